This design comes from an exercise in tuning for small area and few clock cycles per item on the open sky130 flow, not from production work.
At most, simulation tests tie the RTL to the original design; equivalence was not proved.
Runs are listed by start time; runs that overlapped did not see each other's results, and the first one shown may already differ from the original design.
Not every run is shown, and edits may drop behaviour that the tests do not exercise.
The RTL of runs 2, 3 and 9 was laid out without a check of its function.

--- flow/run.sh ---
#!/bin/bash
# synth_recipe.tcl (not shown) runs the flow's synth.tcl, then flattens the netlist and writes it again
# the make line also repeats each setting of config.mk as NAME=value (left out here)
make -C /OpenROAD-flow-scripts/flow DESIGN_CONFIG=/design/flow/config.mk WORK_HOME=/design/flow/orfs CLKGATE_MAP_FILE= SYNTH_SCRIPT=/design/flow/synth_recipe.tcl finish
--- flow/config.mk ---
export PLATFORM = sky130hd
export DESIGN_NAME = note_hue_to_rgb_colour
export DESIGN_NICKNAME = note_hue_to_rgb_colour
export VERILOG_FILES = /design/flow/design.v
export SDC_FILE = /design/flow/constraint.sdc
export NUM_CORES = 4
export LEC_CHECK = 0
export CAP_MARGIN = 20
export CORE_MARGIN = 2
export CORE_UTILIZATION = 40
export SLEW_MARGIN = 20
--- flow/constraint.sdc ---
create_clock -name core_clock -period 17.0 [get_ports {clk}]
set_input_delay 3.4000 -clock core_clock [delete_from_list [all_inputs] [get_ports {clk}]]
set_output_delay 3.4000 -clock core_clock [all_outputs]
set_load 0.01 [all_outputs]
--- flow/design.v ---
package nhc_pkg;
	localparam int unsigned NOTE_W    = 7;
	localparam int unsigned CHAN_W    = 8;
	localparam int unsigned SEG_W     = 8;
	localparam int unsigned HUE_W     = 9;
	localparam int unsigned REM_W     = 6;
	localparam int unsigned SPAN_W    = 6;
	localparam int unsigned NUM_W     = 18;
	localparam int unsigned QUOT_W    = 9;
	localparam int unsigned VS_W      = 16;
	localparam int unsigned CNUM_W    = 22;
	localparam int unsigned RECIP_W   = 23;
	localparam int unsigned PROD_W    = CNUM_W + RECIP_W;
	localparam logic [HUE_W-1:0]  HUE_SHIFT   = 9'd120;
	localparam logic [HUE_W-1:0]  FULL_TURN   = 9'd360;
	localparam logic [HUE_W-1:0]  SECTOR_SPAN = 9'd60;
	localparam logic [13:0]       CHANNEL_DIV = 14'd15300;
	localparam logic [RECIP_W-1:0] RECIP       = 23'd4491470;
	localparam int unsigned        RECIP_SHIFT = 36;
	localparam logic [SEG_W-1:0] SEG_RESET = 8'd12;
	localparam logic REG_SEGMENT_COUNT = 1'b0;
	typedef enum logic [2:0] {
		SEC_RED_GUP,
		SEC_GRN_RDN,
		SEC_GRN_BUP,
		SEC_BLU_GDN,
		SEC_BLU_RUP,
		SEC_RED_BDN
	} nhc_sector_t;
	typedef struct packed {
		logic ld_s6;
		logic ld_s7;
	} nhc_ctl_t;
endpackage
module nhc_channel (
	input  logic                          clk,
	input  nhc_pkg::nhc_ctl_t             ctl,
	input  logic [nhc_pkg::CNUM_W-1:0]    vk,
	input  logic [nhc_pkg::VS_W-1:0]      vs,
	input  logic [nhc_pkg::SPAN_W-1:0]    j,
	output logic [nhc_pkg::CHAN_W-1:0]    value
);
	logic [nhc_pkg::CNUM_W-1:0] vsj;
	logic [nhc_pkg::CNUM_W-1:0] num_s6;
	logic [nhc_pkg::PROD_W-1:0] prod;
	logic [nhc_pkg::CHAN_W-1:0] value_s7;
	assign vsj = nhc_pkg::CNUM_W'(vs) * nhc_pkg::CNUM_W'(j);
	assign prod = nhc_pkg::PROD_W'(num_s6) * nhc_pkg::PROD_W'(nhc_pkg::RECIP);
	always_ff @(posedge clk) begin
		if (ctl.ld_s6) begin
			num_s6 <= vk - vsj;
		end
		if (ctl.ld_s7) begin
			value_s7 <= prod[nhc_pkg::RECIP_SHIFT +: nhc_pkg::CHAN_W];
		end
	end
	assign value = value_s7;
endmodule
module note_hue_to_rgb_colour (
	input  logic                          clk,
	input  logic                          arst_n,
	input  logic                          psel,
	input  logic                          penable,
	input  logic                          pwrite,
	input  logic [2:0]                    paddr,
	input  logic [31:0]                   pwdata,
	output logic [31:0]                   prdata,
	output logic                          pready,
	input  logic                          note_valid,
	output logic                          note_ready,
	input  logic [nhc_pkg::NOTE_W-1:0]    note_number,
	input  logic [nhc_pkg::CHAN_W-1:0]    saturation,
	input  logic [nhc_pkg::CHAN_W-1:0]    brightness,
	input  logic [nhc_pkg::CHAN_W-1:0]    opacity,
	output logic                          rgb_valid,
	input  logic                          rgb_ready,
	output logic [nhc_pkg::CHAN_W-1:0]    red,
	output logic [nhc_pkg::CHAN_W-1:0]    green,
	output logic [nhc_pkg::CHAN_W-1:0]    blue,
	output logic [nhc_pkg::CHAN_W-1:0]    alpha_out
);
	localparam int unsigned NW = nhc_pkg::NOTE_W;
	localparam int unsigned SW = nhc_pkg::SEG_W;
	localparam int unsigned CW = nhc_pkg::CHAN_W;
	localparam int unsigned HW = nhc_pkg::HUE_W;
	localparam int unsigned QW = nhc_pkg::QUOT_W;
	localparam int unsigned UW = nhc_pkg::NUM_W;
	localparam int unsigned KW = nhc_pkg::CNUM_W;
	localparam int unsigned JW = nhc_pkg::SPAN_W;
	localparam int unsigned VW = nhc_pkg::VS_W;
	localparam int unsigned HI_STEPS = 5;
	localparam int unsigned LO_STEPS = QW - HI_STEPS;
	logic [SW-1:0] seg_q;
	logic [SW-1:0] seg_eff;
	logic          cfg_wr;
	logic vld_s1, vld_s2, vld_s3, vld_s4, vld_s5, vld_s6, vld_s7;
	logic ld1, ld2, ld3, ld4, ld5, ld6, ld7;
	logic [SW-1:0]   r_s1;
	logic [VW-1:0]   vs_s1, vs_s2, vs_s3, vs_s4, vs_s5;
	logic [CW-1:0]   v_s1;
	logic [CW-1:0]   a_s1, a_s2, a_s3, a_s4, a_s5, a_s6, a_s7;
	logic [KW-1:0]   vk_s2, vk_s3, vk_s4, vk_s5;
	logic [UW-1:0]   num_s2;
	logic [QW-1:0]   rem_s3;
	logic [HI_STEPS-1:0] qh_s3;
	logic [LO_STEPS-1:0] lo_s3;
	logic [QW-1:0]   base_s4;
	logic [JW-1:0]   jr_s5, jg_s5, jb_s5;
	logic [SW-1:0]   mod_c;
	logic [UW-1:0]   num_c;
	logic [QW-1:0]   rem_hi_c;
	logic [HI_STEPS-1:0] qh_c;
	logic [LO_STEPS-1:0] ql_c;
	logic [HW:0]     sum_c;
	logic [HW-1:0]   hue_c;
	logic [HW-1:0]   off_c;
	logic [JW-1:0]   hrem_c;
	logic [JW-1:0]   span_c;
	logic [JW-1:0]   jr_c, jg_c, jb_c;
	nhc_pkg::nhc_sector_t sector_c;
	nhc_pkg::nhc_ctl_t    ctl;
	assign pready  = 1'b1;
	assign cfg_wr  = psel && penable && pwrite && pready
		&& (paddr[2] == nhc_pkg::REG_SEGMENT_COUNT);
	assign seg_eff = (seg_q == '0) ? SW'(1) : seg_q;
	always_ff @(posedge clk or negedge arst_n) begin
		if (!arst_n) begin
			seg_q <= nhc_pkg::SEG_RESET;
		end else if (cfg_wr) begin
			seg_q <= pwdata[SW-1:0];
		end
	end
	always_comb begin
		prdata = '0;
		if (paddr[2] == nhc_pkg::REG_SEGMENT_COUNT) begin
			prdata = {{(32-SW){1'b0}}, seg_q};
		end
	end
	assign ld7 = !vld_s7 || rgb_ready;
	assign ld6 = !vld_s6 || ld7;
	assign ld5 = !vld_s5 || ld6;
	assign ld4 = !vld_s4 || ld5;
	assign ld3 = !vld_s3 || ld4;
	assign ld2 = !vld_s2 || ld3;
	assign ld1 = !vld_s1 || ld2;
	assign note_ready = ld1;
	assign rgb_valid  = vld_s7;
	always_ff @(posedge clk or negedge arst_n) begin
		if (!arst_n) begin
			vld_s1 <= 1'b0;
			vld_s2 <= 1'b0;
			vld_s3 <= 1'b0;
			vld_s4 <= 1'b0;
			vld_s5 <= 1'b0;
			vld_s6 <= 1'b0;
			vld_s7 <= 1'b0;
		end else begin
			if (ld1) vld_s1 <= note_valid;
			if (ld2) vld_s2 <= vld_s1;
			if (ld3) vld_s3 <= vld_s2;
			if (ld4) vld_s4 <= vld_s3;
			if (ld5) vld_s5 <= vld_s4;
			if (ld6) vld_s6 <= vld_s5;
			if (ld7) vld_s7 <= vld_s6;
		end
	end
	always_comb begin
		logic [SW:0] t;
		logic [SW:0] acc;
		acc = '0;
		for (int i = NW - 1; i >= 0; i--) begin
			t = {acc[SW-1:0], note_number[i]};
			if (t >= {1'b0, seg_eff}) begin
				acc = t - {1'b0, seg_eff};
			end else begin
				acc = t;
			end
		end
		mod_c = acc[SW-1:0];
	end
	assign num_c = UW'(r_s1) * UW'({nhc_pkg::FULL_TURN, 1'b0}) + UW'(seg_eff);
	always_comb begin
		logic [QW:0] t;
		logic [QW-1:0] acc;
		acc  = num_s2[UW-1 -: QW];
		qh_c = '0;
		for (int i = 0; i < HI_STEPS; i++) begin
			t = {acc, num_s2[QW-1-i]};
			if (t >= {1'b0, seg_eff, 1'b0}) begin
				t = t - {1'b0, seg_eff, 1'b0};
				qh_c[HI_STEPS-1-i] = 1'b1;
			end
			acc = t[QW-1:0];
		end
		rem_hi_c = acc;
	end
	always_comb begin
		logic [QW:0] t;
		logic [QW-1:0] acc;
		acc  = rem_s3;
		ql_c = '0;
		for (int i = 0; i < LO_STEPS; i++) begin
			t = {acc, lo_s3[LO_STEPS-1-i]};
			if (t >= {1'b0, seg_eff, 1'b0}) begin
				t = t - {1'b0, seg_eff, 1'b0};
				ql_c[LO_STEPS-1-i] = 1'b1;
			end
			acc = t[QW-1:0];
		end
	end
	always_comb begin
		sum_c = {1'b0, base_s4} + {1'b0, nhc_pkg::HUE_SHIFT};
		if (sum_c >= {1'b0, nhc_pkg::FULL_TURN}) begin
			sum_c = sum_c - {1'b0, nhc_pkg::FULL_TURN};
		end
		hue_c = sum_c[HW-1:0];
		if (hue_c < nhc_pkg::SECTOR_SPAN) begin
			sector_c = nhc_pkg::SEC_RED_GUP;
			off_c    = '0;
		end else if (hue_c < HW'(2 * nhc_pkg::SECTOR_SPAN)) begin
			sector_c = nhc_pkg::SEC_GRN_RDN;
			off_c    = nhc_pkg::SECTOR_SPAN;
		end else if (hue_c < HW'(3 * nhc_pkg::SECTOR_SPAN)) begin
			sector_c = nhc_pkg::SEC_GRN_BUP;
			off_c    = HW'(2 * nhc_pkg::SECTOR_SPAN);
		end else if (hue_c < HW'(4 * nhc_pkg::SECTOR_SPAN)) begin
			sector_c = nhc_pkg::SEC_BLU_GDN;
			off_c    = HW'(3 * nhc_pkg::SECTOR_SPAN);
		end else if (hue_c < HW'(5 * nhc_pkg::SECTOR_SPAN)) begin
			sector_c = nhc_pkg::SEC_BLU_RUP;
			off_c    = HW'(4 * nhc_pkg::SECTOR_SPAN);
		end else begin
			sector_c = nhc_pkg::SEC_RED_BDN;
			off_c    = HW'(5 * nhc_pkg::SECTOR_SPAN);
		end
	end
	assign hrem_c = JW'(hue_c - off_c);
	assign span_c = nhc_pkg::SECTOR_SPAN[JW-1:0];
	always_comb begin
		unique case (sector_c)
			nhc_pkg::SEC_RED_GUP: begin
				jr_c = '0;
				jg_c = span_c - hrem_c;
				jb_c = span_c;
			end
			nhc_pkg::SEC_GRN_RDN: begin
				jr_c = hrem_c;
				jg_c = '0;
				jb_c = span_c;
			end
			nhc_pkg::SEC_GRN_BUP: begin
				jr_c = span_c;
				jg_c = '0;
				jb_c = span_c - hrem_c;
			end
			nhc_pkg::SEC_BLU_GDN: begin
				jr_c = span_c;
				jg_c = hrem_c;
				jb_c = '0;
			end
			nhc_pkg::SEC_BLU_RUP: begin
				jr_c = span_c - hrem_c;
				jg_c = span_c;
				jb_c = '0;
			end
			nhc_pkg::SEC_RED_BDN: begin
				jr_c = '0;
				jg_c = span_c;
				jb_c = hrem_c;
			end
			default: begin
				jr_c = '0;
				jg_c = '0;
				jb_c = '0;
			end
		endcase
	end
	always_ff @(posedge clk) begin
		if (ld1) begin
			r_s1  <= mod_c;
			vs_s1 <= VW'(saturation) * VW'(brightness);
			v_s1  <= brightness;
			a_s1  <= opacity;
		end
		if (ld2) begin
			num_s2 <= num_c;
			vk_s2  <= KW'(v_s1) * KW'(nhc_pkg::CHANNEL_DIV);
			vs_s2  <= vs_s1;
			a_s2   <= a_s1;
		end
		if (ld3) begin
			rem_s3 <= rem_hi_c;
			qh_s3  <= qh_c;
			lo_s3  <= num_s2[LO_STEPS-1:0];
			vk_s3  <= vk_s2;
			vs_s3  <= vs_s2;
			a_s3   <= a_s2;
		end
		if (ld4) begin
			base_s4 <= {qh_s3, ql_c};
			vk_s4   <= vk_s3;
			vs_s4   <= vs_s3;
			a_s4    <= a_s3;
		end
		if (ld5) begin
			jr_s5 <= jr_c;
			jg_s5 <= jg_c;
			jb_s5 <= jb_c;
			vk_s5 <= vk_s4;
			vs_s5 <= vs_s4;
			a_s5  <= a_s4;
		end
		if (ld6) begin
			a_s6 <= a_s5;
		end
		if (ld7) begin
			a_s7 <= a_s6;
		end
	end
	assign ctl.ld_s6 = ld6;
	assign ctl.ld_s7 = ld7;
	nhc_channel u_red (
		.clk   (clk),
		.ctl   (ctl),
		.vk    (vk_s5),
		.vs    (vs_s5),
		.j     (jr_s5),
		.value (red)
	);
	nhc_channel u_green (
		.clk   (clk),
		.ctl   (ctl),
		.vk    (vk_s5),
		.vs    (vs_s5),
		.j     (jg_s5),
		.value (green)
	);
	nhc_channel u_blue (
		.clk   (clk),
		.ctl   (ctl),
		.vk    (vk_s5),
		.vs    (vs_s5),
		.j     (jb_s5),
		.value (blue)
	);
	assign alpha_out = a_s7;
endmodule
==> results of run 1 <==
flip-flops by register name, indices dropped and copies added, names as in the netlist, 9 cells and up:
name,cells
u_blue.num_s6,22
u_green.num_s6,22
u_red.num_s6,22
vk_s2,20
vk_s3,20
vk_s4,20
vk_s5,20
num_s2,18
vs_s1,16
vs_s2,16
vs_s3,16
vs_s4,16
vs_s5,16
base_s4,9
rem_s3,9
metrics by stage:
stage | setup slack [ns] | instances
final | 0.760 | 6903
after global routing | -0.0177 | 6903
after CTS | 0.347 | 6902
after detailed placement | -0.283 | 6819
after global placement | -0.119 | 6819
after floorplan | 1.02 | 5009
critical path: cells and delay by family:
family	cells	cell delay [ns]
compound gates	23	5.14
simple gates	9	1.95
fa+ha+maj	8	2.15
mux	8	2.29
buf+inv	10	1.68
layout make-up:
class	instances	area, um2	share of cell area, %
Inverter	1069	4010	6.97
Sequential cell	400	11900	20.7
Timing Repair Buffer	151	1370	2.37
Multi-Input combinational cell	3445	36600	63.6
Clock inverter	26	279	0.485
Clock buffer	57	1190	2.07
Tap cell	1755	2200	3.81
per-layer routing:
layer	global-route usage, %	wire length [um]	vias up
li1	-	-	16700
met1	23.0	52100	16700
met2	28.7	52400	444
met3	1.78	3330	117
met4	3.51	2110	0
met5	0	0	-
logic make-up (layout without fill, tap and decap cells):
| logic type | after synthesis | in the layout |
|---|---|---|
| xor gates and xnor gates | 208 | 208 |
| AOI/OAI and AO/OA | 596 | 596 |
| DFF | 400 | 400 |
| muxes | 93 | 93 |
| and+or+nand+nor | 922 | 922 |
| other | 2 | 25 |
| adders and majority gates | 1601 | 1601 |
| buffers and inverters | 1164 | 1303 |
cells in the final DEF, fill, tap and decap left out, types with 13 or more instances in the layout:
cell type	count
nand2_1	312
or2_2	16
mux2_2	70
nand4_1	27
o21ai_0	112
nand2b_1	29
and2_1	154
and3_1	18
xnor2_1	154
nor2_1	145
nor2b_1	51
mux2i_1	18
a211oi_1	16
a21boi_0	19
buf_4	62
o31ai_1	13
o21a_1	26
dfrtp_1	13
or3_1	19
o211ai_1	15
conb_1	25
o21bai_1	16
clkdlybuf4s50_1	88
clkbuf_16	46
ha_1	951
xor2_1	54
nor3_1	52
inv_1	1065
edfxtp_1	385
a21oi_1	164
a21o_1	87
nand3_1	41
fa_1	650
worst paths after layout:
| kind | start | to | slack (ns) | cells past startpoint |
|---|---|---|---|---|
| worst max-delay path | note_number[6] | r_s1[7]$_DFFE_PP_ | 0.76 | 58 |
| worst min-delay path | vk_s4[7]$_DFFE_PP_ | vk_s5[7]$_DFFE_PP_ | 0.41 | 0 |
| worst max register to register | seg_q[5]$_DFFE_PN0P_ | r_s1[7]$_DFFE_PP_ | 2.53 | 60 |
| worst min register to register | vk_s4[7]$_DFFE_PP_ | vk_s5[7]$_DFFE_PP_ | 0.41 | 0 |
| max in group asynchronous | arst_n | vld_s3$_DFFE_PN0P_ | 13.15 | 1 |
| min in group asynchronous | arst_n | seg_q[0]$_DFFE_PN0P_ | 3.28 | 1 |
timing repair:
action | 4_1_cts | 5_1_grt
setup buffers | 0 | 1
endpoints found under the setup margin | 0 | 8
gates resized for setup | 0 | 12
endpoints found under the hold margin | 0 | 0
==> results.txt, run 1 <==
* Pins over their slew limit at 0
* Vias per cell at 4.93
* Synth top area cells: fa_1 (25%), ha_1 (23%), edfxtp_1 (22%), inv_1 (7.6%), xnor2_1 (2.6%)
* Die Wd at 367 um
* Row count at 133
* Max Fclk at 61.6 MHz
* Initial DRC count at 1537
* Setup TNS at 0 ns
* Largest stage delay, worst path at 0.44 ns
* Crit-path slowest cell: a2111oi_0
* Antenna Cells at 0
* Final setup violating endpoints at 0
* Critical Path Source Type: input port
* Vias at 34000
* H-tree levels at 2
* Largest net degree at the start of global routing at 74
* Routability cong. at 0.864
* DRT antenna net count at 0
* Ys Warns at 2
* Worst Skew at 0.0256 ns
* # IOs at 140
* Largest family of logic cells by synthesized area: adder cells
* Status: finished clean
* Nets at 6787
* Fillers at 12500
* Worst-path fanout max at 9
* Simple-gate area share of the yosys netlist at 8.82%
* First-pass GRT wire length at 185000 um
* Clock buffer depth at 3
* Core ar. at 131000 um2
* Finished Core Util at 43.9%
* Root buffer cell: clkbuf_16
* Die ar. at 135000 um2
* TritonCTS clock tree: done
* Die Height at 367 um
* Number of hold buffers added after cts at 0
* Commonest cells in the netlist: inv_1 (1067), ha_1 (951), fa_1 (650)
* Cells after Synth at 4986
* Worst-Skew Late Latency at 0.63 ns
* Worst Path Required at 17.37 ns
* Crit end category: flip-flop
* Min Hold Slack at 0.412 ns
* GR Util All Layers at 16.8%
* Initial antenna violation count at 1
* Sequential area share after synthesis at 22.6%
* EDFF count, synth at 385
* Starting Density at 40.2%
* Multiplexer share of the synthesized area at 1.98%
* Share of layout cells above drive strength 1 at 5.24%
* Final Cycle Share at 95.5%
* Most frequent cell after synthesis: inv_1
* Worst Hold Class: reg2reg
* Main flop type after synthesis: edfxtp_1
* Worst-path clk slew at 0.06 ns
* GRT overflow at 0
* Post-route cell area at 57600 um2
* # port buffers at 88
* Area growth, synth to finish at 8.99%
* Critical Path AT at 16.61 ns
* CTS Buf Count at 46
* Post-DP Area at 56000 um2
* Post-synth top area share at 24.6%
* Area leader, netlist: fa_1
* Flop and latch count out of synthesis at 400
* Fin. Hold Viols at 0
* Synth cell types at 93
* Xor and xnor area share after synthesis at 3.45%
* Async SR Flop Fraction at 3.75%
* WS Path Type: in2reg
* Adder-cell share of the synthesized area at 47.2%
* Post-synthesis area per instance at 10.6 um2
* Tmin final at 16.24 ns
* Most common cell on crit path: ha_1
* Post-route DRC at 0
* Drt first pass iters at 5
* Routed wire length per instance at 15.9 um
* Rel. slew slack at 28.7%
* Worst Max-Slew Pin Slew at 1.07 ns
* Vias in the first global route at 36300
* Clock sinks at 400
* Total wire length at 110000 um
* # Max-Cap Violations at 0
* Mapped Area at 52800 um2
* DP HPWL at 90000 um
* Compound-Gate Fraction of Synth Area at 7.49%
Testbench counts, summed over its fixed seeds: cycles 16,496, items 16,384.
Power of run 1 is not shown: default switching activity piles up to over one toggle a cycle in this logic, so the estimate is an artifact.
==> run 2: changes to the inputs <==
==> flow/design.v (replaced) <==
package nhc_pkg;
	localparam int unsigned NOTE_W = 7;
	localparam int unsigned CHAN_W = 8;
	localparam int unsigned SEG_W  = 8;
	localparam logic [SEG_W-1:0] SEG_RESET = 8'd12;
	function automatic logic [16:0] add16(input logic [15:0] a, input logic [15:0] b, input logic ci);
		logic c;
		logic [15:0] s;
		c = ci;
		for (int i = 0; i < 16; i++) begin
			s[i] = a[i] ^ b[i] ^ c;
			c    = (a[i] & b[i]) | (a[i] & c) | (b[i] & c);
		end
		add16 = {c, s};
	endfunction
	function automatic logic [16:0] sub16(input logic [15:0] a, input logic [15:0] b);
		sub16 = add16(a, ~b, 1'b1);
	endfunction
	function automatic logic [15:0] mul8x8(input logic [7:0] a, input logic [7:0] b);
		logic [15:0] s, c, pp, ns, nc;
		s = '0;
		c = '0;
		for (int i = 0; i < 8; i++) begin
			pp = '0;
			for (int k = 0; k < 8; k++) pp[i+k] = a[k] & b[i];
			for (int k = 0; k < 16; k++) begin
				ns[k] = s[k] ^ c[k] ^ pp[k];
				nc[k] = (s[k] & c[k]) | (s[k] & pp[k]) | (c[k] & pp[k]);
			end
			s = ns;
			c = {nc[14:0], 1'b0};
		end
		mul8x8 = add16(s, c, 1'b0);
	endfunction
	function automatic logic [13:0] mul8x6(input logic [7:0] a, input logic [5:0] b);
		logic [15:0] s, c, pp, ns, nc;
		s = '0;
		c = '0;
		for (int i = 0; i < 6; i++) begin
			pp = '0;
			for (int k = 0; k < 8; k++) pp[i+k] = a[k] & b[i];
			for (int k = 0; k < 16; k++) begin
				ns[k] = s[k] ^ c[k] ^ pp[k];
				nc[k] = (s[k] & c[k]) | (s[k] & pp[k]) | (c[k] & pp[k]);
			end
			s = ns;
			c = {nc[14:0], 1'b0};
		end
		mul8x6 = 14'(add16(s, c, 1'b0));
	endfunction
	function automatic logic [31:0] csa16(input logic [15:0] a, input logic [15:0] b, input logic [15:0] c);
		logic [15:0] s, k;
		for (int i = 0; i < 16; i++) begin
			s[i] = a[i] ^ b[i] ^ c[i];
			k[i] = (a[i] & b[i]) | (a[i] & c[i]) | (b[i] & c[i]);
		end
		csa16 = {k[14:0], 1'b0, s};
	endfunction
	function automatic logic [16:0] add3(input logic [15:0] a, input logic [15:0] b, input logic [15:0] c,
			input logic ci);
		logic [31:0] t;
		t = csa16(a, b, c);
		add3 = add16(t[15:0], t[31:16], ci);
	endfunction
	function automatic logic [16:0] add4(input logic [15:0] a, input logic [15:0] b, input logic [15:0] c,
			input logic [15:0] d, input logic ci);
		logic [31:0] t;
		t = csa16(a, b, c);
		add4 = add3(t[15:0], t[31:16], d, ci);
	endfunction
	function automatic logic [15:0] madd86(input logic [7:0] a, input logic [5:0] b, input logic [15:0] c,
			input logic [15:0] d);
		logic [15:0] s, k, pp;
		logic [31:0] t;
		s = c;
		k = d;
		for (int i = 0; i < 6; i++) begin
			pp = '0;
			for (int n = 0; n < 8; n++) pp[i+n] = a[n] & b[i];
			t = csa16(s, k, pp);
			s = t[15:0];
			k = t[31:16];
		end
		madd86 = 16'(add16(s, k, 1'b0));
	endfunction
endpackage
module note_hue_to_rgb_colour (
	input  logic                          clk,
	input  logic                          arst_n,
	input  logic                          psel,
	input  logic                          penable,
	input  logic                          pwrite,
	input  logic [2:0]                    paddr,
	input  logic [31:0]                   pwdata,
	output logic [31:0]                   prdata,
	output logic                          pready,
	input  logic                          note_valid,
	output logic                          note_ready,
	input  logic [nhc_pkg::NOTE_W-1:0]    note_number,
	input  logic [nhc_pkg::CHAN_W-1:0]    saturation,
	input  logic [nhc_pkg::CHAN_W-1:0]    brightness,
	input  logic [nhc_pkg::CHAN_W-1:0]    opacity,
	output logic                          rgb_valid,
	input  logic                          rgb_ready,
	output logic [nhc_pkg::CHAN_W-1:0]    red,
	output logic [nhc_pkg::CHAN_W-1:0]    green,
	output logic [nhc_pkg::CHAN_W-1:0]    blue,
	output logic [nhc_pkg::CHAN_W-1:0]    alpha_out
);
	logic [7:0] seg_q;
	logic [7:0] seg;
	assign pready = 1'b1;
	assign prdata = paddr[2] ? 32'd0 : {24'd0, seg_q};
	assign seg = {seg_q[7:1], seg_q[0] | (seg_q == 8'd0)};
	always_ff @(posedge clk or negedge arst_n) begin
		if (!arst_n) begin
			seg_q <= nhc_pkg::SEG_RESET;
		end else if (psel && penable && pwrite && !paddr[2]) begin
			seg_q <= pwdata[7:0];
		end
	end
	logic [4:1] vld, ld;
	assign ld[1] = !vld[1] || ld[2];
	assign ld[2] = !vld[2] || ld[3];
	assign ld[3] = !vld[3] || ld[4];
	assign ld[4] = !vld[4] || rgb_ready;
	assign note_ready = ld[1];
	assign rgb_valid  = vld[4];
	always_ff @(posedge clk or negedge arst_n) begin
		if (!arst_n) begin
			vld <= '0;
		end else begin
			if (ld[1]) vld[1] <= note_valid;
			if (ld[2]) vld[2] <= vld[1];
			if (ld[3]) vld[3] <= vld[2];
			if (ld[4]) vld[4] <= vld[3];
		end
	end
	logic [6:0] note_c;
	logic [7:0] s_c, v_c, alpha_c;
	assign note_c = note_number;
	assign s_c = saturation;
	assign v_c = brightness;
	assign alpha_c = opacity;
	logic [3:0] m4_c;
	logic [7:0] r_c;
	logic [2:0] a_c;
	logic [7:0] b_c;
	logic [13:0] z_c;
	logic [7:0] qa5_c;
	logic [0:0] qq5_c;
	logic [4:0] zr5_c;
	logic [7:0] qa4_c;
	logic [1:0] qq4_c;
	logic [3:0] zr4_c;
	logic [7:0] qa3_c;
	logic [2:0] qq3_c;
	logic [2:0] zr3_c;
	logic [15:0] p_c;
	logic [7:0] p1_c;
	logic [7:0] p0_c;
	logic [7:0] c60_c;
	logic [7:0] qa2_c;
	logic [3:0] qq2_c;
	logic [1:0] zr2_c;
	logic [7:0] qa1_c;
	logic [4:0] qq1_c;
	logic [0:0] zr1_c;
	logic [5:0] q_c;
	logic [2:0] sec_c;
	logic [5:0] j_c;
	logic [13:0] k0_c;
	logic [13:0] t_c;
	logic [7:0] x8_c;
	logic [3:0] m_c;
	logic [0:0] nz_c;
	logic [7:0] red_c;
	logic [7:0] green_c;
	logic [7:0] blue_c;
	logic [7:0] s_q1;
	logic [7:0] v_q1;
	logic [7:0] alpha_q1;
	logic [7:0] r_q1;
	logic [7:0] s_q2;
	logic [7:0] v_q2;
	logic [7:0] alpha_q2;
	logic [2:0] a_q2;
	logic [7:0] qa4_q2;
	logic [1:0] qq4_q2;
	logic [3:0] zr4_q2;
	logic [7:0] v_q3;
	logic [7:0] alpha_q3;
	logic [7:0] p1_q3;
	logic [7:0] p0_q3;
	logic [7:0] c60_q3;
	logic [2:0] sec_q3;
	logic [5:0] j_q3;
	logic [7:0] v_q4;
	logic [7:0] alpha_q4;
	logic [7:0] c60_q4;
	logic [2:0] sec_q4;
	logic [13:0] t_q4;
	always_comb begin
		logic [7:0] acc, t;
		logic [16:0] d;
		acc = '0;
		for (int i = 6; i >= 3; i--) begin
			t = {acc[6:0], note_c[i]} & 8'((1 << (7 - i)) - 1);
			d = nhc_pkg::sub16({8'b0, t}, {8'b0, seg});
			if (d[16]) acc = d[7:0] & 8'((1 << (7 - i)) - 1);
			else acc = t;
		end
		m4_c = acc[3:0];
	end
	always_comb begin
		logic [7:0] acc, t;
		logic [16:0] d;
		acc = {4'b0, m4_c};
		for (int i = 2; i >= 0; i--) begin
			t = {acc[6:0], note_c[i]} & 8'((1 << (7 - i)) - 1);
			d = nhc_pkg::sub16({8'b0, t}, {8'b0, seg});
			if (d[16]) acc = d[7:0] & 8'((1 << (7 - i)) - 1);
			else acc = t;
		end
		r_c = acc;
	end
	always_ff @(posedge clk) begin
		if (ld[1] && note_valid) begin
			s_q1 <= s_c;
			v_q1 <= v_c;
			alpha_q1 <= alpha_c;
			r_q1 <= r_c;
		end
	end
	always_comb begin
		logic [10:0] t;
		logic [16:0] d;
		t = 11'(nhc_pkg::add16({6'b0, r_q1, 2'b00}, {7'b0, r_q1, 1'b0}, 1'b0));
		d = nhc_pkg::add3({6'b0, r_q1, 2'b00}, {7'b0, r_q1, 1'b0}, ~{6'b0, seg, 2'b00}, 1'b1);
		a_c[2] = d[16];
		if (d[16]) t = d[10:0];
		d = nhc_pkg::sub16({5'b0, t}, {7'b0, seg, 1'b0});
		a_c[1] = d[16];
		if (d[16]) t = d[10:0];
		d = nhc_pkg::sub16({5'b0, t}, {8'b0, seg});
		a_c[0] = d[16];
		if (d[16]) t = d[10:0];
		b_c = t[7:0];
	end
	always_comb begin
		logic [16:0] u;
		u = nhc_pkg::add3({2'b0, b_c, 6'b0}, ~{6'b0, b_c, 2'b0}, {9'b0, seg[7:1]}, 1'b1);
		z_c = u[13:0];
	end
	always_comb begin
		logic [7:0] acc;
		logic [5:0] zr;
		logic [8:0] t;
		logic [16:0] d;
		acc = z_c[13:6];
		zr = z_c[5:0];
		t = {acc, zr[5]};
		d = nhc_pkg::sub16({7'b0, t}, {8'b0, seg});
		qa5_c = d[16] ? d[7:0] : t[7:0];
		qq5_c = d[16];
		zr5_c = zr[4:0];
	end
	always_comb begin
		logic [7:0] acc;
		logic [5:0] zr;
		logic [8:0] t;
		logic [16:0] d;
		acc = qa5_c;
		zr = 6'(zr5_c);
		t = {acc, zr[4]};
		d = nhc_pkg::sub16({7'b0, t}, {8'b0, seg});
		qa4_c = d[16] ? d[7:0] : t[7:0];
		qq4_c = {qq5_c, d[16]};
		zr4_c = zr[3:0];
	end
	always_ff @(posedge clk) begin
		if (ld[2] && vld[1]) begin
			s_q2 <= s_q1;
			v_q2 <= v_q1;
			alpha_q2 <= alpha_q1;
			a_q2 <= a_c;
			qa4_q2 <= qa4_c;
			qq4_q2 <= qq4_c;
			zr4_q2 <= zr4_c;
		end
	end
	always_comb begin
		logic [7:0] acc;
		logic [5:0] zr;
		logic [8:0] t;
		logic [16:0] d;
		acc = qa4_q2;
		zr = 6'(zr4_q2);
		t = {acc, zr[3]};
		d = nhc_pkg::sub16({7'b0, t}, {8'b0, seg});
		qa3_c = d[16] ? d[7:0] : t[7:0];
		qq3_c = {qq4_q2, d[16]};
		zr3_c = zr[2:0];
	end
	assign p_c = nhc_pkg::mul8x8(s_q2, v_q2);
	always_comb begin
		logic [16:0] ab;
		logic ge;
		ab = nhc_pkg::add16({8'b0, p_c[15:8]}, {8'b0, p_c[7:0]}, 1'b0);
		ge = ab[8] | (ab[7:0] == 8'hff);
		p1_c = 8'(nhc_pkg::add16({8'b0, p_c[15:8]}, 16'd0, ge));
		p0_c = 8'(nhc_pkg::add16({8'b0, ab[7:0]}, 16'd0, ge));
	end
	assign c60_c = 8'(nhc_pkg::add16({8'b0, v_q2}, ~{8'b0, p1_c}, (p0_c == 8'd0)));
	always_comb begin
		logic [7:0] acc;
		logic [5:0] zr;
		logic [8:0] t;
		logic [16:0] d;
		acc = qa3_c;
		zr = 6'(zr3_c);
		t = {acc, zr[2]};
		d = nhc_pkg::sub16({7'b0, t}, {8'b0, seg});
		qa2_c = d[16] ? d[7:0] : t[7:0];
		qq2_c = {qq3_c, d[16]};
		zr2_c = zr[1:0];
	end
	always_comb begin
		logic [7:0] acc;
		logic [5:0] zr;
		logic [8:0] t;
		logic [16:0] d;
		acc = qa2_c;
		zr = 6'(zr2_c);
		t = {acc, zr[1]};
		d = nhc_pkg::sub16({7'b0, t}, {8'b0, seg});
		qa1_c = d[16] ? d[7:0] : t[7:0];
		qq1_c = {qq2_c, d[16]};
		zr1_c = zr[0:0];
	end
	always_comb begin
		logic [7:0] acc;
		logic [5:0] zr;
		logic [8:0] t;
		logic [16:0] d;
		acc = qa1_c;
		zr = 6'(zr1_c);
		t = {acc, zr[0]};
		d = nhc_pkg::sub16({7'b0, t}, {8'b0, seg});
		q_c = {qq1_c, d[16]};
	end
	always_comb begin
		logic ovf;
		logic [2:0] sb;
		logic [5:0] rm;
		ovf = (q_c == 6'd60);
		rm = ovf ? 6'd0 : q_c;
		sb = a_q2 + {2'b0, ovf};
		case (sb)
			3'd0: sec_c = 3'd2;
			3'd1: sec_c = 3'd3;
			3'd2: sec_c = 3'd4;
			3'd3: sec_c = 3'd5;
			3'd4: sec_c = 3'd0;
			default: sec_c = 3'd1;
		endcase
		j_c = sec_c[0] ? rm : 6'(nhc_pkg::sub16(16'd60, {10'b0, rm}));
	end
	always_ff @(posedge clk) begin
		if (ld[3] && vld[2]) begin
			v_q3 <= v_q2;
			alpha_q3 <= alpha_q2;
			p1_q3 <= p1_c;
			p0_q3 <= p0_c;
			c60_q3 <= c60_c;
			sec_q3 <= sec_c;
			j_q3 <= j_c;
		end
	end
	assign k0_c = 14'(nhc_pkg::madd86(p0_q3, j_q3, 16'd0, 16'd0));
	always_comb begin
		logic [1:0] ck;
		logic cy;
		cy = 1'b0;
		for (int i = 0; i < 8; i++) begin
			logic hb;
			hb = (i < 6) ? k0_c[8+i] : 1'b0;
			cy = (hb & k0_c[i]) | (hb & cy) | (k0_c[i] & cy);
		end
		ck = (k0_c == 14'd0) ? 2'd0 : cy ? 2'd2 : 2'd1;
		t_c = 14'(nhc_pkg::madd86(p1_q3, j_q3, {10'b0, k0_c[13:8]}, {14'b0, ck}));
	end
	always_ff @(posedge clk) begin
		if (ld[4] && vld[3]) begin
			v_q4 <= v_q3;
			alpha_q4 <= alpha_q3;
			c60_q4 <= c60_q3;
			sec_q4 <= sec_q3;
			t_q4 <= t_c;
		end
	end
	always_comb begin
		logic [11:0] x;
		logic [5:0] m1;
		logic [4:0] m2;
		x = t_q4[13:2];
		m1 = 6'(nhc_pkg::add3({12'b0, x[11:8]}, {12'b0, x[7:4]}, {12'b0, x[3:0]}, 1'b0));
		m2 = 5'(nhc_pkg::add16({14'b0, m1[5:4]}, {12'b0, m1[3:0]}, 1'b0));
		m_c = (m2 >= 5'd15) ? 4'(m2 - 5'd15) : m2[3:0];
		nz_c = (t_q4[1:0] != 2'b0) || (m_c != 4'd0);
		x8_c = x[7:0];
	end
	always_comb begin
		logic [7:0] cj;
		cj = 8'(nhc_pkg::add4({8'b0, v_q4}, {8'b0, x8_c}, {8'b0, x8_c[3:0], 4'b0}, {8'b0, ~{m_c, m_c}}, !nz_c));
		case (sec_q4)
			3'd0:    begin red_c = v_q4;   green_c = cj;  blue_c = c60_q4; end
			3'd1:    begin red_c = cj;  green_c = v_q4;   blue_c = c60_q4; end
			3'd2:    begin red_c = c60_q4; green_c = v_q4;   blue_c = cj;  end
			3'd3:    begin red_c = c60_q4; green_c = cj;  blue_c = v_q4;   end
			3'd4:    begin red_c = cj;  green_c = c60_q4; blue_c = v_q4;   end
			default: begin red_c = v_q4;   green_c = c60_q4; blue_c = cj;  end
		endcase
	end
	assign red = red_c;
	assign green = green_c;
	assign blue = blue_c;
	assign alpha_out = alpha_q4;
endmodule
==> results.txt, run 2 <==
* Xor and xnor area share after synthesis at 1.18%
* Most common cell on crit path: fa_2
* Post-Place Cells at 2033
* Max reg flops at 14
* GR Util All Layers at 16.8%
* Worst-path clk slew at 0.07 ns
* Met3 Track Usage GR at 2.61%
* Multiplexer share of the synthesized area at 5.65%
* H-tree levels at 4
* RSZ-0062 raised after global routing: true
* DRT antenna net count at 0
* Async SR Flop Fraction at 6.90%
* Reg area at 5170 um2
* Commonest cells after routing, fill and taps aside: inv_1 (242), fa_1 (214), edfxtp_1 (162), nand2_1 (134), buf_4 (93)
* Rel. slew slack at 30.4%
* Ys Warns at 1
* Area growth, synth to finish at 17.7%
* Routed wire length per instance at 15.7 um
* Most frequent cell after synthesis: fa_1
* Flop and latch count out of synthesis at 174
* Simple-gate area share of the yosys netlist at 9.70%
* CTS Buf Count at 17
* Final Cycle Share at 104%
* Status: failed layout checks
* Cells after Synth at 1404
* Worst Skew at 0.0130 ns
* Biggest register: t_q4
* Final setup violating endpoints at 9
* Worst-path fanout max at 7
* Vias in the first global route at 11100
* EDFF count, synth at 162
* Pins over their slew limit at 0
* Synth cell types at 70
* GRT overflow at 0
* Core ar. at 39900 um2
* Compound-Gate Fraction of Synth Area at 5.40%
* Footprint of the multi-input gates at 10200 um2
* Crit-path slowest cell: dfrtp_2
* Met1 Track Usage GR at 22.1%
* Final Worst Setup Slack at -0.693 ns
* Largest net degree at the start of global routing at 50
* DP HPWL at 26200 um
* WS Path Type: reg2reg
* Initial DRC count at 645
* Fin cells at 2104
* Die Wd at 206 um
* Reg2Reg Depth at 83
* Clock buffer depth at 2
* Tmin final at 17.69 ns
* Share of layout cells above drive strength 1 at 16.4%
* Worst Max-Slew Pin Slew at 1.04 ns
* Die Height at 206 um
* Critical Path Source Type: flip-flop
* Nets at 1982
* Fillers at 3626
* Clock sinks at 174
* Die ar. at 42300 um2
* Sequential area share after synthesis at 31.7%
* Adder-cell share of the synthesized area at 38.3%
* Routability cong. at 0.816
* Fin. Hold Viols at 0
* Largest family of logic cells by synthesized area: adder cells
* Synth top area cells: fa_1 (31%), edfxtp_1 (30%), ha_1 (6.7%), inv_1 (5.8%), nand2_1 (3.2%)
* Main flop type after synthesis: edfxtp_1
* # IOs at 140
* WHS Path Cells at 0
* First-pass GRT wire length at 55300 um
* Crit end category: flip-flop
* Row count at 73
* Met2 usage at 29.0%
* Commonest cells in the netlist: fa_1 (255), inv_1 (253), edfxtp_1 (162)
* Failing Checks: setup timing
* Largest stage delay, worst path at 0.43 ns
* Worst Path Required at 17.20 ns
* Mapped Area at 16300 um2
* Most common cell after layout, fill and taps aside: inv_1
* Post-route DRC at 0
* Busiest layer in global routing: met2
* Worst-Skew Late Latency at 0.44 ns
* Root buffer cell: clkbuf_16
* Post-synthesis area per instance at 11.6 um2
* Worst Hold Class: reg2reg
* Total wire length at 33100 um
* Vias per cell at 4.87
* TritonCTS clock tree: done
* # Max-Cap Violations at 0
* Vias at 10300
* # port buffers at 88
* Initial antenna violation count at 0
* Max Fclk at 56.5 MHz
* Post-synth top area share at 31.3%
* Area leader, netlist: fa_1
* Antenna Cells at 0
* Starting Density at 40.8%
* Critical Path AT at 17.89 ns
* Drt first pass iters at 5
## run 2: cell count changes in the layout (fill, tap and decap cells not counted), moves of 144 or more
cell      delta
edfxtp_1   -223
fa_1       -436
ha_1       -869
inv_1      -823
nand2_1    -178
xnor2_1    -144
## run 2: cells by family after synthesis
logic type	after synthesis
AOI/OAI and AO/OA	139
xor gates and xnor gates	20
adders and majority gates	347
buffers and inverters	316
DFF	174
muxes	86
other	2
and+or+nand+nor	320
## run 2: worst max-delay path, delay by kind of cell (launching register included)
| kind | cells | cell delay [ns] |
|---|---|---|
| muxes | 3 | 0.61 |
| buffers and inverters | 34 | 3.57 |
| AOI/OAI and AO/OA | 6 | 1.13 |
| DFF | 1 | 0.43 |
| adders and majority gates | 33 | 10.73 |
| and+or+nand+nor | 7 | 0.95 |
## run 2: metal layers
layer | routed length (um) | vias up
met5 | 0 | -
met4 | 548 | 0
met3 | 798 | 29
met2 | 16900 | 130
met1 | 14900 | 5235
li1 | - | 4858
## run 2: layout make-up
cell class                      count  share of cell area [%]
Multi-Input combinational cell    937                    53.2
Sequential cell                   174                    27.0
Timing Repair Buffer              183                    8.44
Inverter                          254                    4.99
Tap cell                          525                    3.43
Clock buffer                       17                    2.22
Clock inverter                     14                   0.777
## run 2: worst paths after layout
| kind | start | to | slack [ns] |
|---|---|---|---|
| worst max-delay path | seg_q[6]$_DFFE_PN0P_ | qa4_q2[5]$_DFFE_PP_ | -0.69 |
| worst min-delay path | s_q1[7]$_DFFE_PP_ | s_q2[7]$_DFFE_PP_ | 0.42 |
| worst max register to register | seg_q[6]$_DFFE_PN0P_ | qa4_q2[5]$_DFFE_PP_ | -0.69 |
| worst min register to register | s_q1[7]$_DFFE_PP_ | s_q2[7]$_DFFE_PP_ | 0.42 |
| max in group asynchronous | arst_n | seg_q[5]$_DFFE_PN0P_ | 13.18 |
| min in group asynchronous | arst_n | seg_q[1]$_DFFE_PN0P_ | 3.36 |
## run 2: metrics by stage
step / cell area (um2) / setup TNS (ns) / utilization (%) / hold slack (ns) / worst slack [ns]
after floorplan: 16600 / -11.25 / - / 0.400 / -1.33
after global placement: 18200 / -6.60 / 45.5 / 0.400 / -0.764
after detailed placement: 18200 / -8.79 / 45.6 / 0.405 / -1.01
after CTS: 19000 / -7.56 / 47.7 / 0.420 / -0.882
after global routing: 19200 / -10.57 / 48.0 / 0.426 / -1.22
final: 19200 / -5.94 / 48.0 / 0.420 / -0.693
## run 2: timing repair
| item | CTS | global route |
|---|---|---|
| hold buffers | 0 | 0 |
| setup buffers | 35 | 6 |
| pin swaps | 10 | 4 |
| setup endpoints to repair | 9 | 9 |
| gates resized for setup | 6 | 26 |
Power of run 2 is left out for the same reason.
==> run 3: changes to the inputs <==
--- a/flow/design.v
+++ b/flow/design.v
@@ -119,13 +119,12 @@
 			seg_q <= pwdata[7:0];
 		end
 	end
-	logic [4:1] vld, ld;
+	logic [3:1] vld, ld;
 	assign ld[1] = !vld[1] || ld[2];
 	assign ld[2] = !vld[2] || ld[3];
-	assign ld[3] = !vld[3] || ld[4];
-	assign ld[4] = !vld[4] || rgb_ready;
+	assign ld[3] = !vld[3] || rgb_ready;
 	assign note_ready = ld[1];
-	assign rgb_valid  = vld[4];
+	assign rgb_valid  = vld[3];
 	always_ff @(posedge clk or negedge arst_n) begin
 		if (!arst_n) begin
 			vld <= '0;
@@ -133,7 +132,6 @@
 			if (ld[1]) vld[1] <= note_valid;
 			if (ld[2]) vld[2] <= vld[1];
 			if (ld[3]) vld[3] <= vld[2];
-			if (ld[4]) vld[4] <= vld[3];
 		end
 	end
 	logic [6:0] note_c;
@@ -147,33 +145,17 @@
 	logic [2:0] a_c;
 	logic [7:0] b_c;
 	logic [13:0] z_c;
-	logic [7:0] qa5_c;
-	logic [0:0] qq5_c;
-	logic [4:0] zr5_c;
-	logic [7:0] qa4_c;
-	logic [1:0] qq4_c;
-	logic [3:0] zr4_c;
-	logic [7:0] qa3_c;
-	logic [2:0] qq3_c;
-	logic [2:0] zr3_c;
+	logic [7:0] qa_c;
+	logic [2:0] qh_c;
+	logic [2:0] zl_c;
 	logic [15:0] p_c;
 	logic [7:0] p1_c;
 	logic [7:0] p0_c;
-	logic [7:0] c60_c;
-	logic [7:0] qa2_c;
-	logic [3:0] qq2_c;
-	logic [1:0] zr2_c;
-	logic [7:0] qa1_c;
-	logic [4:0] qq1_c;
-	logic [0:0] zr1_c;
 	logic [5:0] q_c;
 	logic [2:0] sec_c;
 	logic [5:0] j_c;
 	logic [13:0] k0_c;
 	logic [13:0] t_c;
-	logic [7:0] x8_c;
-	logic [3:0] m_c;
-	logic [0:0] nz_c;
 	logic [7:0] red_c;
 	logic [7:0] green_c;
 	logic [7:0] blue_c;
@@ -185,21 +167,15 @@
 	logic [7:0] v_q2;
 	logic [7:0] alpha_q2;
 	logic [2:0] a_q2;
-	logic [7:0] qa4_q2;
-	logic [1:0] qq4_q2;
-	logic [3:0] zr4_q2;
+	logic [7:0] qa_q2;
+	logic [2:0] qh_q2;
+	logic [2:0] zl_q2;
 	logic [7:0] v_q3;
 	logic [7:0] alpha_q3;
 	logic [7:0] p1_q3;
 	logic [7:0] p0_q3;
-	logic [7:0] c60_q3;
 	logic [2:0] sec_q3;
 	logic [5:0] j_q3;
-	logic [7:0] v_q4;
-	logic [7:0] alpha_q4;
-	logic [7:0] c60_q4;
-	logic [2:0] sec_q4;
-	logic [13:0] t_q4;
 	always_comb begin
 		logic [7:0] acc, t;
 		logic [16:0] d;
@@ -253,30 +229,18 @@
 		z_c = u[13:0];
 	end
 	always_comb begin
-		logic [7:0] acc;
-		logic [5:0] zr;
 		logic [8:0] t;
-		logic [16:0] d;
-		acc = z_c[13:6];
-		zr = z_c[5:0];
-		t = {acc, zr[5]};
-		d = nhc_pkg::sub16({7'b0, t}, {8'b0, seg});
-		qa5_c = d[16] ? d[7:0] : t[7:0];
-		qq5_c = d[16];
-		zr5_c = zr[4:0];
-	end
-	always_comb begin
 		logic [7:0] acc;
-		logic [5:0] zr;
-		logic [8:0] t;
 		logic [16:0] d;
-		acc = qa5_c;
-		zr = 6'(zr5_c);
-		t = {acc, zr[4]};
-		d = nhc_pkg::sub16({7'b0, t}, {8'b0, seg});
-		qa4_c = d[16] ? d[7:0] : t[7:0];
-		qq4_c = {qq5_c, d[16]};
-		zr4_c = zr[3:0];
+		acc = z_c[13:6];
+		for (int i = 5; i >= 3; i--) begin
+			t = {acc, z_c[i]};
+			d = nhc_pkg::sub16({7'b0, t}, {8'b0, seg});
+			qh_c[i-3] = d[16];
+			acc = d[16] ? d[7:0] : t[7:0];
+		end
+		qa_c = acc;
+		zl_c = z_c[2:0];
 	end
 	always_ff @(posedge clk) begin
 		if (ld[2] && vld[1]) begin
@@ -284,24 +248,11 @@
 			v_q2 <= v_q1;
 			alpha_q2 <= alpha_q1;
 			a_q2 <= a_c;
-			qa4_q2 <= qa4_c;
-			qq4_q2 <= qq4_c;
-			zr4_q2 <= zr4_c;
+			qa_q2 <= qa_c;
+			qh_q2 <= qh_c;
+			zl_q2 <= zl_c;
 		end
 	end
-	always_comb begin
-		logic [7:0] acc;
-		logic [5:0] zr;
-		logic [8:0] t;
-		logic [16:0] d;
-		acc = qa4_q2;
-		zr = 6'(zr4_q2);
-		t = {acc, zr[3]};
-		d = nhc_pkg::sub16({7'b0, t}, {8'b0, seg});
-		qa3_c = d[16] ? d[7:0] : t[7:0];
-		qq3_c = {qq4_q2, d[16]};
-		zr3_c = zr[2:0];
-	end
 	assign p_c = nhc_pkg::mul8x8(s_q2, v_q2);
 	always_comb begin
 		logic [16:0] ab;
@@ -311,43 +262,18 @@
 		p1_c = 8'(nhc_pkg::add16({8'b0, p_c[15:8]}, 16'd0, ge));
 		p0_c = 8'(nhc_pkg::add16({8'b0, ab[7:0]}, 16'd0, ge));
 	end
-	assign c60_c = 8'(nhc_pkg::add16({8'b0, v_q2}, ~{8'b0, p1_c}, (p0_c == 8'd0)));
-	always_comb begin
-		logic [7:0] acc;
-		logic [5:0] zr;
-		logic [8:0] t;
-		logic [16:0] d;
-		acc = qa3_c;
-		zr = 6'(zr3_c);
-		t = {acc, zr[2]};
-		d = nhc_pkg::sub16({7'b0, t}, {8'b0, seg});
-		qa2_c = d[16] ? d[7:0] : t[7:0];
-		qq2_c = {qq3_c, d[16]};
-		zr2_c = zr[1:0];
-	end
 	always_comb begin
-		logic [7:0] acc;
-		logic [5:0] zr;
 		logic [8:0] t;
-		logic [16:0] d;
-		acc = qa2_c;
-		zr = 6'(zr2_c);
-		t = {acc, zr[1]};
-		d = nhc_pkg::sub16({7'b0, t}, {8'b0, seg});
-		qa1_c = d[16] ? d[7:0] : t[7:0];
-		qq1_c = {qq2_c, d[16]};
-		zr1_c = zr[0:0];
-	end
-	always_comb begin
 		logic [7:0] acc;
-		logic [5:0] zr;
-		logic [8:0] t;
 		logic [16:0] d;
-		acc = qa1_c;
-		zr = 6'(zr1_c);
-		t = {acc, zr[0]};
-		d = nhc_pkg::sub16({7'b0, t}, {8'b0, seg});
-		q_c = {qq1_c, d[16]};
+		acc = qa_q2;
+		q_c[5:3] = qh_q2;
+		for (int i = 2; i >= 0; i--) begin
+			t = {acc, zl_q2[i]};
+			d = nhc_pkg::sub16({7'b0, t}, {8'b0, seg});
+			q_c[i] = d[16];
+			acc = d[16] ? d[7:0] : t[7:0];
+		end
 	end
 	always_comb begin
 		logic ovf;
@@ -372,7 +298,6 @@
 			alpha_q3 <= alpha_q2;
 			p1_q3 <= p1_c;
 			p0_q3 <= p0_c;
-			c60_q3 <= c60_c;
 			sec_q3 <= sec_c;
 			j_q3 <= j_c;
 		end
@@ -390,40 +315,31 @@
 		ck = (k0_c == 14'd0) ? 2'd0 : cy ? 2'd2 : 2'd1;
 		t_c = 14'(nhc_pkg::madd86(p1_q3, j_q3, {10'b0, k0_c[13:8]}, {14'b0, ck}));
 	end
-	always_ff @(posedge clk) begin
-		if (ld[4] && vld[3]) begin
-			v_q4 <= v_q3;
-			alpha_q4 <= alpha_q3;
-			c60_q4 <= c60_q3;
-			sec_q4 <= sec_q3;
-			t_q4 <= t_c;
-		end
-	end
 	always_comb begin
 		logic [11:0] x;
 		logic [5:0] m1;
 		logic [4:0] m2;
-		x = t_q4[13:2];
+		logic [3:0] m;
+		logic nz;
+		logic [7:0] cj, c60;
+		x = t_c[13:2];
 		m1 = 6'(nhc_pkg::add3({12'b0, x[11:8]}, {12'b0, x[7:4]}, {12'b0, x[3:0]}, 1'b0));
 		m2 = 5'(nhc_pkg::add16({14'b0, m1[5:4]}, {12'b0, m1[3:0]}, 1'b0));
-		m_c = (m2 >= 5'd15) ? 4'(m2 - 5'd15) : m2[3:0];
-		nz_c = (t_q4[1:0] != 2'b0) || (m_c != 4'd0);
-		x8_c = x[7:0];
-	end
-	always_comb begin
-		logic [7:0] cj;
-		cj = 8'(nhc_pkg::add4({8'b0, v_q4}, {8'b0, x8_c}, {8'b0, x8_c[3:0], 4'b0}, {8'b0, ~{m_c, m_c}}, !nz_c));
-		case (sec_q4)
-			3'd0:    begin red_c = v_q4;   green_c = cj;  blue_c = c60_q4; end
-			3'd1:    begin red_c = cj;  green_c = v_q4;   blue_c = c60_q4; end
-			3'd2:    begin red_c = c60_q4; green_c = v_q4;   blue_c = cj;  end
-			3'd3:    begin red_c = c60_q4; green_c = cj;  blue_c = v_q4;   end
-			3'd4:    begin red_c = cj;  green_c = c60_q4; blue_c = v_q4;   end
-			default: begin red_c = v_q4;   green_c = c60_q4; blue_c = cj;  end
+		m = (m2 >= 5'd15) ? 4'(m2 - 5'd15) : m2[3:0];
+		nz = (t_c[1:0] != 2'b0) || (m != 4'd0);
+		cj = 8'(nhc_pkg::add4({8'b0, v_q3}, {8'b0, x[7:0]}, {8'b0, x[3:0], 4'b0}, {8'b0, ~{m, m}}, !nz));
+		c60 = 8'(nhc_pkg::add16({8'b0, v_q3}, ~{8'b0, p1_q3}, (p0_q3 == 8'd0)));
+		case (sec_q3)
+			3'd0:    begin red_c = v_q3;   green_c = cj;  blue_c = c60; end
+			3'd1:    begin red_c = cj;  green_c = v_q3;   blue_c = c60; end
+			3'd2:    begin red_c = c60; green_c = v_q3;   blue_c = cj;  end
+			3'd3:    begin red_c = c60; green_c = cj;  blue_c = v_q3;   end
+			3'd4:    begin red_c = cj;  green_c = c60; blue_c = v_q3;   end
+			default: begin red_c = v_q3;   green_c = c60; blue_c = cj;  end
 		endcase
 	end
 	assign red = red_c;
 	assign green = green_c;
 	assign blue = blue_c;
-	assign alpha_out = alpha_q4;
+	assign alpha_out = alpha_q3;
 endmodule
==> results.txt, run 3 <==
* Cells after Synth at 1339
* Vias at 9833
* Met2 wire len at 16000 um
* Die Height at 196 um
* Area leader, netlist: fa_1
* Commonest cells after routing, fill and taps aside: inv_1 (220), fa_1 (175), buf_4 (137), nand2_1 (130), edfxtp_1 (113)
* Post-synthesis area per instance at 11.0 um2
* Ys Warns at 1
* Setup TNS at -97.52 ns
* WS Path Type: reg2out
* GR Util All Layers at 17.7%
* Highest metal used: met4
* WL met3 at 801 um
* Number of hold buffers added after cts at 0
* Commonest cells in the netlist: inv_1 (264), fa_1 (254), nand2_1 (132)
* Antenna Cells at 0
* CTS Buf Count at 17
* Main flop type after synthesis: edfxtp_1
* H-tree levels at 4
* Starting Density at 40.4%
* Final Cycle Share at 123%
* Die ar. at 38300 um2
* Mapped Area at 14700 um2
* Hold Path End: alpha_q2[3]$_DFFE_PP_
* Synth cell types at 64
* M1 WL at 14400 um
* WHS Path Cells at 0
* RSZ-0062 raised after global routing: true
* Fin. Hold Viols at 0
* Worst setup path startpoint: j_q3[1]$_DFFE_PP_
* Crit-path slowest cell: fa_2
* Drt first pass iters at 5
* Min Hold Slack at 0.418 ns
* First-pass GRT wire length at 53700 um
* Worst hold start: alpha_q1[3]$_DFFE_PP_
* Pins over their slew limit at 0
* Worst Max-Slew Pin Slew at 1.10 ns
* # port buffers at 88
* Most common cell on crit path: fa_2
* Failing Checks: setup timing
* Flop and latch count out of synthesis at 124
* Initial antenna violation count at 0
* Synth top area cells: fa_1 (35%), edfxtp_1 (23%), ha_1 (7.5%), inv_1 (6.7%), nand2_1 (3.4%)
* GRT overflow at 0
* Routability cong. at 0.838
* Max Fclk at 47.7 MHz
* Sequential area share after synthesis at 24.9%
* Final setup violating endpoints at 34
* Die Wd at 196 um
* Reg2Reg Depth at 83
* Row count at 70
* Worst flop-to-flop path startpoint: seg_q[5]$_DFFE_PN0P_
* TritonCTS clock tree: done
* R2R Setup Slk at -3.54 ns
* Clock buffer depth at 2
* Routed wire length per instance at 15.4 um
* Largest net degree at the start of global routing at 60
* # IOs at 140
* EDFF count, synth at 113
* Final Worst Setup Slack at -3.96 ns
* Worst-path clk slew at 0.06 ns
* Tmin final at 20.96 ns
* Area growth, synth to finish at 24.1%
* Initial DRC count at 436
* Worst Hold Class: reg2reg
* Crit end category: primary output
* Core ar. at 36400 um2
* Worst Path Required at 13.60 ns
* Clock sinks at 124
* Vias in the first global route at 10800
* Nets at 1978
* Total wire length at 31600 um
* Root buffer cell: clkbuf_16
* Worst r2r dst: qa_q2[3]$_DFFE_PP_
* Share of layout cells above drive strength 1 at 28.6%
* Worst Skew at 0.0116 ns
* Async SR Flop Fraction at 8.87%
* Post-route DRC at 0
* DP HPWL at 25600 um
* Post-synth top area share at 34.6%
* Rel. slew slack at 26.6%
* Status: failed layout checks
* Vias per cell at 4.81
* Critical Path Source Type: flip-flop
* DRT antenna net count at 0
* Worst-path fanout max at 5
* Most frequent cell after synthesis: inv_1
* Worst-Skew Late Latency at 0.43 ns
* Most common cell after layout, fill and taps aside: inv_1
* # Max-Cap Violations at 0
* Largest stage delay, worst path at 0.53 ns
* Critical Path AT at 17.56 ns
[run 3: cell types whose count changed in the layout (fill, tap and decap cells not counted), sizes merged, moves of 9 or more]
cell / before / now
a22oi: 2 / 15
buf: 95 / 175
clkdlybuf4s50: 88 / 64
edfxtp: 162 / 113
inv: 261 / 271
nor2: 42 / 51
[run 3: per-layer routing]
layer  track usage (%)  vias to the layer above
met2              30.9                      141
li1                  -                     4694
met3              2.03                       25
met1              23.5                     4973
met4              4.71                        0
met5                 0                        -
[run 3: logic make-up (layout without fill, tap and decap cells)]
kind of cell	Yosys count	count (layout)	synth area share, %
simple gates	299	299	9.77
buf+inv	324	538	9.08
fa+ha+maj	348	348	42.4
compound gates	135	135	5.95
flops	124	124	24.9
mux	86	86	6.39
xor+xnor	21	21	1.36
other cells	2	25	0.0510
[run 3: layout make-up]
| type | count | area, um2 |
|---|---|---|
| Clock buffer | 18 | 429 |
| Clock inverter | 14 | 161 |
| Tap cell | 468 | 586 |
| Sequential cell | 124 | 3680 |
| Multi-Input combinational cell | 914 | 10400 |
| Fill cell | 3277 | 18200 |
| Inverter | 265 | 1000 |
| Timing Repair Buffer | 241 | 1980 |
[run 3: worst max-delay path: cells and delay by family, from the launching register on]
family / cells / cell delay [ns]
buffers and inverters: 22 / 1.29
AOI/OAI and AO/OA: 4 / 0.57
xor gates and xnor gates: 4 / 0.60
adders and majority gates: 42 / 13.60
DFF: 1 / 0.45
and+or+nand+nor: 3 / 0.64
[run 3: metrics by stage]
step / cells / worst slack, ns / cell area (um2) / utilization, %
floorplan: 1362 / -3.79 / 15200 / -
global placement: 1983 / -4.12 / 17200 / 47.3
detailed placement: 1983 / -4.39 / 17200 / 47.3
CTS: 2035 / -4.05 / 18100 / 49.6
global route: 2044 / -4.55 / 18300 / 50.1
finish: 2044 / -3.96 / 18300 / 50.1
[run 3: worst max path at each step]
stage                               endpoint  slack, ns  cells after the start
after floorplan           qa_q2[2]$_DFFE_PP_      -3.79                     88
after global routing                  red[7]      -4.55                     79
after CTS                             red[7]      -4.05                     76
after detailed placement              red[7]      -4.39                     78
after global placement                red[7]      -4.12                     78
final                                 red[7]      -3.96                     75
[run 3: repair_timing]
action / CTS / global route
setup endpoints to repair: 34 / 34
pin swaps: 76 / 18
setup buffers: 20 / 9
resized for setup: 143 / 37
Power of run 3 is left out for the same reason.
==> run 4: changes to the inputs <==
--- a/flow/design.v
+++ b/flow/design.v
@@ -107,24 +107,26 @@
 	output logic [nhc_pkg::CHAN_W-1:0]    blue,
 	output logic [nhc_pkg::CHAN_W-1:0]    alpha_out
 );
-	logic [7:0] seg_q;
 	logic [7:0] seg;
+	logic       seg_zero;
 	assign pready = 1'b1;
-	assign prdata = paddr[2] ? 32'd0 : {24'd0, seg_q};
-	assign seg = {seg_q[7:1], seg_q[0] | (seg_q == 8'd0)};
+	assign prdata = (paddr[2] || seg_zero) ? 32'd0 : {24'd0, seg};
 	always_ff @(posedge clk or negedge arst_n) begin
 		if (!arst_n) begin
-			seg_q <= nhc_pkg::SEG_RESET;
+			seg      <= nhc_pkg::SEG_RESET;
+			seg_zero <= 1'b0;
 		end else if (psel && penable && pwrite && !paddr[2]) begin
-			seg_q <= pwdata[7:0];
+			seg      <= {pwdata[7:1], pwdata[0] | (pwdata[7:0] == 8'd0)};
+			seg_zero <= (pwdata[7:0] == 8'd0);
 		end
 	end
-	logic [3:1] vld, ld;
+	logic [4:1] vld, ld;
 	assign ld[1] = !vld[1] || ld[2];
 	assign ld[2] = !vld[2] || ld[3];
-	assign ld[3] = !vld[3] || rgb_ready;
+	assign ld[3] = !vld[3] || ld[4];
+	assign ld[4] = !vld[4] || rgb_ready;
 	assign note_ready = ld[1];
-	assign rgb_valid  = vld[3];
+	assign rgb_valid  = vld[4];
 	always_ff @(posedge clk or negedge arst_n) begin
 		if (!arst_n) begin
 			vld <= '0;
@@ -132,6 +134,7 @@
 			if (ld[1]) vld[1] <= note_valid;
 			if (ld[2]) vld[2] <= vld[1];
 			if (ld[3]) vld[3] <= vld[2];
+			if (ld[4]) vld[4] <= vld[3];
 		end
 	end
 	logic [6:0] note_c;
@@ -145,17 +148,33 @@
 	logic [2:0] a_c;
 	logic [7:0] b_c;
 	logic [13:0] z_c;
-	logic [7:0] qa_c;
-	logic [2:0] qh_c;
-	logic [2:0] zl_c;
+	logic [7:0] qa5_c;
+	logic [0:0] qq5_c;
+	logic [4:0] zr5_c;
+	logic [7:0] qa4_c;
+	logic [1:0] qq4_c;
+	logic [3:0] zr4_c;
+	logic [7:0] qa3_c;
+	logic [2:0] qq3_c;
+	logic [2:0] zr3_c;
 	logic [15:0] p_c;
 	logic [7:0] p1_c;
 	logic [7:0] p0_c;
+	logic [7:0] qa2_c;
+	logic [3:0] qq2_c;
+	logic [1:0] zr2_c;
+	logic [7:0] qa1_c;
+	logic [4:0] qq1_c;
+	logic [0:0] zr1_c;
 	logic [5:0] q_c;
 	logic [2:0] sec_c;
 	logic [5:0] j_c;
+	logic [7:0] c60_c;
 	logic [13:0] k0_c;
 	logic [13:0] t_c;
+	logic [7:0] x8_c;
+	logic [3:0] m_c;
+	logic [0:0] nz_c;
 	logic [7:0] red_c;
 	logic [7:0] green_c;
 	logic [7:0] blue_c;
@@ -167,15 +186,22 @@
 	logic [7:0] v_q2;
 	logic [7:0] alpha_q2;
 	logic [2:0] a_q2;
-	logic [7:0] qa_q2;
-	logic [2:0] qh_q2;
-	logic [2:0] zl_q2;
+	logic [7:0] qa5_q2;
+	logic [0:0] qq5_q2;
+	logic [4:0] zr5_q2;
 	logic [7:0] v_q3;
 	logic [7:0] alpha_q3;
+	logic [2:0] a_q3;
 	logic [7:0] p1_q3;
 	logic [7:0] p0_q3;
-	logic [2:0] sec_q3;
-	logic [5:0] j_q3;
+	logic [7:0] qa1_q3;
+	logic [4:0] qq1_q3;
+	logic [0:0] zr1_q3;
+	logic [7:0] v_q4;
+	logic [7:0] alpha_q4;
+	logic [2:0] sec_q4;
+	logic [7:0] c60_q4;
+	logic [13:0] t_q4;
 	always_comb begin
 		logic [7:0] acc, t;
 		logic [16:0] d;
@@ -215,12 +241,12 @@
 		d = nhc_pkg::add3({6'b0, r_q1, 2'b00}, {7'b0, r_q1, 1'b0}, ~{6'b0, seg, 2'b00}, 1'b1);
 		a_c[2] = d[16];
 		if (d[16]) t = d[10:0];
-		d = nhc_pkg::sub16({5'b0, t}, {7'b0, seg, 1'b0});
+		d = nhc_pkg::sub16({6'b0, t[9:0]}, {7'b0, seg, 1'b0});
 		a_c[1] = d[16];
-		if (d[16]) t = d[10:0];
-		d = nhc_pkg::sub16({5'b0, t}, {8'b0, seg});
+		t = {1'b0, d[16] ? d[9:0] : t[9:0]};
+		d = nhc_pkg::sub16({7'b0, t[8:0]}, {8'b0, seg});
 		a_c[0] = d[16];
-		if (d[16]) t = d[10:0];
+		if (d[16]) t = {2'b0, d[8:0]};
 		b_c = t[7:0];
 	end
 	always_comb begin
@@ -229,18 +255,17 @@
 		z_c = u[13:0];
 	end
 	always_comb begin
-		logic [8:0] t;
 		logic [7:0] acc;
+		logic [5:0] zr;
+		logic [8:0] t;
 		logic [16:0] d;
 		acc = z_c[13:6];
-		for (int i = 5; i >= 3; i--) begin
-			t = {acc, z_c[i]};
-			d = nhc_pkg::sub16({7'b0, t}, {8'b0, seg});
-			qh_c[i-3] = d[16];
-			acc = d[16] ? d[7:0] : t[7:0];
-		end
-		qa_c = acc;
-		zl_c = z_c[2:0];
+		zr = z_c[5:0];
+		t = {acc, zr[5]};
+		d = nhc_pkg::sub16({7'b0, t}, {8'b0, seg});
+		qa5_c = d[16] ? d[7:0] : t[7:0];
+		qq5_c = d[16];
+		zr5_c = zr[4:0];
 	end
 	always_ff @(posedge clk) begin
 		if (ld[2] && vld[1]) begin
@@ -248,11 +273,37 @@
 			v_q2 <= v_q1;
 			alpha_q2 <= alpha_q1;
 			a_q2 <= a_c;
-			qa_q2 <= qa_c;
-			qh_q2 <= qh_c;
-			zl_q2 <= zl_c;
+			qa5_q2 <= qa5_c;
+			qq5_q2 <= qq5_c;
+			zr5_q2 <= zr5_c;
 		end
 	end
+	always_comb begin
+		logic [7:0] acc;
+		logic [5:0] zr;
+		logic [8:0] t;
+		logic [16:0] d;
+		acc = qa5_q2;
+		zr = 6'(zr5_q2);
+		t = {acc, zr[4]};
+		d = nhc_pkg::sub16({7'b0, t}, {8'b0, seg});
+		qa4_c = d[16] ? d[7:0] : t[7:0];
+		qq4_c = {qq5_q2, d[16]};
+		zr4_c = zr[3:0];
+	end
+	always_comb begin
+		logic [7:0] acc;
+		logic [5:0] zr;
+		logic [8:0] t;
+		logic [16:0] d;
+		acc = qa4_c;
+		zr = 6'(zr4_c);
+		t = {acc, zr[3]};
+		d = nhc_pkg::sub16({7'b0, t}, {8'b0, seg});
+		qa3_c = d[16] ? d[7:0] : t[7:0];
+		qq3_c = {qq4_c, d[16]};
+		zr3_c = zr[2:0];
+	end
 	assign p_c = nhc_pkg::mul8x8(s_q2, v_q2);
 	always_comb begin
 		logic [16:0] ab;
@@ -263,25 +314,61 @@
 		p0_c = 8'(nhc_pkg::add16({8'b0, ab[7:0]}, 16'd0, ge));
 	end
 	always_comb begin
+		logic [7:0] acc;
+		logic [5:0] zr;
 		logic [8:0] t;
+		logic [16:0] d;
+		acc = qa3_c;
+		zr = 6'(zr3_c);
+		t = {acc, zr[2]};
+		d = nhc_pkg::sub16({7'b0, t}, {8'b0, seg});
+		qa2_c = d[16] ? d[7:0] : t[7:0];
+		qq2_c = {qq3_c, d[16]};
+		zr2_c = zr[1:0];
+	end
+	always_comb begin
 		logic [7:0] acc;
+		logic [5:0] zr;
+		logic [8:0] t;
 		logic [16:0] d;
-		acc = qa_q2;
-		q_c[5:3] = qh_q2;
-		for (int i = 2; i >= 0; i--) begin
-			t = {acc, zl_q2[i]};
-			d = nhc_pkg::sub16({7'b0, t}, {8'b0, seg});
-			q_c[i] = d[16];
-			acc = d[16] ? d[7:0] : t[7:0];
+		acc = qa2_c;
+		zr = 6'(zr2_c);
+		t = {acc, zr[1]};
+		d = nhc_pkg::sub16({7'b0, t}, {8'b0, seg});
+		qa1_c = d[16] ? d[7:0] : t[7:0];
+		qq1_c = {qq2_c, d[16]};
+		zr1_c = zr[0:0];
+	end
+	always_ff @(posedge clk) begin
+		if (ld[3] && vld[2]) begin
+			v_q3 <= v_q2;
+			alpha_q3 <= alpha_q2;
+			a_q3 <= a_q2;
+			p1_q3 <= p1_c;
+			p0_q3 <= p0_c;
+			qa1_q3 <= qa1_c;
+			qq1_q3 <= qq1_c;
+			zr1_q3 <= zr1_c;
 		end
 	end
 	always_comb begin
+		logic [7:0] acc;
+		logic [5:0] zr;
+		logic [8:0] t;
+		logic [16:0] d;
+		acc = qa1_q3;
+		zr = 6'(zr1_q3);
+		t = {acc, zr[0]};
+		d = nhc_pkg::sub16({7'b0, t}, {8'b0, seg});
+		q_c = {qq1_q3, d[16]};
+	end
+	always_comb begin
 		logic ovf;
 		logic [2:0] sb;
 		logic [5:0] rm;
 		ovf = (q_c == 6'd60);
 		rm = ovf ? 6'd0 : q_c;
-		sb = a_q2 + {2'b0, ovf};
+		sb = a_q3 + {2'b0, ovf};
 		case (sb)
 			3'd0: sec_c = 3'd2;
 			3'd1: sec_c = 3'd3;
@@ -292,17 +379,8 @@
 		endcase
 		j_c = sec_c[0] ? rm : 6'(nhc_pkg::sub16(16'd60, {10'b0, rm}));
 	end
-	always_ff @(posedge clk) begin
-		if (ld[3] && vld[2]) begin
-			v_q3 <= v_q2;
-			alpha_q3 <= alpha_q2;
-			p1_q3 <= p1_c;
-			p0_q3 <= p0_c;
-			sec_q3 <= sec_c;
-			j_q3 <= j_c;
-		end
-	end
-	assign k0_c = 14'(nhc_pkg::madd86(p0_q3, j_q3, 16'd0, 16'd0));
+	assign c60_c = 8'(nhc_pkg::add16({8'b0, v_q3}, ~{8'b0, p1_q3}, (p0_q3 == 8'd0)));
+	assign k0_c = 14'(nhc_pkg::madd86(p0_q3, j_c, 16'd0, 16'd0));
 	always_comb begin
 		logic [1:0] ck;
 		logic cy;
@@ -313,33 +391,42 @@
 			cy = (hb & k0_c[i]) | (hb & cy) | (k0_c[i] & cy);
 		end
 		ck = (k0_c == 14'd0) ? 2'd0 : cy ? 2'd2 : 2'd1;
-		t_c = 14'(nhc_pkg::madd86(p1_q3, j_q3, {10'b0, k0_c[13:8]}, {14'b0, ck}));
+		t_c = 14'(nhc_pkg::madd86(p1_q3, j_c, {10'b0, k0_c[13:8]}, {14'b0, ck}));
+	end
+	always_ff @(posedge clk) begin
+		if (ld[4] && vld[3]) begin
+			v_q4 <= v_q3;
+			alpha_q4 <= alpha_q3;
+			sec_q4 <= sec_c;
+			c60_q4 <= c60_c;
+			t_q4 <= t_c;
+		end
 	end
 	always_comb begin
 		logic [11:0] x;
 		logic [5:0] m1;
 		logic [4:0] m2;
-		logic [3:0] m;
-		logic nz;
-		logic [7:0] cj, c60;
-		x = t_c[13:2];
+		x = t_q4[13:2];
 		m1 = 6'(nhc_pkg::add3({12'b0, x[11:8]}, {12'b0, x[7:4]}, {12'b0, x[3:0]}, 1'b0));
 		m2 = 5'(nhc_pkg::add16({14'b0, m1[5:4]}, {12'b0, m1[3:0]}, 1'b0));
-		m = (m2 >= 5'd15) ? 4'(m2 - 5'd15) : m2[3:0];
-		nz = (t_c[1:0] != 2'b0) || (m != 4'd0);
-		cj = 8'(nhc_pkg::add4({8'b0, v_q3}, {8'b0, x[7:0]}, {8'b0, x[3:0], 4'b0}, {8'b0, ~{m, m}}, !nz));
-		c60 = 8'(nhc_pkg::add16({8'b0, v_q3}, ~{8'b0, p1_q3}, (p0_q3 == 8'd0)));
-		case (sec_q3)
-			3'd0:    begin red_c = v_q3;   green_c = cj;  blue_c = c60; end
-			3'd1:    begin red_c = cj;  green_c = v_q3;   blue_c = c60; end
-			3'd2:    begin red_c = c60; green_c = v_q3;   blue_c = cj;  end
-			3'd3:    begin red_c = c60; green_c = cj;  blue_c = v_q3;   end
-			3'd4:    begin red_c = cj;  green_c = c60; blue_c = v_q3;   end
-			default: begin red_c = v_q3;   green_c = c60; blue_c = cj;  end
+		m_c = (m2 >= 5'd15) ? 4'(m2 - 5'd15) : m2[3:0];
+		nz_c = (t_q4[1:0] != 2'b0) || (m_c != 4'd0);
+		x8_c = x[7:0];
+	end
+	always_comb begin
+		logic [7:0] cj;
+		cj = 8'(nhc_pkg::add4({8'b0, v_q4}, {8'b0, x8_c}, {8'b0, x8_c[3:0], 4'b0}, {8'b0, ~{m_c, m_c}}, !nz_c));
+		case (sec_q4)
+			3'd0:    begin red_c = v_q4;   green_c = cj;  blue_c = c60_q4; end
+			3'd1:    begin red_c = cj;  green_c = v_q4;   blue_c = c60_q4; end
+			3'd2:    begin red_c = c60_q4; green_c = v_q4;   blue_c = cj;  end
+			3'd3:    begin red_c = c60_q4; green_c = cj;  blue_c = v_q4;   end
+			3'd4:    begin red_c = cj;  green_c = c60_q4; blue_c = v_q4;   end
+			default: begin red_c = v_q4;   green_c = c60_q4; blue_c = cj;  end
 		endcase
 	end
 	assign red = red_c;
 	assign green = green_c;
 	assign blue = blue_c;
-	assign alpha_out = alpha_q3;
+	assign alpha_out = alpha_q4;
 endmodule
--- a/flow/config.mk
+++ b/flow/config.mk
@@ -7,5 +7,6 @@
 export LEC_CHECK = 0
 export CAP_MARGIN = 20
 export CORE_MARGIN = 2
-export CORE_UTILIZATION = 40
+export CORE_UTILIZATION = 70
+export PLACE_DENSITY = 0.8
 export SLEW_MARGIN = 20
==> results.txt, run 4 <==
* Worst-path fanout max at 13
* Rel. slew slack at 35.6%
* Max reg flops at 14
* Crit end category: flip-flop
* Vias per cell at 5.66
* Worst Max-Slew Pin Slew at 0.967 ns
* Most common cell on crit path: fa_1
* Post-synth top area share at 31.5%
* DP HPWL at 24200 um
* TritonCTS clock tree: done
* Most frequent cell after synthesis: inv_1
* Antenna Cells at 0
* Status: finished clean
* Routed wire length per instance at 17.2 um
* Simple-gate area share of the yosys netlist at 9.65%
* Vias at 10500
* Worst Hold Class: reg2reg
* Area growth, synth to finish at 11.5%
* Share of layout cells above drive strength 1 at 7.73%
* Commonest cells in the netlist: inv_1 (265), fa_1 (258), edfxtp_1 (162)
* Nets at 1928
* DRT antenna net count at 0
* Multiplexer share of the synthesized area at 5.39%
* Adder-cell share of the synthesized area at 38.0%
* Starting Density at 70.5%
* Worst Skew at 0.0191 ns
* Vias in the first global route at 11300
* Total wire length at 31800 um
* Post-route cell area at 18300 um2
* Async SR Flop Fraction at 7.43%
* Cells after Synth at 1420
* Finished Core Util at 78.6%
* Row count at 56
* Ys Warns at 1
* Critical Path Source Type: flip-flop
* Final Cycle Share at 95.7%
* Flop and latch count out of synthesis at 175
* Routability cong. at 0.852
* Number of hold buffers added after cts at 0
* Die ar. at 24700 um2
* GR Util All Layers at 28.1%
* RSZ-0062 raised after global routing: false
* Pins over their slew limit at 0
* Clock buffer depth at 2
* Max Fclk at 61.4 MHz
* Post-route DRC at 0
* Largest net degree at the start of global routing at 50
* R2R Setup Slk at 0.73 ns
* # Max-Cap Violations at 0
* First-pass GRT wire length at 53600 um
* Synth top area cells: fa_1 (31%), edfxtp_1 (30%), ha_1 (6.3%), inv_1 (6.1%), nand2_1 (3.3%)
* Post-DP Area at 17600 um2
* Fin. Hold Viols at 0
* Initial DRC count at 769
* Post-synthesis area per instance at 11.5 um2
* # port buffers at 88
* Tmin final at 16.27 ns
* # IOs at 140
* Worst Path Required at 17.18 ns
* GRT overflow at 0
* Reg2Reg Depth at 62
* Largest family of logic cells by synthesized area: adder cells
* Root buffer cell: clkbuf_16
* Mapped Area at 16400 um2
* Worst-Skew Late Latency at 0.45 ns
* Die Height at 157 um
* Xor and xnor area share after synthesis at 0.908%
* Die Wd at 157 um
* Setup TNS at 0 ns
* Critical Path AT at 16.45 ns
* WHS Path Cells at 0
* Commonest cells after routing, fill and taps aside: inv_1 (265), fa_1 (257), edfxtp_1 (162), nand2_1 (143), clkdlybuf4s50_1 (88)
* Area leader, netlist: fa_1
* Largest stage delay, worst path at 0.56 ns
* Worst-path clk slew at 0.09 ns
* Synth cell types at 78
* Biggest register: t_q4
* EDFF count, synth at 162
* Clock sinks at 175
* Most common cell after layout, fill and taps aside: inv_1
* Core ar. at 23300 um2
* Crit-path slowest cell: fa_1
* Compound-Gate Fraction of Synth Area at 6.16%
* Sequential area share after synthesis at 31.7%
* Final setup violating endpoints at 0
* Drt first pass iters at 6
* Main flop type after synthesis: edfxtp_1
* Initial antenna violation count at 0
* WS Path Type: reg2reg
* H-tree levels at 4
* CTS Buf Count at 17
==> run 4: cell types whose count changed after synthesis, moves of 9 or more <==
cell / before / now
edfxtp_1: 113 / 162
nor2_1: 51 / 33
a22oi_1: 15 / 2
nor2b_1: 5 / 18
and2_1: 70 / 59
nand2_1: 132 / 143
o22ai_1: 14 / 23
==> run 4: final cells by class <==
type,instances,area [um2]
inverter,269,1010
multi-input combinational,940,9980
tap,319,399
clock inverter,15,223
clock buffer,17,425
timing repair buffer,111,1070
sequential,175,5190
fill,1443,4970
==> run 4: what timing repair did <==
action                     CTS  global route
gates resized for setup      0             3
setup buffers                0             2
setup endpoints to repair    0             8
==> run 4: kinds of logic after synthesis <==
logic type      after synthesis
fa+ha+maj                   344
buf+inv                     328
simple gates                319
flops                       175
compound gates              154
mux                          81
xor+xnor                     17
other cells                   2
==> run 4: worst max-delay path: cells and delay by family, from the launching register on <==
family | cells | cell delay [ns]
fa+ha+maj | 33 | 11.43
flops | 1 | 0.43
buf+inv | 15 | 1.31
simple gates | 5 | 1.29
mux | 3 | 0.66
compound gates | 6 | 0.90
==> run 4: routing by layer <==
layer  share of wire [%]  vias up  track usage [%]
li1                    -     4767                -
met1                  42     5333             36.7
met2                  52      294             49.6
met3                 4.5       58             3.77
met4                 2.1        0             9.00
met5                   0        -                0
==> run 4: final timing paths <==
check	from	endpoint
min in group asynchronous	arst_n	seg[4]$_DFFE_PN0P_
worst max register to register	r_q1[1]$_DFFE_PP_	qa5_q2[5]$_DFFE_PP_
worst min register to register	alpha_q2[0]$_DFFE_PP_	alpha_q3[0]$_DFFE_PP_
worst min-delay path	alpha_q2[0]$_DFFE_PP_	alpha_q3[0]$_DFFE_PP_
worst max-delay path	r_q1[1]$_DFFE_PP_	qa5_q2[5]$_DFFE_PP_
max in group asynchronous	arst_n	vld[3]$_DFFE_PN0P_
==> run 4: through the flow <==
step                cells  worst slack (ns)  hold slack (ns)
floorplan            1443             0.949            0.400
global placement     1811              1.03            0.401
detailed placement   1811             0.707            0.405
CTS                  1843             0.498            0.414
global route         1846            0.0445            0.432
finish               1846             0.726            0.417
Testbench counts for the RTL of run 4, summed over its fixed seeds: cycles 16,448, items 16,384.
Power of run 4 is left out for the same reason.
==> run 5: changes to the inputs <==
--- a/flow/config.mk
+++ b/flow/config.mk
@@ -7,6 +7,5 @@
 export LEC_CHECK = 0
 export CAP_MARGIN = 20
 export CORE_MARGIN = 2
-export CORE_UTILIZATION = 70
-export PLACE_DENSITY = 0.8
+export CORE_UTILIZATION = 40
 export SLEW_MARGIN = 20
==> results.txt, run 5 <==
* Reg2Reg Depth at 54
* Hold Path End: alpha_q4[3]$_DFFE_PP_
* Ys Warns at 1
* Tmin final at 16.16 ns
* Synth cell types at 78
* Adder-cell share of the synthesized area at 38.0%
* Largest net degree at the start of global routing at 50
* Vias in the first global route at 10700
* Status: finished clean
* Rel. slew slack at 35.1%
* DP HPWL at 25200 um
* Most common cell on crit path: fa_1
* Fillers at 3693
* Row count at 74
* Critical Path Source Type: flip-flop
* Fin. Hold Viols at 0
* Final Cycle Share at 95.1%
* Main flop type after synthesis: edfxtp_1
* Worst Skew at 0.0103 ns
* Worst-Skew Late Latency at 0.44 ns
* Biggest register: t_q4
* Routability cong. at 0.821
* Worst r2r dst: qa5_q2[5]$_DFFE_PP_
* Crit-path slowest cell: fa_1
* Core ar. at 40600 um2
* H-tree levels at 4
* Die Height at 206 um
* Critical Path AT at 16.35 ns
* Synth top area cells: fa_1 (31%), edfxtp_1 (30%), ha_1 (6.3%), inv_1 (6.1%), nand2_1 (3.3%)
* R2R Setup Slk at 0.84 ns
* Worst-path fanout max at 12
* Setup bufs post-CTS at 0
* Post-synth top area share at 31.5%
* Worst flop-to-flop path startpoint: r_q1[0]$_DFFE_PP_
* Largest family of logic cells by synthesized area: adder cells
* Root buffer cell: clkbuf_16
* Die ar. at 42600 um2
* Worst hold start: alpha_q3[3]$_DFFE_PP_
* Area leader, netlist: fa_1
* Most common cell after layout, fill and taps aside: inv_1
* Async SR Flop Fraction at 7.43%
* DRT antenna net count at 0
* Multiplexer share of the synthesized area at 5.39%
* Post-synthesis area per instance at 11.5 um2
* Clock buffer depth at 2
* Initial antenna violation count at 0
* Drt first pass iters at 5
* Clock sinks at 175
* Crit end category: flip-flop
* WS Path Type: reg2reg
* Initial DRC count at 616
* Xor and xnor area share after synthesis at 0.908%
* Area growth, synth to finish at 12.9%
* GRT overflow at 0
* CTS Buf Count at 17
* Vias per cell at 4.87
* Compound-Gate Fraction of Synth Area at 6.16%
* Sequential area share after synthesis at 31.7%
* Share of layout cells above drive strength 1 at 7.58%
* TritonCTS clock tree: done
* RSZ-0062 raised after global routing: false
* Total wire length at 31500 um
* Routed wire length per instance at 15.3 um
* Worst Path Required at 17.19 ns
* Commonest cells after routing, fill and taps aside: inv_1 (265), fa_1 (258), edfxtp_1 (162), nand2_1 (143), clkdlybuf4s50_1 (88)
* WHS Path Cells at 0
* Largest stage delay, worst path at 0.55 ns
* Max Fclk at 61.9 MHz
* Cells after Synth at 1420
* Commonest cells in the netlist: inv_1 (265), fa_1 (258), edfxtp_1 (162)
* Nets at 1931
* Starting Density at 40.3%
* Mapped Area at 16400 um2
* Pins over their slew limit at 0
* # port buffers at 88
* Worst Max-Slew Pin Slew at 0.974 ns
* GR Util All Layers at 16.2%
* Vias at 10000
* Post-route DRC at 0
* Simple-gate area share of the yosys netlist at 9.65%
* # IOs at 140
* Flop and latch count out of synthesis at 175
* Die Wd at 206 um
* Worst-path clk slew at 0.07 ns
* Most frequent cell after synthesis: inv_1
* EDFF count, synth at 162
* Number of hold buffers added after cts at 0
* # Max-Cap Violations at 0
* Final setup violating endpoints at 0
* First-pass GRT wire length at 53900 um
* Antenna Cells at 0
* Worst Hold Class: reg2reg
* Max reg flops at 14
* Setup TNS at 0 ns
-- run 5: logic make-up after synthesis --
group / Yosys count
compound gates: 154
xor+xnor: 17
fa+ha+maj: 344
buf+inv: 328
flops: 175
mux: 81
other cells: 2
simple gates: 319
-- run 5: worst max path at each step --
stage                        from  cells past startpoint                   to
2_1_floorplan  seg[2]$_DFFE_PN1P_                     55  qa5_q2[5]$_DFFE_PP_
3_3_place_gp       note_number[6]                     45    r_q1[6]$_DFFE_PP_
3_5_place_dp       note_number[6]                     45    r_q1[6]$_DFFE_PP_
4_1_cts         r_q1[0]$_DFFE_PP_                     54  qa5_q2[5]$_DFFE_PP_
5_1_grt         r_q1[0]$_DFFE_PP_                     61  qa5_q2[5]$_DFFE_PP_
6_report        r_q1[0]$_DFFE_PP_                     54  qa5_q2[5]$_DFFE_PP_
-- run 5: area by class of cell --
type,count,area [um2],area share [%]
Multi-Input combinational cell,940,9970,53.9
Clock inverter,14,173,0.932
Tap cell,532,666,3.59
Clock buffer,18,429,2.32
Inverter,269,1010,5.45
Sequential cell,175,5190,28.0
Timing Repair Buffer,114,1080,5.81
-- run 5: timing repair --
item,CTS,global route
resized for setup,0,1
endpoints found under the hold margin,0,0
endpoints found under the setup margin,0,1
-- run 5: critical path, delay by kind of cell, from the launching register on --
| kind | cells | cell delay (ns) |
|---|---|---|
| muxes | 3 | 0.71 |
| DFF | 1 | 0.45 |
| AOI/OAI and AO/OA | 4 | 0.72 |
| adders and majority gates | 35 | 12.84 |
| buffers and inverters | 9 | 0.84 |
| and+or+nand+nor | 3 | 0.39 |
-- run 5: stage by stage --
step           hold slack (ns)  instances  utilization [%]  setup WS [ns]  instance area, um2
2_1_floorplan            0.400       1443                -          0.949               16500
3_3_place_gp             0.401       2030             44.1          0.989               17900
3_5_place_dp             0.405       2030             44.1          0.755               17900
4_1_cts                  0.415       2062             45.5          0.723               18500
5_1_grt                  0.429       2062             45.6         0.0688               18500
6_report                 0.417       2062             45.6          0.836               18500
-- run 5: layer usage --
layer | part of all wire [%] | up-vias | global-route usage, %
li1 | - | 4770 | -
met1 | 47 | 5096 | 22.1
met2 | 49 | 139 | 27.0
met3 | 2.3 | 35 | 2.07
met4 | 1.9 | 0 | 4.77
met5 | 0 | - | 0
Power of run 5 is left out for the same reason.
==> run 6: changes to the inputs <==
==> flow/flow/run.sh (new file) <==
#!/bin/bash
# lay out with the standard flow, port buffers of the smallest buffer cell
export BUFFER_PORTS_ARGS="-buffer_cell sky130_fd_sc_hd__buf_1"
bash standard.sh > standard.log 2>&1
==> flow/standard.sh (new file) <==
#!/bin/bash
# synth_recipe.tcl (not shown) runs the flow's synth.tcl, then flattens the netlist and writes it again
# the make line also repeats each setting of config.mk as NAME=value (left out here)
make -C /OpenROAD-flow-scripts/flow DESIGN_CONFIG=/design/flow/config.mk WORK_HOME=/design/flow/orfs CLKGATE_MAP_FILE= SYNTH_SCRIPT=/design/flow/synth_recipe.tcl "${@:-finish}"
removed: flow/run.sh
==> results.txt, run 6 <==
* Root buffer cell: clkbuf_16
* Drt first pass iters at 5
* Most common cell after layout, fill and taps aside: inv_1
* Area growth, synth to finish at 9.64%
* Antenna Cells at 0
* GR Util All Layers at 16.0%
* Async SR Flop Fraction at 7.43%
* WP buf/inv at 13
* Main flop type after synthesis: edfxtp_1
* Commonest cells after routing, fill and taps aside: inv_1 (265), fa_1 (258), edfxtp_1 (162), nand2_1 (143), buf_1 (88)
* RSZ-0062 raised after global routing: false
* Rel. slew slack at 34.7%
* Largest net degree at the start of global routing at 50
* Clock buffer depth at 2
* Worst-path fanout max at 12
* Critical Path Source Type: flip-flop
* Area leader, netlist: fa_1
* Worst-Skew Late Latency at 0.45 ns
* Synth top area cells: fa_1 (31%), edfxtp_1 (30%), ha_1 (6.3%), inv_1 (6.1%), nand2_1 (3.3%)
* # IOs at 140
* # Max-Cap Violations at 0
* Worst Max-Slew Pin Slew at 0.980 ns
* Post-synth top area share at 31.5%
* Max reg flops at 14
* TritonCTS clock tree: done
* Number of hold buffers added after cts at 0
* Post-synthesis area per instance at 11.5 um2
* Vias per cell at 4.89
* Most frequent cell after synthesis: inv_1
* Nets at 1930
* Post_cts resized at 0
* Met3 Track Usage GR at 2.08%
* Vias at 10100
* Worst Path Required at 17.20 ns
* Post-route DRC at 0
* Setup TNS at 0 ns
* Largest delay contributor family on the critical path: adder cells
* Largest stage delay, worst path at 0.56 ns
* Tmin final at 16.08 ns
* Initial DRC count at 537
* Crit end category: flip-flop
* Core ar. at 40600 um2
* Flop and latch count out of synthesis at 175
* GRT overflow at 0
* Status: finished clean
* Critical Path AT at 16.28 ns
* Die Height at 206 um
* Setup bufs post-CTS at 0
* DP HPWL at 24600 um
* # port buffers at 88
* Biggest register: t_q4
* Routed wire length per instance at 14.9 um
* Pins over their slew limit at 0
* Row count at 74
* Most common cell on crit path: fa_1
* Crit-path slowest cell: fa_1
* Die ar. at 42600 um2
* Share of layout cells above drive strength 1 at 7.65%
* H-tree levels at 4
* Vias in the first global route at 10600
* Initial antenna violation count at 0
* Total wire length at 30800 um
* Worst-path clk slew at 0.07 ns
* Worst Skew at 0.0133 ns
* DRT antenna net count at 0
* Ys Warns at 1
* Max Fclk at 62.2 MHz
* Final setup violating endpoints at 0
* Met2 usage at 26.3%
* Synth cell types at 78
* Met1 Track Usage GR at 21.8%
* Mapped Area at 16400 um2
* Starting Density at 40.3%
* CTS Buf Count at 17
* Routability cong. at 0.822
* Final Cycle Share at 94.6%
* EDFF count, synth at 162
* First-pass GRT wire length at 53000 um
* Sequential area share after synthesis at 31.7%
* Clock sinks at 175
* Worst Hold Class: reg2reg
* Cells after Synth at 1420
* Die Wd at 206 um
* WS Path Type: reg2reg
* Busiest layer in global routing: met2
* Commonest cells in the netlist: inv_1 (265), fa_1 (258), edfxtp_1 (162)
* Fin. Hold Viols at 0
-- run 6: cell counts after synthesis --
Identical to the previous run, type by type.
-- run 6: area by class of cell --
type | count | area, um2
clock buffer | 18 | 429
clock inverter | 14 | 195
fill | 3707 | 22700
inverter | 269 | 1010
multi-input combinational | 940 | 9970
sequential | 175 | 5190
tap | 532 | 666
timing repair buffer | 113 | 518
-- run 6: cell families after synthesis --
kind of cell | after synthesis | share of synthesized area [%]
xor+xnor | 17 | 0.908
compound gates | 154 | 6.16
other cells | 2 | 0.0458
fa+ha+maj | 344 | 38.0
mux | 81 | 5.39
simple gates | 319 | 9.65
buf+inv | 328 | 8.18
flops | 175 | 31.7
-- run 6: per-layer routing --
metal / share of wire (%) / vias up
li1: - / 4763
met1: 46 / 5117
met2: 49 / 162
met3: 2.8 / 43
met4: 2.4 / 0
met5: 0 / -
-- run 6: path summary, 6_finish.rpt --
kind,to,from,cells past startpoint,slack (ns)
worst min register to register,s_q2[7]$_DFFE_PP_,s_q1[7]$_DFFE_PP_,0,0.42
worst max register to register,qa5_q2[5]$_DFFE_PP_,r_q1[0]$_DFFE_PP_,61,0.92
worst max-delay path,qa5_q2[5]$_DFFE_PP_,r_q1[0]$_DFFE_PP_,61,0.92
min in group asynchronous,seg_zero$_DFFE_PN0P_,arst_n,1,3.04
max in group asynchronous,vld[3]$_DFFE_PN0P_,arst_n,1,13.41
worst min-delay path,s_q2[7]$_DFFE_PP_,s_q1[7]$_DFFE_PP_,0,0.42
-- run 6: worst register-to-register path: cells and delay by family, from the launching register on --
kind	cells	cell delay, ns
flops	1	0.45
buf+inv	13	1.12
mux	3	0.73
compound gates	5	0.73
simple gates	6	1.47
fa+ha+maj	34	11.33
-- run 6: metrics by stage --
| step | setup WS, ns | utilization, % | instances | hold slack [ns] | area (um2) |
|---|---|---|---|---|---|
| final | 0.917 | 44.2 | 2061 | 0.420 | 18000 |
| after global routing | 0.0907 | 44.2 | 2061 | 0.424 | 18000 |
| after CTS | 0.772 | 44.2 | 2061 | 0.420 | 18000 |
| after detailed placement | 0.810 | 42.7 | 2029 | 0.405 | 17300 |
| after global placement | 1.01 | 42.7 | 2029 | 0.400 | 17300 |
| after floorplan | 0.949 | - | 1443 | 0.400 | 16500 |
Power of run 6 is left out for the same reason.
==> run 7: changes to the inputs <==
==> flow/flow/run.sh (replaced) <==
#!/bin/bash
# the standard flow, with two changes: synthesis skips the early abc pass of yosys's synth
# (the full adders are extracted from the design as written), and port buffers use buf_1
export SYNTH_ARGS="-noabc"
export BUFFER_PORTS_ARGS="-buffer_cell sky130_fd_sc_hd__buf_1"
bash standard.sh > standard.log 2>&1
--- a/flow/config.mk
+++ b/flow/config.mk
@@ -5,6 +5,7 @@
 export SDC_FILE = /design/flow/constraint.sdc
 export NUM_CORES = 4
 export LEC_CHECK = 0
+export ABC_AREA = 1
 export CAP_MARGIN = 20
 export CORE_MARGIN = 2
 export CORE_UTILIZATION = 40
==> results.txt, run 7 <==
* Vias in the first global route at 10700
* GRT overflow at 0
* Final setup violating endpoints at 0
* Fillers at 3621
* Largest stage delay, worst path at 0.53 ns
* Synth top area cells: fa_1 (33%), edfxtp_1 (31%), ha_1 (7.1%), nand2_1 (6.1%), inv_1 (5.8%)
* Crit-path slowest cell: fa_1
* Reg area at 5190 um2
* Post-route DRC at 0
* Die Wd at 202 um
* Nets at 1938
* Largest family of logic cells by synthesized area: adder cells
* Synth cell types at 47
* EDFF count, synth at 162
* Footprint of the multi-input gates at 9310 um2
* TritonCTS clock tree: done
* Crit end category: flip-flop
* Vias per cell at 4.82
* Adder-cell share of the synthesized area at 40.3%
* Multiplexer share of the synthesized area at 0.510%
* # port buffers at 88
* Commonest cells in the netlist: fa_1 (260), nand2_1 (257), inv_1 (243)
* Async SR Flop Fraction at 7.43%
* Sequential area share after synthesis at 33.1%
* Status: finished clean
* Worst Skew at 0.00886 ns
* Post-synthesis area per instance at 10.9 um2
* Largest net degree at the start of global routing at 50
* Pins over their slew limit at 0
* Hold Path End: s_q2[4]$_DFFE_PP_
* Worst Max-Slew Pin Slew at 0.973 ns
* Biggest register: t_q4
* Clock sinks at 175
* Xor and xnor area share after synthesis at 1.00%
* Reg2Reg Depth at 51
* DRT antenna net count at 0
* Tmin final at 16.24 ns
* Drt first pass iters at 5
* Mapped Area at 15700 um2
* Post-Place Cells at 2014
* Compound-Gate Fraction of Synth Area at 5.77%
* Rel. slew slack at 35.2%
* WHS Path Cells at 0
* Max Fclk at 61.6 MHz
* Commonest cells after routing, fill and taps aside: fa_1 (259), nand2_1 (257), inv_1 (240), edfxtp_1 (162), nor2_1 (101)
* Setup bufs post-CTS at 0
* Row count at 72
* Die ar. at 40800 um2
* Area leader, netlist: fa_1
* RSZ-0062 raised after global routing: false
* Worst-path clk slew at 0.07 ns
* Fin cells at 2045
* # Max-Cap Violations at 0
* Worst-Skew Late Latency at 0.45 ns
* Post_cts resized at 0
* Worst-path fanout max at 15
* H-tree levels at 4
* First-pass GRT wire length at 53200 um
* WS Path Type: reg2reg
* Post-synth top area share at 33.2%
* Setup TNS at 0 ns
* Starting Density at 40.6%
* Area growth, synth to finish at 9.45%
* Worst hold start: s_q1[4]$_DFFE_PP_
* Routed wire length per instance at 15.2 um
* DP HPWL at 24300 um
* Worst flop-to-flop path startpoint: r_q1[2]$_DFFE_PP_
* Most common cell on crit path: fa_1
* Most frequent cell after synthesis: fa_1
* Number of hold buffers added after cts at 0
* Total wire length at 31000 um
* Routability cong. at 0.818
* Critical Path Source Type: flip-flop
* Antenna Cells at 0
* CTS Buf Count at 17
* Initial antenna violation count at 0
* Initial DRC count at 507
* GR Util All Layers at 16.5%
* Fin. Hold Viols at 0
* # IOs at 140
* Worst Hold Class: reg2reg
* Share of layout cells above drive strength 1 at 4.91%
* Worst Path Required at 17.21 ns
* Worst r2r dst: qa5_q2[7]$_DFFE_PP_
* Vias at 9861
* Main flop type after synthesis: edfxtp_1
* Die Height at 202 um
* Final Cycle Share at 95.6%
* R2R Setup Slk at 0.76 ns
* Most common cell after layout, fill and taps aside: fa_1
* Simple-gate area share of the yosys netlist at 11.1%
* Core ar. at 38600 um2
* Root buffer cell: clkbuf_16
* Flop and latch count out of synthesis at 175
* Clock buffer depth at 2
* Max reg flops at 14
* Critical Path AT at 16.46 ns
* Cells after Synth at 1434
* Ys Warns at 1
run 7: cell count changes after synthesis, moves of 22 or more:
cell	previous run	this run
nand2_1	143	257
nor2_1	33	103
and2_1	59	1
mux2i_1	43	8
a21oi_1	38	67
mux2_2	29	0
inv_1	265	243
run 7: per-stage QoR:
step | instance area [um2] | hold WS (ns) | setup WS, ns | utilization [%]
finish | 17200 | 0.415 | 0.756 | 44.4
detailed placement | 16500 | 0.405 | 0.514 | 42.7
global placement | 16500 | 0.400 | 0.724 | 42.7
floorplan | 15800 | 0.400 | 0.382 | -
global route | 17200 | 0.425 | 0.0147 | 44.4
CTS | 17100 | 0.417 | 0.503 | 44.4
run 7: kinds of logic (layout without fill, tap and decap cells):
kind of cell / after synthesis / after routing
AOI/OAI and AO/OA: 153 / 153
buffers and inverters: 312 / 382
muxes: 8 / 8
other: 2 / 25
adders and majority gates: 349 / 349
and+or+nand+nor: 417 / 417
xor gates and xnor gates: 18 / 18
DFF: 175 / 175
run 7: layout make-up:
type                            instances  area share (%)
Clock buffer                           17            2.48
Clock inverter                         13            1.19
Inverter                              250            5.49
Multi-Input combinational cell        970            54.2
Sequential cell                       175            30.2
Tap cell                              518            3.77
Timing Repair Buffer                  102            2.61
run 7: how the worst max path moves through the flow:
stage,startpoint,to,cells past startpoint
2_1_floorplan,seg[1]$_DFFE_PN0P_,qa5_q2[5]$_DFFE_PP_,55
3_3_place_gp,seg[1]$_DFFE_PN0P_,qa5_q2[7]$_DFFE_PP_,51
3_5_place_dp,note_number[6],r_q1[6]$_DFFE_PP_,48
4_1_cts,seg[1]$_DFFE_PN0P_,qa5_q2[0]$_DFFE_PP_,51
5_1_grt,r_q1[1]$_DFFE_PP_,qa5_q2[7]$_DFFE_PP_,51
6_report,r_q1[2]$_DFFE_PP_,qa5_q2[7]$_DFFE_PP_,51
run 7: worst max-delay path, delay by kind of cell (launching register included):
kind | cells | cell delay [ns]
compound gates | 3 | 0.39
fa+ha+maj | 35 | 13.86
buf+inv | 6 | 0.57
flops | 1 | 0.52
simple gates | 7 | 0.64
run 7: routing by layer:
layer  global-route usage (%)  up-vias  part of all wire, %
met5                        0        -                    0
met4                     4.15        0                  1.3
met3                     3.05       43                  4.1
met2                     27.5      196                   49
met1                     22.3     4952                   46
li1                         -     4670                    -
Power of run 7 is left out for the same reason.
==> run 8: changes to the inputs <==
--- a/flow/design.v
+++ b/flow/design.v
@@ -13,6 +13,12 @@
 		end
 		add16 = {c, s};
 	endfunction
+	function automatic logic carry8(input logic [7:0] a, input logic [7:0] b, input logic ci);
+		logic c;
+		c = ci;
+		for (int i = 0; i < 8; i++) c = (a[i] & b[i]) | (a[i] & c) | (b[i] & c);
+		carry8 = c;
+	endfunction
 	function automatic logic [16:0] sub16(input logic [15:0] a, input logic [15:0] b);
 		sub16 = add16(a, ~b, 1'b1);
 	endfunction
@@ -148,22 +154,22 @@
 	logic [2:0] a_c;
 	logic [7:0] b_c;
 	logic [13:0] z_c;
-	logic [7:0] qa5_c;
+	logic [8:0] qa5_c;
 	logic [0:0] qq5_c;
 	logic [4:0] zr5_c;
-	logic [7:0] qa4_c;
+	logic [8:0] qa4_c;
 	logic [1:0] qq4_c;
 	logic [3:0] zr4_c;
-	logic [7:0] qa3_c;
+	logic [8:0] qa3_c;
 	logic [2:0] qq3_c;
 	logic [2:0] zr3_c;
 	logic [15:0] p_c;
 	logic [7:0] p1_c;
 	logic [7:0] p0_c;
-	logic [7:0] qa2_c;
+	logic [8:0] qa2_c;
 	logic [3:0] qq2_c;
 	logic [1:0] zr2_c;
-	logic [7:0] qa1_c;
+	logic [8:0] qa1_c;
 	logic [4:0] qq1_c;
 	logic [0:0] zr1_c;
 	logic [5:0] q_c;
@@ -186,7 +192,7 @@
 	logic [7:0] v_q2;
 	logic [7:0] alpha_q2;
 	logic [2:0] a_q2;
-	logic [7:0] qa5_q2;
+	logic [8:0] qa5_q2;
 	logic [0:0] qq5_q2;
 	logic [4:0] zr5_q2;
 	logic [7:0] v_q3;
@@ -194,7 +200,7 @@
 	logic [2:0] a_q3;
 	logic [7:0] p1_q3;
 	logic [7:0] p0_q3;
-	logic [7:0] qa1_q3;
+	logic [8:0] qa1_q3;
 	logic [4:0] qq1_q3;
 	logic [0:0] zr1_q3;
 	logic [7:0] v_q4;
@@ -255,16 +261,16 @@
 		z_c = u[13:0];
 	end
 	always_comb begin
-		logic [7:0] acc;
+		logic [8:0] r, t, n;
 		logic [5:0] zr;
-		logic [8:0] t;
 		logic [16:0] d;
-		acc = z_c[13:6];
+		r = {1'b0, z_c[13:6]};
 		zr = z_c[5:0];
-		t = {acc, zr[5]};
-		d = nhc_pkg::sub16({7'b0, t}, {8'b0, seg});
-		qa5_c = d[16] ? d[7:0] : t[7:0];
-		qq5_c = d[16];
+		t = {r[7:0], zr[5]};
+		n = r[8] ? {1'b0, seg} : ~{1'b0, seg};
+		d = nhc_pkg::add16({7'b0, t}, {7'b0, n}, !r[8]);
+		qa5_c = d[8:0];
+		qq5_c = !d[8];
 		zr5_c = zr[4:0];
 	end
 	always_ff @(posedge clk) begin
@@ -279,29 +285,29 @@
 		end
 	end
 	always_comb begin
-		logic [7:0] acc;
+		logic [8:0] r, t, n;
 		logic [5:0] zr;
-		logic [8:0] t;
 		logic [16:0] d;
-		acc = qa5_q2;
+		r = qa5_q2;
 		zr = 6'(zr5_q2);
-		t = {acc, zr[4]};
-		d = nhc_pkg::sub16({7'b0, t}, {8'b0, seg});
-		qa4_c = d[16] ? d[7:0] : t[7:0];
-		qq4_c = {qq5_q2, d[16]};
+		t = {r[7:0], zr[4]};
+		n = r[8] ? {1'b0, seg} : ~{1'b0, seg};
+		d = nhc_pkg::add16({7'b0, t}, {7'b0, n}, !r[8]);
+		qa4_c = d[8:0];
+		qq4_c = {qq5_q2, !d[8]};
 		zr4_c = zr[3:0];
 	end
 	always_comb begin
-		logic [7:0] acc;
+		logic [8:0] r, t, n;
 		logic [5:0] zr;
-		logic [8:0] t;
 		logic [16:0] d;
-		acc = qa4_c;
+		r = qa4_c;
 		zr = 6'(zr4_c);
-		t = {acc, zr[3]};
-		d = nhc_pkg::sub16({7'b0, t}, {8'b0, seg});
-		qa3_c = d[16] ? d[7:0] : t[7:0];
-		qq3_c = {qq4_c, d[16]};
+		t = {r[7:0], zr[3]};
+		n = r[8] ? {1'b0, seg} : ~{1'b0, seg};
+		d = nhc_pkg::add16({7'b0, t}, {7'b0, n}, !r[8]);
+		qa3_c = d[8:0];
+		qq3_c = {qq4_c, !d[8]};
 		zr3_c = zr[2:0];
 	end
 	assign p_c = nhc_pkg::mul8x8(s_q2, v_q2);
@@ -314,29 +320,29 @@
 		p0_c = 8'(nhc_pkg::add16({8'b0, ab[7:0]}, 16'd0, ge));
 	end
 	always_comb begin
-		logic [7:0] acc;
+		logic [8:0] r, t, n;
 		logic [5:0] zr;
-		logic [8:0] t;
 		logic [16:0] d;
-		acc = qa3_c;
+		r = qa3_c;
 		zr = 6'(zr3_c);
-		t = {acc, zr[2]};
-		d = nhc_pkg::sub16({7'b0, t}, {8'b0, seg});
-		qa2_c = d[16] ? d[7:0] : t[7:0];
-		qq2_c = {qq3_c, d[16]};
+		t = {r[7:0], zr[2]};
+		n = r[8] ? {1'b0, seg} : ~{1'b0, seg};
+		d = nhc_pkg::add16({7'b0, t}, {7'b0, n}, !r[8]);
+		qa2_c = d[8:0];
+		qq2_c = {qq3_c, !d[8]};
 		zr2_c = zr[1:0];
 	end
 	always_comb begin
-		logic [7:0] acc;
+		logic [8:0] r, t, n;
 		logic [5:0] zr;
-		logic [8:0] t;
 		logic [16:0] d;
-		acc = qa2_c;
+		r = qa2_c;
 		zr = 6'(zr2_c);
-		t = {acc, zr[1]};
-		d = nhc_pkg::sub16({7'b0, t}, {8'b0, seg});
-		qa1_c = d[16] ? d[7:0] : t[7:0];
-		qq1_c = {qq2_c, d[16]};
+		t = {r[7:0], zr[1]};
+		n = r[8] ? {1'b0, seg} : ~{1'b0, seg};
+		d = nhc_pkg::add16({7'b0, t}, {7'b0, n}, !r[8]);
+		qa1_c = d[8:0];
+		qq1_c = {qq2_c, !d[8]};
 		zr1_c = zr[0:0];
 	end
 	always_ff @(posedge clk) begin
@@ -352,32 +358,30 @@
 		end
 	end
 	always_comb begin
-		logic [7:0] acc;
+		logic [8:0] r, t, n;
 		logic [5:0] zr;
-		logic [8:0] t;
 		logic [16:0] d;
-		acc = qa1_q3;
+		r = qa1_q3;
 		zr = 6'(zr1_q3);
-		t = {acc, zr[0]};
-		d = nhc_pkg::sub16({7'b0, t}, {8'b0, seg});
-		q_c = {qq1_q3, d[16]};
+		t = {r[7:0], zr[0]};
+		n = r[8] ? {1'b0, seg} : ~{1'b0, seg};
+		d[16:9] = '0;
+		d[8] = t[8] ^ n[8] ^ nhc_pkg::carry8(t[7:0], n[7:0], !r[8]);
+		d[7:0] = '0;
+		q_c = {qq1_q3, !d[8]};
 	end
 	always_comb begin
 		logic ovf;
-		logic [2:0] sb;
-		logic [5:0] rm;
 		ovf = (q_c == 6'd60);
-		rm = ovf ? 6'd0 : q_c;
-		sb = a_q3 + {2'b0, ovf};
-		case (sb)
-			3'd0: sec_c = 3'd2;
-			3'd1: sec_c = 3'd3;
-			3'd2: sec_c = 3'd4;
-			3'd3: sec_c = 3'd5;
-			3'd4: sec_c = 3'd0;
-			default: sec_c = 3'd1;
+		case (a_q3)
+			3'd0: sec_c = ovf ? 3'd3 : 3'd2;
+			3'd1: sec_c = ovf ? 3'd4 : 3'd3;
+			3'd2: sec_c = ovf ? 3'd5 : 3'd4;
+			3'd3: sec_c = ovf ? 3'd0 : 3'd5;
+			3'd4: sec_c = ovf ? 3'd1 : 3'd0;
+			default: sec_c = ovf ? 3'd2 : 3'd1;
 		endcase
-		j_c = sec_c[0] ? rm : 6'(nhc_pkg::sub16(16'd60, {10'b0, rm}));
+		j_c = a_q3[0] ? q_c : 6'(nhc_pkg::sub16(16'd60, {10'b0, q_c}));
 	end
 	assign c60_c = 8'(nhc_pkg::add16({8'b0, v_q3}, ~{8'b0, p1_q3}, (p0_q3 == 8'd0)));
 	assign k0_c = 14'(nhc_pkg::madd86(p0_q3, j_c, 16'd0, 16'd0));
==> flow/flow/run.sh (replaced) <==
#!/bin/bash
# Layout: the standard flow (standard.sh), with these changes
#  - synthesis: yosys synth without its early abc pass (SYNTH_ARGS=-noabc), so that the full
#    adders are extracted from the arithmetic as written, and the final abc mapping uses
#    flow/abc_small.script (area only). Registers are inferred and mapped as in the standard
#    synthesis, which also runs here; each register then takes the instance name the standard
#    synthesis gave the register driving the same net (flow/names.py).
#  - port buffers are buf_1 cells; clock tree without dummy loads; one tie cell per constant
# Each tool's output goes to a log in this folder.
set -euo pipefail
here=$(pwd)
res=orfs/results/sky130hd/note_hue_to_rgb_colour/base
# 1. the standard synthesis (register names)
bash standard.sh synth > standard_synth.log 2>&1
cp $res/1_2_yosys.v standard_1_2_yosys.v
# 2. our synthesis, in its own work folder
{ cat flow/synth.tcl; tail -n +2 synth_recipe.tcl; } > my_synth.tcl
sed -e "s#SYNTH_SCRIPT=[^ ]*#SYNTH_SCRIPT=$here/my_synth.tcl#" -e "s#WORK_HOME=[^ ]*#WORK_HOME=$here/orfs_my#" standard.sh > my_synth.sh
SYNTH_ARGS="-noabc" FLOW_ABC_SCRIPT="$here/flow/abc_small.script" bash my_synth.sh synth > my_synth.log 2>&1
python3 flow/names.py standard_1_2_yosys.v orfs_my/results/sky130hd/note_hue_to_rgb_colour/base/1_2_yosys.v our_1_2_yosys.v > names.log 2>&1
# 3. the rest of the standard flow on our netlist
cp our_1_2_yosys.v $res/1_2_yosys.v
rm -f $res/1_synth.odb $res/1_synth.sdc
touch $res/1_2_yosys.v
export BUFFER_PORTS_ARGS="-buffer_cell sky130_fd_sc_hd__buf_1"
export CTS_ARGS="-sink_clustering_enable -repair_clock_nets -buf_list sky130_fd_sc_hd__clkbuf_8 -dont_use_dummy_load"
export SKIP_REPAIR_TIE_FANOUT=1
bash standard.sh > standard.log 2>&1
==> flow/flow/abc_small.script (new file) <==
strash
&get -n
&dch -f
&nf -a
&put
amap
topo
==> flow/flow/names.py (new file) <==
#!/usr/bin/env python3
"""Give each register of our netlist the instance name that the standard synthesis gave the
register driving the same net (the names the checks pair registers by).
usage: names.py standard.v ours.v out.v"""
import re, sys

FF = r'(sky130_fd_sc_hd__(?:edfxtp|dfrtp|dfstp|dfxtp|dfrbp|dfsbp|sdfxtp|edfxbp)_\d+)\s+(\S+)\s*\((.*?)\);'

def flops(text):
    out = {}
    for typ, name, body in re.findall(FF, text, re.S):
        pins = dict((p, n.strip()) for p, n in re.findall(r'\.(\w+)\(([^()]*)\)', body))
        out[name] = (typ, pins.get('Q'))
    return out

std = open(sys.argv[1]).read()
ours = open(sys.argv[2]).read()
by_q = {q: (name, typ) for name, (typ, q) in flops(std).items()}
mine = flops(ours)
if len(mine) != len(by_q):
    sys.exit('register count differs: %d vs %d' % (len(mine), len(by_q)))
ren = {}
for name, (typ, q) in mine.items():
    if q not in by_q:
        sys.exit('no standard register drives %s' % q)
    sname, styp = by_q[q]
    if styp != typ:
        sys.exit('register %s is %s, standard %s' % (q, typ, styp))
    if sname != name:
        ren[name] = sname
taken = set(mine) - set(ren)
for old, new in ren.items():
    if new in taken:
        sys.exit('name clash %s' % new)
def sub(m):
    typ, name = m.group(1), m.group(2)
    return m.group(0).replace(name, ren[name], 1) if name in ren else m.group(0)
out = re.sub(r'(sky130_fd_sc_hd__\w+)\s+(\S+)\s*\(', sub, ours)
# escaped identifiers need a trailing space before the port list
out = re.sub(r'(\\\S+\$\w+_)\(', r'\1 (', out)
open(sys.argv[3], 'w').write(out)
print('renamed %d registers: %s' % (len(ren), ', '.join('%s -> %s' % kv for kv in ren.items())))
==> flow/flow/synth.tcl (new file) <==
# The standard flow's synthesis script (standard.sh's synth_recipe.tcl) with one change: abc maps the logic
# with an area-only script (flow/abc_small.script) in place of ORFS's area script
proc synth {args} { yosys synth -nofsm -noshare {*}$args }
proc abc {args} {
  set i [lsearch -exact $args -script]
  if { $i >= 0 } { lset args [expr {$i + 1}] $::env(FLOW_ABC_SCRIPT) }
  yosys abc {*}$args
}
--- a/flow/config.mk
+++ b/flow/config.mk
@@ -9,4 +9,5 @@
 export CAP_MARGIN = 20
 export CORE_MARGIN = 2
 export CORE_UTILIZATION = 40
+export CTS_BUF_LIST = sky130_fd_sc_hd__clkbuf_8
 export SLEW_MARGIN = 20
==> results.txt, run 8 <==
* Status: finished clean
* Crit end category: flip-flop
* Die ar. at 38600 um2
* # IOs at 140
* Post-route cell area at 16200 um2
* Row count at 70
* Root buffer cell: clkbuf_8
* Core ar. at 36500 um2
* Total wire length at 29600 um
* Cells after Synth at 1188
* Clock buffer depth at 2
* Largest delay contributor family on the critical path: adder cells
* Hold Path End: alpha_q4[4]$_DFFE_PP_
* Pins over their slew limit at 0
* Max reg flops at 14
* CTS Buf Count at 17
* Worst-path fanout max at 6
* Worst flop-to-flop path startpoint: r_q1[2]$_DFFE_PP_
* Vias per cell at 5.16
* Min Hold Slack at 0.408 ns
* Area growth, synth to finish at 9.36%
* Reg2Reg Depth at 51
* First-pass GRT wire length at 50300 um
* Post-synthesis area per instance at 12.5 um2
* Worst-Skew Late Latency at 0.49 ns
* Worst Max-Slew Pin Slew at 1.02 ns
* DP HPWL at 23800 um
* Die Height at 196 um
* Share of layout cells above drive strength 1 at 6.04%
* Vias in the first global route at 9824
* R2R Setup Slk at 0.72 ns
* Nets at 1726
* Worst Path Required at 17.21 ns
* Vias at 9160
* # Max-Cap Violations at 0
* Fin. Hold Viols at 0
* Highest metal used: met4
* Die Wd at 196 um
* WS Path Type: reg2reg
* Tmin final at 16.28 ns
* Final Worst Setup Slack at 0.725 ns
* Routed wire length per instance at 16.7 um
* H-tree levels at 4
* Worst-path clk slew at 0.09 ns
* Worst Skew at 0.0424 ns
* Worst r2r dst: qq5_q2$_DFFE_PP_
* Setup TNS at 0 ns
* Post-route DRC at 0
* Worst hold start: alpha_q3[4]$_DFFE_PP_
* Fillers at 3317
* Initial DRC count at 582
* Initial antenna violation count at 0
* Starting Density at 40.5%
* Rel. slew slack at 31.6%
* Largest regs: t_q4 x14, qa1_q3 x9, qa5_q2 x9
* Critical Path Source Type: flip-flop
* DRT antenna net count at 0
* Most common cell on crit path: fa_1
* GR Util All Layers at 16.6%
* Final Cycle Share at 95.7%
* WL met3 at 1560 um
* Crit-path slowest cell: fa_1
* Antenna Cells at 0
* Critical Path AT at 16.49 ns
* Post-DP Area at 15800 um2
* Worst Hold Class: reg2reg
* Final setup violating endpoints at 0
* Max Fclk at 61.4 MHz
* Clock sinks at 177
* RSZ-0062 raised after global routing: true
* Largest net degree at the start of global routing at 51
* WP buf/inv at 7
* Biggest register: t_q4
* Mapped Area at 14800 um2
* Routability cong. at 0.867
* Commonest cells after routing, fill and taps aside: fa_1 (264), nor2_1 (207), clkinv_1 (168), edfxtp_1 (164), buf_1 (88)
* WHS Path Cells at 0
* M1 WL at 13600 um
* Ys Warns at 1
* Met2 wire len at 14100 um
* GRT overflow at 0
* Largest stage delay, worst path at 0.51 ns
* TritonCTS clock tree: done
* Most common cell after layout, fill and taps aside: fa_1
* DP Worst Slack at 0.00704 ns
* Drt first pass iters at 9
* # port buffers at 88
==> run 8: worst max-delay path by stage <==
stage / endpoint / cells past startpoint / start / slack (ns)
global placement: qq5_q2$_DFFE_PP_ / 51 / r_q1[2]$_DFFE_PP_ / 0.40
global route: r_q1[0]$_DFFE_PP_ / 50 / note_number[6] / -0.02
finish: qq5_q2$_DFFE_PP_ / 51 / r_q1[2]$_DFFE_PP_ / 0.72
CTS: qq5_q2$_DFFE_PP_ / 51 / r_q1[1]$_DFFE_PP_ / 0.18
detailed placement: r_q1[0]$_DFFE_PP_ / 50 / note_number[6] / 0.007
floorplan: qa1_q3[8]$_DFFE_PP_ / 48 / seg[0]$_DFFE_PN0P_ / 0.07
==> run 8: per-layer routing <==
metal  up-vias  GRT usage, %
li1       4234             -
met1      4672          23.2
met2       229          26.9
met3        25          3.18
met4         0          4.46
met5         -             0
==> run 8: worst reg2reg max path: cells and delay by family, from the launching register on <==
kind | cells | cell delay [ns]
adder cells (fa/ha/maj) | 34 | 13.49
AO/OA/AOI/OAI | 6 | 0.94
buffers and inverters | 7 | 0.72
flip-flops | 1 | 0.41
AND/OR/NAND/NOR | 3 | 0.29
XOR/XNOR | 1 | 0.18
==> run 8: layout make-up <==
class	count	area (um2)	area share, %
inverter	173	653	4.03
tap	468	586	3.62
sequential	177	5250	32.4
clock buffer	17	234	1.44
timing repair buffer	127	623	3.85
multi-input combinational	813	8840	54.6
==> run 8: what timing repair did <==
action,in CTS,in global routing
setup buffers,0,7
hold endpoints to repair,0,0
endpoints found under the setup margin,0,13
hold buffers,0,0
resized for setup,0,24
==> run 8: metrics by stage <==
stage	cells	util (%)
floorplan	1188	-
global placement	1751	43.3
detailed placement	1751	43.3
CTS	1768	43.9
global route	1775	44.3
finish	1775	44.3
Testbench counts for the RTL of run 8, summed over its fixed seeds: cycles 16,448, items 16,384.
Power of run 8 is left out for the same reason.
==> run 9: changes to the inputs <==
--- a/flow/design.v
+++ b/flow/design.v
@@ -200,9 +200,7 @@
 	logic [2:0] a_q3;
 	logic [7:0] p1_q3;
 	logic [7:0] p0_q3;
-	logic [8:0] qa1_q3;
-	logic [4:0] qq1_q3;
-	logic [0:0] zr1_q3;
+	logic [5:0] q_q3;
 	logic [7:0] v_q4;
 	logic [7:0] alpha_q4;
 	logic [2:0] sec_q4;
@@ -345,34 +343,32 @@
 		qq1_c = {qq2_c, !d[8]};
 		zr1_c = zr[0:0];
 	end
-	always_ff @(posedge clk) begin
-		if (ld[3] && vld[2]) begin
-			v_q3 <= v_q2;
-			alpha_q3 <= alpha_q2;
-			a_q3 <= a_q2;
-			p1_q3 <= p1_c;
-			p0_q3 <= p0_c;
-			qa1_q3 <= qa1_c;
-			qq1_q3 <= qq1_c;
-			zr1_q3 <= zr1_c;
-		end
-	end
 	always_comb begin
 		logic [8:0] r, t, n;
 		logic [5:0] zr;
 		logic [16:0] d;
-		r = qa1_q3;
-		zr = 6'(zr1_q3);
+		r = qa1_c;
+		zr = 6'(zr1_c);
 		t = {r[7:0], zr[0]};
 		n = r[8] ? {1'b0, seg} : ~{1'b0, seg};
 		d[16:9] = '0;
 		d[8] = t[8] ^ n[8] ^ nhc_pkg::carry8(t[7:0], n[7:0], !r[8]);
 		d[7:0] = '0;
-		q_c = {qq1_q3, !d[8]};
+		q_c = {qq1_c, !d[8]};
+	end
+	always_ff @(posedge clk) begin
+		if (ld[3] && vld[2]) begin
+			v_q3 <= v_q2;
+			alpha_q3 <= alpha_q2;
+			a_q3 <= a_q2;
+			p1_q3 <= p1_c;
+			p0_q3 <= p0_c;
+			q_q3 <= q_c;
+		end
 	end
 	always_comb begin
 		logic ovf;
-		ovf = (q_c == 6'd60);
+		ovf = (q_q3 == 6'd60);
 		case (a_q3)
 			3'd0: sec_c = ovf ? 3'd3 : 3'd2;
 			3'd1: sec_c = ovf ? 3'd4 : 3'd3;
@@ -381,7 +377,7 @@
 			3'd4: sec_c = ovf ? 3'd1 : 3'd0;
 			default: sec_c = ovf ? 3'd2 : 3'd1;
 		endcase
-		j_c = a_q3[0] ? q_c : 6'(nhc_pkg::sub16(16'd60, {10'b0, q_c}));
+		j_c = a_q3[0] ? q_q3 : 6'(nhc_pkg::sub16(16'd60, {10'b0, q_q3}));
 	end
 	assign c60_c = 8'(nhc_pkg::add16({8'b0, v_q3}, ~{8'b0, p1_q3}, (p0_q3 == 8'd0)));
 	assign k0_c = 14'(nhc_pkg::madd86(p0_q3, j_c, 16'd0, 16'd0));
--- a/flow/config.mk
+++ b/flow/config.mk
@@ -7,7 +7,9 @@
 export LEC_CHECK = 0
 export ABC_AREA = 1
 export CAP_MARGIN = 20
+export CELL_PAD_IN_SITES_DETAIL_PLACEMENT = 1
 export CORE_MARGIN = 2
 export CORE_UTILIZATION = 40
 export CTS_BUF_LIST = sky130_fd_sc_hd__clkbuf_8
+export PLACE_DENSITY = 0.5
 export SLEW_MARGIN = 20
==> results.txt, run 9 <==
* Initial antenna violation count at 0
* Max reg flops at 14
* Ys Warns at 1
* Root buffer cell: clkbuf_8
* Routed wire length per instance at 18.1 um
* Fin. Hold Viols at 0
* Worst Hold Class: reg2reg
* Biggest register: t_q4
* Most common cell after layout, fill and taps aside: fa_1
* Worst-path fanout max at 8
* Mapped Area at 14600 um2
* Die Height at 195 um
* Vias in the first global route at 10400
* H-tree levels at 4
* Core ar. at 35700 um2
* Critical Path AT at 16.81 ns
* Worst Skew at 0.0312 ns
* # Max-Cap Violations at 0
* Largest stage delay, worst path at 0.51 ns
* Total wire length at 32400 um
* Crit-path slowest cell: edfxtp_1
* Largest net degree at the start of global routing at 42
* Pins over their slew limit at 0
* Number of hold buffers added after cts at 0
* Die Wd at 195 um
* WP buf/inv at 9
* Worst-Skew Late Latency at 0.49 ns
* Crit end category: flip-flop
* WS Path Type: reg2reg
* TritonCTS clock tree: done
* Largest delay contributor family on the critical path: adder cells
* Post-synthesis area per instance at 12.3 um2
* # port buffers at 88
* Drt first pass iters at 7
* Commonest cells after routing, fill and taps aside: fa_1 (233), nor2_1 (198), clkinv_1 (172), edfxtp_1 (155), buf_1 (88)
* Routability cong. at 0.826
* Share of layout cells above drive strength 1 at 11.5%
* Final setup violating endpoints at 0
* GRT overflow at 0
* Die ar. at 38000 um2
* # IOs at 140
* Starting Density at 40.8%
* Worst hold start: v_q1[1]$_DFFE_PP_
* Cells after Synth at 1182
* Vias at 9289
* Area growth, synth to finish at 12.2%
* Rel. slew slack at 34.0%
* Antenna Cells at 0
* Worst flop-to-flop path startpoint: qa5_q2[8]$_DFFE_PP_
* Vias per cell at 5.21
* Tmin final at 16.57 ns
* Final Cycle Share at 97.5%
* Worst Max-Slew Pin Slew at 0.988 ns
* Nets at 1742
* Worst setup path startpoint: qa5_q2[8]$_DFFE_PP_
* CTS Buf Count at 17
* Largest regs: t_q4 x14, qa5_q2 x9
* GR Util All Layers at 18.3%
* Worst-path clk slew at 0.10 ns
* Initial DRC count at 540
* Finished Core Util at 45.8%
* Row count at 69
* Max Fclk at 60.4 MHz
* Clock sinks at 168
* First-pass GRT wire length at 54500 um
* Worst Path Required at 17.24 ns
* Post-route DRC at 0
* Fillers at 3805
* Critical Path Source Type: flip-flop
* Min Hold Slack at 0.411 ns
* RSZ-0062 raised after global routing: true
* DRT antenna net count at 0
* Most common cell on crit path: fa_2
* DP HPWL at 26700 um
* Status: finished clean
* Clock buffer depth at 2
==> run 9: timing repair <==
item	in CTS	in global routing
pin swaps	2	16
cloned	0	0
setup buffers	2	16
endpoints found under the setup margin	1	10
resized for setup	2	26
==> run 9: through the flow <==
| stage | std cells | TNS, ns | area (um2) | setup slack, ns |
|---|---|---|---|---|
| final | 1784 | 0 | 16400 | 0.433 |
| after global routing | 1784 | -0.210 | 16400 | -0.115 |
| after CTS | 1767 | 0 | 16100 | 0.0260 |
| after detailed placement | 1748 | -0.176 | 15900 | -0.171 |
| after global placement | 1748 | 0 | 15900 | 0.210 |
| after floorplan | 1182 | 0 | 14800 | 0.0322 |
==> run 9: final timing paths <==
kind                       cells after the start                   end  slack (ns)
min                                            0     v_q2[1]$_DFFE_PP_        0.41
max                                           60     q_q3[0]$_DFFE_PP_        0.43
max in group asynchronous                      1    seg[0]$_DFFE_PN0P_       13.49
max reg2reg                                   60     q_q3[0]$_DFFE_PP_        0.43
min reg2reg                                    0     v_q2[1]$_DFFE_PP_        0.41
min in group asynchronous                      1  seg_zero$_DFFE_PN0P_        2.97
==> run 9: cell type report <==
cell class              instances  area (um2)  share of cell area (%)
clock buffers                  17         234                    1.43
inverters                     184         722                    4.41
multi-input cells             805        9030                    55.2
flip-flops and latches        168        4980                    30.5
well taps                     461         577                    3.52
repair buffers                149         816                    4.98
==> run 9: worst register-to-register path, delay by kind of cell (launching register included) <==
| kind | cells | cell delay (ns) |
|---|---|---|
| compound gates | 15 | 2.47 |
| flops | 1 | 0.51 |
| simple gates | 1 | 0.13 |
| buf+inv | 9 | 1.01 |
| fa+ha+maj | 32 | 11.65 |
| xor+xnor | 3 | 0.60 |
==> run 9: routing by layer <==
layer | vias to the layer above | part of all wire, % | GRT usage (%)
met5 | - | 0 | 0
met4 | 0 | 1.1 | 4.44
met3 | 23 | 3.1 | 2.68
met2 | 165 | 49 | 30.4
met1 | 4833 | 47 | 25.4
li1 | 4268 | - | -
Power of run 9 is left out for the same reason.
==> run 10: changes to the inputs <==
--- a/flow/design.v
+++ b/flow/design.v
@@ -19,6 +19,22 @@
 		for (int i = 0; i < 8; i++) c = (a[i] & b[i]) | (a[i] & c) | (b[i] & c);
 		carry8 = c;
 	endfunction
+	function automatic logic carry8f(input logic [7:0] a, input logic [7:0] b, input logic ci);
+		logic [7:0] g, p;
+		logic [3:0] g2, p2;
+		logic [1:0] g4, p4;
+		g = a & b;
+		p = a | b;
+		for (int i = 0; i < 4; i++) begin
+			g2[i] = g[2*i+1] | (p[2*i+1] & g[2*i]);
+			p2[i] = p[2*i+1] & p[2*i];
+		end
+		for (int i = 0; i < 2; i++) begin
+			g4[i] = g2[2*i+1] | (p2[2*i+1] & g2[2*i]);
+			p4[i] = p2[2*i+1] & p2[2*i];
+		end
+		carry8f = g4[1] | (p4[1] & g4[0]) | (p4[1] & p4[0] & ci);
+	endfunction
 	function automatic logic [16:0] sub16(input logic [15:0] a, input logic [15:0] b);
 		sub16 = add16(a, ~b, 1'b1);
 	endfunction
@@ -177,7 +193,8 @@
 	logic [5:0] j_c;
 	logic [7:0] c60_c;
 	logic [13:0] k0_c;
-	logic [13:0] t_c;
+	logic [11:0] tx_c;
+	logic [0:0] tl_c;
 	logic [7:0] x8_c;
 	logic [3:0] m_c;
 	logic [0:0] nz_c;
@@ -200,12 +217,15 @@
 	logic [2:0] a_q3;
 	logic [7:0] p1_q3;
 	logic [7:0] p0_q3;
-	logic [5:0] q_q3;
+	logic [8:0] qa1_q3;
+	logic [4:0] qq1_q3;
+	logic [0:0] zr1_q3;
 	logic [7:0] v_q4;
 	logic [7:0] alpha_q4;
 	logic [2:0] sec_q4;
 	logic [7:0] c60_q4;
-	logic [13:0] t_q4;
+	logic [11:0] tx_q4;
+	logic [0:0] tl_q4;
 	always_comb begin
 		logic [7:0] acc, t;
 		logic [16:0] d;
@@ -343,19 +363,6 @@
 		qq1_c = {qq2_c, !d[8]};
 		zr1_c = zr[0:0];
 	end
-	always_comb begin
-		logic [8:0] r, t, n;
-		logic [5:0] zr;
-		logic [16:0] d;
-		r = qa1_c;
-		zr = 6'(zr1_c);
-		t = {r[7:0], zr[0]};
-		n = r[8] ? {1'b0, seg} : ~{1'b0, seg};
-		d[16:9] = '0;
-		d[8] = t[8] ^ n[8] ^ nhc_pkg::carry8(t[7:0], n[7:0], !r[8]);
-		d[7:0] = '0;
-		q_c = {qq1_c, !d[8]};
-	end
 	always_ff @(posedge clk) begin
 		if (ld[3] && vld[2]) begin
 			v_q3 <= v_q2;
@@ -363,12 +370,27 @@
 			a_q3 <= a_q2;
 			p1_q3 <= p1_c;
 			p0_q3 <= p0_c;
-			q_q3 <= q_c;
+			qa1_q3 <= qa1_c;
+			qq1_q3 <= qq1_c;
+			zr1_q3 <= zr1_c;
 		end
 	end
 	always_comb begin
+		logic [8:0] r, t, n;
+		logic [5:0] zr;
+		logic [16:0] d;
+		r = qa1_q3;
+		zr = 6'(zr1_q3);
+		t = {r[7:0], zr[0]};
+		n = r[8] ? {1'b0, seg} : ~{1'b0, seg};
+		d[16:9] = '0;
+		d[8] = t[8] ^ n[8] ^ nhc_pkg::carry8f(t[7:0], n[7:0], !r[8]);
+		d[7:0] = '0;
+		q_c = {qq1_q3, !d[8]};
+	end
+	always_comb begin
 		logic ovf;
-		ovf = (q_q3 == 6'd60);
+		ovf = (q_c == 6'd60);
 		case (a_q3)
 			3'd0: sec_c = ovf ? 3'd3 : 3'd2;
 			3'd1: sec_c = ovf ? 3'd4 : 3'd3;
@@ -377,11 +399,12 @@
 			3'd4: sec_c = ovf ? 3'd1 : 3'd0;
 			default: sec_c = ovf ? 3'd2 : 3'd1;
 		endcase
-		j_c = a_q3[0] ? q_q3 : 6'(nhc_pkg::sub16(16'd60, {10'b0, q_q3}));
+		j_c = a_q3[0] ? q_c : 6'(nhc_pkg::sub16(16'd60, {10'b0, q_c}));
 	end
 	assign c60_c = 8'(nhc_pkg::add16({8'b0, v_q3}, ~{8'b0, p1_q3}, (p0_q3 == 8'd0)));
 	assign k0_c = 14'(nhc_pkg::madd86(p0_q3, j_c, 16'd0, 16'd0));
 	always_comb begin
+		logic [13:0] t;
 		logic [1:0] ck;
 		logic cy;
 		cy = 1'b0;
@@ -391,7 +414,9 @@
 			cy = (hb & k0_c[i]) | (hb & cy) | (k0_c[i] & cy);
 		end
 		ck = (k0_c == 14'd0) ? 2'd0 : cy ? 2'd2 : 2'd1;
-		t_c = 14'(nhc_pkg::madd86(p1_q3, j_c, {10'b0, k0_c[13:8]}, {14'b0, ck}));
+		t = 14'(nhc_pkg::madd86(p1_q3, j_c, {10'b0, k0_c[13:8]}, {14'b0, ck}));
+		tx_c = t[13:2];
+		tl_c = (t[1:0] != 2'b0);
 	end
 	always_ff @(posedge clk) begin
 		if (ld[4] && vld[3]) begin
@@ -399,18 +424,19 @@
 			alpha_q4 <= alpha_q3;
 			sec_q4 <= sec_c;
 			c60_q4 <= c60_c;
-			t_q4 <= t_c;
+			tx_q4 <= tx_c;
+			tl_q4 <= tl_c;
 		end
 	end
 	always_comb begin
 		logic [11:0] x;
 		logic [5:0] m1;
 		logic [4:0] m2;
-		x = t_q4[13:2];
+		x = tx_q4;
 		m1 = 6'(nhc_pkg::add3({12'b0, x[11:8]}, {12'b0, x[7:4]}, {12'b0, x[3:0]}, 1'b0));
 		m2 = 5'(nhc_pkg::add16({14'b0, m1[5:4]}, {12'b0, m1[3:0]}, 1'b0));
 		m_c = (m2 >= 5'd15) ? 4'(m2 - 5'd15) : m2[3:0];
-		nz_c = (t_q4[1:0] != 2'b0) || (m_c != 4'd0);
+		nz_c = tl_q4 || (m_c != 4'd0);
 		x8_c = x[7:0];
 	end
 	always_comb begin
--- a/flow/config.mk
+++ b/flow/config.mk
@@ -6,10 +6,8 @@
 export NUM_CORES = 4
 export LEC_CHECK = 0
 export ABC_AREA = 1
-export CAP_MARGIN = 20
-export CELL_PAD_IN_SITES_DETAIL_PLACEMENT = 1
+export CAP_MARGIN = 5
 export CORE_MARGIN = 2
 export CORE_UTILIZATION = 40
 export CTS_BUF_LIST = sky130_fd_sc_hd__clkbuf_8
-export PLACE_DENSITY = 0.5
-export SLEW_MARGIN = 20
+export SLEW_MARGIN = 5
==> results.txt, run 10 <==
* Largest net degree at the start of global routing at 51
* RSZ-0062 raised after global routing: false
* Max reg flops at 12
* Final setup violating endpoints at 0
* WS Path Type: reg2reg
* Worst-path clk slew at 0.11 ns
* Pins over their slew limit at 0
* Final Cycle Share at 95.5%
* Die ar. at 38600 um2
* Post-route cell area at 16200 um2
* Mapped Area at 14800 um2
* DP Worst Slack at 0.267 ns
* Vias at 9171
* Starting Density at 40.5%
* Clock sinks at 176
* Fin. Hold Viols at 0
* Largest regs: tx_q4 x12, qa1_q3 x9, qa5_q2 x9
* Crit end category: flip-flop
* Ys Warns at 1
* Clock buffer depth at 2
* # port buffers at 88
* Total wire length at 30000 um
* # IOs at 140
* Nets at 1740
* Finished Core Util at 44.2%
* Row count at 70
* Die Wd at 197 um
* Routed wire length per instance at 16.8 um
* Most common cell on crit path: fa_1
* Die Height at 197 um
* Largest delay contributor family on the critical path: adder cells
* Post-DP Area at 15800 um2
* Antenna Cells at 0
* DP HPWL at 24000 um
* Vias per cell at 5.13
* WP buf/inv at 8
* Worst Hold Class: reg2reg
* Rel. slew slack at 33.7%
* Worst setup path startpoint: seg[0]$_DFFE_PN0P_
* Share of layout cells above drive strength 1 at 5.53%
* Root buffer cell: clkbuf_8
* Worst hold start: s_q1[5]$_DFFE_PP_
* Number of hold buffers added after cts at 0
* Vias in the first global route at 9987
* Area growth, synth to finish at 9.03%
* First-pass GRT wire length at 50400 um
* Post-synthesis area per instance at 12.3 um2
* Drt first pass iters at 6
* Core ar. at 36600 um2
* TritonCTS clock tree: done
* GRT overflow at 0
* Initial DRC count at 664
* Initial antenna violation count at 0
* DRT antenna net count at 0
* Routability cong. at 0.858
* Status: finished clean
* Biggest register: tx_q4
* Fillers at 3398
* Worst Path Required at 17.27 ns
* Most common cell after layout, fill and taps aside: fa_1
* Worst flop-to-flop path startpoint: seg[0]$_DFFE_PN0P_
* Worst Max-Slew Pin Slew at 0.993 ns
* GR Util All Layers at 16.8%
* Largest stage delay, worst path at 0.44 ns
* Final Worst Setup Slack at 0.763 ns
* Setup TNS at 0 ns
* Critical Path AT at 16.50 ns
* Worst Skew at 0.0488 ns
* Post-route DRC at 0
* Commonest cells after routing, fill and taps aside: fa_1 (262), nor2_1 (211), clkinv_1 (175), edfxtp_1 (163), buf_1 (88)
* Tmin final at 16.24 ns
* Max Fclk at 61.6 MHz
* H-tree levels at 4
* Cells after Synth at 1202
* # Max-Cap Violations at 0
* CTS Buf Count at 17
* Crit-path slowest cell: fa_1
* Critical Path Source Type: flip-flop
* Worst-Skew Late Latency at 0.50 ns
* Worst-path fanout max at 10
-- run 10: repair_timing --
action / 4_1_cts / 5_1_grt
setup endpoints to repair: 0 / 8
setup buffers: 0 / 6
resized for setup: 0 / 15
-- run 10: layer usage --
layer,wire (um),track usage [%]
met4,489,4.51
met5,0,0
met3,1350,3.11
met1,14100,23.2
met2,14100,27.5
-- run 10: layout make-up --
type,count,area [um2],area share (%)
multi-input cells,823,8840,54.6
flip-flops and latches,176,5220,32.3
inverters,178,672,4.15
repair buffers,127,623,3.85
well taps,468,586,3.62
clock buffers,17,234,1.45
-- run 10: worst paths after layout --
kind / slack (ns) / to / cells past startpoint
min: 0.41 / s_q2[5]$_DFFE_PP_ / 0
min in group asynchronous: 2.94 / seg[7]$_DFFE_PN0P_ / 1
max: 0.76 / qa1_q3[8]$_DFFE_PP_ / 53
max reg2reg: 0.76 / qa1_q3[8]$_DFFE_PP_ / 53
min reg2reg: 0.41 / s_q2[5]$_DFFE_PP_ / 0
max in group asynchronous: 13.57 / vld[1]$_DFFE_PN0N_ / 1
-- run 10: stage by stage --
step                hold slack, ns  std cells
CTS                          0.410       1783
floorplan                    0.400       1202
finish                       0.409       1789
global route                 0.423       1789
global placement             0.401       1766
detailed placement           0.405       1766
Testbench counts for the RTL of run 10, summed over its fixed seeds: cycles 16,448, items 16,384.
Power of run 10 is left out for the same reason.
==> run 11: changes to the inputs <==
--- a/flow/config.mk
+++ b/flow/config.mk
@@ -6,8 +6,8 @@
 export NUM_CORES = 4
 export LEC_CHECK = 0
 export ABC_AREA = 1
-export CAP_MARGIN = 5
+export CAP_MARGIN = 20
 export CORE_MARGIN = 2
 export CORE_UTILIZATION = 40
 export CTS_BUF_LIST = sky130_fd_sc_hd__clkbuf_8
-export SLEW_MARGIN = 5
+export SLEW_MARGIN = 20
==> results.txt, run 11 <==
* DP Worst Slack at 0.267 ns
* Worst Skew at 0.0488 ns
* Die ar. at 38600 um2
* Worst setup path startpoint: seg[0]$_DFFE_PN0P_
* Min Hold Slack at 0.409 ns
* DP HPWL at 24000 um
* Worst Hold Class: reg2reg
* Worst-Skew Late Latency at 0.50 ns
* Largest regs: tx_q4 x12, qa1_q3 x9, qa5_q2 x9
* Final setup violating endpoints at 0
* Area growth, synth to finish at 9.03%
* Commonest cells after routing, fill and taps aside: fa_1 (262), nor2_1 (211), clkinv_1 (175), edfxtp_1 (163), buf_1 (88)
* Final Worst Setup Slack at 0.763 ns
* Post-route DRC at 0
* Worst-path fanout max at 10
* Pins over their slew limit at 0
* GR Util All Layers at 16.8%
* Mapped Area at 14800 um2
* Nets at 1740
* Crit end category: flip-flop
* Most common cell after layout, fill and taps aside: fa_1
* Antenna Cells at 0
* Final Cycle Share at 95.5%
* RSZ-0062 raised after global routing: false
* Row count at 70
* Post-synthesis area per instance at 12.3 um2
* Vias per cell at 5.13
* Die Wd at 197 um
* First-pass GRT wire length at 50400 um
* Ys Warns at 1
* WS Path Type: reg2reg
* Total wire length at 30000 um
* # port buffers at 88
* GRT overflow at 0
* TritonCTS clock tree: done
* Share of layout cells above drive strength 1 at 5.53%
* Initial DRC count at 664
* Vias at 9171
* Worst hold start: s_q1[5]$_DFFE_PP_
* Core ar. at 36600 um2
* Tmin final at 16.24 ns
* Initial antenna violation count at 0
* Drt first pass iters at 6
* Critical Path AT at 16.50 ns
* Fin. Hold Viols at 0
* CTS Buf Count at 17
* # IOs at 140
* Rel. slew slack at 33.7%
* Root buffer cell: clkbuf_8
* DRT antenna net count at 0
* Status: finished clean
* Post-route cell area at 16200 um2
* Worst Max-Slew Pin Slew at 0.993 ns
* Starting Density at 40.5%
* Worst-path clk slew at 0.11 ns
* Routed wire length per instance at 16.8 um
* Cells after Synth at 1202
* Setup TNS at 0 ns
* Number of hold buffers added after cts at 0
* H-tree levels at 4
* Crit-path slowest cell: fa_1
* Biggest register: tx_q4
* Worst Path Required at 17.27 ns
* Vias in the first global route at 9987
* Die Height at 197 um
* Most common cell on crit path: fa_1
* Post-DP Area at 15800 um2
* Clock sinks at 176
* Max reg flops at 12
* Worst flop-to-flop path startpoint: seg[0]$_DFFE_PN0P_
* Largest stage delay, worst path at 0.44 ns
* Routability cong. at 0.858
* Max Fclk at 61.6 MHz
* Critical Path Source Type: flip-flop
* Largest net degree at the start of global routing at 51
* # Max-Cap Violations at 0
* Clock buffer depth at 2
[run 11: layer usage]
metal	vias to the layer above	track usage (%)	part of all wire, %
li1	4294	-	-
met1	4625	23.2	47
met2	223	27.5	47
met3	29	3.11	4.5
met4	0	4.51	1.6
met5	-	0	0
[run 11: layout make-up]
type | count | area (um2)
clock buffers | 17 | 234
flip-flops and latches | 176 | 5220
inverters | 178 | 672
fillers | 3398 | 20400
multi-input cells | 823 | 8840
repair buffers | 127 | 623
well taps | 468 | 586
[run 11: worst paths after layout]
path                                             to  slack, ns  cells after the start
max in group asynchronous        vld[1]$_DFFE_PN0N_      13.57                      1
worst min register to register    s_q2[5]$_DFFE_PP_       0.41                      0
min in group asynchronous        seg[7]$_DFFE_PN0P_       2.94                      1
worst min-delay path              s_q2[5]$_DFFE_PP_       0.41                      0
worst max register to register  qa1_q3[8]$_DFFE_PP_       0.76                     53
worst max-delay path            qa1_q3[8]$_DFFE_PP_       0.76                     53
[run 11: what timing repair did]
action,CTS,global route
endpoints found under the setup margin,0,8
setup buffers,0,6
gates resized for setup,0,15
[run 11: worst max-delay path, delay by kind of cell, from the launching register on]
kind            cells  cell delay [ns]
fa+ha+maj          32            12.81
buf+inv             8             1.15
compound gates      7             0.81
xor+xnor            3             0.60
flops               1             0.43
simple gates        3             0.22
[run 11: stage by stage]
stage	util, %	instances
after floorplan	-	1202
after global placement	43.3	1766
after detailed placement	43.3	1766
after CTS	43.9	1783
after global routing	44.2	1789
final	44.2	1789
Power of run 11 is left out for the same reason.
==> run 12: changes to the inputs <==
--- a/flow/flow/run.sh
+++ b/flow/flow/run.sh
@@ -23,6 +23,6 @@
 rm -f $res/1_synth.odb $res/1_synth.sdc
 touch $res/1_2_yosys.v
 export BUFFER_PORTS_ARGS="-buffer_cell sky130_fd_sc_hd__buf_1"
-export CTS_ARGS="-sink_clustering_enable -repair_clock_nets -buf_list sky130_fd_sc_hd__clkbuf_8 -dont_use_dummy_load"
+export CTS_ARGS="-sink_clustering_enable -repair_clock_nets -buf_list sky130_fd_sc_hd__clkbuf_8 -dont_use_dummy_load -sink_clustering_size 25 -sink_clustering_max_diameter 80"
 export SKIP_REPAIR_TIE_FANOUT=1
 bash standard.sh > standard.log 2>&1
==> results.txt, run 12 <==
* Status: finished clean
* Most common cell after layout, fill and taps aside: fa_1
* Fillers at 3398
* Max Fclk at 61.6 MHz
* Final Worst Setup Slack at 0.763 ns
* Post-synthesis area per instance at 12.3 um2
* Initial antenna violation count at 0
* # port buffers at 88
* # IOs at 140
* GR Util All Layers at 16.8%
* GRT overflow at 0
* RSZ-0062 raised after global routing: false
* Worst-Skew Late Latency at 0.50 ns
* Die Height at 197 um
* Worst Hold Class: reg2reg
* DP Worst Slack at 0.267 ns
* Biggest register: tx_q4
* Max reg flops at 12
* Clock sinks at 176
* First-pass GRT wire length at 50400 um
* TritonCTS clock tree: done
* Tmin final at 16.24 ns
* Most common cell on crit path: fa_1
* Mapped Area at 14800 um2
* Fin. Hold Viols at 0
* Commonest cells after routing, fill and taps aside: fa_1 (262), nor2_1 (211), clkinv_1 (175), edfxtp_1 (163), buf_1 (88)
* Largest regs: tx_q4 x12, qa1_q3 x9, qa5_q2 x9
* Pins over their slew limit at 0
* Routed wire length per instance at 16.8 um
* Crit-path slowest cell: fa_1
* Worst Path Required at 17.27 ns
* Vias per cell at 5.13
* Vias at 9171
* Critical Path Source Type: flip-flop
* Vias in the first global route at 9987
* Reg area at 5220 um2
* Cells after Synth at 1202
* Antenna Cells at 0
* H-tree levels at 4
* Final Cycle Share at 95.5%
* Worst-path fanout max at 10
* Critical Path AT at 16.50 ns
* Largest stage delay, worst path at 0.44 ns
* Root buffer cell: clkbuf_8
* Starting Density at 40.5%
* Largest net degree at the start of global routing at 51
* Ys Warns at 1
* Crit end category: flip-flop
* Routability cong. at 0.858
* CTS Buf Count at 17
* Nets at 1740
* Die ar. at 38600 um2
* Post-route DRC at 0
* Worst-path clk slew at 0.11 ns
* Share of layout cells above drive strength 1 at 5.53%
* Rel. slew slack at 33.7%
* Area growth, synth to finish at 9.03%
* Setup TNS at 0 ns
* Drt first pass iters at 6
* Final setup violating endpoints at 0
* WS Path Type: reg2reg
* Initial DRC count at 664
* Clock buffer depth at 2
* Row count at 70
* Core ar. at 36600 um2
* DRT antenna net count at 0
* Worst Skew at 0.0488 ns
* Total wire length at 30000 um
* Die Wd at 197 um
* # Max-Cap Violations at 0
* Footprint of the multi-input gates at 8840 um2
* Worst Max-Slew Pin Slew at 0.993 ns
* DP HPWL at 24000 um
-- run 12: cell counts in the layout (fill, tap and decap cells not counted) --
Identical to the previous run, type by type.
-- run 12: layout make-up --
class / instances / area share (%)
repair buffers: 127 / 3.85
inverters: 178 / 4.15
multi-input cells: 823 / 54.6
clock buffers: 17 / 1.45
flip-flops and latches: 176 / 32.3
well taps: 468 / 3.62
-- run 12: path summary, 6_finish.rpt --
| kind | startpoint | endpoint | slack (ns) | cells after the start |
|---|---|---|---|---|
| worst min-delay path | s_q1[5]$_DFFE_PP_ | s_q2[5]$_DFFE_PP_ | 0.41 | 0 |
| worst max register to register | seg[0]$_DFFE_PN0P_ | qa1_q3[8]$_DFFE_PP_ | 0.76 | 53 |
| min in group asynchronous | arst_n | seg[7]$_DFFE_PN0P_ | 2.94 | 1 |
| max in group asynchronous | arst_n | vld[1]$_DFFE_PN0N_ | 13.57 | 1 |
| worst max-delay path | seg[0]$_DFFE_PN0P_ | qa1_q3[8]$_DFFE_PP_ | 0.76 | 53 |
| worst min register to register | s_q1[5]$_DFFE_PP_ | s_q2[5]$_DFFE_PP_ | 0.41 | 0 |
-- run 12: critical path, delay by kind of cell (launching register included) --
family / cells / cell delay, ns
XOR/XNOR: 3 / 0.60
AND/OR/NAND/NOR: 3 / 0.22
adder cells (fa/ha/maj): 32 / 12.81
buffers and inverters: 8 / 1.15
AO/OA/AOI/OAI: 7 / 0.81
flip-flops: 1 / 0.43
-- run 12: metal layers --
layer / global-route usage [%] / wire [um]
met5: 0 / 0
met4: 4.51 / 489
met3: 3.11 / 1350
met2: 27.5 / 14100
met1: 23.2 / 14100
-- run 12: through the flow --
step | hold WS [ns] | instances | utilization (%) | area (um2)
2_1_floorplan | 0.400 | 1202 | - | 14800
3_3_place_gp | 0.401 | 1766 | 43.3 | 15800
3_5_place_dp | 0.405 | 1766 | 43.3 | 15800
4_1_cts | 0.410 | 1783 | 43.9 | 16100
5_1_grt | 0.423 | 1789 | 44.2 | 16200
6_report | 0.409 | 1789 | 44.2 | 16200
-- run 12: what timing repair did --
item / 4_1_cts / 5_1_grt
gates resized for setup: 0 / 15
setup buffers: 0 / 6
hold buffers: 0 / 0
setup endpoints to repair: 0 / 8
Power of run 12 is left out for the same reason.

-- afterwards: timing with drivers on the ports --
The results above use ideal ports. As a check the final layouts listed here were re-extracted and re-timed, cells and wires unchanged. Step 1 sets driving cells, clkbuf_16 on the clock port and buf_2 on the other inputs (assumed; they add their load-dependent delay and slew). Step 2 moves the port delays by t, midway between the first and last clock arrival at a register: inputs arrive t later, outputs are due t later. That takes back most of the time a late clock gives input paths. Three values: ideal ports, drivers, drivers and shift; two values: the first two.
run	shift t [ns]	setup WS [ns]	slew at the worst register clock pin (ns)	cell pins on the clock port's net
run 1	0.692	0.760 / 0.800 / 0.108	0.07 / 0.07	1
run 2	0.492	-0.693 / -0.693 / -0.693	0.07 / 0.07	1
run 3	0.474	-3.957 / -4.005 / -3.538	0.07 / 0.07	1
run 4	0.486	0.726 / 0.726 / 0.640	0.09 / 0.09	1
run 5	0.487	0.836 / 0.836 / 0.742	0.07 / 0.07	1
run 6	0.498	0.917 / 0.917 / 0.917	0.08 / 0.08	1
run 7	0.495	0.756 / 0.756 / 0.649	0.07 / 0.07	1
run 8	0.508	0.725 / 0.725 / 0.470	0.12 / 0.12	1
run 9	0.520	0.433 / 0.433 / 0.433	0.10 / 0.10	1
run 10	0.522	0.763 / 0.763 / 0.305	0.11 / 0.11	1
run 11	0.522	0.763 / 0.763 / 0.305	0.11 / 0.11	1
run 12	0.522	0.763 / 0.763 / 0.305	0.11 / 0.11	1
The setup slack of run 1, which loses most, moves by +0.040 ns with the drivers and by -0.652 ns with both steps.
